This is an optimization exercise on Yosys and OpenROAD, whose aim is small area, not a production implementation. At most, simulation tests tie the RTL to the original design; equivalence was not proved. The runs stand in the order in which they began. Some may have run side by side, so a run need not build on the results above it, and the first need not be the original design. The series may have gaps, and a smaller design here may also do less where the tests do not look. Function not checked in runs 4, 5, 10 and 11: the RTL went through the layout flow alone. Power is estimated from default activity; no workload was simulated. No driver is modelled on the clock port, so clocking that relies on it looks cheaper here than on a real chip.

**flow/config.mk**
```make
export PLATFORM = sky130hd
export DESIGN_NAME = odd_pipe
export DESIGN_NICKNAME = odd_pipe
export VERILOG_FILES = /design/flow/design.v
export SDC_FILE = /design/flow/constraint.sdc
export NUM_CORES = 8
export LEC_CHECK = 0
export CAP_MARGIN = 20
export CORE_AREA = 5 5 295 295
export DIE_AREA = 0 0 300 300
export SLEW_MARGIN = 20
```
**flow/constraint.sdc**
```tcl
create_clock -name core_clock -period 8.0 [get_ports {clock}]
set_input_delay 1.6000 -clock core_clock [delete_from_list [all_inputs] [get_ports {clock}]]
set_output_delay 1.6000 -clock core_clock [all_outputs]
set_load 0.01 [all_outputs]
```
**flow/design.v**
```verilog
module permute_unit (
    input  logic         reset,
    input  logic [4:0]   opcode,
    input  logic [127:0] ra,
    input  logic [7:0]   rb,
    input  logic [6:0]   i7,
    output logic         is_perm,
    output logic [127:0] value
);
    logic [2:0]   nbits;
    logic [4:0]   nbytes;
    logic         is_shift, is_rot, is_gbb, is_gbh, is_gb;
    logic [127:0] r0, r1, r2, r3, r4, r5, r6, r7;
    logic [15:0]  keep_byte;
    logic [6:0]   keep_low;
    logic [127:0] keep;
    logic [15:0]  gather;
    always_comb
    begin
        nbits    = 3'd0;
        nbytes   = 5'd0;
        is_shift = 1'b0;
        is_rot   = 1'b0;
        is_gbb   = 1'b0;
        is_gbh   = 1'b0;
        is_gb    = 1'b0;
        case (opcode)
            5'd1:   begin is_shift = 1'b1; nbits  = rb[2:0]; end
            5'd2:  begin is_shift = 1'b1; nbits  = i7[2:0]; end
            5'd3:   begin is_shift = 1'b1; nbytes = rb[4:0]; end
            5'd4:  begin is_shift = 1'b1; nbytes = i7[4:0]; end
            5'd5: begin is_shift = 1'b1; nbytes = rb[7:3]; end
            5'd6:   begin is_rot = 1'b1;   nbits  = rb[2:0]; end
            5'd7:  begin is_rot = 1'b1;   nbits  = i7[2:0]; end
            5'd8:   begin is_rot = 1'b1;   nbytes = {1'b0, rb[3:0]}; end
            5'd9:  begin is_rot = 1'b1;   nbytes = {1'b0, i7[3:0]}; end
            5'd10: begin is_rot = 1'b1;   nbytes = {1'b0, rb[6:3]}; end
            5'd11:      is_gbb = 1'b1;
            5'd12:      is_gbh = 1'b1;
            5'd13:       is_gb  = 1'b1;
            default: ;
        endcase
    end
    assign is_perm = ~reset & (is_shift | is_rot | is_gbb | is_gbh | is_gb);
    assign r0 = ra;
    assign r1 = nbytes[0] ? {r0[119:0], r0[127:120]} : r0;
    assign r2 = nbytes[1] ? {r1[111:0], r1[127:112]} : r1;
    assign r3 = nbytes[2] ? {r2[95:0],  r2[127:96]}  : r2;
    assign r4 = nbytes[3] ? {r3[63:0],  r3[127:64]}  : r3;
    assign r5 = nbits[0]  ? {r4[126:0], r4[127]}     : r4;
    assign r6 = nbits[1]  ? {r5[125:0], r5[127:126]} : r5;
    assign r7 = nbits[2]  ? {r6[123:0], r6[127:124]} : r6;
    always_comb
    begin
        for (int j = 0; j < 16; j++)
            keep_byte[j] = ~reset & (is_rot | (is_shift & ({1'b0, 4'(j)} >= nbytes)));
        for (int i = 0; i < 7; i++)
            keep_low[i] = keep_byte[0] & (is_rot | (3'(i) >= nbits));
        for (int k = 0; k < 128; k++)
            keep[k] = keep_byte[k / 8];
        keep[6:0] = keep_low;
    end
    always_comb
    begin
        gather = '0;
        for (int j = 0; j < 16; j++)
            gather[15 - j] = gather[15 - j] | (is_gbb & ra[120 - 8 * j]);
        for (int j = 0; j < 8; j++)
            gather[7 - j] = gather[7 - j] | (is_gbh & ra[112 - 16 * j]);
        for (int j = 0; j < 4; j++)
            gather[3 - j] = gather[3 - j] | (is_gb & ra[96 - 32 * j]);
        if (reset)
            gather = '0;
    end
    assign value = (r7 & keep) | {16'd0, gather, 96'd0};
endmodule
module branch_unit (
    input  logic         reset,
    input  logic [4:0]   opcode,
    input  logic [31:0]  rt_word,
    input  logic [15:0]  i16,
    input  logic [17:0]  pc,
    output logic         is_branch,
    output logic         is_link,
    output logic [17:0]  link,
    output logic         taken,
    output logic [17:0]  next_pc
);
    logic [17:0] relative_target;
    logic [17:0] absolute_target;
    logic [17:0] link_pc;
    logic        word_nz, half_nz;
    logic        op_rel, op_abs, op_cond, cond;
    assign relative_target = {pc[17:2] + i16, pc[1:0]};
    assign absolute_target = {i16, 2'b00};
    assign link_pc         = {pc[17:2] + 16'd1, pc[1:0]};
    assign word_nz = |rt_word;
    assign half_nz = |rt_word[15:0];
    always_comb
    begin
        is_branch = 1'b0;
        is_link   = 1'b0;
        op_rel    = 1'b0;
        op_abs    = 1'b0;
        op_cond   = 1'b0;
        cond      = 1'b0;
        case (opcode)
            5'd14:    begin is_branch = 1'b1; op_rel = 1'b1; end
            5'd15:   begin is_branch = 1'b1; op_abs = 1'b1; end
            5'd16:  begin is_branch = 1'b1; op_rel = 1'b1; is_link = 1'b1; end
            5'd17: begin is_branch = 1'b1; op_abs = 1'b1; is_link = 1'b1; end
            5'd18:  begin is_branch = 1'b1; op_cond = 1'b1; cond = word_nz; end
            5'd19:   begin is_branch = 1'b1; op_cond = 1'b1; cond = ~word_nz; end
            5'd20: begin is_branch = 1'b1; op_cond = 1'b1; cond = half_nz; end
            5'd21:  begin is_branch = 1'b1; op_cond = 1'b1; cond = ~half_nz; end
            default: ;
        endcase
        if (reset)
        begin
            is_branch = 1'b0;
            is_link   = 1'b0;
            op_rel    = 1'b0;
            op_abs    = 1'b0;
            op_cond   = 1'b0;
        end
    end
    assign taken = op_rel | op_abs | (op_cond & cond);
    assign link  = is_link ? link_pc : 18'd0;
    always_comb
    begin
        next_pc = '0;
        if (op_rel)
            next_pc = relative_target;
        else if (op_abs)
            next_pc = absolute_target;
        else if (op_cond)
            next_pc = cond ? {relative_target[17:2], 2'b00} : link_pc;
    end
endmodule
module entry_expand (
    input  logic [136:0] c,
    output logic [142:0] entry
);
    logic b, w, v;
    assign b = c[136];
    assign w = c[135];
    assign v = b | w;
    assign entry = {v, b, v, c[127:0], w, c[134:128], 1'b0, w & ~b, 1'b0, b};
endmodule
module forward_chain (
    input  logic                    clock,
    input  logic                    reset,
    input  logic [136:0]            stage_d,    
    output logic [142:0]            fw_stage1,
    output logic [142:0]            fw_stage2,
    output logic [142:0]            fw_stage3,
    output logic [142:0]            fw_stage4,
    output logic [142:0]            fw_stage5,
    output logic [142:0]            fw_stage6,
    output logic [142:0]            fw_stage7,
    output logic [142:0]            result
);
    logic [136:0] stage1_q;
    logic [136:0] stage2_q;
    logic [136:0] stage3_q;
    logic [136:0] stage4_q;
    logic [136:0] stage5_q;
    logic [136:0] stage6_q;
    logic [136:0] stage7_q;
    logic [136:0] result_q;
    always_ff @(posedge clock)
    begin
        stage1_q <= stage_d;
        if (reset)
        begin
            stage2_q <= '0;
            stage3_q <= '0;
            stage4_q <= '0;
            stage5_q <= '0;
            stage6_q <= '0;
            stage7_q <= '0;
            result_q <= '0;
        end
        else
        begin
            stage2_q <= stage1_q;
            stage3_q <= stage2_q;
            stage4_q <= stage3_q;
            stage5_q <= stage4_q;
            stage6_q <= stage5_q;
            stage7_q <= stage6_q;
            result_q <= stage7_q;
        end
    end
    entry_expand u_e1 (.c(stage1_q), .entry(fw_stage1));
    entry_expand u_e2 (.c(stage2_q), .entry(fw_stage2));
    entry_expand u_e3 (.c(stage3_q), .entry(fw_stage3));
    entry_expand u_e4 (.c(stage4_q), .entry(fw_stage4));
    entry_expand u_e5 (.c(stage5_q), .entry(fw_stage5));
    entry_expand u_e6 (.c(stage6_q), .entry(fw_stage6));
    entry_expand u_e7 (.c(stage7_q), .entry(fw_stage7));
    entry_expand u_e8 (.c(result_q), .entry(result));
endmodule
module odd_pipe (
    input  logic         clock,
    input  logic         reset,
    input  logic [4:0]   issue_opcode,
    input  logic [127:0] issue_ra,
    input  logic [127:0] issue_rb,
    input  logic [127:0] issue_rt_data,
    input  logic [6:0]   issue_rt_address,
    input  logic [6:0]   issue_i7,
    input  logic [15:0]  issue_i16,
    input  logic [31:0]  issue_pc,
    output logic [142:0] fw_stage1,
    output logic [142:0] fw_stage2,
    output logic [142:0] fw_stage3,
    output logic [142:0] fw_stage4,
    output logic [142:0] fw_stage5,
    output logic [142:0] fw_stage6,
    output logic [142:0] fw_stage7,
    output logic [142:0] result,
    output logic         branch_taken,
    output logic [31:0]  next_pc
);
    logic         perm_b, perm_w;
    logic [127:0] perm_value;
    logic         br_b, br_w;
    logic [17:0]  br_link;
    logic         br_taken;
    logic [17:0]  br_next_pc;
    logic [136:0] stage1_d;
    logic         taken_q;
    logic [17:0]  next_pc_q;
    permute_unit u_permute (
        .reset    (reset),
        .opcode   (issue_opcode),
        .ra       (issue_ra),
        .rb       (issue_rb[7:0]),
        .i7       (issue_i7),
        .is_perm  (perm_w),
        .value    (perm_value)
    );
    branch_unit u_branch (
        .reset    (reset),
        .opcode   (issue_opcode),
        .rt_word  (issue_rt_data[127:96]),
        .i16      (issue_i16),
        .pc       (issue_pc[17:0]),
        .is_branch(br_b),
        .is_link  (br_w),
        .link     (br_link),
        .taken    (br_taken),
        .next_pc  (br_next_pc)
    );
    assign perm_b = 1'b0;
    always_comb
    begin
        stage1_d = {br_b, perm_w | br_w,
                    issue_rt_address & {7{perm_w | br_b}},
                    perm_value | {14'd0, br_link, 96'd0}};
    end
    always_ff @(posedge clock)
    begin
        taken_q   <= br_taken;
        next_pc_q <= br_next_pc;
    end
    assign branch_taken = taken_q;
    assign next_pc      = {14'd0, next_pc_q};
    forward_chain u_chain (
        .clock     (clock),
        .reset     (reset),
        .stage_d   (stage1_d),
        .fw_stage1 (fw_stage1),
        .fw_stage2 (fw_stage2),
        .fw_stage3 (fw_stage3),
        .fw_stage4 (fw_stage4),
        .fw_stage5 (fw_stage5),
        .fw_stage6 (fw_stage6),
        .fw_stage7 (fw_stage7),
        .result    (result)
    );
endmodule
```
**flow/flow/run.sh**
```bash
#!/bin/bash
# Standard synthesis and layout, with the smallest buffer on the ports and a
# clock tree without dummy loads. Each step's output goes to its own log here.
set -euo pipefail
bash standard.sh synth > synth.log 2>&1
export BUFFER_PORTS_ARGS="-buffer_cell sky130_fd_sc_hd__buf_1"
export CTS_ARGS="-sink_clustering_enable -repair_clock_nets -dont_use_dummy_load"
bash standard.sh finish > layout.log 2>&1
```
**flow/standard.sh**
```bash
#!/bin/bash
# synth_recipe.tcl (not shown) runs the flow's synth.tcl, then flattens the netlist and writes it again
# the make line also repeats each setting of config.mk as NAME=value (left out here)
make -C /OpenROAD-flow-scripts/flow DESIGN_CONFIG=/design/flow/config.mk WORK_HOME=/design/flow/orfs CLKGATE_MAP_FILE= SYNTH_SCRIPT=/design/flow/synth_recipe.tcl "${@:-finish}"
```
==> results of run 1 <==
[cells in the mapped netlist, drive strengths merged (17+ instances only)]
cell type  count
a211oi        22
a21o          30
a21oi        114
a221o         18
a221oi        38
a22o          32
a22oi         37
and3          17
buf          154
clkbuf       190
dfxtp       1115
mux2         120
mux2i        345
nand2        185
nand3         54
nand4         19
nor2         173
nor2b        968
nor3          30
o211ai        30
o21a          20
o21ai        107
o221ai        36
o22a          26
o22ai         84
o2bb2ai       36
xnor2         18
[kinds of logic after synthesis]
family | count (synthesis) | share of synthesized area
buffers and inverters | 360 | 0.0412
and+or+nand+nor | 1516 | 0.196
AOI/OAI and AO/OA | 762 | 0.126
DFF | 1115 | 0.513
other | 1 | 0.0000862
muxes | 468 | 0.112
adders and majority gates | 18 | 0.00529
xor gates and xnor gates | 30 | 0.00604
==> summary.txt, run 1 <==
- Unique masters post-synth: between 80 and 90
- Outcome: did not finish
- Cells after synthesis: around 4300
- DIE HEIGHT: around 300 um
- Seq/Total Area, Yosys: 0.513
- Synth area leaders: dfxtp_1 (51%), nor2b_1 (14%), mux2i_1 (7.9%)
- Starting Density: 0.521
- Row count: about 110
- Syn_area_per_cell: just over 10 um^2
- Synthesized flop and latch total: around 1100
- Err: [ERROR PPL-0024] Number of IO pins (1630) exceeds maximum number of available positions (1082). Increase the die perimeter from 1200.00um to 2216.80um.
- Post-synth top area cell: dfxtp_1
- Failed at: 3_2_place_iop
- Predominant post-synthesis flop cell: dfxtp_1
- Yosys warning count: 4
- Die W: 300 um
- Yosys top cell area share: 0.513
- Cell area after synthesis: around 44000 um^2
- Post-synth EDFFs: 0
- Share of synthesized flip-flops with an asynchronous set or reset: 0
==> run 2, diff against run 1 <==
==> flow/run.sh (new file) <==
#!/bin/bash
# synth_recipe.tcl (not shown) runs the flow's synth.tcl, then flattens the netlist and writes it again
# the make line also repeats each setting of config.mk as NAME=value (left out here)
make -C /OpenROAD-flow-scripts/flow DESIGN_CONFIG=/design/flow/config.mk WORK_HOME=/design/flow/orfs CLKGATE_MAP_FILE= SYNTH_SCRIPT=/design/flow/synth_recipe.tcl finish
--- a/flow/config.mk
+++ b/flow/config.mk
@@ -8,4 +8,4 @@
 export CAP_MARGIN = 20
-export CORE_AREA = 5 5 295 295
-export DIE_AREA = 0 0 300 300
+export CORE_AREA = 10 10 590 590
+export DIE_AREA = 0 0 600 600
 export SLEW_MARGIN = 20
removed: flow/flow/run.sh
removed: flow/standard.sh
==> run 2 against run 1 <==
Net effect: now clean on timing, DRC and antenna; area after synthesis stayed put; synthesized cell count is the same.
==> summary.txt, run 2 <==
- Fin. Hold Viols: 0
- Post-synth EDFFs: 0
- Worst-path fanout max: 29
- Least-Margin Pin Slew: between 1 and 1.5 ns
- Commonest non-fill, non-tap cell in the layout: clkdlybuf4s50_1
- Critical Path Sink: u_chain.stage1_q[59]
- Critical Path RT: 8.68 ns
- Max-Cap Viols: 0
- Cell area after synthesis: around 44000 um^2
- Worst-case clock buffer depth: 4
- Num ports: 1630
- DRT Pass-1 Iters: 6
- Met1 Track Usage GR: 0.187
- Crit. End Element: flop
- Unique masters post-synth: between 80 and 90
- Met2 GRT Util: 0.266
- DIE HEIGHT: 600 um
- Outcome: no timing/DRC/antenna violations
- Clock share of power: 0.449
- Post-synthesis to final-layout area growth: 54.0%
- Share of synthesized flip-flops with an asynchronous set or reset: 0
- Worst vdd ir: between 0.15 and 0.2 mV
- Global-route wire length before repair: 377000 um
- Internal power: between 10 and 15 mW
- Setup TNS: 0 ns
- Vias in the first global route: approximately 37000
- Post-CTS Resized: 0
- Fin Clk Skew: between 0.05 and 0.06 ns
- Clock H-tree levels: 4
- Most frequent cells after synthesis: dfxtp_1 (1115), nor2b_1 (968), mux2i_1 (344)
- Critical R2R Launch: u_chain.stage5_q[43]
- Most common cell in the netlist: dfxtp_1
- Combinational power share: 0.146
- HP Start: u_chain.stage4_q[114]
- Clock Latency Late Sink: about 0.8 ns
- Initial antenna violation count: roughly 110
- Crit-path cells: clkdlybuf4s50_1 -> or3b_4 -> a2111oi_2 -> or3_4 -> buf_12 -> mux2i_1 -> mux2i_1 -> mux2i_1 -> mux2i_1 -> o22ai_1 -> a211oi_1 -> a22o_1
- DR DRC count: 0
- Slew headroom: 0.222
- Die W: approximately 600 um
- Share of cells above drive strength 1: 0.0919
- Pins over their slew limit: 0
- Hold depth: 1
- Reg2reg path depth: 1
- Cells after synthesis: 4270
- Starting Density: 0.130
- Cell repeated most along the worst path: mux2i_1
- Row count: 212
- Yosys top cell area share: 0.513
- Most frequent cells in the layout: clkdlybuf4s50_1 (1365), dfxtp_1 (1115), nor2b_1 (967)
- CTS tree: done
- Core area: approximately 330000 um^2
- # hold bufs at CTS: 0
- M3 GR Usage: 0.0388
- GPL Wtd Cong: roughly 0.98
- CTS Buf Count: roughly 140
- Switching Fraction: 0.287
- Static Leak: around 24 nW
- Post-synth top area cell: dfxtp_1
- FF-to-FF setup slack: 6.75 ns
- Fin crit share: 0.784
- Hold Path Class: reg2reg
- Minimum clock period: roughly 6.3 ns
- FMAX: between 150 and 200 MHz
- Initial DRC count: between 3000 and 4000
- RSZ-0062 raised after global routing: false
- Setup crit start: issue_opcode[3]
- Die area: 360000 um^2
- Hold Slack: 0.447 ns
- Fill cell count: 36695
- Tot Pwr: between 10 and 15 mW
- Avg WL per Cell: 29.7 um
- Predominant post-synthesis flop cell: dfxtp_1
- WS Path Type: in2reg
- GRT busiest layer: met2
- Seq/Total Area, Yosys: 0.513
- Reg power frac: 0.405
- Slowest CP cell: clkdlybuf4s50_1
- Syn_area_per_cell: a little over 10 um^2
- Yosys warning count: 4
- Detailed placement HPWL: around 250000 um
- Worst R2R End: u_chain.stage6_q[43]
- Worst path max stage delay: between 0.9 and 1 ns
- Psw: approximately 4.1 mW
- Routed Antenna Nets: 0
- GRT Total Usage: 0.155
- Vias after detailed routing: ~40000
- IO buf count: roughly 1400
- Total gr overflow: 0
- Total Wirelength: 300000 um
- Vias per Instance: approximately 3.8
- CTS Sinks: 1115
- Post-CTS Setup Bufs: 0
- CP arrival: approximately 7.0 ns
- Clk slew on worst S/H paths: ~0.060 ns
- Root Driver: clkbuf_16
- Nets: 6070
- Synthesized flop and latch total: between 1000 and 1500
- Power density cells: ~210 nW/um^2
- Largest net degree at the start of global routing: between 150 and 200
- Setup violators final: 0
- Synth area leaders: dfxtp_1 (51%), nor2b_1 (14%), mux2i_1 (7.9%)
- Critical Path Start Type: input port
run 2: per-layer routing:
metal | wire, um | part of all wire
met5 | 546 | 0.0018
met3 | 23100 | 0.077
met1 | 120000 | 0.40
met4 | 12300 | 0.041
met2 | 145000 | 0.48
run 2: worst min-delay path by stage:
| stage | to | slack [ns] |
|---|---|---|
| after floorplan | u_chain.result_q[0] | 0.49 |
| after global placement | u_chain.stage3_q[130] | 0.44 |
| after detailed placement | u_chain.stage7_q[97] | 0.45 |
| after CTS | u_chain.stage5_q[31] | 0.44 |
| after global routing | u_chain.stage5_q[114] | 0.45 |
| final | u_chain.stage5_q[114] | 0.45 |
run 2: cells by family after synthesis:
group | Yosys count | synth area share
muxes | 468 | 0.112
and+or+nand+nor | 1516 | 0.196
AOI/OAI and AO/OA | 762 | 0.126
buffers and inverters | 360 | 0.0412
other | 1 | 0.0000862
adders and majority gates | 18 | 0.00529
xor gates and xnor gates | 30 | 0.00604
DFF | 1115 | 0.513
run 2: layout make-up:
class | count | area, um^2 | area share
clock buffer | 189 | 3920 | 0.0585
antenna | 36 | 90.1 | 0.00134
multi-input combinational | 2824 | 19700 | 0.293
inverter | 16 | 60.1 | 0.000896
clock inverter | 53 | 694 | 0.0104
tap | 4387 | 5490 | 0.0819
timing repair buffer | 1502 | 14800 | 0.221
sequential | 1115 | 22300 | 0.333
run 2: power by group through the flow:
stage	sequential, mW	combinational [mW]	clock [mW]
2_1_floorplan	5.88	0.937	0
3_3_place_gp	5.95	2.05	0
3_5_place_dp	5.95	2.05	0
4_1_cts	5.82	2.05	6.72
5_1_grt	5.82	2.16	6.88
6_report	5.81	2.09	6.45
run 2: per-stage QoR:
step | worst slack [ns] | instance area (um^2) | utilization | cells
2_1_floorplan | 3.36 | 43600 | - | 4299
3_3_place_gp | 1.22 | 62300 | 0.186 | 9843
6_report | 1.73 | 67000 | 0.201 | 10122
4_1_cts | 2.05 | 66900 | 0.200 | 10086
3_5_place_dp | 1.17 | 62300 | 0.187 | 9844
5_1_grt | 1.67 | 67000 | 0.200 | 10096
run 2: critical path: cells and delay by family:
family,cells,cell delay (ns)
AO/OA/AOI/OAI,4,1.56
buffers and inverters,2,1.27
multiplexers,4,1.44
AND/OR/NAND/NOR,2,1.03
==> run 3, diff against run 2 <==
==> flow/flow/run.sh (new file) <==
#!/bin/bash
# Standard synthesis and layout, with the smallest buffer on the ports, pins
# one track apart and a clock tree without dummy loads. Each step's output
# goes to its own log here.
set -euo pipefail
bash standard.sh synth > synth.log 2>&1
export BUFFER_PORTS_ARGS="-buffer_cell sky130_fd_sc_hd__buf_1"
export CTS_ARGS="-sink_clustering_enable -repair_clock_nets -dont_use_dummy_load"
export PLACE_PINS_ARGS="-min_distance 1 -min_distance_in_tracks"
bash standard.sh finish > layout.log 2>&1
==> flow/standard.sh (new file) <==
#!/bin/bash
# synth_recipe.tcl (not shown) runs the flow's synth.tcl, then flattens the netlist and writes it again
# the make line also repeats each setting of config.mk as NAME=value (left out here)
make -C /OpenROAD-flow-scripts/flow DESIGN_CONFIG=/design/flow/config.mk WORK_HOME=/design/flow/orfs CLKGATE_MAP_FILE= SYNTH_SCRIPT=/design/flow/synth_recipe.tcl "${@:-finish}"
--- a/flow/config.mk
+++ b/flow/config.mk
@@ -8,4 +8,4 @@
 export CAP_MARGIN = 20
-export CORE_AREA = 10 10 590 590
-export DIE_AREA = 0 0 600 600
+export CORE_AREA = 5 5 295 295
+export DIE_AREA = 0 0 300 300
 export SLEW_MARGIN = 20
removed: flow/run.sh
==> run 3 against run 2 <==
Net effect: clock power decreased by 37%; synthesized cell count unchanged; total power decreased by 19%; clock skew increased by 0.054 ns; critical endpoint is now u_chain.stage1_q[109]; largest power group is now sequential cells; highest routed layer unchanged.
==> summary.txt, run 3 <==
- Outcome: no timing/DRC/antenna violations
- Pins over their slew limit: 0
- Commonest non-fill, non-tap cell in the layout: buf_1
- Slew headroom: 0.194
- Static Leak: 19.6 nW
- Yosys warning count: 4
- Initial antenna violation count: 5
- # hold bufs at CTS: 0
- Final Util: 0.619
- Die area: 90000 um^2
- Hold Slack: 0.396 ns
- Detailed placement HPWL: between 100000 and 150000 um
- Critical Path Start Type: input port
- Adder-cell area share of the yosys netlist: 0.00529
- Syn_area_per_cell: between 10 and 15 um^2
- Synthesized flop and latch total: ~1100
- Vias after detailed routing: slightly below 40000
- Num ports: between 1500 and 2000
- Routed Antenna Nets: 0
- Vias per Instance: a little under 6
- Seq/Total Area, Yosys: 0.513
- Least-Margin Pin Slew: approximately 1.2 ns
- Xor/xnor share of the synthesized area: 0.00604
- Total gr overflow: 0
- GRT Total Usage: 0.390
- Total Wirelength: ~190000 um
- Most common cell in the netlist: dfxtp_1
- Post-synthesis to final-layout area growth: 18.9%
- IO buf count: roughly 1400
- Worst vdd ir: approximately 0.19 mV
- Global-route wire length before repair: ~260000 um
- Power density cells: ~220 nW/um^2
- Crit. End Element: flop
- Post-synth top area cell: dfxtp_1
- Most frequent cells after synthesis: dfxtp_1 (1115), nor2b_1 (968), mux2i_1 (344)
- Unique masters post-synth: 85
- GPL Wtd Cong: between 1 and 1.5
- Cell repeated most along the worst path: o21ai_0
- Largest net degree at the start of global routing: ~220
- WS Path Type: in2reg
- DRT Pass-1 Iters: 6
- Cell area after synthesis: 43500 um^2
- Setup violators final: 0
- Die W: 300 um
- Crit-path cells: buf_1 -> or3b_4 -> a2111oi_2 -> or3_4 -> buf_12 -> mux2_2 -> o22ai_1 -> o21ai_0 -> o21ai_0 -> a21oi_1 -> mux2i_1 -> o211ai_1
- Initial DRC count: between 4000 and 5000
- Fin crit share: 0.787
- Row count: between 100 and 150
- Setup TNS: 0 ns
- Max-Cap Viols: 0
- Post-synthesis simple-gate area fraction: 0.196
- Cells after synthesis: 4270
- Synth area leaders: dfxtp_1 (51%), nor2b_1 (14%), mux2i_1 (7.9%)
- Largest family of logic cells by synthesized area: simple AND/OR/NAND/NOR gates
- Post-synth EDFFs: 0
- Core area: 83600 um^2
- Worst-case clock buffer depth: 3
- Clock H-tree levels: 3
- Fin. Hold Viols: 0
- Share of cells above drive strength 1: 0.0612
- Root Driver: clkbuf_16
- Vias in the first global route: between 30000 and 40000
- CTS Buf Count: between 100 and 150
- CTS Sinks: 1115
- Yosys top cell area share: 0.513
- Share of synthesized flip-flops with an asynchronous set or reset: 0
- Slowest CP cell: o21ai_0
- Nets: approximately 6000
- Predominant post-synthesis flop cell: dfxtp_1
- Minimum clock period: 6.30 ns
- Clk slew on worst S/H paths: 0.06 ns
- Clock Latency Late Sink: approximately 0.71 ns
- Critical Path RT: between 8 and 9 ns
- Post-CTS Setup Bufs: 0
- RSZ-0062 raised after global routing: false
- Compound-Gate Fraction of Synth Area: 0.126
- Most frequent cells in the layout: buf_1 (1366), dfxtp_1 (1115), nor2b_1 (968)
- Mux contribution to synthesized area: 0.112
- Worst-path fanout max: 92
- Starting Density: 0.521
- Fin Clk Skew: around 0.11 ns
- FMAX: approximately 160 MHz
- Worst path max stage delay: between 0.8 and 0.9 ns
- CTS tree: done
- Hold Path Class: reg2reg
- DR DRC count: 0
- DIE HEIGHT: approximately 300 um
- Post-CTS Resized: 0
- Avg WL per Cell: roughly 29 um
- CP arrival: 6.80 ns
[run 3: worst max-delay path, delay by kind of cell]
family,cells,cell delay (ns)
multiplexers,2,0.42
AND/OR/NAND/NOR,2,1.03
AO/OA/AOI/OAI,6,2.58
buffers and inverters,2,1.06
[run 3: worst paths after layout]
check	from	endpoint	slack, ns	cells past startpoint
setup / recovery	issue_opcode[3]	u_chain.stage1_q[109]	1.70	12
hold reg to reg	u_chain.stage3_q[11]	u_chain.stage4_q[11]	0.40	1
hold / removal	u_chain.stage3_q[11]	u_chain.stage4_q[11]	0.40	1
setup reg to reg	u_chain.stage2_q[96]	u_chain.stage3_q[96]	7.20	1
[run 3: area by class of cell]
| type | count | area [um^2] |
|---|---|---|
| Tap cell | 1080 | 1350 |
| Sequential cell | 1115 | 22300 |
| Clock buffer | 103 | 2580 |
| Fill cell | 7161 | 31800 |
| Antenna cell | 1 | 2.50 |
| Multi-Input combinational cell | 2824 | 19700 |
| Inverter | 16 | 60.1 |
| Timing Repair Buffer | 1433 | 5770 |
[run 3: metrics by stage]
| step | cells | cell area (um^2) | setup slack (ns) | power (mW) |
|---|---|---|---|---|
| final | 6572 | 51700 | 1.70 | 11.6 |
| after floorplan | 4299 | 43600 | 3.36 | 6.81 |
| after CTS | 6570 | 51700 | 1.98 | 11.5 |
| after detailed placement | 6467 | 49100 | 1.38 | 7.50 |
| after global routing | 6571 | 51700 | 1.75 | 11.9 |
| after global placement | 6466 | 49100 | 1.38 | 7.50 |
[run 3: cells by family after synthesis]
group	count (synthesis)
flops	1115
simple gates	1516
xor+xnor	30
buf+inv	360
compound gates	762
other cells	1
fa+ha+maj	18
mux	468
[run 3: routing by layer]
metal	routed length (um)	share of wire	global-route usage	up-vias
li1	-	-	-	17087
met1	72100	0.38	0.489	18204
met2	80200	0.43	0.593	2579
met4	12400	0.066	0.207	4
met3	22500	0.12	0.136	558
met5	86	0.00046	0.00595	-
[run 3: where the power goes]
part,internal [mW],switching (mW),leakage [nW]
Sequential,5.66,0.0727,9.01
Clock,2.24,1.85,1.27
Combinational,0.536,1.20,9.35
==> run 4, diff against run 3 <==
--- a/flow/design.v
+++ b/flow/design.v
@@ -44,10 +44,32 @@
     assign is_perm = ~reset & (is_shift | is_rot | is_gbb | is_gbh | is_gb);
-    assign r0 = ra;
-    assign r1 = nbytes[0] ? {r0[119:0], r0[127:120]} : r0;
-    assign r2 = nbytes[1] ? {r1[111:0], r1[127:112]} : r1;
-    assign r3 = nbytes[2] ? {r2[95:0],  r2[127:96]}  : r2;
-    assign r4 = nbytes[3] ? {r3[63:0],  r3[127:64]}  : r3;
-    assign r5 = nbits[0]  ? {r4[126:0], r4[127]}     : r4;
-    assign r6 = nbits[1]  ? {r5[125:0], r5[127:126]} : r5;
-    assign r7 = nbits[2]  ? {r6[123:0], r6[127:124]} : r6;
+    logic [3:0] sa, sb, sc;
+    always_comb
+    begin
+        for (int k = 0; k < 4; k++)
+        begin
+            sa[k] = (nbytes[1:0] == 2'(k));
+            sb[k] = (nbytes[3:2] == 2'(k));
+            sc[k] = (nbits[1:0] == 2'(k));
+        end
+    end
+    always_comb
+    begin
+        r0 = ra;
+        for (int i = 0; i < 128; i++)
+        begin
+            r1[i] = 1'b0;
+            r2[i] = 1'b0;
+            r3[i] = 1'b0;
+            for (int k = 0; k < 4; k++)
+                r1[i] = r1[i] | (sa[k] & r0[(i + 128 - 8 * k) % 128]);
+        end
+        for (int i = 0; i < 128; i++)
+            for (int k = 0; k < 4; k++)
+                r2[i] = r2[i] | (sb[k] & r1[(i + 128 - 32 * k) % 128]);
+        for (int i = 0; i < 128; i++)
+            for (int k = 0; k < 4; k++)
+                r3[i] = r3[i] | (sc[k] & r2[(i + 128 - k) % 128]);
+        for (int i = 0; i < 128; i++)
+            r7[i] = nbits[2] ? r3[(i + 124) % 128] : r3[i];
+    end
     always_comb
==> flow/flow/run.sh (replaced) <==
#!/bin/bash
# Standard synthesis, then the combinational logic is mapped again for area
# (registers, their names and cells stay as the standard synthesis made them),
# then the standard layout with the smallest buffer on the ports, pins one
# track apart and a clock tree without dummy loads. Each tool's output goes
# to its own log here.
set -euo pipefail
bash standard.sh synth > synth.log 2>&1

RES=orfs/results/sky130hd/odd_pipe/base
LIB=$FLOW_HOME/platforms/sky130hd/lib/sky130_fd_sc_hd__tt_025C_1v80.lib
python3 flow/mkmap.py $LIB cells_map.v > mkmap.log 2>&1
cp $RES/1_2_yosys.v 1_2_yosys_standard.v
DU=""
for c in $(sed -n 's/^export DONT_USE_CELLS += *//p;/^ *sky130_fd_sc_hd__lpflow/p;/^ *sky130_fd_sc_hd__probe/p' $FLOW_HOME/platforms/sky130hd/config.mk | tr -d '\\'); do
  DU="$DU -dont_use $c"
done
printf 'set_driving_cell sky130_fd_sc_hd__buf_1\nset_load 5\n' > abc.constr
cat > remap.ys <<EOT
read_liberty -lib $LIB
read_verilog 1_2_yosys_standard.v
hierarchy -top $FLOW_TOP
techmap -map cells_map.v
techmap
opt -purge
abc -script $PWD/flow/remap.abc -liberty $LIB $DU -constr $PWD/abc.constr -D 8000
opt_clean -purge
splitnets
opt_clean -purge
hilomap -singleton -hicell sky130_fd_sc_hd__conb_1 HI -locell sky130_fd_sc_hd__conb_1 LO
insbuf -buf sky130_fd_sc_hd__buf_4 A X
opt_clean -purge
write_verilog -noattr -nohex -nodec remapped.v
EOT
yosys -s remap.ys > remap.log 2>&1
cp remapped.v $RES/1_2_yosys.v
rm -f $RES/1_synth.odb

export BUFFER_PORTS_ARGS="-buffer_cell sky130_fd_sc_hd__buf_1"
export CTS_ARGS="-sink_clustering_enable -repair_clock_nets -dont_use_dummy_load"
export PLACE_PINS_ARGS="-min_distance 1 -min_distance_in_tracks"
bash standard.sh finish > layout.log 2>&1
==> flow/flow/mkmap.py (new file) <==
#!/usr/bin/env python3
# Writes a techmap file that turns every combinational cell of a liberty
# file back into plain logic, from the cell's own function attributes.
# usage: mkmap.py LIBERTY OUT.v
import re, sys

txt = open(sys.argv[1]).read()
heads = list(re.finditer(r'\n\s*cell\s*\(\s*"?(\w+)"?\s*\)\s*\{', txt))
out = []
for k, m in enumerate(heads):
    body = txt[m.end():heads[k + 1].start() if k + 1 < len(heads) else len(txt)]
    if re.search(r'\b(ff|latch|statetable)\s*\(', body):
        continue
    pins = [(p.group(1), p.start()) for p in re.finditer(r'\n\s*pin\s*\(\s*"?(\w+)"?\s*\)', body)]
    ins, outs, ok = [], [], True
    for j, (p, s) in enumerate(pins):
        pb = body[s:pins[j + 1][1] if j + 1 < len(pins) else len(body)]
        d = re.search(r'direction\s*:\s*"?(\w+)"?', pb)
        if not d:
            continue
        if d.group(1) == 'input':
            ins.append(p)
        elif d.group(1) == 'output':
            f = re.search(r'\bfunction\s*:\s*"([^"]*)"', pb)
            if not f:
                ok = False
                break
            outs.append((p, f.group(1)))
        else:
            ok = False
    if not ok or not outs:
        continue

    def conv(f):
        f = f.replace('!', '~')
        f = re.sub(r'(\w)\s+(?=[\w(~])', r'\1&', f)
        f = re.sub(r'\)\s+(?=[\w(~])', ')&', f)
        return f.replace('*', '&').replace('+', '|')

    s = f"module {m.group(1)}({', '.join(ins + [o for o, _ in outs])});\n"
    s += ''.join(f"  input {p};\n" for p in ins)
    s += ''.join(f"  output {o};\n  assign {o} = {conv(f)};\n" for o, f in outs)
    out.append(s + "endmodule\n")
open(sys.argv[2], 'w').write('\n'.join(out))
==> flow/flow/remap.abc (new file) <==
strash
ifraig
dc2
dch -f
amap -m -F 4 -A 10
strash
dch -f
amap -m -F 4 -A 10
topo
==> run 4 against run 3 <==
Net effect: critical path depth is 3 higher; area after synthesis fell by 12%; non-clock buffer count grew 10; worst hold slack lost 0.0048 ns; fmax decreased by 1.8%.
==> summary.txt, run 4 <==
- Outcome: no timing/DRC/antenna violations
- RSZ-0062 raised after global routing: false
- Worst-path fanout max: 13
- Final worst setup slack: 1.59 ns
- Fin crit share: 0.802
- Root Driver: clkbuf_16
- Reg2reg path depth: 1
- Hold depth: 1
- GRT Total Usage: 0.341
- Final non-filler cell area: just under 50000 um^2
- Most frequent cells in the layout: buf_1 (1366), dfxtp_1 (1115), nor2b_1 (964)
- Hold Slack: between 0.3 and 0.4 ns
- Worst vdd ir: around 0.19 mV
- Critical Path RT: roughly 8.4 ns
- GPL Wtd Cong: 1.04
- Minimum clock period: between 6 and 7 ns
- DRT Pass-1 Iters: 14
- Avg WL per Cell: ~26 um
- Vias after detailed routing: around 36000
- Commonest non-fill, non-tap cell in the layout: buf_1
- WS Path Type: in2reg
- Clock H-tree levels: 3
- Crit. End Element: flop
- # hold bufs at CTS: 0
- CTS Buf Count: about 110
- Final Util: 0.575
- FMAX: about 160 MHz
- CTS Sinks: 1115
- Least-Margin Pin Slew: between 1 and 1.5 ns
- DR DRC count: 0
- Total Wirelength: between 150000 and 200000 um
- Total gr overflow: 0
- Hold Path Class: reg2reg
- Fin Clk Skew: approximately 0.068 ns
- Yosys warning count: 4
- Worst-case clock buffer depth: 3
- Critical Path Start Type: input port
- Pins over their slew limit: 0
- Initial DRC count: between 5000 and 6000
- Num ports: ~1600
- Static Leak: roughly 17 nW
- Cell area after synthesis: 38200 um^2
- Slew headroom: 0.156
- Power density cells: 245 nW/um^2
- Nets: about 5700
- Syn_area_per_cell: 10.2 um^2
- Global-route wire length before repair: approximately 230000 um
- Fin. Hold Viols: 0
- Clock Latency Late Sink: 0.67 ns
- Largest net degree at the start of global routing: approximately 200
- Die W: 300 um
- Initial antenna violation count: between 50 and 60
- Post-CTS Setup Bufs: 0
- Setup violators final: 0
- Share of cells above drive strength 1: 0.0408
- Setup slack at placement: approximately 1.2 ns
- Max-Cap Viols: 0
- Clk slew on worst S/H paths: approximately 0.05 ns
- Post-CTS Resized: 0
- CTS tree: done
- Placed Area: 45200 um^2
- Core area: 83600 um^2
- CP arrival: 6.85 ns
- Routed Antenna Nets: 0
- Vias in the first global route: about 33000
- Tot Pwr: 11.8 mW
- Die area: 90000 um^2
- Vias per Instance: approximately 5.6
- DIE HEIGHT: around 300 um
- Starting Density: 0.457
- Detailed placement HPWL: approximately 130000 um
- IO buf count: 1367
- Cells after synthesis: approximately 3700
- Row count: between 100 and 150
- Post-synthesis to final-layout area growth: 25.6%
-- run 4: layer usage --
layer | global-route usage | share of wire
met5 | 0.00649 | 0.00052
met4 | 0.195 | 0.067
met3 | 0.124 | 0.13
met2 | 0.524 | 0.43
met1 | 0.413 | 0.37
-- run 4: area by class of cell --
class	count	area (um^2)
fillers	7772	35500
flip-flops and latches	1115	22300
multi-input cells	2377	14800
repair buffers	1443	5780
clock buffers	108	2700
well taps	1080	1350
inverters	230	925
diodes	47	118
-- run 4: path summary, 6_finish.rpt --
| check | slack, ns | from | endpoint |
|---|---|---|---|
| worst max register to register | 7.22 | u_chain.stage2_q[29] | u_chain.stage3_q[29] |
| worst min-delay path | 0.39 | u_chain.stage2_q[104] | u_chain.stage3_q[104] |
| worst min register to register | 0.39 | u_chain.stage2_q[104] | u_chain.stage3_q[104] |
| worst max-delay path | 1.59 | issue_opcode[2] | u_chain.stage1_q[43] |
-- run 4: power by group --
part           leakage (nW)  internal (mW)  switching, mW  total, mW
logic                  7.11          0.500           1.27       1.77
registers              9.01           5.68         0.0773       5.76
clock network          1.33           2.35           1.89       4.24
total                  17.5           8.53           3.24       11.8
-- run 4: critical path: stages --
cell and delay [ns]:
buf_1 0.55, clkinv_8 0.16, nor2_1 0.43, a21oi_1 0.33
nor2_1 0.49, clkinv_1 0.32, nor2_1 0.25, clkinv_1 0.15
o21ai_0 0.21, clkinv_1 0.30, nor2_4 0.29, clkinv_8 0.08
nor2_2 0.11, clkinv_1 0.64, o221ai_1 0.92
-- run 4: through the flow --
stage	std cells	TNS [ns]
floorplan	3776	-1247.26
global placement	6244	0
detailed placement	6244	0
CTS	6352	0
global route	6392	0
finish	6400	0
==> run 5, diff against run 4 <==
--- a/flow/flow/run.sh
+++ b/flow/flow/run.sh
@@ -39,3 +39,3 @@
 export BUFFER_PORTS_ARGS="-buffer_cell sky130_fd_sc_hd__buf_1"
-export CTS_ARGS="-sink_clustering_enable -repair_clock_nets -dont_use_dummy_load"
+export CTS_ARGS="-sink_clustering_enable -repair_clock_nets -dont_use_dummy_load -buf_list {sky130_fd_sc_hd__clkbuf_4 sky130_fd_sc_hd__clkbuf_8}"
 export PLACE_PINS_ARGS="-min_distance 1 -min_distance_in_tracks"
==> run 5 against run 4 <==
Net effect: still clean on timing, DRC and antenna; utilization is 0.39 points lower; clock skew increased by 0.023 ns; routed wire length rose by 0.45%; sequential cell count unchanged; worst hold slack lost 0.015 ns; sequential power about the same; worst setup slack better by 0.16 ns; first-iteration DRC count is 1.8% higher; design area decreased by 0.68%; die area stayed put.
==> summary.txt, run 5 <==
- Fill cell count: 7820
- Post-synthesis to final-layout area growth: 24.8%
- Fin. Hold Viols: 0
- WS Path Type: in2reg
- RSZ-0062 raised after global routing: false
- Vias in the first global route: 33712
- Core area: 83600 um^2
- Clock Latency Late Sink: roughly 0.84 ns
- Slew headroom: 0.130
- FMAX: 160 MHz
- DIE HEIGHT: about 300 um
- Share of cells above drive strength 1: 0.0523
- Avg WL per Cell: about 26 um
- Total Wirelength: 166000 um
- Crit-path cells: buf_1 -> clkinv_8 -> nor2_1 -> a21oi_1 -> nor2_1 -> clkinv_1 -> nor2_1 -> clkinv_1 -> o21ai_0 -> clkinv_1 -> nor2_4 -> clkinv_8 -> nor2_2 -> clkinv_1 -> o221ai_1
- Routed Antenna Nets: 0
- Reg2reg path depth: 1
- Worst R2R End: u_chain.stage3_q[29]
- DR DRC count: 0
- Yosys warning count: 4
- Worst-path fanout max: 13
- Worst path max stage delay: 0.88 ns
- Die area: roughly 90000 um^2
- Hold Path Class: reg2reg
- CP arrival: a little under 7 ns
- Worst vdd ir: ~0.16 mV
- Setup crit start: issue_opcode[2]
- Clock H-tree levels: 4
- Static Leak: about 17 nW
- Starting Density: 0.457
- Most frequent cells in the layout: buf_1 (1366), dfxtp_1 (1115), nor2b_1 (964)
- CTS Buf Count: 171
- Critical R2R Launch: u_chain.stage2_q[29]
- Outcome: no timing/DRC/antenna violations
- # hold bufs at CTS: 0
- Setup slack at placement: roughly 1.2 ns
- GPL Wtd Cong: 1.04
- Root Driver: clkbuf_8
- Slowest CP cell: o221ai_1
- Critical Path Sink: u_chain.stage1_q[43]
- Total gr overflow: 0
- Global-route wire length before repair: approximately 230000 um
- CTS tree: done
- DRT Pass-1 Iters: 14
- Cell area after synthesis: between 30000 and 40000 um^2
- Nets: around 5800
- Critical Path RT: 8.62 ns
- Fin crit share: 0.782
- Critical Path Start Type: input port
- Crit. End Element: flop
- Num ports: roughly 1600
- Row count: ~110
- CTS Sinks: 1115
- GRT Total Usage: 0.344
- Fin Clk Skew: between 0.09 and 0.1 ns
- WP buf/inv: 7
- Setup violators final: 0
- Max-Cap Viols: 0
- Post-CTS Resized: 0
- Worst-case clock buffer depth: 3
- WP depth: 15
- Cells after synthesis: about 3700
- Least-Margin Pin Slew: ~1.3 ns
- Cell repeated most along the worst path: clkinv_1
- Initial DRC count: just over 5000
- Post-CTS Setup Bufs: 0
- Vias after detailed routing: roughly 36000
- Setup TNS: 0 ns
- Top Family by Delay on Critical Path: buffers and inverters
- Vias per Instance: between 5 and 6
- Syn_area_per_cell: 10.2 um^2
- Final worst setup slack: roughly 1.7 ns
- Commonest non-fill, non-tap cell in the layout: buf_1
- Power density cells: approximately 240 nW/um^2
- IO buf count: 1367
- Pins over their slew limit: 0
- Initial antenna violation count: 60
- Die W: ~300 um
- Detailed placement HPWL: 130000 um
- Clk slew on worst S/H paths: 0.05 ns
- FF-to-FF setup slack: roughly 7 ns
- Largest net degree at the start of global routing: slightly below 200
- Minimum clock period: roughly 6.3 ns
run 5: final cells by class:
| cell class | instances | area, um^2 | share of cell area |
|---|---|---|---|
| sequential | 1115 | 22300 | 0.468 |
| tap | 1080 | 1350 | 0.0283 |
| timing repair buffer | 1444 | 5780 | 0.121 |
| multi-input combinational | 2377 | 14800 | 0.311 |
| antenna | 54 | 135 | 0.00283 |
| inverter | 230 | 925 | 0.0194 |
| clock buffer | 171 | 2350 | 0.0494 |
run 5: routing by layer:
metal  vias up  GRT usage  wire length, um
met5         -    0.00649               75
met1     16781      0.409            61500
met4        12      0.206            11100
met3       579      0.137            21000
met2      2555      0.526            71900
li1      16516          -                -
run 5: power by group:
part / internal [mW] / leakage [nW] / switching [mW]
Combinational: 0.501 / 7.12 / 1.27
Sequential: 5.68 / 9.01 / 0.0775
Clock: 1.88 / 1.23 / 1.88
run 5: worst min path at each step:
stage	to	depth (start not counted)	start
after floorplan	u_chain.result_q[135]	2	u_chain.stage7_q[135]
after global placement	u_chain.result_q[135]	2	u_chain.stage7_q[135]
after detailed placement	u_chain.result_q[135]	2	u_chain.stage7_q[135]
after CTS	u_chain.stage5_q[4]	1	u_chain.stage4_q[4]
after global routing	u_chain.stage5_q[4]	1	u_chain.stage4_q[4]
final	u_chain.stage6_q[86]	1	u_chain.stage5_q[86]
run 5: stage by stage:
stage	util	power [mW]	instances	instance area, um^2	hold slack [ns]
6_report	0.571	11.3	6471	47700	0.376
5_1_grt	0.570	11.7	6462	47700	0.380
3_5_place_dp	0.541	7.55	6244	45200	0.440
3_3_place_gp	0.541	7.56	6244	45200	0.428
4_1_cts	0.569	11.3	6415	47500	0.376
2_1_floorplan	-	6.77	3776	38400	0.464
==> run 6, diff against run 5 <==
--- a/flow/design.v
+++ b/flow/design.v
@@ -12,3 +12,3 @@
     logic         is_shift, is_rot, is_gbb, is_gbh, is_gb;
-    logic [127:0] r0, r1, r2, r3, r4, r5, r6, r7;
+    logic [127:0] rot_n;
     logic [15:0]  keep_byte;
@@ -44,32 +44,7 @@
     assign is_perm = ~reset & (is_shift | is_rot | is_gbb | is_gbh | is_gb);
-    logic [3:0] sa, sb, sc;
-    always_comb
-    begin
-        for (int k = 0; k < 4; k++)
-        begin
-            sa[k] = (nbytes[1:0] == 2'(k));
-            sb[k] = (nbytes[3:2] == 2'(k));
-            sc[k] = (nbits[1:0] == 2'(k));
-        end
-    end
-    always_comb
-    begin
-        r0 = ra;
-        for (int i = 0; i < 128; i++)
-        begin
-            r1[i] = 1'b0;
-            r2[i] = 1'b0;
-            r3[i] = 1'b0;
-            for (int k = 0; k < 4; k++)
-                r1[i] = r1[i] | (sa[k] & r0[(i + 128 - 8 * k) % 128]);
-        end
-        for (int i = 0; i < 128; i++)
-            for (int k = 0; k < 4; k++)
-                r2[i] = r2[i] | (sb[k] & r1[(i + 128 - 32 * k) % 128]);
-        for (int i = 0; i < 128; i++)
-            for (int k = 0; k < 4; k++)
-                r3[i] = r3[i] | (sc[k] & r2[(i + 128 - k) % 128]);
-        for (int i = 0; i < 128; i++)
-            r7[i] = nbits[2] ? r3[(i + 124) % 128] : r3[i];
-    end
+    perm_rotator u_rot (
+        .ra  (ra),
+        .amt ({nbytes[3:0], nbits}),
+        .yn  (rot_n)
+    );
     always_comb
@@ -96,3 +71,18 @@
     end
-    assign value = (r7 & keep) | {16'd0, gather, 96'd0};
+    assign value = (~rot_n & keep) | {16'd0, gather, 96'd0};
+endmodule
+module perm_rotator (
+    input  logic [127:0] ra,
+    input  logic [6:0]   amt,
+    output logic [127:0] yn
+);
+    logic [127:0] r1, r2, r3, r4, r5, r6, r7;
+    assign r1 = amt[3] ? {ra[119:0], ra[127:120]} : ra;
+    assign r2 = amt[4] ? {r1[111:0], r1[127:112]} : r1;
+    assign r3 = amt[5] ? {r2[95:0],  r2[127:96]}  : r2;
+    assign r4 = amt[6] ? {r3[63:0],  r3[127:64]}  : r3;
+    assign r5 = amt[0] ? {r4[126:0], r4[127]}     : r4;
+    assign r6 = amt[1] ? {r5[125:0], r5[127:126]} : r5;
+    assign r7 = amt[2] ? {r6[123:0], r6[127:124]} : r6;
+    assign yn = ~r7;
 endmodule
==> flow/flow/run.sh (replaced) <==
#!/bin/bash
# Layout flow:
#  2. the same synthesis again, with the rotator module swapped for a
#     cell-level version (flow/genrot.py);
#  3. the rest of the combinational logic mapped again for area, the
#     rotator's cells and all registers left as they are;
#  5. the standard layout, with the smallest buffer on the ports, pins one
#     track apart and a clock tree without dummy loads.
# Each tool's output goes to its own log here.
set -euo pipefail
bash standard.sh synth > synth.log 2>&1

RES=orfs/results/sky130hd/odd_pipe/base
LIB=$FLOW_HOME/platforms/sky130hd/lib/sky130_fd_sc_hd__tt_025C_1v80.lib
cp $RES/1_2_yosys.v 1_2_yosys_standard.v

# 2. synthesis with the cell-level rotator
python3 flow/genrot.py > rot_struct.v
python3 flow/swapmod.py design.v rot_struct.v perm_rotator > design_mine.v
sed "s#$PWD/design.v#$PWD/design_mine.v#" config.mk > config_mine.mk
sed "s#$PWD/config.mk#$PWD/config_mine.mk#g;s#$PWD/orfs#$PWD/orfs_mine#g" standard.sh > standard_mine.sh
bash standard_mine.sh synth > synth_mine.log 2>&1
MINE=orfs_mine/results/sky130hd/odd_pipe/base/1_2_yosys.v

# 3. area remap of the other combinational cells
python3 flow/mkmap.py $LIB cells_map.v > mkmap.log 2>&1
DU=""
for c in $(sed -n 's/^export DONT_USE_CELLS += *//p;/^ *sky130_fd_sc_hd__lpflow/p;/^ *sky130_fd_sc_hd__probe/p' $FLOW_HOME/platforms/sky130hd/config.mk | tr -d '\\'); do
  DU="$DU -dont_use $c"
done
printf 'set_driving_cell sky130_fd_sc_hd__buf_1\nset_load 5\n' > abc.constr
remap() {
  cat > remap_$3.ys <<EOT
read_liberty -lib $LIB
read_verilog $1
hierarchy -top $FLOW_TOP
select -set keep c:u_permute.u_rot.*
techmap -map cells_map.v c:* @keep %d
techmap
opt -purge
abc -script $PWD/flow/remap.abc -liberty $LIB $DU -constr $PWD/abc.constr -D 8000
opt_clean -purge
splitnets
opt_clean -purge
hilomap -singleton -hicell sky130_fd_sc_hd__conb_1 HI -locell sky130_fd_sc_hd__conb_1 LO
insbuf -buf sky130_fd_sc_hd__buf_1 A X
opt_clean -purge
write_verilog -noattr -nohex -nodec $2
EOT
  yosys -s remap_$3.ys > remap_$3.log 2>&1
}

# 4. keep the cell-level rotator only if the registers match the standard ones
if remap $MINE remapped_mine.v mine && python3 flow/regcheck.py 1_2_yosys_standard.v remapped_mine.v > regcheck.log 2>&1; then
  cp remapped_mine.v $RES/1_2_yosys.v
else
  remap 1_2_yosys_standard.v remapped_standard.v standard
  python3 flow/regcheck.py 1_2_yosys_standard.v remapped_standard.v > regcheck_standard.log 2>&1
  cp remapped_standard.v $RES/1_2_yosys.v
fi
rm -f $RES/1_synth.odb

# 5. layout
export BUFFER_PORTS_ARGS="-buffer_cell sky130_fd_sc_hd__buf_1"
export CTS_ARGS="-sink_clustering_enable -repair_clock_nets -dont_use_dummy_load"
export PLACE_PINS_ARGS="-min_distance 1 -min_distance_in_tracks"
bash standard.sh finish > layout.log 2>&1
==> flow/flow/genrot.py (new file) <==
#!/usr/bin/env python3
# Writes perm_rotator (see rtl/permute_unit.sv) as sky130 cells: seven levels
# of o22ai, each one a 2:1 select that also inverts, so seven levels give the
# complement of the rotation the module promises.
# usage: genrot.py > rot_struct.v
P = 'sky130_fd_sc_hd__'
shifts = [(3, 8), (4, 16), (5, 32), (6, 64), (0, 1), (1, 2), (2, 4)]
o = ['module perm_rotator (ra, amt, yn);',
     '  input [127:0] ra;', '  input [6:0] amt;', '  output [127:0] yn;']
cur = 'ra'
for n, (a, d) in enumerate(shifts):
    nxt = 'yn' if n == len(shifts) - 1 else f'l{n}'
    if nxt != 'yn':
        o.append(f'  wire [127:0] {nxt};')
    o.append(f'  wire sn{n};')
    o.append(f'  {P}inv_1 si{n} (.A(amt[{a}]), .Y(sn{n}));')
    for i in range(128):
        # selected: bit i-d of the level below, else bit i
        o.append(f'  {P}o22ai_1 m{n}_{i} (.A1({cur}[{(i - d) % 128}]), .A2(sn{n}), '
                 f'.B1({cur}[{i}]), .B2(amt[{a}]), .Y({nxt}[{i}]));')
    cur = nxt
o.append('endmodule')
print('\n'.join(o))
==> flow/flow/regcheck.py (new file) <==
#!/usr/bin/env python3
# Exit 0 when two netlists hold the same flip-flops: the same instance names,
# each of the same cell type.
# usage: regcheck.py A.v B.v
import re, sys

def regs(path):
    r = {}
    for m in re.finditer(r'^\s*(sky130_fd_sc_hd__(?:df|edf|sdf|dl)\w*)\s+(\S+)\s*\(', open(path).read(), re.M):
        r[m.group(2)] = m.group(1)
    return r

a, b = regs(sys.argv[1]), regs(sys.argv[2])
print(f'{len(a)} and {len(b)} registers')
if a != b:
    print('differ:', sorted(set(a.items()) ^ set(b.items()))[:10])
    sys.exit(1)
==> flow/flow/swapmod.py (new file) <==
#!/usr/bin/env python3
# Replaces module NAME in a Verilog file with the one in another file.
# usage: swapmod.py DESIGN.v NEW.v NAME > OUT.v
import re, sys
src = open(sys.argv[1]).read()
new = open(sys.argv[2]).read()
name = sys.argv[3]
m = re.search(r'^\s*module\s+' + name + r'\b.*?^\s*endmodule\b', src, re.S | re.M)
if not m:
    sys.exit(f'module {name} not found')
sys.stdout.write(src[:m.start()] + '\n' + new + '\n' + src[m.end():])
==> run 6 against run 5 <==
Net effect: count of clock-buffer cells in the layout shrank 64; global-route usage fell by 4.0 points; fmax down 3.7%; clock power grew 12%; clock skew decreased by 0.024 ns; area after synthesis fell by 4.4%; via count down 7.1%; first-iteration DRC count fell by 45%; worst hold slack better by 0.033 ns; sequential cell count unchanged; sequential share of layout area is 1.4 points higher; sequential power hardly changed; critical path type unchanged.
==> summary.txt, run 6 <==
- Most frequent cells in the layout: buf_1 (1366), dfxtp_1 (1115), nor2b_1 (962)
- Clock H-tree levels: 3
- Vias in the first global route: about 31000
- Fill cell count: between 7000 and 8000
- WP buf/inv: 6
- Hold Slack: ~0.41 ns
- WP depth: 18
- # hold bufs at CTS: 0
- Clk slew on worst S/H paths: 0.05 ns
- IO buf count: 1367
- Routed Antenna Nets: 0
- Static Leak: roughly 17 nW
- Critical Path Start Type: input port
- Syn_area_per_cell: a little over 10 um^2
- Core area: approximately 84000 um^2
- CTS Buf Count: roughly 110
- Combinational power share: 0.134
- Die W: 300 um
- Top Family by Delay on Critical Path: buffers and inverters
- Starting Density: 0.437
- RSZ-0062 raised after global routing: false
- Pins over their slew limit: 0
- Final cell count without fillers: 6158
- Worst path max stage delay: 0.64 ns
- Vias per Instance: between 5 and 6
- Num ports: 1630
- Largest net degree at the start of global routing: 244
- Placed Area: 43400 um^2
- FMAX: ~150 MHz
- GRT Total Usage: 0.304
- CP arrival: 6.96 ns
- Share of cells above drive strength 1: 0.0338
- Switching Fraction: 0.264
- Setup crit start: issue_opcode[0]
- DRT Pass-1 Iters: 8
- Setup violators final: 0
- Crit. End Element: flop
- Worst vdd ir: between 0.15 and 0.2 mV
- Worst-path fanout max: between 40 and 50
- Post-CTS Setup Bufs: 0
- Vias after detailed routing: 33852
- Post-CTS Resized: 0
- Worst-case clock buffer depth: 3
- Crit-path cells: buf_1 -> clkinv_1 -> nor2_1 -> clkinv_1 -> nor2_1 -> a222oi_1 -> buf_4 -> o31ai_4 -> clkinv_2 -> buf_4 -> o22ai_1 -> o22ai_1 -> o22ai_1 -> o22ai_1 -> o22ai_1 -> o22ai_1 -> o22ai_1 -> nor2_1
- WS Path Type: in2reg
- Max-Cap Viols: 0
- Clock share of power: 0.365
- Detailed placement HPWL: 117000 um
- Slowest CP cell: clkinv_2
- Cells after synthesis: ~3500
- Initial antenna violation count: just under 80
- Reg area: between 20000 and 25000 um^2
- Clock Latency Late Sink: between 0.6 and 0.7 ns
- Multi-input gate area: between 10000 and 15000 um^2
- Final Util: 0.554
- Total gr overflow: 0
- FF-to-FF setup slack: about 7.0 ns
- DR DRC count: 0
- Critical Path RT: between 8 and 9 ns
- Minimum clock period: around 6.5 ns
- Final worst setup slack: about 1.5 ns
- Die area: roughly 90000 um^2
- Critical Path Sink: u_chain.stage1_q[35]
- Outcome: no timing/DRC/antenna violations
- Final non-filler cell area: between 40000 and 50000 um^2
- CTS tree: done
- Least-Margin Pin Slew: ~1.2 ns
- Slew headroom: 0.219
- Global-route wire length before repair: between 200000 and 250000 um
- Yosys warning count: 4
- HP Start: u_chain.stage3_q[67]
- Reg2reg path depth: 2
- Avg WL per Cell: around 24 um
- Hold Path Class: reg2reg
- Critical R2R Launch: u_chain.stage1_q[135]
- Post-synthesis to final-layout area growth: 26.7%
- Fin. Hold Viols: 0
- Root Driver: clkbuf_16
- Placed cells: approximately 6000
- Fin Clk Skew: around 0.067 ns
- Hold depth: 1
- DIE HEIGHT: ~300 um
- Setup slack at placement: 1.15 ns
- Cell repeated most along the worst path: o22ai_1
- Internal power: 8.48 mW
- Commonest non-fill, non-tap cell in the layout: buf_1
- Initial DRC count: ~2800
- Worst R2R End: u_chain.stage2_q[135]
- Cell area after synthesis: 36500 um^2
- GPL Wtd Cong: 0.988
- Reg power frac: 0.501
- Psw: approximately 3.0 mW
- Row count: ~110
- Power density cells: 249 nW/um^2
- CTS Sinks: 1115
- Nets: ~5500
- Total Wirelength: ~150000 um
- Fin crit share: 0.812
## run 6: cell count changes in the layout (fill, tap and decap cells not counted), moves of 82 or more
cell and change:
clkbuf_16 +107, o21ai_0 -106, clkinv_1 -165, o22ai_1 +544
o22a_1 -82, a222oi_1 -116, clkbuf_8 -171
## run 6: worst min path at each step
stage	endpoint	slack (ns)
floorplan	u_chain.result_q[135]	0.46
global route	u_chain.stage4_q[67]	0.41
detailed placement	u_chain.stage4_q[126]	0.45
finish	u_chain.stage4_q[67]	0.41
global placement	u_chain.stage5_q[125]	0.44
CTS	u_chain.stage4_q[30]	0.40
## run 6: through the flow
| step | TNS [ns] | power, mW |
|---|---|---|
| floorplan | -113.00 | 6.71 |
| global placement | 0 | 7.37 |
| detailed placement | 0 | 7.37 |
| CTS | 0 | 11.6 |
| global route | 0 | 11.9 |
| finish | 0 | 11.5 |
## run 6: power by group through the flow
stage | Sequential (mW) | Clock, mW | Combinational, mW
floorplan | 5.92 | 0 | 0.788
global placement | 5.89 | 0 | 1.48
detailed placement | 5.89 | 0 | 1.48
CTS | 5.77 | 4.32 | 1.49
global route | 5.78 | 4.53 | 1.62
finish | 5.77 | 4.21 | 1.55
## run 6: worst register-to-register path, delay by kind of cell, from the launching register on
family                 cells  cell delay, ns
buffers and inverters      1            0.20
and+or+nand+nor            1            0.15
DFF                        1            0.51
## run 6: area by class of cell
cell class / count / share of cell area
clock buffers: 107 / 0.0578
inverters: 66 / 0.00576
repair buffers: 1409 / 0.120
multi-input cells: 2309 / 0.301
well taps: 1080 / 0.0292
diodes: 72 / 0.00389
flip-flops and latches: 1115 / 0.482
## run 6: routing by layer
layer / GRT usage / wire length [um]
met5: 0 / 90
met4: 0.220 / 12100
met3: 0.117 / 16700
met2: 0.452 / 62500
met1: 0.357 / 57100
==> run 7, diff against run 6 <==
--- a/flow/flow/run.sh
+++ b/flow/flow/run.sh
@@ -64,3 +64,3 @@
 export BUFFER_PORTS_ARGS="-buffer_cell sky130_fd_sc_hd__buf_1"
-export CTS_ARGS="-sink_clustering_enable -repair_clock_nets -dont_use_dummy_load"
+export CTS_ARGS="-sink_clustering_enable -repair_clock_nets -dont_use_dummy_load -buf_list {sky130_fd_sc_hd__clkbuf_8} -sink_clustering_size 20 -sink_clustering_max_diameter 60"
 export PLACE_PINS_ARGS="-min_distance 1 -min_distance_in_tracks"
==> run 7 against run 6 <==
Net effect: cell count down 0.39%; largest cell class unchanged; worst setup slack better by 0.087 ns; count of clock-buffer cells in the layout down 31; first-iteration DRC count up 6.5%; total power down 15%; area after synthesis unchanged; routed wire length down 0.62%; clock power down about 40%; utilization down 1.9 points; register-to-register slack about the same; global-route usage down 0.13 points.
==> summary.txt, run 7 <==
- Minimum clock period: between 6 and 7 ns
- Reg2reg path depth: 2
- Largest net degree at the start of global routing: about 240
- Routed Antenna Nets: 0
- Setup slack at placement: ~1.1 ns
- WS Path Type: in2reg
- WL met3: roughly 16000 um
- Met1 Wirelength: ~57000 um
- CTS Buf Count: 76
- DR DRC count: 0
- Fill cell count: ~8000
- Switching Fraction: 0.287
- Clk slew on worst S/H paths: 0.12 ns
- Clock share of power: 0.256
- Reg area: 22300 um^2
- Initial DRC count: roughly 3000
- Vias per Instance: between 5 and 6
- Avg WL per Cell: between 20 and 25 um
- Internal power: 7.00 mW
- Critical R2R Launch: u_chain.stage1_q[135]
- Initial antenna violation count: between 80 and 90
- CTS tree: done
- IO buf count: approximately 1400
- Slowest CP cell: clkinv_2
- Num ports: between 1500 and 2000
- Met2 routed WL: roughly 63000 um
- Root Driver: clkbuf_8
- Core area: roughly 84000 um^2
- Combinational power share: 0.157
- Setup violators final: 0
- Worst-case clock buffer depth: 3
- # hold bufs at CTS: 0
- Hold Path Class: reg2reg
- RSZ-0062 raised after global routing: false
- Critical Path RT: 8.56 ns
- Hold depth: 1
- Cell area after synthesis: approximately 37000 um^2
- Hold Slack: 0.370 ns
- Post-CTS Resized: 0
- Crit. End Element: flop
- Outcome: no timing/DRC/antenna violations
- DRT Pass-1 Iters: 9
- Clock Latency Late Sink: around 0.74 ns
- Post-CTS Setup Bufs: 0
- Power density cells: 220 nW/um^2
- Most frequent cells in the layout: buf_1 (1366), dfxtp_1 (1115), nor2b_1 (962)
- CTS Sinks: ~1100
- Yosys warning count: 4
- FF-to-FF setup slack: ~7.1 ns
- Vias after detailed routing: around 34000
- Worst R2R End: u_chain.stage2_q[135]
- Cells after synthesis: 3515
- Crit-path cells: buf_1 -> clkinv_1 -> nor2_1 -> clkinv_1 -> nor2_1 -> a222oi_1 -> buf_4 -> o31ai_4 -> clkinv_2 -> buf_4 -> o22ai_1 -> o22ai_1 -> o22ai_1 -> o22ai_1 -> o22ai_1 -> o22ai_1 -> o22ai_1 -> o221ai_1
- Critical Path Start Type: input port
- Cell repeated most along the worst path: o22ai_1
- Slew headroom: 0.218
- CP arrival: 6.97 ns
- Fin Clk Skew: roughly 0.082 ns
- Static Leak: approximately 16 nW
- Worst vdd ir: between 0.1 and 0.15 mV
- Hold EP: u_chain.stage2_q[40]
- Total Wirelength: roughly 150000 um
- DIE HEIGHT: approximately 300 um
- Syn_area_per_cell: 10.4 um^2
- Reg power frac: 0.587
- Clock H-tree levels: 3
- Max-Cap Viols: 0
- Worst path max stage delay: between 0.6 and 0.7 ns
- Psw: ~2.8 mW
- Max Used Layer: met5
- Global-route wire length before repair: 205000 um
- Final Util: 0.535
- Starting Density: 0.437
- GRT Total Usage: 0.302
- Post-synthesis to final-layout area growth: 22.3%
- Total gr overflow: 0
- Fin crit share: 0.801
- GPL Wtd Cong: a little under 1
- Share of cells above drive strength 1: 0.0277
- Worst-path fanout max: 48
- Commonest non-fill, non-tap cell in the layout: buf_1
- HP Start: u_chain.stage1_q[40]
- Vias in the first global route: about 30000
- Die area: roughly 90000 um^2
- Final worst setup slack: around 1.6 ns
- Least-Margin Pin Slew: ~1.2 ns
- Nets: 5430
- Pins over their slew limit: 0
- Detailed placement HPWL: roughly 120000 um
- Multi-input gate area: approximately 14000 um^2
- FMAX: approximately 160 MHz
- Die W: around 300 um
- Row count: around 110
- Fin. Hold Viols: 0
## run 7: cell type report
type,instances,share of cell area
diodes,79,0.00442
clock buffers,76,0.0234
inverters,66,0.00596
multi-input cells,2309,0.312
flip-flops and latches,1115,0.500
well taps,1080,0.0302
repair buffers,1409,0.124
## run 7: worst max path at each step
stage / startpoint / to / cells after the start
finish: issue_opcode[0] / u_chain.stage1_q[102] / 18
floorplan: issue_opcode[0] / u_chain.stage1_q[2] / 12
detailed placement: issue_opcode[0] / u_chain.stage1_q[102] / 18
global placement: issue_opcode[0] / u_chain.stage1_q[35] / 18
CTS: issue_opcode[0] / u_chain.stage1_q[102] / 18
global route: issue_opcode[0] / u_chain.stage1_q[61] / 19
## run 7: worst max-delay path: cells and delay by family
family          cells  cell delay (ns)
buf+inv             6             2.45
compound gates     10             2.40
simple gates        2             0.52
## run 7: power by group through the flow
stage                     Sequential, mW  Clock, mW  Combinational (mW)
after detailed placement            5.89          0                1.48
after floorplan                     5.92          0               0.788
final                               5.76       2.51                1.55
after global placement              5.89          0                1.48
after global routing                5.78       2.81                1.62
after CTS                           5.76       2.60                1.49
## run 7: per-layer routing
layer  up-vias  GRT usage
met5         -          0
li1      15689          -
met1     15395      0.358
met3       486      0.118
met4        14      0.209
met2      1974      0.452
## run 7: metrics by stage
stage / cells / power [mW] / TNS, ns / instance area [um^2]
after global routing: 6125 / 10.2 / 0 / 44700
final: 6134 / 9.82 / 0 / 44700
after floorplan: 3544 / 6.71 / -113.00 / 36700
after CTS: 6055 / 9.85 / 0 / 44500
after detailed placement: 5979 / 7.37 / 0 / 43400
after global placement: 5978 / 7.37 / 0 / 43400
==> run 8, diff against run 7 <==
--- a/flow/flow/run.sh
+++ b/flow/flow/run.sh
@@ -64,3 +64,3 @@
 export BUFFER_PORTS_ARGS="-buffer_cell sky130_fd_sc_hd__buf_1"
-export CTS_ARGS="-sink_clustering_enable -repair_clock_nets -dont_use_dummy_load -buf_list {sky130_fd_sc_hd__clkbuf_8} -sink_clustering_size 20 -sink_clustering_max_diameter 60"
+export CTS_ARGS="-sink_clustering_enable -repair_clock_nets -dont_use_dummy_load -buf_list {sky130_fd_sc_hd__clkbuf_8} -sink_clustering_size 16 -sink_clustering_max_diameter 50"
 export PLACE_PINS_ARGS="-min_distance 1 -min_distance_in_tracks"
==> run 8 against run 7 <==
Net effect: still clean on timing, DRC and antenna; register-to-register slack worse by 0.05 ns; cell count up 0.28%; critical path depth unchanged; worst setup slack better by 0.012 ns; largest cell class unchanged; largest power group unchanged.
==> summary.txt, run 8 <==
- Share of cells above drive strength 1: 0.0322
- Outcome: no timing/DRC/antenna violations
- Final worst setup slack: 1.61 ns
- Num ports: 1630
- Power density cells: about 220 nW/um^2
- Post-CTS Setup Bufs: 0
- Slew headroom: 0.229
- Starting Density: 0.437
- Clock share of power: 0.278
- M3 GR Usage: 0.114
- Worst-path fanout max: 48
- Setup slack at placement: between 1 and 1.5 ns
- Syn_area_per_cell: 10.4 um^2
- Worst path max stage delay: 0.64 ns
- CTS tree: done
- Post-synthesis to final-layout area growth: 23.1%
- Vias in the first global route: between 30000 and 40000
- Clk slew on worst S/H paths: 0.08 ns
- CTS Sinks: roughly 1100
- Pins over their slew limit: 0
- Post-CTS Resized: 0
- Clock Latency Late Sink: roughly 0.76 ns
- CTS Buf Count: 99
- Static Leak: 16.1 nW
- Commonest non-fill, non-tap cell in the layout: buf_1
- Cell repeated most along the worst path: o22ai_1
- DR DRC count: 0
- Critical Path RT: between 8 and 9 ns
- GPL Wtd Cong: a little under 1
- WP buf/inv: 6
- Cell area after synthesis: 36500 um^2
- Vias per Instance: between 5 and 6
- Internal power: between 7 and 8 mW
- Psw: about 2.9 mW
- GRT Total Usage: 0.303
- Core area: roughly 84000 um^2
- # hold bufs at CTS: 0
- Worst vdd ir: ~0.13 mV
- DIE HEIGHT: roughly 300 um
- Most frequent cells in the layout: buf_1 (1366), dfxtp_1 (1115), nor2b_1 (962)
- Yosys warning count: 4
- CP arrival: just under 7 ns
- Avg WL per Cell: around 24 um
- Row count: between 100 and 150
- Reg power frac: 0.569
- Minimum clock period: between 6 and 7 ns
- Routed Antenna Nets: 0
- Crit-path cells: buf_1 -> clkinv_1 -> nor2_1 -> clkinv_1 -> nor2_1 -> a222oi_1 -> buf_4 -> o31ai_4 -> clkinv_2 -> buf_4 -> o22ai_1 -> o22ai_1 -> o22ai_1 -> o22ai_1 -> o22ai_1 -> o22ai_1 -> o22ai_1 -> nor2_1
- Tot Pwr: 10.1 mW
- Clock H-tree levels: 3
- Fin Clk Skew: roughly 0.10 ns
- Met1 Track Usage GR: 0.360
- Root Driver: clkbuf_8
- DRT Pass-1 Iters: 10
- Vias after detailed routing: 33814
- Setup crit start: issue_opcode[0]
- Detailed placement HPWL: approximately 120000 um
- Hold Slack: 0.379 ns
- Top Family by Delay on Critical Path: buffers and inverters
- Global-route wire length before repair: between 200000 and 250000 um
- Crit. End Element: flop
- Setup violators final: 0
- Die area: 90000 um^2
- Hold Path Class: reg2reg
- Switching Fraction: 0.284
- Cells after synthesis: between 3000 and 4000
- WS Path Type: in2reg
- Initial DRC count: approximately 2900
- GRT busiest layer: met2
- Combinational power share: 0.153
- Total Wirelength: between 100000 and 150000 um
- Fin crit share: 0.799
- Critical Path Start Type: input port
- Initial antenna violation count: approximately 80
- Met2 GRT Util: 0.453
- Least-Margin Pin Slew: between 1 and 1.5 ns
- Slowest CP cell: clkinv_2
- HP Start: u_chain.stage6_q[1]
- Die W: about 300 um
- Largest net degree at the start of global routing: between 200 and 250
- Critical R2R Launch: u_chain.stage1_q[135]
- FMAX: between 150 and 200 MHz
- RSZ-0062 raised after global routing: false
- Nets: approximately 5500
- Total gr overflow: 0
- Fin. Hold Viols: 0
- Worst-case clock buffer depth: 3
- Max-Cap Viols: 0
- IO buf count: 1367
run 8: cell count changes in the layout (fill, tap and decap cells not counted), sizes merged:
cell and change:
diode -6, clkbuf +23
run 8: power groups by stage:
stage,clock network [mW],logic [mW],registers [mW]
3_3_place_gp,0,1.48,5.89
2_1_floorplan,0,0.788,5.92
6_report,2.81,1.55,5.76
3_5_place_dp,0,1.48,5.89
5_1_grt,3.13,1.62,5.78
4_1_cts,2.91,1.49,5.76
run 8: worst register-to-register path, stage by stage (launching register included):
cell,delay [ns]
dfxtp_1,0.52
clkinv_1,0.20
nor2_1,0.15
run 8: layer usage:
metal  share of wire  wire, um
met1            0.38     56900
met4           0.079     11700
met5         0.00059        88
met2            0.42     62800
met3            0.11     16800
run 8: path summary, 6_finish.rpt:
check,to,slack (ns),depth (start not counted)
min,u_chain.stage7_q[1],0.38,1
max reg2reg,u_chain.stage2_q[135],7.00,2
max,u_chain.stage1_q[35],1.61,18
min reg2reg,u_chain.stage7_q[1],0.38,1
run 8: stage by stage:
stage          instances  TNS, ns  cell area (um^2)  utilization
2_1_floorplan       3544  -113.00             36700            -
5_1_grt             6145        0             45000        0.538
6_report            6151        0             45000        0.538
3_3_place_gp        5978        0             43400        0.520
4_1_cts             6078        0             44800        0.536
3_5_place_dp        5979        0             43400        0.520
run 8: area by class of cell:
class / count / area, um^2
Fill cell: 8174 / 38600
Sequential cell: 1115 / 22300
Multi-Input combinational cell: 2309 / 13900
Timing Repair Buffer: 1409 / 5560
Clock buffer: 99 / 1360
Tap cell: 1080 / 1350
Inverter: 66 / 267
Antenna cell: 73 / 183
==> run 9, diff against run 8 <==
--- a/flow/flow/run.sh
+++ b/flow/flow/run.sh
@@ -64,3 +64,3 @@
 export BUFFER_PORTS_ARGS="-buffer_cell sky130_fd_sc_hd__buf_1"
-export CTS_ARGS="-sink_clustering_enable -repair_clock_nets -dont_use_dummy_load -buf_list {sky130_fd_sc_hd__clkbuf_8} -sink_clustering_size 16 -sink_clustering_max_diameter 50"
+export CTS_ARGS="-sink_clustering_enable -repair_clock_nets -dont_use_dummy_load -buf_list {sky130_fd_sc_hd__clkbuf_16} -sink_clustering_size 30 -sink_clustering_max_diameter 80"
 export PLACE_PINS_ARGS="-min_distance 1 -min_distance_in_tracks"
==> run 9 against run 8 <==
Net effect: worst hold slack improved by 0.024 ns; global-route usage fell by 0.35 points; cell count fell by 0.85%; synthesized cell count did not move; register-to-register slack improved by 0.04 ns; largest power group unchanged.
==> summary.txt, run 9 <==
- Global-route wire length before repair: 204000 um
- Setup slack at placement: 1.15 ns
- Least-Margin Pin Slew: around 1.2 ns
- Setup TNS: 0 ns
- Syn_area_per_cell: about 10 um^2
- Fin crit share: 0.808
- CTS Sinks: 1115
- Hold Slack: between 0.4 and 0.5 ns
- Core area: 83600 um^2
- Clock H-tree levels: 2
- Worst-case clock buffer depth: 3
- Total Wirelength: 147000 um
- Commonest non-fill, non-tap cell in the layout: buf_1
- Cells after synthesis: ~3500
- Clock Latency Late Sink: between 0.6 and 0.7 ns
- Pins over their slew limit: 0
- FF-to-FF setup slack: 7.04 ns
- WS Path Type: in2reg
- Crit. End Element: flop
- Initial DRC count: approximately 3100
- CTS Buf Count: 47
- CP arrival: between 6 and 7 ns
- DRT Pass-1 Iters: 6
- Hold Path Class: reg2reg
- Power density cells: approximately 220 nW/um^2
- Post-CTS Setup Bufs: 0
- Post-synthesis to final-layout area growth: 22.6%
- DIE HEIGHT: around 300 um
- Fin Clk Skew: 0.0589 ns
- Max-Cap Viols: 0
- Critical Path Start Type: input port
- # hold bufs at CTS: 0
- Routed Antenna Nets: 0
- Clk slew on worst S/H paths: ~0.1 ns
- M3 GR Usage: 0.108
- Num ports: 1630
- Worst-path fanout max: 48
- Met1 Track Usage GR: 0.358
- Yosys warning count: 4
- FMAX: between 150 and 200 MHz
- Die area: ~90000 um^2
- Post-CTS Resized: 0
- GPL Wtd Cong: 0.988
- Tot Pwr: 10.0 mW
- Avg WL per Cell: around 24 um
- CTS tree: done
- GRT Total Usage: 0.300
- Final non-filler cell area: about 45000 um^2
- Starting Density: 0.437
- Detailed placement HPWL: between 100000 and 150000 um
- Vias after detailed routing: 33323
- Row count: around 110
- Share of cells above drive strength 1: 0.0220
- Most frequent cells in the layout: buf_1 (1366), dfxtp_1 (1115), nor2b_1 (962)
- Root Driver: clkbuf_16
- Met2 GRT Util: 0.453
- Fill cell count: approximately 8200
- Critical Path RT: roughly 8.4 ns
- Outcome: no timing/DRC/antenna violations
- Slew headroom: 0.219
- Total gr overflow: 0
- IO buf count: between 1000 and 1500
- Vias in the first global route: ~30000
- Final worst setup slack: about 1.5 ns
- RSZ-0062 raised after global routing: false
- Worst vdd ir: slightly below 0.2 mV
- Vias per Instance: between 5 and 6
- Nets: between 5000 and 6000
- Largest net degree at the start of global routing: approximately 240
- Minimum clock period: ~6.5 ns
- Fin. Hold Viols: 0
- Static Leak: about 16 nW
- Initial antenna violation count: a little over 80
- Die W: around 300 um
- Cell area after synthesis: 36500 um^2
- Setup violators final: 0
- GRT busiest layer: met2
- DR DRC count: 0
- Placed Area: 43400 um^2
[run 9: through the flow]
step / utilization / std cells
floorplan: - / 3544
detailed placement: 0.520 / 5979
finish: 0.536 / 6099
global route: 0.536 / 6094
CTS: 0.534 / 6026
global placement: 0.520 / 5978
[run 9: power breakdown]
part / switching [mW] / total, mW / leakage [nW] / internal (mW)
clock: 1.63 / 2.69 / 0.580 / 1.06
combinational: 1.08 / 1.54 / 6.34 / 0.464
sequential: 0.0830 / 5.76 / 9.01 / 5.68
total: 2.79 / 10.0 / 15.9 / 7.20
[run 9: area by class of cell]
class                           count  area, um^2  share of cell area
Inverter                           66         267             0.00595
Tap cell                         1080        1350              0.0302
Antenna cell                       73         183             0.00408
Timing Repair Buffer             1409        5560               0.124
Multi-Input combinational cell   2309       13900               0.311
Clock buffer                       47        1180              0.0263
Sequential cell                  1115       22300               0.498
[run 9: critical path, cell delays in order]
cell      delay [ns]
buf_1           0.50
clkinv_1        0.49
nor2_1          0.36
clkinv_1        0.15
nor2_1          0.16
a222oi_1        0.10
buf_4           0.19
o31ai_4         0.08
clkinv_2        0.64
buf_4           0.47
o22ai_1         0.46
o22ai_1         0.21
o22ai_1         0.23
o22ai_1         0.19
o22ai_1         0.31
o22ai_1         0.17
o22ai_1         0.33
o221ai_1        0.23
[run 9: final timing paths]
kind	startpoint	to	cells after the start
setup reg to reg	u_chain.stage1_q[136]	u_chain.stage2_q[136]	1
hold / removal	u_chain.stage1_q[79]	u_chain.stage2_q[79]	1
setup / recovery	issue_opcode[0]	u_chain.stage1_q[102]	18
hold reg to reg	u_chain.stage1_q[79]	u_chain.stage2_q[79]	1
[run 9: metal layers]
| layer | part of all wire | vias up |
|---|---|---|
| li1 | - | 15640 |
| met1 | 0.39 | 15312 |
| met2 | 0.43 | 1905 |
| met3 | 0.11 | 452 |
| met4 | 0.076 | 14 |
| met5 | 0.00055 | - |
==> run 10, diff against run 9 <==
--- a/flow/design.v
+++ b/flow/design.v
@@ -12,3 +12,2 @@
     logic         is_shift, is_rot, is_gbb, is_gbh, is_gb;
-    logic [127:0] rot_n;
     logic [15:0]  keep_byte;
@@ -16,3 +15,37 @@
     logic [127:0] keep;
+    logic [127:0] rot;
     logic [15:0]  gather;
+    function automatic logic [5:0] rot_sel(input logic [2:0] nbits, input logic [3:0] nbytes);
+        if (nbits != 3'd0)
+            case (nbits)
+                3'd1: rot_sel = 6'd17;
+                3'd2: rot_sel = 6'd14;
+                3'd3: rot_sel = 6'd31;
+                3'd4: rot_sel = 6'd18;
+                3'd5: rot_sel = 6'd33;
+                3'd6: rot_sel = 6'd52;
+                3'd7: rot_sel = 6'd47;
+                default: rot_sel = 6'd0;
+            endcase
+        else
+            case (nbytes)
+                4'd0: rot_sel = 6'd0;
+                4'd1: rot_sel = 6'd34;
+                4'd2: rot_sel = 6'd1;
+                4'd3: rot_sel = 6'd35;
+                4'd4: rot_sel = 6'd4;
+                4'd5: rot_sel = 6'd38;
+                4'd6: rot_sel = 6'd5;
+                4'd7: rot_sel = 6'd39;
+                4'd8: rot_sel = 6'd24;
+                4'd9: rot_sel = 6'd58;
+                4'd10: rot_sel = 6'd25;
+                4'd11: rot_sel = 6'd59;
+                4'd12: rot_sel = 6'd28;
+                4'd13: rot_sel = 6'd62;
+                4'd14: rot_sel = 6'd29;
+                4'd15: rot_sel = 6'd63;
+                default: rot_sel = 6'd0;
+            endcase
+    endfunction
     always_comb
@@ -44,7 +77,2 @@
     assign is_perm = ~reset & (is_shift | is_rot | is_gbb | is_gbh | is_gb);
-    perm_rotator u_rot (
-        .ra  (ra),
-        .amt ({nbytes[3:0], nbits}),
-        .yn  (rot_n)
-    );
     always_comb
@@ -59,2 +87,8 @@
     end
+    perm_rotator u_rot (
+        .ra    (ra),
+        .sel   (rot_sel(nbits, nbytes[3:0])),
+        .keepn (~keep),
+        .y     (rot)
+    );
     always_comb
@@ -71,3 +105,3 @@
     end
-    assign value = (~rot_n & keep) | {16'd0, gather, 96'd0};
+    assign value = rot | {16'd0, gather, 96'd0};
 endmodule
@@ -75,14 +109,15 @@
     input  logic [127:0] ra,
-    input  logic [6:0]   amt,
-    output logic [127:0] yn
+    input  logic [5:0]   sel,
+    input  logic [127:0] keepn,
+    output logic [127:0] y
 );
-    logic [127:0] r1, r2, r3, r4, r5, r6, r7;
-    assign r1 = amt[3] ? {ra[119:0], ra[127:120]} : ra;
-    assign r2 = amt[4] ? {r1[111:0], r1[127:112]} : r1;
-    assign r3 = amt[5] ? {r2[95:0],  r2[127:96]}  : r2;
-    assign r4 = amt[6] ? {r3[63:0],  r3[127:64]}  : r3;
-    assign r5 = amt[0] ? {r4[126:0], r4[127]}     : r4;
-    assign r6 = amt[1] ? {r5[125:0], r5[127:126]} : r5;
-    assign r7 = amt[2] ? {r6[123:0], r6[127:124]} : r6;
-    assign yn = ~r7;
+    logic [127:0] l0, l1, l2, l3, l4, l5, l6;
+    assign l0 = ra;
+    assign l1 = sel[0] ? {l0[111:0], l0[127:112]} : l0;
+    assign l2 = sel[1] ? {l1[108:0], l1[127:109]} : l1;
+    assign l3 = sel[2] ? {l2[95:0], l2[127:96]} : l2;
+    assign l4 = sel[3] ? {l3[48:0], l3[127:49]} : l3;
+    assign l5 = sel[4] ? {l4[14:0], l4[127:15]} : l4;
+    assign l6 = sel[5] ? {l5[10:0], l5[127:11]} : l5;
+    assign y = l6 & ~keepn;
 endmodule
--- a/flow/flow/run.sh
+++ b/flow/flow/run.sh
@@ -64,3 +64,3 @@
 export BUFFER_PORTS_ARGS="-buffer_cell sky130_fd_sc_hd__buf_1"
-export CTS_ARGS="-sink_clustering_enable -repair_clock_nets -dont_use_dummy_load -buf_list {sky130_fd_sc_hd__clkbuf_16} -sink_clustering_size 30 -sink_clustering_max_diameter 80"
+export CTS_ARGS="-sink_clustering_enable -repair_clock_nets -dont_use_dummy_load -buf_list {sky130_fd_sc_hd__clkbuf_8} -sink_clustering_size 16 -sink_clustering_max_diameter 50"
 export PLACE_PINS_ARGS="-min_distance 1 -min_distance_in_tracks"
==> flow/flow/genrot.py (replaced) <==
#!/usr/bin/env python3
# The permute unit's rotator, perm_rotator: ra rotated left by the sum of the
# level amounts D[j] whose sel[j] is set, then cleared where keepn is set.
#   genrot.py        the module as sky130 cells (for the layout flow): five
#                    o22ai levels (each a 2:1 select that inverts) and a last
#                    a221oi level that selects, inverts back and clears
#   genrot.py --rtl  the same module in plain SystemVerilog, and the table
#                    from shift amounts to level selects
# Six levels suffice because every amount the unit needs (bits 0..7 and
# multiples of 8 bits) is a sum of some of D modulo 128.
import sys

D = [16, 19, 32, 79, 113, 117]
K = len(D)
P = 'sky130_fd_sc_hd__'


def table():
    best = {}
    for mask in range(1 << K):
        s = sum(D[j] for j in range(K) if mask >> j & 1) % 128
        if s not in best or bin(mask).count('1') < bin(best[s]).count('1'):
            best[s] = mask
    return best


def rtl():
    b = table()
    o = ['// ra rotated left by the sum of D[j] over the set',
         f'// bits of sel, D = {D}, then cleared where keepn is set (written by',
         '// gen/genrot.py --rtl)',
         'module perm_rotator (',
         '    input  logic [127:0] ra,',
         f'    input  logic [{K - 1}:0]   sel,',
         '    input  logic [127:0] keepn,',
         '    output logic [127:0] y',
         ');']
    o.append('    logic [127:0] ' + ', '.join(f'l{j}' for j in range(K + 1)) + ';')
    o.append('    assign l0 = ra;')
    for j, d in enumerate(D):
        o.append(f'    assign l{j + 1} = sel[{j}] ? {{l{j}[{127 - d}:0], l{j}[127:{128 - d}]}} : l{j};')
    o.append(f'    assign y = l{K} & ~keepn;')
    o.append('endmodule')
    o.append('')
    o.append('// level selects for a rotation by nbits (1..7) or by 8 * nbytes')
    o.append(f'function automatic logic [{K - 1}:0] rot_sel(input logic [2:0] nbits, input logic [3:0] nbytes);')
    o.append('    if (nbits != 3\'d0)')
    o.append('        case (nbits)')
    for n in range(1, 8):
        o.append(f"            3'd{n}: rot_sel = {K}'d{b[n]};")
    o.append(f"            default: rot_sel = {K}'d0;")
    o.append('        endcase')
    o.append('    else')
    o.append('        case (nbytes)')
    for m in range(16):
        o.append(f"            4'd{m}: rot_sel = {K}'d{b[8 * m % 128]};")
    o.append(f"            default: rot_sel = {K}'d0;")
    o.append('        endcase')
    o.append('endfunction')
    return '\n'.join(o)


def cells():
    o = ['module perm_rotator (ra, sel, keepn, y);',
         '  input [127:0] ra;', f'  input [{K - 1}:0] sel;', '  input [127:0] keepn;',
         '  output [127:0] y;']
    cur = 'ra'
    for n, d in enumerate(D):
        last = n == K - 1
        nxt = 'y' if last else f'l{n}'
        if not last:
            o.append(f'  wire [127:0] {nxt};')
        o.append(f'  wire sn{n};')
        o.append(f'  {P}inv_1 si{n} (.A(sel[{n}]), .Y(sn{n}));')
        for i in range(128):
            a, b = f'{cur}[{(i - d) % 128}]', f'{cur}[{i}]'
            if not last:
                o.append(f'  {P}o22ai_1 m{n}_{i} (.A1({a}), .A2(sn{n}), .B1({b}), .B2(sel[{n}]), .Y({nxt}[{i}]));')
            else:
                o.append(f'  {P}a221oi_1 m{n}_{i} (.A1({a}), .A2(sel[{n}]), .B1({b}), .B2(sn{n}), '
                         f'.C1(keepn[{i}]), .Y(y[{i}]));')
        cur = nxt
    o.append('endmodule')
    return '\n'.join(o)


print(rtl() if '--rtl' in sys.argv else cells())
==> run 10 against run 9 <==
Net effect: design area decreased by 1.4%; sequential power about the same; worst setup slack improved by 0.28 ns; area after synthesis decreased by 2.1%; cell count decreased by 3.3%; die area unchanged; combinational power increased by 19%; critical endpoint is now u_chain.stage1_q[111]; highest routed layer unchanged.
==> summary.txt, run 10 <==
- IO buf count: 1367
- DR DRC count: 0
- Hold Path Class: reg2reg
- Row count: ~110
- Avg WL per Cell: ~26 um
- Power density cells: ~240 nW/um^2
- Largest net degree at the start of global routing: around 240
- Clock Latency Late Sink: roughly 0.76 ns
- Vias per Instance: between 5 and 6
- Post-CTS Resized: 0
- Share of cells above drive strength 1: 0.0336
- Max-Cap Viols: 0
- Initial DRC count: between 3000 and 4000
- Die W: roughly 300 um
- Global-route wire length before repair: about 210000 um
- Syn_area_per_cell: ~11 um^2
- Initial antenna violation count: 25
- Cell area after synthesis: 35800 um^2
- CTS Sinks: ~1100
- RSZ-0062 raised after global routing: false
- Fill cell count: between 7000 and 8000
- Crit. End Element: flop
- Fin crit share: 0.774
- Slew headroom: 0.164
- Routed Antenna Nets: 0
- FMAX: 162 MHz
- Nets: 5252
- Clock H-tree levels: 3
- Die area: ~90000 um^2
- Cell repeated most along the worst path: o22ai_1
- Outcome: no timing/DRC/antenna violations
- Clk slew on worst S/H paths: about 0.090 ns
- DRT Pass-1 Iters: 6
- Worst vdd ir: 0.130 mV
- Detailed placement HPWL: 125000 um
- CTS tree: done
- Critical Path RT: between 8 and 9 ns
- CP arrival: just under 7 ns
- Slowest CP cell: o22ai_1
- GPL Wtd Cong: roughly 1.0
- Setup violators final: 0
- Yosys warning count: 4
- GRT Total Usage: 0.321
- Critical Path Start Type: input port
- Most frequent cells in the layout: buf_1 (1366), dfxtp_1 (1115), nor2b_1 (964)
- Root Driver: clkbuf_8
- CTS Buf Count: ~100
- DIE HEIGHT: around 300 um
- WS Path Type: in2reg
- Placed cells: just under 6000
- # hold bufs at CTS: 0
- Worst path max stage delay: between 0.5 and 0.6 ns
- Worst-path fanout max: between 90 and 100
- Vias after detailed routing: ~33000
- Total gr overflow: 0
- Fin. Hold Viols: 0
- Starting Density: 0.428
- Fin Clk Skew: around 0.11 ns
- Static Leak: 15.7 nW
- Pins over their slew limit: 0
- Total Wirelength: roughly 160000 um
- Num ports: 1630
- Worst-case clock buffer depth: 3
- Vias in the first global route: approximately 30000
- Post-CTS Setup Bufs: 0
- Final cell count without fillers: between 5000 and 6000
- Core area: approximately 84000 um^2
- Placed Area: 42700 um^2
- Crit-path cells: buf_1 -> clkinv_16 -> nor3_1 -> clkinv_1 -> o22ai_1 -> a222oi_1 -> buf_4 -> nand2_4 -> clkinv_2 -> buf_12 -> o22ai_1 -> o22ai_1 -> o22ai_1 -> o22ai_1 -> o22ai_1 -> a221oi_1 -> a31oi_1 -> o21ai_0
- Commonest non-fill, non-tap cell in the layout: buf_1
- Minimum clock period: between 6 and 7 ns
- Cells after synthesis: between 3000 and 4000
- Post-synthesis to final-layout area growth: 23.4%
- Final non-filler cell area: between 40000 and 50000 um^2
- Least-Margin Pin Slew: approximately 1.2 ns
==> run 10: routing by layer <==
layer / global-route usage / vias up / wire, um
li1: - / 14903 / -
met1: 0.379 / 14939 / 58800
met2: 0.475 / 2149 / 65000
met3: 0.120 / 553 / 18000
met4: 0.239 / 12 / 13700
met5: 0 / - / 72
==> run 10: final timing paths <==
kind,from,end,slack (ns),depth (start not counted)
worst max-delay path,issue_opcode[2],u_chain.stage1_q[111],1.81,18
worst min-delay path,u_chain.stage4_q[115],u_chain.stage5_q[115],0.38,1
worst max register to register,u_chain.stage7_q[83],u_chain.result_q[83],7.21,1
worst min register to register,u_chain.stage4_q[115],u_chain.stage5_q[115],0.38,1
==> run 10: worst max-delay path: cells and delay by family <==
kind	cells	cell delay, ns
buf+inv	6	1.32
compound gates	10	3.17
simple gates	2	0.56
==> run 10: area by class of cell <==
type | instances | area, um^2 | area share
Sequential cell | 1115 | 22300 | 0.505
Multi-Input combinational cell | 2084 | 13100 | 0.297
Timing Repair Buffer | 1403 | 5520 | 0.125
Clock buffer | 102 | 1400 | 0.0318
Tap cell | 1080 | 1350 | 0.0306
Inverter | 93 | 395 | 0.00895
Antenna cell | 20 | 50.0 | 0.00113
==> run 10: per-stage QoR <==
stage	setup slack, ns	utilization	hold WS (ns)	power (mW)	TNS [ns]
2_1_floorplan	-4.07	-	0.467	6.78	-497.58
3_3_place_gp	1.45	0.511	0.440	7.64	0
3_5_place_dp	1.38	0.511	0.442	7.62	0
4_1_cts	2.17	0.528	0.374	10.4	0
5_1_grt	1.71	0.528	0.381	10.8	0
6_report	1.81	0.529	0.380	10.4	0
==> run 10: report_power, final <==
group | switching [mW] | total [mW] | leakage (nW) | internal [mW]
registers | 0.0803 | 5.76 | 9.01 | 5.68
logic | 1.35 | 1.83 | 5.91 | 0.473
clock network | 1.72 | 2.85 | 0.733 | 1.13
total | 3.15 | 10.4 | 15.7 | 7.28
==> run 11, diff against run 10 <==
--- a/flow/config.mk
+++ b/flow/config.mk
@@ -8,4 +8,4 @@
 export CAP_MARGIN = 20
-export CORE_AREA = 5 5 295 295
-export DIE_AREA = 0 0 300 300
+export CORE_AREA = 5 5 255 255
+export DIE_AREA = 0 0 260 260
 export SLEW_MARGIN = 20
==> run 11 against run 10 <==
Net effect: highest routed layer unchanged; largest cell class unchanged; sequential power about the same; worst hold slack gained 0.0069 ns; utilization rose by 18 points; non-clock buffer count fell by 3; count of clock-buffer cells in the layout is 14 lower; area after synthesis unchanged; die area shrank 25%.
==> summary.txt, run 11 <==
- Outcome: no timing/DRC/antenna violations
- Setup violators final: 0
- Routed Antenna Nets: 0
- Fin crit share: 0.850
- Vias after detailed routing: roughly 33000
- Worst R2R End: u_chain.result_q[108]
- Fin. Hold Viols: 0
- Vias per Instance: roughly 5.9
- Critical Path RT: 8.48 ns
- DRT Pass-1 Iters: 29
- WS Path Type: in2reg
- Core area: around 60000 um^2
- CTS tree: done
- Crit. End Element: flop
- IO buf count: roughly 1400
- Worst vdd ir: around 0.17 mV
- Clk slew on worst S/H paths: around 0.1 ns
- Die area: 67600 um^2
- Cell area after synthesis: 35800 um^2
- FF-to-FF setup slack: between 7 and 8 ns
- RSZ-0062 raised after global routing: false
- Final worst setup slack: ~1.2 ns
- Largest net degree at the start of global routing: 237
- Max-Cap Viols: 0
- Share of cells above drive strength 1: 0.0297
- Die W: about 260 um
- Yosys warning count: 4
- Total gr overflow: 0
- Detailed placement HPWL: 119000 um
- Placed cells: 5529
- Setup slack at placement: 1.04 ns
- Root Driver: clkbuf_8
- Setup crit start: issue_opcode[2]
- CTS Buf Count: between 80 and 90
- Fin Clk Skew: just over 0.08 ns
- Syn_area_per_cell: 10.8 um^2
- Global-route wire length before repair: ~200000 um
- Minimum clock period: about 6.8 ns
- CTS Sinks: 1115
- Clock H-tree levels: 3
- Nets: 5235
- Commonest non-fill, non-tap cell in the layout: buf_1
- Critical R2R Launch: u_chain.stage7_q[108]
- FMAX: 147 MHz
- GRT Total Usage: 0.415
- Placed Area: between 40000 and 50000 um^2
- Most frequent cells in the layout: buf_1 (1366), dfxtp_1 (1115), nor2b_1 (964)
- Final non-filler cell area: roughly 44000 um^2
- # hold bufs at CTS: 0
- Avg WL per Cell: 26.9 um
- Post-synthesis to final-layout area growth: 21.9%
- Hold Path Class: reg2reg
- Worst-case clock buffer depth: 3
- GPL Wtd Cong: ~1.1
- DIE HEIGHT: around 260 um
- Slew headroom: 0.165
- Row count: just over 90
- Critical Path Sink: u_chain.stage1_q[100]
- Least-Margin Pin Slew: ~1.3 ns
- Worst-path fanout max: 66
- Vias in the first global route: between 30000 and 40000
- Total Wirelength: 151000 um
- Cells after synthesis: about 3300
- Critical Path Start Type: input port
- Setup TNS: 0 ns
- Num ports: about 1600
- Reg2reg path depth: 1
- CP arrival: 7.28 ns
- Pins over their slew limit: 0
- Post-CTS Setup Bufs: 0
- Clock Latency Late Sink: about 0.73 ns
- Starting Density: 0.579
- Initial antenna violation count: 23
- Final cell count without fillers: between 5000 and 6000
- Initial DRC count: approximately 4700
- DR DRC count: 0
- Post-CTS Resized: 0
- Power density cells: 233 nW/um^2
- Static Leak: roughly 16 nW
run 11: cell types whose count changed in the layout (fill, tap and decap cells not counted), sizes merged:
cell / delta
clkbuf: -14
diode: -10
buf: -3
run 11: worst min-delay path by stage:
stage / end / cells past startpoint / from / slack, ns
5_1_grt: u_chain.stage5_q[50] / 1 / u_chain.stage4_q[50] / 0.40
3_3_place_gp: u_chain.stage4_q[135] / 2 / u_chain.stage3_q[135] / 0.43
2_1_floorplan: u_chain.stage7_q[135] / 2 / u_chain.stage6_q[135] / 0.47
6_report: u_chain.stage6_q[24] / 1 / u_chain.stage5_q[24] / 0.39
4_1_cts: u_chain.stage6_q[24] / 1 / u_chain.stage5_q[24] / 0.38
3_5_place_dp: u_chain.stage7_q[135] / 2 / u_chain.stage6_q[135] / 0.44
run 11: worst max-delay path, cell delays in order:
cell	delay [ns]
buf_1	0.49
clkinv_16	0.13
nor3_1	0.54
clkinv_1	0.14
o22ai_1	0.33
a222oi_1	0.17
buf_4	0.19
nand2_4	0.26
clkinv_2	0.48
buf_12	0.35
o22ai_1	0.47
o22ai_1	0.20
o22ai_1	0.62
o22ai_1	0.23
o22ai_1	0.35
a221oi_1	0.23
a31oi_1	0.27
o221ai_1	0.16
run 11: layer usage:
metal | share of wire | routed length (um) | GRT usage | vias to the layer above
met2 | 0.41 | 61900 | 0.603 | 2520
met1 | 0.34 | 51000 | 0.467 | 14975
met3 | 0.16 | 24000 | 0.216 | 715
met5 | 0.0010 | 153 | 0.00877 | -
li1 | - | - | - | 14862
met4 | 0.094 | 14300 | 0.297 | 24
run 11: report_power, final:
part	internal (mW)	leakage [nW]	total [mW]	switching, mW
combinational	0.473	5.91	1.79	1.32
clock	0.983	0.633	2.63	1.65
sequential	5.68	9.01	5.77	0.0885
total	7.14	15.6	10.2	3.05
run 11: final cells by class:
type / instances / area (um^2)
tap: 837 / 1050
antenna: 10 / 25.0
timing repair buffer: 1400 / 5520
fill: 4730 / 18200
inverter: 93 / 395
clock buffer: 88 / 1210
sequential: 1115 / 22300
multi-input combinational: 2084 / 13100
run 11: through the flow:
step / utilization / hold WS, ns / power [mW]
final: 0.706 / 0.387 / 10.2
after global routing: 0.706 / 0.403 / 10.5
after CTS: 0.705 / 0.375 / 10.1
after detailed placement: 0.686 / 0.437 / 7.55
after global placement: 0.686 / 0.433 / 7.56
after floorplan: - / 0.467 / 6.78
==> run 12, diff against run 11 <==
--- a/flow/design.v
+++ b/flow/design.v
@@ -196,2 +196,8 @@
 endmodule
+module reset_inv (
+    input  logic reset,
+    output logic rstn
+);
+    assign rstn = ~reset;
+endmodule
 module forward_chain (
@@ -209,42 +215,31 @@
 );
+    logic         rstn;
     logic [136:0] stage1_q;
-    logic [136:0] stage2_q;
+    logic [136:0] stage2_qn;
     logic [136:0] stage3_q;
-    logic [136:0] stage4_q;
+    logic [136:0] stage4_qn;
     logic [136:0] stage5_q;
-    logic [136:0] stage6_q;
+    logic [136:0] stage6_qn;
     logic [136:0] stage7_q;
     logic [136:0] result_q;
+    reset_inv u_rstn (.reset(reset), .rstn(rstn));
     always_ff @(posedge clock)
     begin
-        stage1_q <= stage_d;
-        if (reset)
-        begin
-            stage2_q <= '0;
-            stage3_q <= '0;
-            stage4_q <= '0;
-            stage5_q <= '0;
-            stage6_q <= '0;
-            stage7_q <= '0;
-            result_q <= '0;
-        end
-        else
-        begin
-            stage2_q <= stage1_q;
-            stage3_q <= stage2_q;
-            stage4_q <= stage3_q;
-            stage5_q <= stage4_q;
-            stage6_q <= stage5_q;
-            stage7_q <= stage6_q;
-            result_q <= stage7_q;
-        end
+        stage1_q  <= stage_d;
+        stage2_qn <= ~(stage1_q & {137{rstn}});
+        stage3_q  <= ~(stage2_qn | {137{reset}});
+        stage4_qn <= ~(stage3_q & {137{rstn}});
+        stage5_q  <= ~(stage4_qn | {137{reset}});
+        stage6_qn <= ~(stage5_q & {137{rstn}});
+        stage7_q  <= ~(stage6_qn | {137{reset}});
+        result_q  <= stage7_q & {137{rstn}};
     end
-    entry_expand u_e1 (.c(stage1_q), .entry(fw_stage1));
-    entry_expand u_e2 (.c(stage2_q), .entry(fw_stage2));
-    entry_expand u_e3 (.c(stage3_q), .entry(fw_stage3));
-    entry_expand u_e4 (.c(stage4_q), .entry(fw_stage4));
-    entry_expand u_e5 (.c(stage5_q), .entry(fw_stage5));
-    entry_expand u_e6 (.c(stage6_q), .entry(fw_stage6));
-    entry_expand u_e7 (.c(stage7_q), .entry(fw_stage7));
-    entry_expand u_e8 (.c(result_q), .entry(result));
+    entry_expand u_e1 (.c(stage1_q),   .entry(fw_stage1));
+    entry_expand u_e2 (.c(~stage2_qn), .entry(fw_stage2));
+    entry_expand u_e3 (.c(stage3_q),   .entry(fw_stage3));
+    entry_expand u_e4 (.c(~stage4_qn), .entry(fw_stage4));
+    entry_expand u_e5 (.c(stage5_q),   .entry(fw_stage5));
+    entry_expand u_e6 (.c(~stage6_qn), .entry(fw_stage6));
+    entry_expand u_e7 (.c(stage7_q),   .entry(fw_stage7));
+    entry_expand u_e8 (.c(result_q),   .entry(result));
 endmodule
--- a/flow/flow/run.sh
+++ b/flow/flow/run.sh
@@ -3,5 +3,6 @@
 #  2. the same synthesis again, with the rotator module swapped for a
-#     cell-level version (flow/genrot.py);
-#  3. the rest of the combinational logic mapped again for area, the
-#     rotator's cells and all registers left as they are;
+#     cell-level version (flow/genrot.py) and the chain's reset inverter
+#     for a single cell;
+#  3. the rest of the combinational logic mapped again for area, those
+#     cells and all registers left as they are;
 #  5. the standard layout, with the smallest buffer on the ports, pins one
@@ -17,4 +18,5 @@
 # 2. synthesis with the cell-level rotator
-python3 flow/genrot.py > rot_struct.v
-python3 flow/swapmod.py design.v rot_struct.v perm_rotator > design_mine.v
+python3 flow/genrot.py > cells_struct.v
+printf 'module reset_inv (reset, rstn);\n  input reset;\n  output rstn;\n  sky130_fd_sc_hd__inv_1 u (.A(reset), .Y(rstn));\nendmodule\n' >> cells_struct.v
+python3 flow/swapmod.py design.v cells_struct.v > design_mine.v
 sed "s#$PWD/design.v#$PWD/design_mine.v#" config.mk > config_mine.mk
@@ -36,3 +38,3 @@
 hierarchy -top $FLOW_TOP
-select -set keep c:u_permute.u_rot.*
+select -set keep c:u_permute.u_rot.* c:u_chain.u_rstn.*
 techmap -map cells_map.v c:* @keep %d
@@ -64,3 +66,3 @@
 export BUFFER_PORTS_ARGS="-buffer_cell sky130_fd_sc_hd__buf_1"
-export CTS_ARGS="-sink_clustering_enable -repair_clock_nets -dont_use_dummy_load -buf_list {sky130_fd_sc_hd__clkbuf_8} -sink_clustering_size 16 -sink_clustering_max_diameter 50"
+export CTS_ARGS="-sink_clustering_enable -repair_clock_nets -dont_use_dummy_load -buf_list {sky130_fd_sc_hd__clkbuf_8 sky130_fd_sc_hd__clkbuf_16} -sink_clustering_size 24 -sink_clustering_max_diameter 50"
 export PLACE_PINS_ARGS="-min_distance 1 -min_distance_in_tracks"
==> flow/flow/swapmod.py (replaced) <==
#!/usr/bin/env python3
# Replaces each module of NEW.v in a Verilog file with NEW.v's version.
# usage: swapmod.py DESIGN.v NEW.v > OUT.v
import re, sys
src = open(sys.argv[1]).read()
new = open(sys.argv[2]).read()
for m in re.finditer(r'^\s*module\s+(\w+)\b.*?^\s*endmodule\b', new, re.S | re.M):
    old = re.search(r'^\s*module\s+' + m.group(1) + r'\b.*?^\s*endmodule\b', src, re.S | re.M)
    if not old:
        sys.exit(f'module {m.group(1)} not found')
    src = src[:old.start()] + '\n' + m.group(0) + '\n' + src[old.end():]
sys.stdout.write(src)
==> run 12 against run 11 <==
Net effect: critical path depth down 1; critical path type unchanged; total power up 8.7%; design area about the same; largest cell class unchanged; highest routed layer unchanged; cell count up 6.9%.
==> summary.txt, run 12 <==
- Post-CTS Resized: 0
- Slew headroom: 0.219
- Worst R2R End: u_chain.result_q[104]
- CTS tree: done
- Fin crit share: 0.857
- Crit-path cells: buf_1 -> clkinv_8 -> nor2_4 -> a22oi_1 -> o22ai_1 -> clkinv_1 -> o21ai_4 -> clkinv_2 -> buf_12 -> o22ai_1 -> o22ai_1 -> o22ai_1 -> o22ai_1 -> o22ai_1 -> a221oi_1 -> a31oi_1 -> o21ai_0
- Detailed placement HPWL: between 100000 and 150000 um
- Setup TNS: 0 ns
- Setup violators final: 0
- Cells after synthesis: ~3700
- RSZ-0062 raised after global routing: false
- Critical Path Sink: u_chain.stage1_q[105]
- Critical Path Start Type: input port
- Multi-input gate area: approximately 11000 um^2
- Top Family by Delay on Critical Path: compound AO/OA/AOI/OAI gates
- Yosys warning count: 4
- Fin Clk Skew: slightly above 0.08 ns
- Power density cells: ~250 nW/um^2
- Worst path max stage delay: roughly 0.88 ns
- GRT Total Usage: 0.442
- FF-to-FF setup slack: 6.97 ns
- Setup crit start: issue_opcode[2]
- Final worst setup slack: roughly 1.1 ns
- FMAX: about 150 MHz
- IO buf count: between 1000 and 1500
- Row count: between 90 and 100
- Post-synthesis to final-layout area growth: 24.0%
- DRT Pass-1 Iters: 29
- Clk slew on worst S/H paths: roughly 0.09 ns
- Largest net degree at the start of global routing: 201
- Minimum clock period: between 6 and 7 ns
- Share of cells above drive strength 1: 0.0267
- Vias after detailed routing: 35904
- Post-CTS Setup Bufs: 0
- CP arrival: roughly 7.4 ns
- CTS Sinks: between 1000 and 1500
- Cell repeated most along the worst path: o22ai_1
- DIE HEIGHT: roughly 260 um
- Clock H-tree levels: 3
- Critical Path RT: 8.49 ns
- Syn_area_per_cell: 9.49 um^2
- Reg area: between 20000 and 25000 um^2
- Static Leak: between 15 and 20 nW
- Nets: about 5600
- Die area: ~68000 um^2
- Crit. End Element: flop
- Global-route wire length before repair: 222000 um
- Vias in the first global route: approximately 33000
- Total gr overflow: 0
- GPL Wtd Cong: 1.09
- Fin. Hold Viols: 0
- Commonest non-fill, non-tap cell in the layout: buf_1
- WP buf/inv: 5
- Slowest CP cell: o21ai_4
- Fill cell count: between 4000 and 5000
- Reg2reg path depth: 1
- Least-Margin Pin Slew: ~1.2 ns
- Die W: 260 um
- Hold Path Class: reg2reg
- Tot Pwr: 11.1 mW
- Num ports: approximately 1600
- DR DRC count: 0
- Total Wirelength: 161000 um
- Most frequent cells in the layout: buf_1 (1366), dfxtp_1 (1115), o22ai_1 (657)
- Initial DRC count: 5239
- Worst-case clock buffer depth: 3
- Core area: about 62000 um^2
- Clock Latency Late Sink: around 0.67 ns
- Max-Cap Viols: 0
- Pins over their slew limit: 0
- Avg WL per Cell: between 20 and 30 um
- WS Path Type: in2reg
- Outcome: no timing/DRC/antenna violations
- Critical R2R Launch: u_chain.stage7_q[104]
- Initial antenna violation count: 18
- Cell area after synthesis: ~35000 um^2
- Root Driver: clkbuf_16
- WP depth: 17
- Worst vdd ir: 0.210 mV
- Vias per Instance: ~6.0
- Worst-path fanout max: 96
- Starting Density: 0.569
- Setup slack at placement: 0.984 ns
- CTS Buf Count: 73
- # hold bufs at CTS: 0
- Routed Antenna Nets: 0
[run 12: cell types whose count changed in the layout (fill, tap and decap cells not counted), moves of 4 or more]
cell and delta:
nor2_1 +406, o211ai_1 -5, o21ai_0 +8, o22ai_1 -4, clkinv_1 +386, buf_12 -4
o221ai_1 -10, a22oi_1 +11, buf_4 +15, clkbuf_8 -88, clkbuf_16 +73, nor2b_1 -815
nand2_1 +419
[run 12: how the worst min path moves through the flow]
stage	startpoint	endpoint	slack (ns)	cells past startpoint
6_report	u_chain.stage1_q[66]	u_chain.stage2_qn[66]	0.31	1
4_1_cts	u_chain.stage1_q[31]	u_chain.stage2_qn[31]	0.31	1
3_3_place_gp	u_chain.stage3_q[111]	u_chain.stage4_qn[111]	0.36	1
3_5_place_dp	u_chain.stage3_q[69]	u_chain.stage4_qn[69]	0.36	1
5_1_grt	u_chain.stage3_q[96]	u_chain.stage4_qn[96]	0.34	1
2_1_floorplan	u_chain.stage2_qn[106]	u_chain.stage3_q[106]	0.39	1
[run 12: metrics by stage]
step                      cells  hold WS [ns]  instance area, um^2   util
after floorplan            3739         0.389                35400      -
after global placement     5932         0.359                41800  0.676
after detailed placement   5932         0.363                41800  0.676
after CTS                  6005         0.315                43600  0.706
after global routing       6012         0.336                43700  0.706
final                      6015         0.309                43700  0.706
[run 12: layer usage]
metal	GRT usage	up-vias	share of wire
met4	0.335	22	0.093
met5	0.00950	-	0.0015
met1	0.501	16680	0.34
met3	0.194	734	0.14
met2	0.657	2812	0.43
li1	-	15656	-
[run 12: area by class of cell]
class / count / area share
Sequential cell: 1115 / 0.511
Multi-Input combinational cell: 2091 / 0.254
Timing Repair Buffer: 1410 / 0.127
Inverter: 479 / 0.0420
Clock buffer: 73 / 0.0418
Tap cell: 837 / 0.0240
Antenna cell: 10 / 0.000573
[run 12: power breakdown]
part / total [mW] / internal [mW] / switching, mW
Combinational: 1.89 / 0.476 / 1.42
Sequential: 5.84 / 5.71 / 0.126
Clock: 3.34 / 1.62 / 1.72
==> run 13, diff against run 12 <==
--- a/flow/flow/run.sh
+++ b/flow/flow/run.sh
@@ -66,3 +66,3 @@
 export BUFFER_PORTS_ARGS="-buffer_cell sky130_fd_sc_hd__buf_1"
-export CTS_ARGS="-sink_clustering_enable -repair_clock_nets -dont_use_dummy_load -buf_list {sky130_fd_sc_hd__clkbuf_8 sky130_fd_sc_hd__clkbuf_16} -sink_clustering_size 24 -sink_clustering_max_diameter 50"
+export CTS_ARGS="-sink_clustering_enable -repair_clock_nets -dont_use_dummy_load -buf_list {sky130_fd_sc_hd__clkbuf_8} -sink_clustering_size 20 -sink_clustering_max_diameter 40"
 export PLACE_PINS_ARGS="-min_distance 1 -min_distance_in_tracks"
==> run 13 against run 12 <==
Net effect: count of clock-buffer cells in the layout rose by 30; design area shrank 0.89%; non-clock buffer count unchanged; sequential power about the same; largest power group unchanged; die area did not move; cell count is 0.65% higher; combinational power hardly changed; via count is 0.37% higher; global-route usage down 0.52 points; area after synthesis stayed put; fmax rose by 1.2%; still clean on timing, DRC and antenna; clock skew rose by 0.019 ns.
==> summary.txt, run 13 <==
- Least-Margin Pin Slew: 1.12 ns
- Largest net degree at the start of global routing: 201
- Pins over their slew limit: 0
- Final Util: 0.700
- Setup crit start: issue_opcode[2]
- Switching Fraction: 0.305
- Setup TNS: 0 ns
- Setup violators final: 0
- Setup slack at placement: approximately 0.98 ns
- Die W: around 260 um
- Combinational power share: 0.180
- Power density cells: around 240 nW/um^2
- Slew headroom: 0.249
- DR DRC count: 0
- Max-Cap Viols: 0
- DRT Pass-1 Iters: 30
- Worst-case clock buffer depth: 3
- Row count: 91
- Total Wirelength: around 160000 um
- Minimum clock period: 6.78 ns
- Cell area after synthesis: 35200 um^2
- Vias after detailed routing: ~36000
- Crit. End Element: flop
- Post-synthesis to final-layout area growth: 23.0%
- CTS tree: done
- Vias per Instance: around 6.0
- RSZ-0062 raised after global routing: false
- Total gr overflow: 0
- Outcome: no timing/DRC/antenna violations
- Post-CTS Resized: 0
- IO buf count: 1367
- Final cell count without fillers: 6054
- Share of cells above drive strength 1: 0.0323
- GPL Wtd Cong: roughly 1.1
- FF-to-FF setup slack: 7.01 ns
- Post-CTS Setup Bufs: 0
- Fin crit share: 0.847
- Detailed placement HPWL: 125000 um
- Initial DRC count: ~5200
- Static Leak: 16.0 nW
- Placed cells: between 5000 and 6000
- WS Path Type: in2reg
- Starting Density: 0.569
- Hold depth: 1
- Reg power frac: 0.554
- DIE HEIGHT: roughly 260 um
- Routed Antenna Nets: 0
- Psw: between 3 and 4 mW
- Hold Path Class: reg2reg
- Clock H-tree levels: 3
- HP Start: u_chain.stage1_q[80]
- Num ports: about 1600
- Core area: roughly 62000 um^2
- Critical Path RT: 8.56 ns
- # hold bufs at CTS: 0
- Nets: between 5000 and 6000
- Clock Latency Late Sink: approximately 0.7 ns
- Global-route wire length before repair: 219000 um
- CTS Sinks: 1115
- Vias in the first global route: roughly 33000
- Internal power: around 7.3 mW
- Reg2reg path depth: 1
- CTS Buf Count: approximately 100
- Clk slew on worst S/H paths: 0.10 ns
- Die area: a little under 70000 um^2
- FMAX: ~150 MHz
- Root Driver: clkbuf_8
- Commonest non-fill, non-tap cell in the layout: buf_1
- GRT Total Usage: 0.437
- Fin. Hold Viols: 0
- Final worst setup slack: approximately 1.2 ns
- Avg WL per Cell: about 26 um
- Worst vdd ir: about 0.21 mV
- Worst R2R End: u_chain.result_q[104]
- Yosys warning count: 4
- Worst-path fanout max: 96
- Clock share of power: 0.267
- CP arrival: roughly 7.3 ns
- Most frequent cells in the layout: buf_1 (1366), dfxtp_1 (1115), o22ai_1 (657)
- Tot Pwr: between 10 and 15 mW
- Critical Path Start Type: input port
- Fin Clk Skew: 0.100 ns
- Cells after synthesis: 3710
- Fill cell count: roughly 4700
- Syn_area_per_cell: between 9 and 10 um^2
- Initial antenna violation count: 21
- Critical R2R Launch: u_chain.stage7_q[104]
- Hold EP: u_chain.stage2_qn[80]
run 13: cell count changes in the layout (fill, tap and decap cells not counted), sizes merged:
| cell | before | now |
|---|---|---|
| clkbuf | 74 | 104 |
| diode | 10 | 19 |
run 13: routing by layer:
metal | GRT usage | vias up | part of all wire
li1 | - | 15729 | -
met1 | 0.499 | 16654 | 0.34
met2 | 0.649 | 2908 | 0.42
met3 | 0.192 | 730 | 0.15
met4 | 0.321 | 16 | 0.090
met5 | 0.0132 | - | 0.00090
run 13: layout make-up:
| type | count | area [um^2] | share of cell area |
|---|---|---|---|
| tap | 837 | 1050 | 0.0242 |
| antenna | 19 | 47.5 | 0.00110 |
| clock buffer | 103 | 1420 | 0.0327 |
| inverter | 479 | 1830 | 0.0424 |
| timing repair buffer | 1410 | 5550 | 0.128 |
| sequential | 1115 | 22300 | 0.516 |
| multi-input combinational | 2091 | 11100 | 0.256 |
run 13: metrics by stage:
| step | hold slack, ns | area, um^2 |
|---|---|---|
| floorplan | 0.389 | 35400 |
| global placement | 0.359 | 41800 |
| detailed placement | 0.363 | 41800 |
| CTS | 0.297 | 43200 |
| global route | 0.306 | 43300 |
| finish | 0.298 | 43300 |
run 13: worst max path at each step:
| stage | end | slack [ns] | cells past startpoint |
|---|---|---|---|
| 2_1_floorplan | u_chain.stage1_q[108] | -0.72 | 14 |
| 3_3_place_gp | u_chain.stage1_q[105] | 1.05 | 17 |
| 3_5_place_dp | u_chain.stage1_q[105] | 0.98 | 17 |
| 4_1_cts | u_chain.stage1_q[105] | 1.73 | 17 |
| 5_1_grt | u_chain.stage1_q[105] | 1.15 | 17 |
| 6_report | u_chain.stage1_q[105] | 1.22 | 17 |
run 13: critical path, stage by stage:
cell and delay [ns]:
buf_1 0.36, clkinv_8 0.11, nor2_4 0.18, a22oi_1 0.11, o22ai_1 0.35, clkinv_1 0.27
o21ai_4 0.85, clkinv_2 0.21, buf_12 0.26, o22ai_1 0.56, o22ai_1 0.25, o22ai_1 0.59
o22ai_1 0.24, o22ai_1 0.54, a221oi_1 0.22, a31oi_1 0.40, o21ai_0 0.16
run 13: power groups by stage:
| stage | clock [mW] | combinational (mW) | sequential, mW |
|---|---|---|---|
| 3_3_place_gp | 0 | 1.79 | 5.95 |
| 4_1_cts | 2.83 | 1.78 | 5.83 |
| 6_report | 2.81 | 1.90 | 5.84 |
| 2_1_floorplan | 0 | 0.905 | 5.97 |
| 5_1_grt | 3.06 | 1.92 | 5.85 |
| 3_5_place_dp | 0 | 1.77 | 5.96 |
==> run 14, diff against run 13 <==
--- a/flow/config.mk
+++ b/flow/config.mk
@@ -7,5 +7,5 @@
 export LEC_CHECK = 0
-export CAP_MARGIN = 20
+export CAP_MARGIN = 0
 export CORE_AREA = 5 5 255 255
 export DIE_AREA = 0 0 260 260
-export SLEW_MARGIN = 20
+export SLEW_MARGIN = 0
==> run 14 against run 13 <==
Net effect: area after synthesis did not move; critical path depth did not move; clock power barely moved; worst hold slack barely moved; combinational power barely moved; non-clock buffer count did not move; routed wire length barely moved; cell count barely moved; critical endpoint unchanged; largest power group unchanged.
==> summary.txt, run 14 <==
- Outcome: no timing/DRC/antenna violations
- Core area: a little over 60000 um^2
- Critical Path RT: between 8 and 9 ns
- Worst-case clock buffer depth: 3
- Vias after detailed routing: 35940
- CP arrival: approximately 7.4 ns
- Clock H-tree levels: 3
- Vias per Instance: approximately 6
- WP buf/inv: 5
- CTS Sinks: ~1100
- CTS Buf Count: ~100
- Post-synthesis to final-layout area growth: 23.0%
- Row count: slightly above 90
- RSZ-0062 raised after global routing: false
- Hold Path Class: reg2reg
- Total Wirelength: about 160000 um
- Commonest non-fill, non-tap cell in the layout: buf_1
- Syn_area_per_cell: around 9.5 um^2
- DIE HEIGHT: between 200 and 300 um
- Least-Margin Pin Slew: 1.17 ns
- Setup slack at placement: between 0.9 and 1 ns
- GPL Wtd Cong: 1.09
- Fin crit share: 0.853
- Fin. Hold Viols: 0
- WS Path Type: in2reg
- Cells after synthesis: between 3000 and 4000
- Final non-filler cell area: between 40000 and 50000 um^2
- Post-CTS Resized: 0
- Avg WL per Cell: between 20 and 30 um
- Setup violators final: 0
- Die area: between 60000 and 70000 um^2
- Global-route wire length before repair: between 200000 and 250000 um
- CTS tree: done
- Largest net degree at the start of global routing: around 200
- Starting Density: 0.569
- Num ports: 1630
- Clk slew on worst S/H paths: about 0.10 ns
- # hold bufs at CTS: 0
- Slowest CP cell: o21ai_4
- Initial DRC count: about 5000
- Pins over their slew limit: 0
- Die W: ~260 um
- Nets: approximately 5700
- Static Leak: between 15 and 20 nW
- Cell area after synthesis: ~35000 um^2
- FMAX: 147 MHz
- GRT Total Usage: 0.437
- Root Driver: clkbuf_8
- Final Util: 0.700
- DRT Pass-1 Iters: 31
- Detailed placement HPWL: roughly 120000 um
- Clock Latency Late Sink: approximately 0.70 ns
- Routed Antenna Nets: 0
- Hold depth: 1
- Fin Clk Skew: 0.100 ns
- Crit. End Element: flop
- IO buf count: approximately 1400
- Top Family by Delay on Critical Path: compound AO/OA/AOI/OAI gates
- Yosys warning count: 4
- Max-Cap Viols: 0
- Initial antenna violation count: 21
- WP depth: 17
- Critical Path Start Type: input port
- Worst vdd ir: approximately 0.21 mV
- Worst-path fanout max: 96
- Reg2reg path depth: 1
- Vias in the first global route: between 30000 and 40000
- DR DRC count: 0
- Share of cells above drive strength 1: 0.0321
- Most frequent cells in the layout: buf_1 (1366), dfxtp_1 (1115), o22ai_1 (657)
- Final worst setup slack: around 1.2 ns
- Crit-path cells: buf_1 -> clkinv_8 -> nor2_4 -> a22oi_1 -> o22ai_1 -> clkinv_1 -> o21ai_4 -> clkinv_2 -> buf_12 -> o22ai_1 -> o22ai_1 -> o22ai_1 -> o22ai_1 -> o22ai_1 -> a221oi_1 -> a31oi_1 -> o21ai_0
- Post-CTS Setup Bufs: 0
- Worst path max stage delay: between 0.8 and 0.9 ns
- Cell repeated most along the worst path: o22ai_1
- Total gr overflow: 0
- Placed Area: between 40000 and 50000 um^2
- Hold Slack: around 0.3 ns
- Slew headroom: 0.215
- Power density cells: 244 nW/um^2
- Minimum clock period: 6.82 ns
[run 14: cell types whose count changed in the layout (fill, tap and decap cells not counted), sizes merged]
cell,previous run,this run
diode,19,20
[run 14: final timing paths]
path,slack [ns],start,end
max,1.18,issue_opcode[2],u_chain.stage1_q[105]
min,0.30,u_chain.stage1_q[80],u_chain.stage2_qn[80]
max reg2reg,7.01,u_chain.stage7_q[104],u_chain.result_q[104]
min reg2reg,0.30,u_chain.stage1_q[80],u_chain.stage2_qn[80]
[run 14: stage by stage]
| step | std cells | setup TNS, ns | power (mW) |
|---|---|---|---|
| floorplan | 3739 | -136.69 | 6.87 |
| CTS | 6035 | 0 | 10.4 |
| finish | 6055 | 0 | 10.5 |
| global placement | 5932 | 0 | 7.74 |
| detailed placement | 5932 | 0 | 7.73 |
| global route | 6044 | 0 | 10.8 |
[run 14: layout make-up]
cell class / instances / area (um^2)
Fill cell: 4656 / 18500
Tap cell: 837 / 1050
Timing Repair Buffer: 1410 / 5550
Clock buffer: 103 / 1420
Sequential cell: 1115 / 22300
Multi-Input combinational cell: 2091 / 11100
Inverter: 479 / 1830
Antenna cell: 20 / 50.0
[run 14: power breakdown]
part | switching [mW] | internal, mW
combinational | 1.42 | 0.476
sequential | 0.126 | 5.71
clock | 1.67 | 1.14
[run 14: routing by layer]
layer | vias up | routed length, um | track usage
li1 | 15727 | - | -
met1 | 16603 | 53900 | 0.499
met2 | 2886 | 67800 | 0.649
met3 | 708 | 23200 | 0.192
met4 | 16 | 14100 | 0.321
met5 | - | 143 | 0.0132
==> run 15, diff against run 14 <==
--- a/flow/design.v
+++ b/flow/design.v
@@ -196,8 +196,2 @@
 endmodule
-module reset_inv (
-    input  logic reset,
-    output logic rstn
-);
-    assign rstn = ~reset;
-endmodule
 module forward_chain (
@@ -215,12 +209,11 @@
 );
-    logic         rstn;
     logic [136:0] stage1_q;
     logic [136:0] stage2_qn;
-    logic [136:0] stage3_q;
+    logic [136:0] stage3_qn;
     logic [136:0] stage4_qn;
-    logic [136:0] stage5_q;
+    logic [136:0] stage5_qn;
     logic [136:0] stage6_qn;
-    logic [136:0] stage7_q;
-    logic [136:0] result_q;
-    reset_inv u_rstn (.reset(reset), .rstn(rstn));
+    logic [136:0] stage7_qn;
+    logic [136:0] result_qn;
+    logic [8:2]   invalid;
     always_ff @(posedge clock)
@@ -228,18 +221,19 @@
         stage1_q  <= stage_d;
-        stage2_qn <= ~(stage1_q & {137{rstn}});
-        stage3_q  <= ~(stage2_qn | {137{reset}});
-        stage4_qn <= ~(stage3_q & {137{rstn}});
-        stage5_q  <= ~(stage4_qn | {137{reset}});
-        stage6_qn <= ~(stage5_q & {137{rstn}});
-        stage7_q  <= ~(stage6_qn | {137{reset}});
-        result_q  <= stage7_q & {137{rstn}};
+        stage2_qn <= ~stage1_q;
+        stage3_qn <= stage2_qn;
+        stage4_qn <= stage3_qn;
+        stage5_qn <= stage4_qn;
+        stage6_qn <= stage5_qn;
+        stage7_qn <= stage6_qn;
+        result_qn <= stage7_qn;
+        invalid   <= {invalid[7:2], 1'b0} | {7{reset}};
     end
-    entry_expand u_e1 (.c(stage1_q),   .entry(fw_stage1));
-    entry_expand u_e2 (.c(~stage2_qn), .entry(fw_stage2));
-    entry_expand u_e3 (.c(stage3_q),   .entry(fw_stage3));
-    entry_expand u_e4 (.c(~stage4_qn), .entry(fw_stage4));
-    entry_expand u_e5 (.c(stage5_q),   .entry(fw_stage5));
-    entry_expand u_e6 (.c(~stage6_qn), .entry(fw_stage6));
-    entry_expand u_e7 (.c(stage7_q),   .entry(fw_stage7));
-    entry_expand u_e8 (.c(result_q),   .entry(result));
+    entry_expand u_e1 (.c(stage1_q), .entry(fw_stage1));
+    entry_expand u_e2 (.c(~(stage2_qn | {137{invalid[2]}})), .entry(fw_stage2));
+    entry_expand u_e3 (.c(~(stage3_qn | {137{invalid[3]}})), .entry(fw_stage3));
+    entry_expand u_e4 (.c(~(stage4_qn | {137{invalid[4]}})), .entry(fw_stage4));
+    entry_expand u_e5 (.c(~(stage5_qn | {137{invalid[5]}})), .entry(fw_stage5));
+    entry_expand u_e6 (.c(~(stage6_qn | {137{invalid[6]}})), .entry(fw_stage6));
+    entry_expand u_e7 (.c(~(stage7_qn | {137{invalid[7]}})), .entry(fw_stage7));
+    entry_expand u_e8 (.c(~(result_qn | {137{invalid[8]}})), .entry(result));
 endmodule
--- a/flow/flow/run.sh
+++ b/flow/flow/run.sh
@@ -3,8 +3,8 @@
 #  2. the same synthesis again, with the rotator module swapped for a
-#     cell-level version (flow/genrot.py) and the chain's reset inverter
-#     for a single cell;
-#  3. the rest of the combinational logic mapped again for area, those
-#     cells and all registers left as they are;
+#     cell-level version (flow/genrot.py);
+#  3. the rest of the combinational logic mapped again for area, the
+#     rotator's cells and all registers left as they are;
 #  5. the standard layout, with the smallest buffer on the ports, pins one
-#     track apart and a clock tree without dummy loads.
+#     track apart (the clock pin placed first, with room around it:
+#     flow/pins.tcl) and a clock tree without dummy loads.
 # Each tool's output goes to its own log here.
@@ -19,3 +19,2 @@
 python3 flow/genrot.py > cells_struct.v
-printf 'module reset_inv (reset, rstn);\n  input reset;\n  output rstn;\n  sky130_fd_sc_hd__inv_1 u (.A(reset), .Y(rstn));\nendmodule\n' >> cells_struct.v
 python3 flow/swapmod.py design.v cells_struct.v > design_mine.v
@@ -38,3 +37,3 @@
 hierarchy -top $FLOW_TOP
-select -set keep c:u_permute.u_rot.* c:u_chain.u_rstn.*
+select -set keep c:u_permute.u_rot.*
 techmap -map cells_map.v c:* @keep %d
@@ -67,3 +66,4 @@
 export CTS_ARGS="-sink_clustering_enable -repair_clock_nets -dont_use_dummy_load -buf_list {sky130_fd_sc_hd__clkbuf_8} -sink_clustering_size 20 -sink_clustering_max_diameter 40"
-export PLACE_PINS_ARGS="-min_distance 1 -min_distance_in_tracks"
+export PLACE_PINS_ARGS="-min_distance 1 -min_distance_in_tracks -corner_avoidance 6"
+export PRE_IO_PLACEMENT_TCL=$PWD/flow/pins.tcl
 bash standard.sh finish > layout.log 2>&1
==> flow/flow/pins.tcl (new file) <==
# Before pin placement: the clock pin goes to the middle of the left edge and
# no other pin comes within 6 um of it, since the clock net is routed with
# wider spacing than the pins one track apart would leave.
set block [ord::get_db_block]
set dbu [$block getDbUnitsPerMicron]
set h [expr {[[$block getDieArea] dy] / double($dbu)}]
set y [expr {round($h / 2.0)}]
place_pin -pin_name clock -layer met3 -location [list 0 $y] -pin_size {0.8 0.3} -force_to_die_boundary
set ::env(PLACE_PINS_ARGS) "$::env(PLACE_PINS_ARGS) -exclude left:[expr {$y - 6}]-[expr {$y + 6}]"
--- a/flow/config.mk
+++ b/flow/config.mk
@@ -7,5 +7,5 @@
 export LEC_CHECK = 0
-export CAP_MARGIN = 0
-export CORE_AREA = 5 5 255 255
-export DIE_AREA = 0 0 260 260
-export SLEW_MARGIN = 0
+export CAP_MARGIN = 20
+export CORE_AREA = 5 5 295 295
+export DIE_AREA = 0 0 300 300
+export SLEW_MARGIN = 20
==> run 15 against run 14 <==
Net effect: via count shrank 4.8%; utilization shrank 19 points; largest cell class unchanged; critical endpoint is now u_chain.stage1_q[101]; clock power grew 7.8%; clock skew grew 0.016 ns; combinational power shrank 5%; sequential power grew 8.2%.
==> summary.txt, run 15 <==
- Outcome: no timing/DRC/antenna violations
- Num ports: about 1600
- Detailed placement HPWL: around 130000 um
- Crit. End Element: flop
- Static Leak: 14.8 nW
- FF-to-FF setup slack: 6.25 ns
- Yosys warning count: 4
- Nets: 5398
- Clock Latency Late Sink: 0.77 ns
- Row count: roughly 110
- GPL Wtd Cong: approximately 1.1
- CTS tree: done
- Initial antenna violation count: 47
- Slew headroom: 0.159
- Cells after synthesis: roughly 3400
- Core area: ~84000 um^2
- Post-synthesis to final-layout area growth: 25.8%
- GRT Total Usage: 0.345
- Vias per Instance: about 5.6
- Cell area after synthesis: roughly 34000 um^2
- IO buf count: approximately 1400
- Worst-path fanout max: 45
- Clock H-tree levels: 3
- Avg WL per Cell: between 20 and 30 um
- DR DRC count: 0
- Hold Path Class: reg2reg
- Syn_area_per_cell: between 9 and 10 um^2
- Final Util: 0.512
- Die W: 300 um
- DRT Pass-1 Iters: 8
- Die area: ~90000 um^2
- Vias after detailed routing: 34218
- Worst-case clock buffer depth: 3
- Most frequent cells in the layout: buf_1 (1367), dfxtp_1 (1115), nor2_1 (1008)
- WS Path Type: in2reg
- M3 GR Usage: 0.131
- Worst vdd ir: roughly 0.14 mV
- Vias in the first global route: ~32000
- Initial DRC count: approximately 4000
- Fin crit share: 0.830
- Critical Path Start Type: input port
- Total gr overflow: 0
- Commonest non-fill, non-tap cell in the layout: buf_1
- Pins over their slew limit: 0
- Routed Antenna Nets: 0
- CP arrival: between 7 and 8 ns
- Met2 GRT Util: 0.519
- Share of cells above drive strength 1: 0.0409
- Least-Margin Pin Slew: ~1.3 ns
- Total Wirelength: around 170000 um
- Fin Clk Skew: 0.116 ns
- Critical Path RT: around 8.6 ns
- Post-CTS Setup Bufs: 0
- # hold bufs at CTS: 0
- GRT busiest layer: met2
- Post-CTS Resized: 0
- DIE HEIGHT: around 300 um
- Setup crit start: issue_opcode[2]
- Max-Cap Viols: 0
- FMAX: ~150 MHz
- Global-route wire length before repair: about 230000 um
- RSZ-0062 raised after global routing: false
- Root Driver: clkbuf_8
- Minimum clock period: roughly 6.6 ns
- Critical R2R Launch: u_chain.invalid[7]
- Power density cells: 261 nW/um^2
- Starting Density: 0.407
- Largest net degree at the start of global routing: around 130
- CTS Buf Count: approximately 120
- CTS Sinks: roughly 1100
- Clk slew on worst S/H paths: 0.09 ns
- Fin. Hold Viols: 0
- HP Start: u_chain.stage2_qn[86]
- Met1 Track Usage GR: 0.415
- Hold Slack: about 0.24 ns
- Setup violators final: 0
[run 15: cell type report]
type,count,area (um^2)
fill,8215,40800
sequential,1122,22500
multi-input combinational,2072,10800
timing repair buffer,1422,5640
clock buffer,117,1610
tap,1080,1350
inverter,210,818
antenna,38,95.1
[run 15: final timing paths]
| check | to | depth (start not counted) |
|---|---|---|
| worst max register to register | u_chain.invalid[8] | 2 |
| worst min-delay path | u_chain.stage3_qn[86] | 0 |
| worst max-delay path | u_chain.stage1_q[101] | 19 |
| worst min register to register | u_chain.stage3_qn[86] | 0 |
[run 15: metrics by stage]
stage | TNS, ns | power (mW) | std cells | instance area (um^2) | worst slack, ns
after floorplan | -77.75 | 7.24 | 3458 | 34200 | -0.766
after global routing | 0 | 11.5 | 6055 | 42700 | 1.14
after detailed placement | 0 | 8.12 | 5905 | 41000 | 0.799
after global placement | 0 | 8.12 | 5905 | 41000 | 0.781
final | 0 | 11.1 | 6061 | 42800 | 1.36
after CTS | 0 | 11.1 | 6022 | 42600 | 1.60
[run 15: layer usage]
metal  part of all wire  up-vias
met2               0.42     2430
li1                   -    15252
met1               0.38    15928
met5            0.00065        -
met3               0.12      592
met4              0.078       16
[run 15: where the power goes]
part	total, mW	switching (mW)	internal, mW	leakage [nW]
registers	6.32	0.269	6.05	9.20
logic	1.79	1.33	0.453	4.74
clock network	3.04	1.75	1.29	0.841
total	11.1	3.35	7.79	14.8
[run 15: critical path, cell delays in order]
cell and delay [ns]:
buf_1 0.44, clkinv_8 0.13, nor2_1 0.23, clkinv_1 0.14, nor2_1 0.23, clkinv_1 0.18
o22ai_1 0.35, a222oi_1 0.22, o21ai_4 0.14, clkinv_2 0.57, buf_4 0.46, o22ai_1 0.45
o22ai_1 0.21, o22ai_1 0.47, o22ai_1 0.21, o22ai_1 0.44, a221oi_1 0.28, a31oi_1 0.25
o221ai_1 0.16
==> run 16, diff against run 15 <==
--- a/flow/config.mk
+++ b/flow/config.mk
@@ -8,4 +8,4 @@
 export CAP_MARGIN = 20
-export CORE_AREA = 5 5 295 295
-export DIE_AREA = 0 0 300 300
+export CORE_AREA = 5 5 255 255
+export DIE_AREA = 0 0 260 260
 export SLEW_MARGIN = 20
==> run 16 against run 15 <==
Net effect: still clean on timing, DRC and antenna; area after synthesis did not move; non-clock buffer count is 15 lower; worst hold slack lost 0.0020 ns; largest cell class unchanged.
==> summary.txt, run 16 <==
- DRT Pass-1 Iters: 12
- HP Start: u_chain.stage2_qn[11]
- # hold bufs at CTS: 0
- Num ports: ~1600
- Post-synthesis to final-layout area growth: 23.8%
- Cells after synthesis: around 3400
- Worst vdd ir: ~0.21 mV
- Hold Path Class: reg2reg
- Worst-case clock buffer depth: 3
- Critical R2R Launch: u_chain.invalid[3]
- Routed Antenna Nets: 0
- WS Path Type: in2reg
- Initial antenna violation count: 45
- Syn_area_per_cell: about 9.9 um^2
- IO buf count: around 1400
- Worst-path fanout max: approximately 110
- Final non-filler cell area: about 42000 um^2
- Post-CTS Resized: 0
- FMAX: 145 MHz
- Least-Margin Pin Slew: approximately 1.2 ns
- Vias per Instance: 6.23
- Pins over their slew limit: 0
- Nets: between 5000 and 6000
- Max Used Layer: met5
- Minimum clock period: 6.89 ns
- Placed Area: 40600 um^2
- Most frequent cells in the layout: buf_1 (1367), dfxtp_1 (1115), nor2_1 (1008)
- Largest net degree at the start of global routing: approximately 130
- Hold Slack: ~0.24 ns
- WL met3: around 28000 um
- Cell area after synthesis: 34000 um^2
- CTS Buf Count: ~100
- Total Wirelength: 173000 um
- Share of cells above drive strength 1: 0.0342
- Final worst setup slack: 1.11 ns
- Clock H-tree levels: 3
- Static Leak: about 15 nW
- Detailed placement HPWL: ~130000 um
- Outcome: no timing/DRC/antenna violations
- Setup violators final: 0
- Die area: about 68000 um^2
- DR DRC count: 0
- Slew headroom: 0.196
- Final Util: 0.681
- Commonest non-fill, non-tap cell in the layout: buf_1
- Post-CTS Setup Bufs: 0
- Max-Cap Viols: 0
- CP arrival: between 7 and 8 ns
- Critical Path Start Type: input port
- Row count: 91
- Fin. Hold Viols: 0
- Power density cells: 260 nW/um^2
- CTS tree: done
- Yosys warning count: 4
- Met2 routed WL: roughly 72000 um
- Core area: approximately 62000 um^2
- Critical Path RT: approximately 8.5 ns
- Global-route wire length before repair: 236000 um
- CTS Sinks: ~1100
- Fin crit share: 0.862
- Setup slack at placement: 1.10 ns
- Clk slew on worst S/H paths: approximately 0.11 ns
- Root Driver: clkbuf_8
- Starting Density: 0.550
- Vias in the first global route: between 30000 and 40000
- RSZ-0062 raised after global routing: false
- Initial DRC count: between 5000 and 6000
- Clock Latency Late Sink: between 0.7 and 0.8 ns
- Fin Clk Skew: about 0.14 ns
- Crit. End Element: flop
- GRT Total Usage: 0.479
- DIE HEIGHT: ~260 um
- Die W: 260 um
- GPL Wtd Cong: 1.08
- Total gr overflow: 0
- Vias after detailed routing: ~36000
- Setup crit start: issue_opcode[2]
- Avg WL per Cell: about 30 um
- Met1 Wirelength: roughly 57000 um
-- run 16: where the power goes --
part	internal (mW)	switching (mW)	total [mW]
Sequential	6.05	0.313	6.37
Combinational	0.445	1.28	1.73
Clock	1.13	1.72	2.85
Total	7.63	3.32	10.9
-- run 16: layout make-up --
cell class / instances / area (um^2)
fillers: 4833 / 19700
well taps: 837 / 1050
flip-flops and latches: 1122 / 22500
multi-input cells: 2072 / 10700
diodes: 24 / 60.1
clock buffers: 102 / 1400
inverters: 210 / 818
repair buffers: 1407 / 5540
-- run 16: per-stage QoR --
step | TNS, ns | power (mW) | std cells
after CTS | 0 | 10.8 | 5748
after floorplan | -77.75 | 7.24 | 3458
after global routing | 0 | 11.2 | 5766
after global placement | 0 | 8.04 | 5646
after detailed placement | 0 | 8.06 | 5646
final | 0 | 10.9 | 5774
-- run 16: path summary, 6_finish.rpt --
check	end	cells after the start	slack (ns)
worst max-delay path	u_chain.stage1_q[99]	19	1.11
worst min-delay path	u_chain.stage3_qn[11]	0	0.24
worst max register to register	u_chain.invalid[4]	3	5.86
worst min register to register	u_chain.stage3_qn[11]	0	0.24
-- run 16: metal layers --
layer / vias to the layer above / global-route usage
met4: 34 / 0.322
met2: 3285 / 0.710
met1: 16641 / 0.539
li1: 15165 / -
met3: 857 / 0.241
met5: - / 0.0365
-- run 16: critical path: stages --
cell,delay (ns)
buf_1,0.45
clkinv_8,0.13
nor2_1,0.24
clkinv_1,0.14
nor2_1,0.24
clkinv_1,0.15
o22ai_1,0.33
a222oi_1,0.31
o21ai_4,0.34
clkinv_2,0.37
buf_12,0.31
o22ai_1,0.45
o22ai_1,0.20
o22ai_1,0.47
o22ai_1,0.17
o22ai_1,0.63
a221oi_1,0.35
a31oi_1,0.28
o311ai_1,0.16
==> run 17, diff against run 16 <==
--- a/flow/flow/run.sh
+++ b/flow/flow/run.sh
@@ -65,3 +65,3 @@
 export BUFFER_PORTS_ARGS="-buffer_cell sky130_fd_sc_hd__buf_1"
-export CTS_ARGS="-sink_clustering_enable -repair_clock_nets -dont_use_dummy_load -buf_list {sky130_fd_sc_hd__clkbuf_8} -sink_clustering_size 20 -sink_clustering_max_diameter 40"
+export CTS_ARGS="-sink_clustering_enable -repair_clock_nets -dont_use_dummy_load -buf_list {sky130_fd_sc_hd__clkbuf_4} -sink_clustering_size 10 -sink_clustering_max_diameter 30"
 export PLACE_PINS_ARGS="-min_distance 1 -min_distance_in_tracks -corner_avoidance 6"
==> run 17 against run 16 <==
Net effect: area after synthesis stayed put; first-iteration DRC count fell by 4.9%; synthesized cell count did not move; clock power down 7.4%; register-to-register slack lost 0.08 ns; highest routed layer unchanged.
==> summary.txt, run 17 <==
- Outcome: no timing/DRC/antenna violations
- Fin. Hold Viols: 0
- GPL Wtd Cong: roughly 1.1
- Critical R2R Launch: u_chain.invalid[3]
- Num ports: approximately 1600
- CTS Sinks: around 1100
- Commonest non-fill, non-tap cell in the layout: buf_1
- Slew headroom: 0.199
- Post-CTS Resized: 0
- Fin Clk Skew: around 0.11 ns
- Syn_area_per_cell: about 9.9 um^2
- Die W: approximately 260 um
- Routed Antenna Nets: 0
- Initial DRC count: between 5000 and 6000
- DRT Pass-1 Iters: 9
- Worst-path fanout max: about 110
- Max-Cap Viols: 0
- Starting Density: 0.550
- Detailed placement HPWL: 133000 um
- Post-synthesis to final-layout area growth: 23.2%
- RSZ-0062 raised after global routing: false
- CTS tree: done
- Row count: 91
- Hold Path Class: reg2reg
- WS Path Type: in2reg
- Core area: between 60000 and 70000 um^2
- IO buf count: 1367
- Root Driver: clkbuf_4
- Nets: around 5400
- Most frequent cells in the layout: buf_1 (1367), dfxtp_1 (1115), nor2_1 (1008)
- Yosys warning count: 4
- Total gr overflow: 0
- Global-route wire length before repair: around 240000 um
- Vias per Instance: 6.20
- Setup violators final: 0
- Clock H-tree levels: 4
- Static Leak: between 10 and 15 nW
- DIE HEIGHT: around 260 um
- Setup crit start: issue_opcode[2]
- Largest net degree at the start of global routing: 129
- # hold bufs at CTS: 0
- FMAX: roughly 160 MHz
- Critical Path RT: 8.74 ns
- Clk slew on worst S/H paths: 0.10 ns
- Vias in the first global route: between 30000 and 40000
- Least-Margin Pin Slew: roughly 1.2 ns
- Final worst setup slack: between 1.5 and 2 ns
- Power density cells: about 260 nW/um^2
- Worst vdd ir: 0.195 mV
- Clock Latency Late Sink: ~1.0 ns
- Pins over their slew limit: 0
- DR DRC count: 0
- Minimum clock period: 6.45 ns
- Setup slack at placement: 1.10 ns
- Share of cells above drive strength 1: 0.0455
- Worst-case clock buffer depth: 3
- Cell area after synthesis: about 34000 um^2
- Critical Path Start Type: input port
- Worst R2R End: u_chain.invalid[4]
- Total Wirelength: around 170000 um
- Crit. End Element: flop
- Fin crit share: 0.806
- Vias after detailed routing: between 30000 and 40000
- Setup TNS: 0 ns
- Die area: 67600 um^2
- GRT Total Usage: 0.480
- Initial antenna violation count: 40
- Avg WL per Cell: around 30 um
- Reg2reg path depth: 3
- Cells after synthesis: between 3000 and 4000
- CTS Buf Count: approximately 160
- Critical Path Sink: u_chain.stage1_q[101]
- Post-CTS Setup Bufs: 0
- FF-to-FF setup slack: 5.78 ns
- CP arrival: 7.19 ns
[run 17: changes by cell type in the layout (fill, tap and decap cells not counted), sizes merged]
| cell | delta |
|---|---|
| diode | -7 |
| clkbuf | +58 |
[run 17: critical path, stage by stage]
cell and delay (ns):
buf_1 0.45, clkinv_8 0.13, nor2_1 0.25, clkinv_1 0.15
nor2_1 0.23, clkinv_1 0.14, o22ai_1 0.31, a222oi_1 0.30
o21ai_4 0.33, clkinv_2 0.37, buf_12 0.31, o22ai_1 0.39
o22ai_1 0.18, o22ai_1 0.57, o22ai_1 0.32, o22ai_1 0.42
a221oi_1 0.19, a31oi_1 0.26, o221ai_1 0.21
[run 17: how the worst min path moves through the flow]
stage                          startpoint               endpoint  slack (ns)  cells after the start
global route        u_chain.stage2_qn[33]  u_chain.stage3_qn[33]        0.25                      0
detailed placement  u_chain.stage2_qn[76]  u_chain.stage3_qn[76]        0.34                      0
CTS                 u_chain.stage3_qn[47]  u_chain.stage4_qn[47]        0.24                      0
floorplan            u_chain.stage7_qn[0]   u_chain.result_qn[0]        0.33                      0
global placement    u_chain.stage7_qn[67]  u_chain.result_qn[67]        0.33                      0
finish              u_chain.stage3_qn[47]  u_chain.stage4_qn[47]        0.26                      0
[run 17: cell type report]
cell class	count	area, um^2
Antenna cell	17	42.5
Multi-Input combinational cell	2072	10700
Timing Repair Buffer	1408	5540
Tap cell	837	1050
Sequential cell	1122	22500
Clock buffer	159	1190
Inverter	210	818
Fill cell	4888	20000
[run 17: power by group]
part           switching, mW  leakage (nW)  internal (mW)  total (mW)
Combinational           1.28          4.68          0.445        1.72
Clock                   1.73         0.732          0.909        2.64
Sequential             0.311          9.20           6.05        6.36
[run 17: metal layers]
metal	vias up	global-route usage	share of wire
met5	-	0.00804	0.0015
met4	42	0.349	0.092
met3	871	0.261	0.17
met2	3201	0.694	0.41
met1	16682	0.534	0.33
li1	15329	-	-
[run 17: through the flow]
| step | utilization | std cells | instance area (um^2) | total power [mW] | hold WS (ns) |
|---|---|---|---|---|---|
| after detailed placement | 0.657 | 5646 | 40600 | 8.06 | 0.335 |
| after global placement | 0.657 | 5646 | 40600 | 8.04 | 0.332 |
| after global routing | 0.677 | 5817 | 41800 | 11.0 | 0.250 |
| after CTS | 0.676 | 5805 | 41800 | 10.6 | 0.240 |
| after floorplan | - | 3458 | 34200 | 7.24 | 0.331 |
| final | 0.677 | 5825 | 41900 | 10.7 | 0.261 |
==> run 18, diff against run 17 <==
--- a/flow/flow/run.sh
+++ b/flow/flow/run.sh
@@ -65,3 +65,3 @@
 export BUFFER_PORTS_ARGS="-buffer_cell sky130_fd_sc_hd__buf_1"
-export CTS_ARGS="-sink_clustering_enable -repair_clock_nets -dont_use_dummy_load -buf_list {sky130_fd_sc_hd__clkbuf_4} -sink_clustering_size 10 -sink_clustering_max_diameter 30"
+export CTS_ARGS="-sink_clustering_enable -repair_clock_nets -dont_use_dummy_load -buf_list {sky130_fd_sc_hd__clkbuf_8} -sink_clustering_size 16 -sink_clustering_max_diameter 60"
 export PLACE_PINS_ARGS="-min_distance 1 -min_distance_in_tracks -corner_avoidance 6"
==> run 18 against run 17 <==
Net effect: sequential share of layout area is essentially flat; sequential cell count unchanged; largest power group unchanged; global-route usage down 0.40 points; cell count fell by 1.2%; sequential power about the same; via count down 0.65%; highest routed layer unchanged; synthesized cell count is the same; clock power barely moved; die area is the same; worst setup slack worse by 0.42 ns; non-clock buffer count unchanged; fmax shrank 6.1%.
==> summary.txt, run 18 <==
- Outcome: no timing/DRC/antenna violations
- Starting Density: 0.550
- Critical Path Start Type: input port
- Max-Cap Viols: 0
- Post-synthesis to final-layout area growth: 23.1%
- Critical R2R Launch: u_chain.invalid[3]
- Crit. End Element: flop
- Least-Margin Pin Slew: between 1 and 1.5 ns
- Clk slew on worst S/H paths: ~0.1 ns
- DRT Pass-1 Iters: 8
- CTS Sinks: 1122
- M3 GR Usage: 0.228
- Share of cells above drive strength 1: 0.0312
- Post-CTS Setup Bufs: 0
- Vias per Instance: 6.24
- Yosys warning count: 4
- Total gr overflow: 0
- Global-route wire length before repair: 234000 um
- Vias after detailed routing: around 36000
- Total Wirelength: about 170000 um
- Worst vdd ir: around 0.2 mV
- Fin Clk Skew: between 0.09 and 0.1 ns
- Slew headroom: 0.189
- Met1 Track Usage GR: 0.549
- CP arrival: between 7 and 8 ns
- Nets: between 5000 and 6000
- Largest net degree at the start of global routing: between 100 and 150
- FF-to-FF setup slack: slightly below 6 ns
- IO buf count: ~1400
- Worst-path fanout max: 114
- DIE HEIGHT: between 200 and 300 um
- Final non-filler cell area: roughly 42000 um^2
- Initial DRC count: around 6100
- Root Driver: clkbuf_8
- Worst R2R End: u_chain.invalid[4]
- DR DRC count: 0
- # hold bufs at CTS: 0
- Syn_area_per_cell: between 9 and 10 um^2
- CTS tree: done
- Routed Antenna Nets: 0
- Row count: just over 90
- Die area: a little under 70000 um^2
- HP Start: u_chain.stage6_qn[119]
- Avg WL per Cell: around 30 um
- Clock Latency Late Sink: around 0.73 ns
- Minimum clock period: about 7 ns
- Power density cells: about 260 nW/um^2
- Hold depth: 0
- Met2 GRT Util: 0.706
- Hold Path Class: reg2reg
- Pins over their slew limit: 0
- GPL Wtd Cong: around 1.1
- Final Util: 0.677
- GRT Total Usage: 0.476
- Die W: about 260 um
- Critical Path RT: approximately 8.5 ns
- Core area: a little over 60000 um^2
- Reg2reg path depth: 3
- Initial antenna violation count: 37
- Hold EP: u_chain.stage7_qn[119]
- Fin crit share: 0.859
- WS Path Type: in2reg
- RSZ-0062 raised after global routing: false
- GRT busiest layer: met2
- Num ports: approximately 1600
- Static Leak: between 10 and 15 nW
- Commonest non-fill, non-tap cell in the layout: buf_1
- Cell area after synthesis: around 34000 um^2
- FMAX: about 150 MHz
- CTS Buf Count: between 80 and 90
- Clock H-tree levels: 3
- Placed Area: 40600 um^2
- Fin. Hold Viols: 0
- Post-CTS Resized: 0
- Worst-case clock buffer depth: 3
- Vias in the first global route: between 30000 and 40000
- Cells after synthesis: between 3000 and 4000
- Detailed placement HPWL: roughly 130000 um
- Setup violators final: 0
- Most frequent cells in the layout: buf_1 (1367), dfxtp_1 (1115), nor2_1 (1008)
- Fill cell count: 4853
==> run 18: worst max-delay path: stages <==
cell and delay, ns:
buf_1 0.46, clkinv_8 0.13, nor2_1 0.24, clkinv_1 0.15
nor2_1 0.23, clkinv_1 0.15, o22ai_1 0.33, a222oi_1 0.31
o21ai_4 0.34, clkinv_2 0.37, buf_12 0.31, o22ai_1 0.44
o22ai_1 0.20, o22ai_1 0.45, o22ai_1 0.17, o22ai_1 0.62
a221oi_1 0.35, a31oi_1 0.30, o311ai_1 0.17
==> run 18: layout make-up <==
| type | count | area [um^2] | share of cell area |
|---|---|---|---|
| clock buffer | 85 | 1170 | 0.0279 |
| sequential | 1122 | 22500 | 0.537 |
| multi-input combinational | 2072 | 10700 | 0.256 |
| inverter | 210 | 818 | 0.0195 |
| antenna | 22 | 55.1 | 0.00132 |
| tap | 837 | 1050 | 0.0250 |
| timing repair buffer | 1408 | 5540 | 0.132 |
==> run 18: report_power, final <==
part           internal, mW  total (mW)  switching, mW
clock network         0.952        2.64           1.68
logic                 0.445        1.73           1.28
registers              6.05        6.36          0.311
==> run 18: worst max-delay path by stage <==
| stage | startpoint | to | slack [ns] |
|---|---|---|---|
| global placement | issue_opcode[2] | u_chain.stage1_q[109] | 1.07 |
| global route | issue_opcode[2] | u_chain.stage1_q[99] | 1.10 |
| floorplan | issue_opcode[1] | u_chain.stage1_q[97] | -0.77 |
| detailed placement | issue_opcode[2] | u_chain.stage1_q[101] | 1.10 |
| CTS | issue_opcode[2] | u_chain.stage1_q[101] | 1.77 |
| finish | issue_opcode[2] | u_chain.stage1_q[99] | 1.13 |
==> run 18: metrics by stage <==
step,hold WS (ns),setup TNS (ns),setup slack (ns),power [mW],instances
CTS,0.294,0,1.77,10.6,5731
global placement,0.332,0,1.07,8.04,5646
finish,0.297,0,1.13,10.7,5756
floorplan,0.331,-77.75,-0.766,7.24,3458
detailed placement,0.335,0,1.10,8.06,5646
global route,0.309,0,1.10,11.0,5742
==> run 18: routing by layer <==
layer	vias up	share of wire
li1	15097	-
met1	16699	0.34
met2	3163	0.42
met3	898	0.16
met4	32	0.087
met5	-	0.0013
==> run 19, diff against run 18 <==
--- a/flow/flow/run.sh
+++ b/flow/flow/run.sh
@@ -65,3 +65,3 @@
 export BUFFER_PORTS_ARGS="-buffer_cell sky130_fd_sc_hd__buf_1"
-export CTS_ARGS="-sink_clustering_enable -repair_clock_nets -dont_use_dummy_load -buf_list {sky130_fd_sc_hd__clkbuf_8} -sink_clustering_size 16 -sink_clustering_max_diameter 60"
+export CTS_ARGS="-sink_clustering_enable -repair_clock_nets -dont_use_dummy_load -buf_list {sky130_fd_sc_hd__clkbuf_8} -sink_clustering_size 20 -sink_clustering_max_diameter 50"
 export PLACE_PINS_ARGS="-min_distance 1 -min_distance_in_tracks -corner_avoidance 6"
==> run 19 against run 18 <==
Net effect: routed wire length down 0.12%; area after synthesis unchanged; worst hold slack lost 0.048 ns; sequential cell count stayed put; sequential share of layout area grew 0.072 points; synthesized cell count stayed put; critical path type unchanged; highest routed layer unchanged; still clean; die area stayed put; first-iteration DRC count down 6.8%.
==> summary.txt, run 19 <==
- Outcome: no timing/DRC/antenna violations
- Slew headroom: 0.194
- Global-route wire length before repair: 235000 um
- Largest net degree at the start of global routing: ~130
- Syn_area_per_cell: a little under 10 um^2
- Row count: slightly above 90
- DIE HEIGHT: approximately 260 um
- Fin Clk Skew: 0.117 ns
- Avg WL per Cell: 29.9 um
- FF-to-FF setup slack: between 5 and 6 ns
- Setup slack at placement: 1.10 ns
- Final Util: 0.676
- Placed cells: about 5600
- DRT Pass-1 Iters: 9
- Clk slew on worst S/H paths: 0.11 ns
- Nets: approximately 5300
- Crit. End Element: flop
- Post-CTS Resized: 0
- Final non-filler cell area: approximately 42000 um^2
- Pins over their slew limit: 0
- CP arrival: 7.28 ns
- CTS Sinks: between 1000 and 1500
- Post-synthesis to final-layout area growth: 23.0%
- Hold EP: u_chain.stage6_qn[102]
- Critical Path Start Type: input port
- Cells after synthesis: about 3400
- Post-CTS Setup Bufs: 0
- HP Start: u_chain.stage5_qn[102]
- Yosys warning count: 4
- Final cell count without fillers: approximately 5800
- Detailed placement HPWL: 133000 um
- Fin crit share: 0.849
- Die area: slightly below 70000 um^2
- Total Wirelength: 172000 um
- Most frequent cells in the layout: buf_1 (1367), dfxtp_1 (1115), nor2_1 (1006)
- Hold Path Class: reg2reg
- Placed Area: between 40000 and 50000 um^2
- Power density cells: around 260 nW/um^2
- Worst-path fanout max: around 110
- IO buf count: 1367
- Initial antenna violation count: 37
- Vias per Instance: between 6 and 7
- Num ports: around 1600
- Reg2reg path depth: 3
- Cell area after synthesis: roughly 34000 um^2
- Share of cells above drive strength 1: 0.0305
- Die W: about 260 um
- CTS Buf Count: about 80
- CTS tree: done
- Critical R2R Launch: u_chain.invalid[3]
- # hold bufs at CTS: 0
- Starting Density: 0.550
- Routed Antenna Nets: 0
- Worst R2R End: u_chain.invalid[4]
- Worst-case clock buffer depth: 3
- Minimum clock period: 6.79 ns
- Fin. Hold Viols: 0
- Hold Slack: around 0.25 ns
- Worst vdd ir: about 0.22 mV
- Static Leak: between 10 and 15 nW
- Critical Path RT: 8.49 ns
- Least-Margin Pin Slew: between 1 and 1.5 ns
- Clock Latency Late Sink: ~0.74 ns
- Vias after detailed routing: 35488
- Final worst setup slack: approximately 1.2 ns
- Root Driver: clkbuf_8
- Total gr overflow: 0
- RSZ-0062 raised after global routing: false
- Hold depth: 0
- Setup violators final: 0
- GRT Total Usage: 0.477
- DR DRC count: 0
- Clock H-tree levels: 3
- Max-Cap Viols: 0
- Commonest non-fill, non-tap cell in the layout: buf_1
- FMAX: ~150 MHz
- WS Path Type: in2reg
- GPL Wtd Cong: around 1.1
- Initial DRC count: roughly 5700
- Vias in the first global route: 33349
- Core area: approximately 62000 um^2
## run 19: report_power, final
group / switching (mW) / internal [mW] / leakage [nW] / total (mW)
clock network: 1.67 / 0.909 / 0.583 / 2.58
logic: 1.28 / 0.445 / 4.68 / 1.72
registers: 0.309 / 6.05 / 9.20 / 6.36
## run 19: critical path: stages
cell and delay, ns:
buf_1 0.44, clkinv_8 0.13, nor2_1 0.24, clkinv_1 0.14, nor2_1 0.23, clkinv_1 0.15, o22ai_1 0.33, a222oi_1 0.30
o21ai_4 0.33, clkinv_2 0.37, buf_12 0.31, o22ai_1 0.44, o22ai_1 0.20, o22ai_1 0.45, o22ai_1 0.17, o22ai_1 0.61
a221oi_1 0.33, a31oi_1 0.28, o311ai_1 0.17
## run 19: how the worst max path moves through the flow
stage | endpoint | cells past startpoint | from | slack (ns)
floorplan | u_chain.stage1_q[97] | 14 | issue_opcode[1] | -0.77
global placement | u_chain.stage1_q[109] | 19 | issue_opcode[2] | 1.07
detailed placement | u_chain.stage1_q[101] | 19 | issue_opcode[2] | 1.10
CTS | u_chain.stage1_q[101] | 19 | issue_opcode[2] | 1.75
global route | u_chain.stage1_q[99] | 19 | issue_opcode[2] | 1.11
finish | u_chain.stage1_q[99] | 19 | issue_opcode[2] | 1.21
## run 19: routing by layer
| metal | share of wire | track usage |
|---|---|---|
| met1 | 0.33 | 0.541 |
| met5 | 0.0015 | 0.0183 |
| met4 | 0.090 | 0.338 |
| met2 | 0.42 | 0.693 |
| met3 | 0.16 | 0.242 |
## run 19: stage by stage
stage                     total power [mW]  setup TNS [ns]
after floorplan                       7.24          -77.75
after global placement                8.04               0
after detailed placement              8.06               0
after CTS                             10.5               0
after global routing                  10.9               0
final                                 10.7               0
## run 19: cell type report
type / count / area, um^2
tap: 837 / 1050
inverter: 210 / 818
multi-input combinational: 2072 / 10700
timing repair buffer: 1407 / 5540
sequential: 1122 / 22500
fill: 4857 / 20000
antenna: 24 / 60.1
clock buffer: 81 / 1110
==> run 20, diff against run 19 <==
--- a/flow/flow/run.sh
+++ b/flow/flow/run.sh
@@ -65,3 +65,3 @@
 export BUFFER_PORTS_ARGS="-buffer_cell sky130_fd_sc_hd__buf_1"
-export CTS_ARGS="-sink_clustering_enable -repair_clock_nets -dont_use_dummy_load -buf_list {sky130_fd_sc_hd__clkbuf_8} -sink_clustering_size 20 -sink_clustering_max_diameter 50"
+export CTS_ARGS="-sink_clustering_enable -repair_clock_nets -dont_use_dummy_load -buf_list {sky130_fd_sc_hd__clkbuf_16} -sink_clustering_size 34 -sink_clustering_max_diameter 70"
 export PLACE_PINS_ARGS="-min_distance 1 -min_distance_in_tracks -corner_avoidance 6"
==> run 20 against run 19 <==
Net effect: critical endpoint is now u_chain.stage1_q[101]; via count barely moved; worst hold slack improved by 0.048 ns; highest routed layer unchanged; combinational power barely moved; largest cell class unchanged.
==> summary.txt, run 20 <==
- Starting Density: 0.550
- Placed Area: slightly above 40000 um^2
- Commonest non-fill, non-tap cell in the layout: buf_1
- Psw: ~3.2 mW
- Worst vdd ir: between 0.2 and 0.3 mV
- Crit. End Element: flop
- FMAX: 148 MHz
- Minimum clock period: just under 7 ns
- Fin. Hold Viols: 0
- Core area: 61800 um^2
- Syn_area_per_cell: a little under 10 um^2
- WS Path Type: in2reg
- Vias per Instance: 6.20
- Avg WL per Cell: ~30 um
- Worst-path fanout max: 114
- Worst-case clock buffer depth: 3
- Crit-path cells: buf_1 -> clkinv_8 -> nor2_1 -> clkinv_1 -> nor2_1 -> clkinv_1 -> o22ai_1 -> a222oi_1 -> o21ai_4 -> clkinv_2 -> buf_12 -> o22ai_1 -> o22ai_1 -> o22ai_1 -> o22ai_1 -> o22ai_1 -> a221oi_1 -> a31oi_1 -> o221ai_1
- Final non-filler cell area: ~42000 um^2
- Slew headroom: 0.192
- Clock Latency Late Sink: ~0.62 ns
- Cell repeated most along the worst path: o22ai_1
- Reg power frac: 0.593
- Max-Cap Viols: 0
- Slowest CP cell: o22ai_1
- IO buf count: 1367
- Nets: between 5000 and 6000
- Pins over their slew limit: 0
- Most frequent cells in the layout: buf_1 (1367), dfxtp_1 (1115), nor2_1 (1008)
- Fin Clk Skew: around 0.073 ns
- Row count: 91
- Post-CTS Resized: 0
- Hold Path Class: reg2reg
- Post-synthesis to final-layout area growth: 23.1%
- GPL Wtd Cong: ~1.1
- Cells after synthesis: roughly 3400
- Detailed placement HPWL: 133000 um
- Combinational power share: 0.161
- Share of cells above drive strength 1: 0.0237
- Vias after detailed routing: approximately 35000
- Clock H-tree levels: 2
- Total gr overflow: 0
- Outcome: no timing/DRC/antenna violations
- Switching Fraction: 0.300
- GRT Total Usage: 0.473
- # hold bufs at CTS: 0
- Total Wirelength: around 170000 um
- Root Driver: clkbuf_16
- RSZ-0062 raised after global routing: false
- Critical Path Start Type: input port
- DRT Pass-1 Iters: 10
- CTS Buf Count: 45
- Die W: 260 um
- Least-Margin Pin Slew: around 1.2 ns
- Die area: 67600 um^2
- DIE HEIGHT: 260 um
- Tot Pwr: about 11 mW
- Clk slew on worst S/H paths: 0.12 ns
- Internal power: 7.51 mW
- CTS Sinks: around 1100
- CP arrival: approximately 7.2 ns
- Critical Path RT: 8.44 ns
- Cell area after synthesis: approximately 34000 um^2
- Static Leak: ~14 nW
- Post-CTS Setup Bufs: 0
- Worst path max stage delay: around 0.55 ns
- Vias in the first global route: 32970
- Initial antenna violation count: 41
- Yosys warning count: 4
- Setup violators final: 0
- Clock share of power: 0.247
- Num ports: roughly 1600
- Largest net degree at the start of global routing: around 130
- Initial DRC count: 5884
- Global-route wire length before repair: between 200000 and 250000 um
- Power density cells: around 260 nW/um^2
- Fin crit share: 0.843
- CTS tree: done
- Routed Antenna Nets: 0
- DR DRC count: 0
## run 20: layout make-up
cell class	instances	area [um^2]
multi-input cells	2072	10700
fillers	4848	20000
inverters	210	818
flip-flops and latches	1122	22500
repair buffers	1408	5540
well taps	837	1050
diodes	24	60.1
clock buffers	45	1130
## run 20: metrics by stage
step / hold WS (ns) / cells / utilization / setup slack [ns] / TNS [ns]
global route: 0.299 / 5707 / 0.676 / 1.18 / 0
finish: 0.297 / 5718 / 0.677 / 1.26 / 0
floorplan: 0.331 / 3458 / - / -0.766 / -77.75
global placement: 0.332 / 5646 / 0.657 / 1.07 / 0
detailed placement: 0.335 / 5646 / 0.657 / 1.10 / 0
CTS: 0.300 / 5691 / 0.675 / 1.72 / 0
## run 20: power by group through the flow
stage / clock [mW] / sequential [mW] / combinational (mW)
2_1_floorplan: 0 / 6.39 / 0.856
3_3_place_gp: 0 / 6.44 / 1.61
3_5_place_dp: 0 / 6.47 / 1.59
4_1_cts: 2.63 / 6.35 / 1.60
5_1_grt: 2.84 / 6.39 / 1.74
6_report: 2.65 / 6.36 / 1.73
## run 20: worst max-delay path: cells and delay by family
kind | cells | cell delay, ns
buffers and inverters | 6 | 1.55
and+or+nand+nor | 2 | 0.47
AOI/OAI and AO/OA | 11 | 3.48
## run 20: final timing paths
path | start | end | slack, ns | cells past startpoint
setup / recovery | issue_opcode[2] | u_chain.stage1_q[101] | 1.26 | 19
hold / removal | u_chain.stage2_qn[26] | u_chain.stage3_qn[26] | 0.30 | 0
setup reg to reg | u_chain.invalid[3] | u_chain.invalid[4] | 5.75 | 3
hold reg to reg | u_chain.stage2_qn[26] | u_chain.stage3_qn[26] | 0.30 | 0
## run 20: routing by layer
metal  GRT usage  wire [um]  share of wire  vias to the layer above
met5      0.0205        218         0.0013                        -
met4       0.327      15600          0.091                       34
met3       0.220      27400           0.16                      813
met2       0.697      71500           0.42                     3150
met1       0.544      56600           0.33                    16449
li1            -          -              -                    15031
==> run 21, diff against run 20 <==
--- a/flow/flow/run.sh
+++ b/flow/flow/run.sh
@@ -65,3 +65,3 @@
 export BUFFER_PORTS_ARGS="-buffer_cell sky130_fd_sc_hd__buf_1"
-export CTS_ARGS="-sink_clustering_enable -repair_clock_nets -dont_use_dummy_load -buf_list {sky130_fd_sc_hd__clkbuf_16} -sink_clustering_size 34 -sink_clustering_max_diameter 70"
+export CTS_ARGS="-sink_clustering_enable -repair_clock_nets -dont_use_dummy_load -buf_list {sky130_fd_sc_hd__clkbuf_16} -sink_clustering_size 30 -sink_clustering_max_diameter 80"
 export PLACE_PINS_ARGS="-min_distance 1 -min_distance_in_tracks -corner_avoidance 6"
==> run 21 against run 20 <==
Net effect: sequential power about the same; still clean on timing, DRC and antenna; largest cell class unchanged; critical path depth did not move; global-route usage grew 0.25 points; first-iteration DRC count decreased by 1.2%; die area unchanged.
==> summary.txt, run 21 <==
- Root Driver: clkbuf_16
- Commonest non-fill, non-tap cell in the layout: buf_1
- Cell repeated most along the worst path: o22ai_1
- # hold bufs at CTS: 0
- Fin crit share: 0.850
- Total Wirelength: around 170000 um
- Fill cell count: around 4800
- Hold Slack: ~0.3 ns
- Fin Clk Skew: 0.0623 ns
- Worst vdd ir: around 0.21 mV
- Worst-path fanout max: around 110
- Slowest CP cell: o22ai_1
- Nets: 5311
- Initial DRC count: 5815
- Clock H-tree levels: 2
- Least-Margin Pin Slew: 1.23 ns
- Core area: 61800 um^2
- DR DRC count: 0
- CP arrival: ~7.3 ns
- Largest net degree at the start of global routing: about 130
- Avg WL per Cell: ~30 um
- Most frequent cells in the layout: buf_1 (1367), dfxtp_1 (1115), nor2_1 (1008)
- IO buf count: between 1000 and 1500
- DIE HEIGHT: between 200 and 300 um
- Power density cells: around 260 nW/um^2
- Static Leak: around 14 nW
- Post-CTS Setup Bufs: 0
- Critical Path RT: 8.46 ns
- Worst-case clock buffer depth: 3
- FMAX: roughly 150 MHz
- Initial antenna violation count: 39
- Cell area after synthesis: 34000 um^2
- Final cell count without fillers: 5709
- RSZ-0062 raised after global routing: false
- Critical Path Start Type: input port
- Syn_area_per_cell: just under 10 um^2
- Vias after detailed routing: between 30000 and 40000
- Num ports: between 1500 and 2000
- Setup violators final: 0
- Crit. End Element: flop
- Crit-path cells: buf_1 -> clkinv_8 -> nor2_1 -> clkinv_1 -> nor2_1 -> clkinv_1 -> o22ai_1 -> a222oi_1 -> o21ai_4 -> clkinv_2 -> buf_12 -> o22ai_1 -> o22ai_1 -> o22ai_1 -> o22ai_1 -> o22ai_1 -> a221oi_1 -> a31oi_1 -> o311ai_1
- Pins over their slew limit: 0
- DRT Pass-1 Iters: 12
- Outcome: no timing/DRC/antenna violations
- Max-Cap Viols: 0
- Share of cells above drive strength 1: 0.0229
- Reg area: between 20000 and 25000 um^2
- Top Family by Delay on Critical Path: compound AO/OA/AOI/OAI gates
- Worst path max stage delay: just over 0.6 ns
- Detailed placement HPWL: 133000 um
- Total gr overflow: 0
- Vias in the first global route: about 33000
- CTS tree: done
- Slew headroom: 0.171
- Post-CTS Resized: 0
- Yosys warning count: 4
- Clock Latency Late Sink: ~0.62 ns
- Post-synthesis to final-layout area growth: 22.9%
- CTS Buf Count: 45
- WS Path Type: in2reg
- WP buf/inv: 6
- Die W: roughly 260 um
- Placed cells: roughly 5600
- GPL Wtd Cong: about 1.1
- Global-route wire length before repair: 234000 um
- Clk slew on worst S/H paths: 0.11 ns
- Die area: between 60000 and 70000 um^2
- Multi-input gate area: 10700 um^2
- Vias per Instance: slightly above 6
- Fin. Hold Viols: 0
- Routed Antenna Nets: 0
- Hold Path Class: reg2reg
- Starting Density: 0.550
- Row count: between 90 and 100
- Minimum clock period: 6.80 ns
- GRT Total Usage: 0.475
- CTS Sinks: roughly 1100
- Cells after synthesis: roughly 3400
[run 21: final timing paths]
path / startpoint / end / slack (ns) / depth (start not counted)
worst min register to register: u_chain.stage2_qn[115] / u_chain.stage3_qn[115] / 0.30 / 0
worst max-delay path: issue_opcode[2] / u_chain.stage1_q[99] / 1.20 / 19
worst min-delay path: u_chain.stage2_qn[115] / u_chain.stage3_qn[115] / 0.30 / 0
worst max register to register: u_chain.invalid[3] / u_chain.invalid[4] / 5.74 / 3
[run 21: power breakdown]
group	total [mW]	switching [mW]	internal [mW]	leakage [nW]
clock	2.64	1.63	1.02	0.555
sequential	6.36	0.314	6.05	9.20
combinational	1.72	1.28	0.445	4.68
total	10.7	3.22	7.51	14.4
[run 21: layer usage]
layer  GRT usage  wire, um  vias up
met1       0.542     56700    16552
met2       0.701     71800     3135
met4       0.330     15700       40
met3       0.229     27500      829
li1            -         -    15053
met5      0.0117       292        -
[run 21: final cells by class]
cell class              instances  area share
inverters                     210      0.0196
well taps                     837      0.0251
repair buffers               1407       0.132
multi-input cells            2072       0.257
clock buffers                  45      0.0269
diodes                         16    0.000958
flip-flops and latches       1122       0.538
[run 21: metrics by stage]
stage               setup TNS [ns]  area (um^2)  utilization  setup WS, ns  total power, mW
finish                           0        41800        0.676          1.20             10.7
global route                     0        41800        0.676          1.06             11.0
CTS                              0        41700        0.675          1.71             10.6
detailed placement               0        40600        0.657          1.10             8.06
global placement                 0        40600        0.657          1.07             8.04
floorplan                   -77.75        34200            -        -0.766             7.24
==> run 22, diff against run 21 <==
--- a/flow/flow/run.sh
+++ b/flow/flow/run.sh
@@ -65,3 +65,3 @@
 export BUFFER_PORTS_ARGS="-buffer_cell sky130_fd_sc_hd__buf_1"
-export CTS_ARGS="-sink_clustering_enable -repair_clock_nets -dont_use_dummy_load -buf_list {sky130_fd_sc_hd__clkbuf_16} -sink_clustering_size 30 -sink_clustering_max_diameter 80"
+export CTS_ARGS="-sink_clustering_enable -repair_clock_nets -dont_use_dummy_load -buf_list {sky130_fd_sc_hd__clkbuf_16} -sink_clustering_size 30 -sink_clustering_max_diameter 60"
 export PLACE_PINS_ARGS="-min_distance 1 -min_distance_in_tracks -corner_avoidance 6"
==> run 22 against run 21 <==
Net effect: largest cell class unchanged; critical path type unchanged; highest routed layer unchanged; design area is 0.60% higher; largest power group unchanged; total power is 1.9% higher; critical path depth stayed put; non-clock buffer count stayed put; sequential cell count stayed put; register-to-register slack worse by 0.02 ns; count of clock-buffer cells in the layout is 8 higher; fmax is 0.29% higher; still clean on timing, DRC and antenna; sequential power hardly changed; first-iteration DRC count is 0.19% higher; combinational power hardly changed.
==> summary.txt, run 22 <==
- Worst R2R End: u_chain.invalid[4]
- Setup crit start: issue_opcode[2]
- Worst-path fanout max: 114
- Initial antenna violation count: 43
- Yosys warning count: 4
- Slew headroom: 0.166
- Static Leak: 14.5 nW
- Vias in the first global route: about 33000
- Pins over their slew limit: 0
- Hold Slack: 0.288 ns
- Critical R2R Launch: u_chain.invalid[3]
- Placed cells: between 5000 and 6000
- Core area: a little over 60000 um^2
- Total Wirelength: between 150000 and 200000 um
- Root Driver: clkbuf_16
- HP Start: u_chain.stage2_qn[115]
- Global-route wire length before repair: about 230000 um
- Fill cell count: ~4800
- Vias after detailed routing: approximately 36000
- Commonest non-fill, non-tap cell in the layout: buf_1
- Share of cells above drive strength 1: 0.0247
- Final cell count without fillers: 5735
- Crit. End Element: flop
- Clock Latency Late Sink: ~0.67 ns
- Die area: ~68000 um^2
- IO buf count: roughly 1400
- Max-Cap Viols: 0
- Worst-case clock buffer depth: 3
- GPL Wtd Cong: about 1.1
- Minimum clock period: between 6 and 7 ns
- Initial DRC count: 5826
- Total gr overflow: 0
- Cell area after synthesis: 34000 um^2
- Cells after synthesis: roughly 3400
- Fin crit share: 0.848
- Detailed placement HPWL: about 130000 um
- Hold EP: u_chain.stage3_qn[115]
- Num ports: between 1500 and 2000
- Largest net degree at the start of global routing: between 100 and 150
- RSZ-0062 raised after global routing: false
- Post-synthesis to final-layout area growth: 23.7%
- Fin. Hold Viols: 0
- Routed Antenna Nets: 0
- GRT Total Usage: 0.472
- Fin Clk Skew: about 0.064 ns
- FMAX: around 150 MHz
- Outcome: no timing/DRC/antenna violations
- Die W: between 200 and 300 um
- Least-Margin Pin Slew: around 1.3 ns
- CTS tree: done
- Reg2reg path depth: 3
- Vias per Instance: approximately 6.2
- # hold bufs at CTS: 0
- Hold depth: 0
- CP arrival: 7.22 ns
- Worst vdd ir: 0.239 mV
- Syn_area_per_cell: 9.91 um^2
- Post-CTS Resized: 0
- Power density cells: roughly 260 nW/um^2
- DRT Pass-1 Iters: 9
- Clock H-tree levels: 2
- Starting Density: 0.550
- CTS Buf Count: 53
- Hold Path Class: reg2reg
- DR DRC count: 0
- Critical Path Start Type: input port
- Multi-input gate area: between 10000 and 15000 um^2
- Clk slew on worst S/H paths: approximately 0.1 ns
- CTS Sinks: 1122
- Post-CTS Setup Bufs: 0
- WS Path Type: in2reg
- FF-to-FF setup slack: about 5.7 ns
- Critical Path RT: about 8.4 ns
- Setup violators final: 0
- Avg WL per Cell: ~30 um
- Most frequent cells in the layout: buf_1 (1367), dfxtp_1 (1115), nor2_1 (1008)
- DIE HEIGHT: around 260 um
- Nets: between 5000 and 6000
- Row count: a little over 90
- Reg area: 22500 um^2
run 22: worst max-delay path, cell delays in order:
cell	delay [ns]
buf_1	0.44
clkinv_8	0.12
nor2_1	0.24
clkinv_1	0.14
nor2_1	0.23
clkinv_1	0.15
o22ai_1	0.33
a222oi_1	0.33
o21ai_4	0.35
clkinv_2	0.37
buf_12	0.31
o22ai_1	0.42
o22ai_1	0.20
o22ai_1	0.59
o22ai_1	0.23
o22ai_1	0.40
a221oi_1	0.23
a31oi_1	0.30
o21ai_0	0.14
run 22: layer usage:
metal,track usage,share of wire,vias to the layer above
li1,-,-,15089
met1,0.538,0.33,16525
met2,0.687,0.42,3120
met3,0.223,0.15,858
met4,0.354,0.095,36
met5,0.0212,0.0017,-
run 22: how the worst max path moves through the flow:
stage,to,slack [ns],depth (start not counted)
6_report,u_chain.stage1_q[105],1.22,19
5_1_grt,u_chain.stage1_q[105],1.10,19
4_1_cts,u_chain.stage1_q[101],1.72,19
3_5_place_dp,u_chain.stage1_q[101],1.10,19
3_3_place_gp,u_chain.stage1_q[109],1.07,19
2_1_floorplan,u_chain.stage1_q[97],-0.77,14
run 22: through the flow:
step	instance area, um^2	setup slack [ns]	TNS, ns	power [mW]	util
4_1_cts	41900	1.72	0	10.8	0.678
2_1_floorplan	34200	-0.766	-77.75	7.24	-
3_3_place_gp	40600	1.07	0	8.04	0.657
3_5_place_dp	40600	1.10	0	8.06	0.657
5_1_grt	42000	1.10	0	11.2	0.679
6_report	42000	1.22	0	10.9	0.680
run 22: power by group:
group / switching (mW) / internal [mW]
Combinational: 1.28 / 0.445
Clock: 1.67 / 1.18
Sequential: 0.311 / 6.05
Total: 3.26 / 7.68
run 22: cell type report:
cell class | instances | share of cell area
multi-input combinational | 2072 | 0.255
inverter | 210 | 0.0195
clock buffer | 53 | 0.0316
timing repair buffer | 1407 | 0.132
antenna | 34 | 0.00202
tap | 837 | 0.0249
sequential | 1122 | 0.535
==> run 23, diff against run 22 <==
--- a/flow/flow/run.sh
+++ b/flow/flow/run.sh
@@ -65,3 +65,3 @@
 export BUFFER_PORTS_ARGS="-buffer_cell sky130_fd_sc_hd__buf_1"
-export CTS_ARGS="-sink_clustering_enable -repair_clock_nets -dont_use_dummy_load -buf_list {sky130_fd_sc_hd__clkbuf_16} -sink_clustering_size 30 -sink_clustering_max_diameter 60"
+export CTS_ARGS="-sink_clustering_enable -repair_clock_nets -dont_use_dummy_load -buf_list {sky130_fd_sc_hd__clkbuf_16} -sink_clustering_size 30 -sink_clustering_max_diameter 80"
 export PLACE_PINS_ARGS="-min_distance 1 -min_distance_in_tracks -corner_avoidance 6"
--- a/flow/config.mk
+++ b/flow/config.mk
@@ -8,4 +8,4 @@
 export CAP_MARGIN = 20
-export CORE_AREA = 5 5 255 255
-export DIE_AREA = 0 0 260 260
+export CORE_AREA = 5 5 245 245
+export DIE_AREA = 0 0 250 250
 export SLEW_MARGIN = 20
==> run 23 against run 22 <==
Net effect: synthesized cell count is the same; count of clock-buffer cells in the layout shrank 7; clock power shrank 7%; register-to-register slack gained 0.66 ns; critical path type unchanged; largest cell class unchanged.
==> summary.txt, run 23 <==
- Outcome: no timing/DRC/antenna violations
- WS Path Type: in2reg
- Largest net degree at the start of global routing: between 100 and 150
- Minimum clock period: 6.66 ns
- Vias per Instance: ~6.3
- Switching Fraction: 0.298
- Placed cells: around 5600
- IO buf count: 1367
- Row count: 88
- WP depth: 18
- Critical Path RT: 8.49 ns
- Cell repeated most along the worst path: o22ai_1
- Cell area after synthesis: between 30000 and 40000 um^2
- Clock Latency Late Sink: roughly 0.63 ns
- # hold bufs at CTS: 0
- Worst vdd ir: 0.244 mV
- Fin. Hold Viols: 0
- Most frequent cells in the layout: buf_1 (1367), dfxtp_1 (1115), nor2_1 (1008)
- Clk slew on worst S/H paths: 0.11 ns
- DIE HEIGHT: ~250 um
- DR DRC count: 0
- Syn_area_per_cell: slightly below 10 um^2
- Static Leak: roughly 14 nW
- Final Util: 0.728
- Max-Cap Viols: 0
- Internal power: between 7 and 8 mW
- Slew headroom: 0.134
- Nets: ~5300
- Placed Area: around 41000 um^2
- Worst-path fanout max: 84
- Total Wirelength: approximately 170000 um
- Setup violators final: 0
- Hold depth: 0
- Reg2reg path depth: 2
- Detailed placement HPWL: between 100000 and 150000 um
- Worst-case clock buffer depth: 3
- Commonest non-fill, non-tap cell in the layout: buf_1
- Combinational power share: 0.159
- Initial DRC count: roughly 6300
- Share of cells above drive strength 1: 0.0245
- Starting Density: 0.593
- RSZ-0062 raised after global routing: false
- CTS Sinks: 1122
- Power density cells: between 200 and 300 nW/um^2
- Clock share of power: 0.248
- GPL Wtd Cong: about 1.1
- Root Driver: clkbuf_16
- Routed Antenna Nets: 0
- Die area: 62500 um^2
- Worst path max stage delay: between 0.6 and 0.7 ns
- Crit-path cells: buf_1 -> clkinv_8 -> nor2_1 -> clkinv_1 -> nor2_1 -> clkinv_1 -> o22ai_1 -> a222oi_1 -> o311ai_4 -> buf_4 -> buf_4 -> o22ai_1 -> o22ai_1 -> o22ai_1 -> o22ai_1 -> a221oi_1 -> a31oi_1 -> o21ai_0
- Post-CTS Resized: 0
- Clock H-tree levels: 2
- Num ports: 1630
- Top Family by Delay on Critical Path: compound AO/OA/AOI/OAI gates
- WP buf/inv: 6
- Global-route wire length before repair: approximately 230000 um
- Final cell count without fillers: between 5000 and 6000
- CTS tree: done
- Cells after synthesis: between 3000 and 4000
- Vias in the first global route: approximately 32000
- Post-synthesis to final-layout area growth: 22.9%
- Post-CTS Setup Bufs: 0
- Hold Path Class: reg2reg
- Initial antenna violation count: 40
- CP arrival: between 7 and 8 ns
- Core area: around 57000 um^2
- FMAX: 150 MHz
- Fin crit share: 0.832
- Fin Clk Skew: between 0.06 and 0.07 ns
- Reg power frac: 0.593
- DRT Pass-1 Iters: 10
- Vias after detailed routing: roughly 36000
- Yosys warning count: 4
- Crit. End Element: flop
- Die W: about 250 um
- Psw: roughly 3.2 mW
- Final non-filler cell area: between 40000 and 50000 um^2
- Avg WL per Cell: slightly below 30 um
- Critical Path Start Type: input port
- Pins over their slew limit: 0
- Slowest CP cell: buf_4
- Total gr overflow: 0
- Least-Margin Pin Slew: ~1.3 ns
- Fill cell count: between 4000 and 5000
- GRT Total Usage: 0.490
- CTS Buf Count: 46
-- run 23: metal layers --
metal  track usage  vias up  share of wire
met5       0.00772        -         0.0015
met4         0.382       32           0.10
met3         0.209      912           0.15
met2         0.717     3367           0.42
met1         0.564    16446           0.33
li1              -    15086              -
-- run 23: power by group through the flow --
stage | Clock (mW) | Sequential [mW] | Combinational, mW
after floorplan | 0 | 6.39 | 0.856
after global placement | 0 | 6.44 | 1.57
after detailed placement | 0 | 6.46 | 1.56
after CTS | 2.64 | 6.34 | 1.57
after global routing | 2.86 | 6.39 | 1.71
final | 2.66 | 6.36 | 1.71
-- run 23: area by class of cell --
cell class	instances	area, um^2	share of cell area
repair buffers	1414	5540	0.133
well taps	765	957	0.0229
diodes	33	82.6	0.00198
multi-input cells	2072	10700	0.257
flip-flops and latches	1122	22500	0.538
clock buffers	46	1150	0.0276
inverters	210	818	0.0196
-- run 23: worst paths after layout --
kind | start | end | slack (ns)
worst max-delay path | issue_opcode[2] | u_chain.stage1_q[109] | 1.34
worst min-delay path | u_chain.stage5_qn[100] | u_chain.stage6_qn[100] | 0.30
worst max register to register | u_chain.invalid[4] | u_chain.invalid[5] | 6.38
worst min register to register | u_chain.stage5_qn[100] | u_chain.stage6_qn[100] | 0.30
-- run 23: per-stage QoR --
step / TNS [ns] / hold slack, ns / worst slack, ns / power (mW)
2_1_floorplan: -77.75 / 0.331 / -0.766 / 7.24
3_3_place_gp: 0 / 0.332 / 1.16 / 8.01
3_5_place_dp: 0 / 0.335 / 1.11 / 8.03
4_1_cts: 0 / 0.296 / 1.75 / 10.6
5_1_grt: 0 / 0.290 / 1.22 / 11.0
6_report: 0 / 0.296 / 1.34 / 10.7
==> run 24, diff against run 23 <==
--- a/flow/design.v
+++ b/flow/design.v
@@ -140,5 +140,19 @@
     logic        op_rel, op_abs, op_cond, cond;
-    assign relative_target = {pc[17:2] + i16, pc[1:0]};
+    logic [16:0] rc, lc;
+    logic [15:0] rs, ls;
+    always_comb
+    begin
+        rc[0] = 1'b0;
+        lc[0] = 1'b1;
+        for (int k = 0; k < 16; k++)
+        begin
+            rs[k]     = pc[k + 2] ^ i16[k] ^ rc[k];
+            rc[k + 1] = (pc[k + 2] & i16[k]) | (rc[k] & (pc[k + 2] ^ i16[k]));
+            ls[k]     = pc[k + 2] ^ lc[k];
+            lc[k + 1] = pc[k + 2] & lc[k];
+        end
+    end
+    assign relative_target = {rs, pc[1:0]};
     assign absolute_target = {i16, 2'b00};
-    assign link_pc         = {pc[17:2] + 16'd1, pc[1:0]};
+    assign link_pc         = {ls, pc[1:0]};
     assign word_nz = |rt_word;
--- a/flow/flow/run.sh
+++ b/flow/flow/run.sh
@@ -5,3 +5,4 @@
 #  3. the rest of the combinational logic mapped again for area, the
-#     rotator's cells and all registers left as they are;
+#     rotator's cells, the full and half adders and all registers left as
+#     they are;
 #  5. the standard layout, with the smallest buffer on the ports, pins one
@@ -37,3 +38,3 @@
 hierarchy -top $FLOW_TOP
-select -set keep c:u_permute.u_rot.*
+select -set keep c:u_permute.u_rot.* t:sky130_fd_sc_hd__fa_* t:sky130_fd_sc_hd__ha_*
 techmap -map cells_map.v c:* @keep %d
--- a/flow/config.mk
+++ b/flow/config.mk
@@ -8,4 +8,4 @@
 export CAP_MARGIN = 20
-export CORE_AREA = 5 5 245 245
-export DIE_AREA = 0 0 250 250
+export CORE_AREA = 5 5 255 255
+export DIE_AREA = 0 0 260 260
 export SLEW_MARGIN = 20
==> run 24 against run 23 <==
Net effect: the flow now stops in 5_1_grt; area after synthesis fell by 0.33%; synthesized cell count fell by 2.5%.
==> summary.txt, run 24 <==
- DIE HEIGHT: 260 um
- Post-CTS Resized: 0
- Detailed placement HPWL: roughly 140000 um
- Post-CTS Setup Bufs: 0
- Cells after synthesis: between 3000 and 4000
- Cell area after synthesis: 33900 um^2
- Yosys warning count: 4
- # hold bufs at CTS: 0
- Root Driver: clkbuf_16
- Outcome: did not finish
- Total gr overflow: 6
- Worst-case clock buffer depth: 3
- Failed at: 5_1_grt
- Largest net degree at the start of global routing: between 100 and 150
- Row count: 91
- Err: [ERROR GRT-0116] Global routing finished with congestion. Check the congestion regions in the DRC Viewer.
- Syn_area_per_cell: 10.1 um^2
- IO buf count: between 1000 and 1500
- GPL Wtd Cong: 1.10
- Vias in the first global route: about 35000
- Starting Density: 0.548
- Num ports: between 1500 and 2000
- GRT Total Usage: 0.492
- Global-route wire length before repair: around 240000 um
- CTS Buf Count: 45
- Clock H-tree levels: 2
- Die W: ~260 um
-- run 24: power by group through the flow --
stage / logic [mW] / clock network, mW / registers (mW)
floorplan: 0.933 / 0 / 6.46
global placement: 1.75 / 0 / 6.52
detailed placement: 1.74 / 0 / 6.55
CTS: 1.75 / 2.63 / 6.43
-- run 24: worst min path at each step --
stage,from,end
after floorplan,u_chain.stage7_qn[100],u_chain.result_qn[100]
after CTS,u_chain.stage2_qn[88],u_chain.stage3_qn[88]
after detailed placement,u_chain.stage6_qn[132],u_chain.stage7_qn[132]
after global placement,u_chain.stage6_qn[40],u_chain.stage7_qn[40]
-- run 24: metrics by stage --
step	instance area (um^2)	worst slack [ns]	instances	utilization
after CTS	41700	0.629	5617	0.674
after detailed placement	40500	0.0259	5572	0.655
after global placement	40500	-0.0211	5572	0.655
after floorplan	34000	-4.07	3373	-
-- run 24: layer usage --
| layer | overflow | track usage |
|---|---|---|
| met1 | 0 | 0.519 |
| met2 | 5 | 0.730 |
| met3 | 0 | 0.266 |
| met4 | 1 | 0.391 |
| met5 | 0 | 0.0124 |
==> run 25, diff against run 24 <==
--- a/flow/config.mk
+++ b/flow/config.mk
@@ -8,4 +8,4 @@
 export CAP_MARGIN = 20
-export CORE_AREA = 5 5 255 255
-export DIE_AREA = 0 0 260 260
+export CORE_AREA = 5 5 265 265
+export DIE_AREA = 0 0 270 270
 export SLEW_MARGIN = 20
==> run 25 against run 24 <==
Net effect: now clean on timing, DRC and antenna; synthesized cell count stayed put; area after synthesis is the same.
==> summary.txt, run 25 <==
- FMAX: 135 MHz
- Reg area: roughly 22000 um^2
- DRT Pass-1 Iters: 9
- GRT Total Usage: 0.424
- Placed Area: approximately 41000 um^2
- Avg WL per Cell: slightly below 30 um
- Crit. End Element: flop
- Cell area after synthesis: approximately 34000 um^2
- Core area: around 67000 um^2
- RSZ-0062 raised after global routing: false
- Commonest non-fill, non-tap cell in the layout: buf_1
- Row count: 95
- Fin. Hold Viols: 0
- Vias per Instance: 5.95
- Critical Path Start Type: input port
- Global-route wire length before repair: 228000 um
- Starting Density: 0.504
- Post-synthesis to final-layout area growth: 23.2%
- Total gr overflow: 0
- Final cell count without fillers: 5660
- Hold Path Class: reg2reg
- Post-CTS Setup Bufs: 0
- Yosys warning count: 4
- Fill cell count: ~5700
- CTS Buf Count: 47
- Vias after detailed routing: between 30000 and 40000
- Total Wirelength: roughly 170000 um
- Outcome: no timing/DRC/antenna violations
- Clk slew on worst S/H paths: 0.10 ns
- Fin Clk Skew: 0.0628 ns
- Die area: roughly 73000 um^2
- Largest net degree at the start of global routing: 141
- CP arrival: slightly below 8 ns
- Setup violators final: 0
- Final non-filler cell area: 41800 um^2
- Initial antenna violation count: 15
- CTS tree: done
- Worst-case clock buffer depth: 3
- Tot Pwr: 11.0 mW
- Power density cells: 263 nW/um^2
- Most frequent cells in the layout: buf_1 (1367), dfxtp_1 (1115), nor2_1 (984)
- Worst vdd ir: around 0.22 mV
- Max-Cap Viols: 0
- Nets: between 5000 and 6000
- GPL Wtd Cong: 1.16
- Vias in the first global route: approximately 31000
- Syn_area_per_cell: slightly above 10 um^2
- Cells after synthesis: 3344
- IO buf count: 1367
- Clock H-tree levels: 2
- Static Leak: 14.5 nW
- WS Path Type: in2reg
- Placed cells: ~5600
- Pins over their slew limit: 0
- Die W: ~270 um
- Clock Latency Late Sink: 0.63 ns
- Least-Margin Pin Slew: between 1 and 1.5 ns
- DIE HEIGHT: ~270 um
- Root Driver: clkbuf_16
- DR DRC count: 0
- Post-CTS Resized: 0
- Num ports: about 1600
- Slew headroom: 0.228
- Minimum clock period: 7.41 ns
- Critical Path RT: between 8 and 9 ns
- Detailed placement HPWL: 131000 um
- Routed Antenna Nets: 0
- Multi-input gate area: between 10000 and 15000 um^2
- Initial DRC count: around 4800
- CTS Sinks: 1122
- Share of cells above drive strength 1: 0.0247
- # hold bufs at CTS: 0
- Worst-path fanout max: 2
- Fin crit share: 0.926
run 25: path summary, 6_finish.rpt:
kind                                            start                    end  slack [ns]  depth (start not counted)
worst max-delay path                     issue_i16[0]          next_pc_q[16]        0.59                         20
worst min-delay path            u_chain.stage3_qn[51]  u_chain.stage4_qn[51]        0.29                          0
worst max register to register     u_chain.invalid[5]     u_chain.invalid[6]        6.54                          2
worst min register to register  u_chain.stage3_qn[51]  u_chain.stage4_qn[51]        0.29                          0
run 25: report_power, final:
part	switching [mW]	internal (mW)
Clock	1.63	1.06
Combinational	1.38	0.481
Sequential	0.329	6.11
run 25: metal layers:
metal | share of wire | global-route usage | vias up
met5 | 0.00057 | 0.000658 | -
met4 | 0.095 | 0.305 | 14
met3 | 0.13 | 0.166 | 642
met2 | 0.43 | 0.652 | 2549
met1 | 0.34 | 0.483 | 15770
li1 | - | - | 14701
run 25: metrics by stage:
step / hold slack [ns] / setup WS [ns] / util / TNS, ns
6_report: 0.291 / 0.592 / 0.622 / 0
5_1_grt: 0.297 / 0.416 / 0.622 / 0
4_1_cts: 0.286 / 0.627 / 0.621 / 0
3_5_place_dp: 0.335 / 0.0339 / 0.604 / 0
3_3_place_gp: 0.332 / 0.123 / 0.603 / 0
2_1_floorplan: 0.331 / -4.07 / - / -485.13
run 25: worst max-delay path: stages:
cell and delay [ns]:
buf_1 0.15, ha_1 0.18, clkinv_1 0.07, fa_1 0.40, fa_1 0.40, fa_1 0.40
fa_1 0.40, fa_1 0.41, fa_1 0.39, fa_1 0.41, fa_1 0.39, fa_1 0.38
fa_1 0.39, fa_1 0.41, fa_1 0.38, clkinv_1 0.06, fa_1 0.19, fa_1 0.42
a222oi_1 0.33, clkinv_1 0.10
run 25: area by class of cell:
class / count / share of cell area
antenna: 11 / 0.000659
clock buffer: 47 / 0.0282
inverter: 204 / 0.0191
multi-input combinational: 1993 / 0.255
timing repair buffer: 1410 / 0.132
tap: 873 / 0.0262
sequential: 1122 / 0.539
==> run 26, diff against run 25 <==
--- a/flow/flow/run.sh
+++ b/flow/flow/run.sh
@@ -66,3 +66,3 @@
 export BUFFER_PORTS_ARGS="-buffer_cell sky130_fd_sc_hd__buf_1"
-export CTS_ARGS="-sink_clustering_enable -repair_clock_nets -dont_use_dummy_load -buf_list {sky130_fd_sc_hd__clkbuf_16} -sink_clustering_size 30 -sink_clustering_max_diameter 80"
+export CTS_ARGS="-sink_clustering_enable -dont_use_dummy_load -buf_list {sky130_fd_sc_hd__clkbuf_16} -sink_clustering_size 30 -sink_clustering_max_diameter 80"
 export PLACE_PINS_ARGS="-min_distance 1 -min_distance_in_tracks -corner_avoidance 6"
==> run 26 against run 25 <==
Net effect: design area unchanged; clock skew unchanged; routed wire length unchanged; fmax unchanged; die area unchanged; first-iteration DRC count unchanged; critical path type unchanged.
==> summary.txt, run 26 <==
- Initial DRC count: 4759
- Starting Density: 0.504
- WP buf/inv: 4
- Hold Slack: approximately 0.29 ns
- IO buf count: ~1400
- Routed Antenna Nets: 0
- Pins over their slew limit: 0
- Total gr overflow: 0
- Reg area: about 22000 um^2
- CTS Sinks: roughly 1100
- Most frequent cells in the layout: buf_1 (1367), dfxtp_1 (1115), nor2_1 (984)
- Crit. End Element: flop
- FMAX: 135 MHz
- Avg WL per Cell: just under 30 um
- # hold bufs at CTS: 0
- Nets: approximately 5300
- Die W: between 200 and 300 um
- Die area: about 73000 um^2
- Least-Margin Pin Slew: 1.15 ns
- Slowest CP cell: fa_1
- DIE HEIGHT: 270 um
- Detailed placement HPWL: ~130000 um
- Total Wirelength: 165000 um
- Crit-path cells: buf_1 -> ha_1 -> clkinv_1 -> fa_1 -> fa_1 -> fa_1 -> fa_1 -> fa_1 -> fa_1 -> fa_1 -> fa_1 -> fa_1 -> fa_1 -> fa_1 -> fa_1 -> clkinv_1 -> fa_1 -> fa_1 -> a222oi_1 -> clkinv_1
- Placed Area: between 40000 and 50000 um^2
- CTS Buf Count: 47
- Power density cells: 263 nW/um^2
- Critical Path RT: ~8.5 ns
- DR DRC count: 0
- Fin Clk Skew: 0.0628 ns
- WS Path Type: in2reg
- Tot Pwr: 11.0 mW
- Cells after synthesis: roughly 3300
- Vias in the first global route: 31454
- Worst-case clock buffer depth: 3
- Share of cells above drive strength 1: 0.0247
- CTS tree: done
- Fin. Hold Viols: 0
- Commonest non-fill, non-tap cell in the layout: buf_1
- Clk slew on worst S/H paths: 0.10 ns
- Cell repeated most along the worst path: fa_1
- Post-synthesis to final-layout area growth: 23.2%
- DRT Pass-1 Iters: 9
- Worst-path fanout max: 2
- Worst vdd ir: about 0.22 mV
- GRT Total Usage: 0.424
- Hold Path Class: reg2reg
- Setup TNS: 0 ns
- Post-CTS Setup Bufs: 0
- Root Driver: clkbuf_16
- Worst path max stage delay: 0.42 ns
- Max-Cap Viols: 0
- Num ports: between 1500 and 2000
- Static Leak: 14.5 nW
- Yosys warning count: 4
- Clock Latency Late Sink: approximately 0.63 ns
- Top Family by Delay on Critical Path: adder cells
- Initial antenna violation count: 15
- Largest net degree at the start of global routing: 141
- Slew headroom: 0.228
- Setup violators final: 0
- Final non-filler cell area: between 40000 and 50000 um^2
- Cell area after synthesis: approximately 34000 um^2
- CP arrival: 7.86 ns
- Fill cell count: between 5000 and 6000
- Syn_area_per_cell: around 10 um^2
- Outcome: no timing/DRC/antenna violations
- Clock H-tree levels: 2
- Row count: 95
- Critical Path Start Type: input port
- Fin crit share: 0.926
- Core area: ~67000 um^2
- GPL Wtd Cong: approximately 1.2
- Multi-input gate area: about 11000 um^2
- Final Util: 0.622
- RSZ-0062 raised after global routing: false
- Minimum clock period: 7.41 ns
- Global-route wire length before repair: ~230000 um
- Vias per Instance: approximately 5.9
- Vias after detailed routing: 33676
- Post-CTS Resized: 0
run 26: path summary, 6_finish.rpt:
| path | from | to | slack, ns | cells past startpoint |
|---|---|---|---|---|
| max | issue_i16[0] | next_pc_q[16] | 0.59 | 20 |
| min | u_chain.stage3_qn[51] | u_chain.stage4_qn[51] | 0.29 | 0 |
| max reg2reg | u_chain.invalid[5] | u_chain.invalid[6] | 6.54 | 2 |
| min reg2reg | u_chain.stage3_qn[51] | u_chain.stage4_qn[51] | 0.29 | 0 |
run 26: power breakdown:
part,switching [mW],total [mW],internal (mW)
clock,1.63,2.69,1.06
combinational,1.38,1.87,0.481
sequential,0.329,6.43,6.11
total,3.34,11.0,7.64
run 26: through the flow:
step                      instances  setup WS (ns)
after floorplan                3373          -4.07
after global placement         5601          0.123
after detailed placement       5601         0.0339
after CTS                      5648          0.627
after global routing           5656          0.416
final                          5660          0.592
run 26: layout make-up:
type | instances | share of cell area
multi-input combinational | 1993 | 0.255
inverter | 204 | 0.0191
clock buffer | 47 | 0.0282
timing repair buffer | 1410 | 0.132
tap | 873 | 0.0262
sequential | 1122 | 0.539
antenna | 11 | 0.000659
run 26: layer usage:
metal,part of all wire,global-route usage
met1,0.34,0.483
met2,0.43,0.652
met3,0.13,0.166
met4,0.095,0.305
met5,0.00057,0.000658
==> run 27, diff against run 26 <==
--- a/flow/flow/run.sh
+++ b/flow/flow/run.sh
@@ -66,3 +66,3 @@
 export BUFFER_PORTS_ARGS="-buffer_cell sky130_fd_sc_hd__buf_1"
-export CTS_ARGS="-sink_clustering_enable -dont_use_dummy_load -buf_list {sky130_fd_sc_hd__clkbuf_16} -sink_clustering_size 30 -sink_clustering_max_diameter 80"
+export CTS_ARGS="-sink_clustering_enable -repair_clock_nets -dont_use_dummy_load -buf_list {sky130_fd_sc_hd__clkbuf_16} -sink_clustering_size 32 -sink_clustering_max_diameter 90"
 export PLACE_PINS_ARGS="-min_distance 1 -min_distance_in_tracks -corner_avoidance 6"
==> run 27 against run 26 <==
Net effect: clock power is 4% lower; critical endpoint unchanged; utilization is 0.17 points lower; global-route usage is 0.17 points lower; still clean on timing, DRC and antenna; combinational power hardly changed; routed wire length is 0.12% lower; sequential power hardly changed; count of clock-buffer cells in the layout is 4 lower; design area is 0.28% lower; first-iteration DRC count is 0.74% lower; die area stayed put; non-clock buffer count is 1 lower; cell count is 0.14% lower.
==> summary.txt, run 27 <==
- Reg power frac: 0.591
- Total Wirelength: roughly 170000 um
- Static Leak: 14.5 nW
- Post-CTS Resized: 0
- Post-CTS Setup Bufs: 0
- WS Path Type: in2reg
- Slew headroom: 0.176
- DRT Pass-1 Iters: 10
- Clk slew on worst S/H paths: between 0.1 and 0.15 ns
- WP buf/inv: 4
- Post-synthesis to final-layout area growth: 22.9%
- Die W: between 200 and 300 um
- Combinational power share: 0.172
- Multi-input gate area: 10700 um^2
- RSZ-0062 raised after global routing: false
- Core area: ~67000 um^2
- Fill cell count: between 5000 and 6000
- Least-Margin Pin Slew: between 1 and 1.5 ns
- Clock H-tree levels: 2
- Share of cells above drive strength 1: 0.0237
- Worst-case clock buffer depth: 3
- Yosys warning count: 4
- Most frequent cells in the layout: buf_1 (1367), dfxtp_1 (1115), nor2_1 (984)
- Routed Antenna Nets: 0
- Vias in the first global route: around 31000
- Slowest CP cell: fa_1
- DIE HEIGHT: 270 um
- Avg WL per Cell: between 20 and 30 um
- Reg area: between 20000 and 25000 um^2
- Worst vdd ir: approximately 0.22 mV
- Minimum clock period: about 7.4 ns
- Worst-path fanout max: 2
- Root Driver: clkbuf_16
- Fin. Hold Viols: 0
- Pins over their slew limit: 0
- Fin crit share: 0.922
- Row count: 95
- # hold bufs at CTS: 0
- CTS tree: done
- Internal power: roughly 7.6 mW
- Detailed placement HPWL: 131000 um
- Cells after synthesis: ~3300
- Power density cells: approximately 260 nW/um^2
- Final Util: 0.620
- Starting Density: 0.504
- Crit-path cells: buf_1 -> ha_1 -> clkinv_1 -> fa_1 -> fa_1 -> fa_1 -> fa_1 -> fa_1 -> fa_1 -> fa_1 -> fa_1 -> fa_1 -> fa_1 -> fa_1 -> fa_1 -> clkinv_1 -> fa_1 -> fa_1 -> a222oi_1 -> clkinv_1
- Critical Path Start Type: input port
- GRT Total Usage: 0.423
- Psw: between 3 and 4 mW
- Total gr overflow: 0
- GPL Wtd Cong: roughly 1.2
- FF-to-FF setup slack: approximately 6.5 ns
- Clock Latency Late Sink: about 0.60 ns
- Fin Clk Skew: 0.0683 ns
- Crit. End Element: flop
- Commonest non-fill, non-tap cell in the layout: buf_1
- Hold Path Class: reg2reg
- DR DRC count: 0
- IO buf count: roughly 1400
- Num ports: approximately 1600
- CTS Sinks: between 1000 and 1500
- CTS Buf Count: 43
- Clock share of power: 0.237
- Outcome: no timing/DRC/antenna violations
- Nets: 5255
- Global-route wire length before repair: 227000 um
- Syn_area_per_cell: approximately 10 um^2
- Final worst setup slack: about 0.62 ns
- Vias per Instance: just under 6
- Initial DRC count: about 4700
- Vias after detailed routing: approximately 34000
- FMAX: ~140 MHz
- Top Family by Delay on Critical Path: adder cells
- Setup violators final: 0
- Cell area after synthesis: around 34000 um^2
- CP arrival: 7.89 ns
- Critical Path RT: 8.51 ns
- Initial antenna violation count: 14
- Worst path max stage delay: around 0.43 ns
- Cell repeated most along the worst path: fa_1
- Max-Cap Viols: 0
- Setup slack at placement: 0.0339 ns
- Largest net degree at the start of global routing: 141
- Die area: 72900 um^2
- Switching Fraction: 0.305
==> run 27: path summary, 6_finish.rpt <==
path,from,to,depth (start not counted)
max,issue_i16[0],next_pc_q[16],20
max reg2reg,u_chain.invalid[2],u_chain.invalid[3],2
min,u_chain.stage6_qn[101],u_chain.stage7_qn[101],0
min reg2reg,u_chain.stage6_qn[101],u_chain.stage7_qn[101],0
==> run 27: per-layer routing <==
| layer | GRT usage | up-vias | part of all wire |
|---|---|---|---|
| met5 | 0 | - | 0.00055 |
| met1 | 0.480 | 15861 | 0.35 |
| met3 | 0.172 | 621 | 0.13 |
| li1 | - | 14662 | - |
| met2 | 0.649 | 2566 | 0.43 |
| met4 | 0.298 | 12 | 0.092 |
==> run 27: cell type report <==
cell class,instances,area share
sequential,1122,0.540
multi-input combinational,1993,0.256
timing repair buffer,1409,0.132
tap,873,0.0262
clock buffer,43,0.0258
inverter,204,0.0191
antenna,8,0.000481
==> run 27: per-stage QoR <==
stage / power, mW / instance area [um^2] / hold slack [ns] / setup TNS, ns / instances
2_1_floorplan: 7.40 / 34000 / 0.331 / -485.13 / 3373
3_3_place_gp: 8.29 / 40500 / 0.332 / 0 / 5601
3_5_place_dp: 8.30 / 40500 / 0.335 / 0 / 5601
4_1_cts: 10.8 / 41600 / 0.287 / 0 / 5644
5_1_grt: 11.2 / 41600 / 0.287 / 0 / 5649
6_report: 10.9 / 41600 / 0.294 / 0 / 5652
==> run 27: worst register-to-register path: stages, from the launching register on <==
cell	delay (ns)
dfxtp_4	0.69
buf_4	0.55
or2_0	0.18
==> run 27: power groups by stage <==
stage / Combinational [mW] / Sequential (mW) / Clock (mW)
CTS: 1.76 / 6.42 / 2.60
finish: 1.87 / 6.44 / 2.58
detailed placement: 1.75 / 6.55 / 0
floorplan: 0.933 / 6.46 / 0
global route: 1.89 / 6.48 / 2.81
global placement: 1.76 / 6.53 / 0
==> run 28, diff against run 27 <==
--- a/flow/flow/run.sh
+++ b/flow/flow/run.sh
@@ -66,3 +66,3 @@
 export BUFFER_PORTS_ARGS="-buffer_cell sky130_fd_sc_hd__buf_1"
-export CTS_ARGS="-sink_clustering_enable -repair_clock_nets -dont_use_dummy_load -buf_list {sky130_fd_sc_hd__clkbuf_16} -sink_clustering_size 32 -sink_clustering_max_diameter 90"
+export CTS_ARGS="-sink_clustering_enable -repair_clock_nets -dont_use_dummy_load -buf_list {sky130_fd_sc_hd__clkbuf_16} -sink_clustering_size 40 -sink_clustering_max_diameter 50"
 export PLACE_PINS_ARGS="-min_distance 1 -min_distance_in_tracks -corner_avoidance 6"
==> run 28 against run 27 <==
Net effect: critical path type unchanged; combinational power is essentially flat; routed wire length grew 1.0%; design area grew 2.7%; still clean; area after synthesis is the same; synthesized cell count is the same; fmax shrank 1.2%; via count grew 1.4%.
==> summary.txt, run 28 <==
- Worst-case clock buffer depth: 3
- Multi-input gate area: about 11000 um^2
- Critical Path Start Type: input port
- Fin. Hold Viols: 0
- Critical Path RT: about 8.5 ns
- Crit-path cells: buf_1 -> ha_1 -> clkinv_1 -> fa_1 -> fa_1 -> fa_1 -> fa_1 -> fa_1 -> fa_1 -> fa_1 -> fa_1 -> fa_1 -> fa_1 -> fa_1 -> fa_1 -> clkinv_1 -> fa_1 -> fa_1 -> a222oi_1 -> clkinv_1
- Final cell count without fillers: about 5700
- FMAX: 134 MHz
- Post-CTS Resized: 0
- Fin crit share: 0.934
- CTS Buf Count: 87
- Max-Cap Viols: 0
- FF-to-FF setup slack: 6.54 ns
- Tot Pwr: about 12 mW
- Root Driver: clkbuf_16
- Vias in the first global route: roughly 32000
- Critical R2R Launch: u_chain.invalid[5]
- CP arrival: ~8 ns
- Clock H-tree levels: 3
- Clk slew on worst S/H paths: roughly 0.1 ns
- CTS Sinks: 1122
- Num ports: around 1600
- Least-Margin Pin Slew: around 1.2 ns
- WP buf/inv: 4
- Power density cells: ~280 nW/um^2
- Total Wirelength: about 170000 um
- Slowest CP cell: fa_1
- Worst vdd ir: ~0.21 mV
- # hold bufs at CTS: 0
- Initial DRC count: 4630
- WS Path Type: in2reg
- DIE HEIGHT: around 270 um
- Cells after synthesis: around 3300
- Hold EP: u_chain.stage3_qn[120]
- GRT Total Usage: 0.429
- Slew headroom: 0.206
- Fin Clk Skew: between 0.09 and 0.1 ns
- Worst R2R End: u_chain.invalid[6]
- Most frequent cells in the layout: buf_1 (1367), dfxtp_1 (1115), nor2_1 (984)
- Largest net degree at the start of global routing: around 140
- Post-CTS Setup Bufs: 0
- Detailed placement HPWL: ~130000 um
- Share of cells above drive strength 1: 0.0326
- Die area: ~73000 um^2
- Setup crit start: issue_i16[0]
- DR DRC count: 0
- Fill cell count: 5531
- Final Util: 0.636
- HP Start: u_chain.stage2_qn[120]
- Outcome: no timing/DRC/antenna violations
- IO buf count: about 1400
- Global-route wire length before repair: about 230000 um
- Setup violators final: 0
- Avg WL per Cell: just under 30 um
- Pins over their slew limit: 0
- Hold depth: 0
- Vias after detailed routing: between 30000 and 40000
- Clock Latency Late Sink: 0.67 ns
- Top Family by Delay on Critical Path: adder cells
- Routed Antenna Nets: 0
- Vias per Instance: about 6
- Placed cells: ~5600
- Initial antenna violation count: 16
- Row count: 95
- Total gr overflow: 0
- Static Leak: approximately 15 nW
- Cell area after synthesis: between 30000 and 40000 um^2
- Post-synthesis to final-layout area growth: 26.2%
- RSZ-0062 raised after global routing: false
- Yosys warning count: 4
- Nets: roughly 5300
- Core area: 67200 um^2
- Commonest non-fill, non-tap cell in the layout: buf_1
- Cell repeated most along the worst path: fa_1
- Minimum clock period: 7.47 ns
- Hold Path Class: reg2reg
- Syn_area_per_cell: 10.1 um^2
- CTS tree: done
- Die W: ~270 um
- GPL Wtd Cong: approximately 1.2
- Worst path max stage delay: 0.42 ns
- DRT Pass-1 Iters: 7
- Reg area: between 20000 and 25000 um^2
- Worst-path fanout max: 2
- Crit. End Element: flop
- Reg2reg path depth: 2
- Starting Density: 0.504
run 28: changes by cell type in the layout (fill, tap and decap cells not counted), sizes merged:
cell	previous run	this run
diode	8	10
clkbuf	43	87
run 28: how the worst max path moves through the flow:
stage / to / slack (ns) / cells past startpoint
after detailed placement: next_pc_q[16] / 0.03 / 20
after floorplan: u_chain.stage1_q[103] / -4.07 / 11
after global placement: next_pc_q[16] / 0.12 / 20
after global routing: next_pc_q[16] / 0.35 / 20
final: next_pc_q[16] / 0.53 / 20
after CTS: next_pc_q[16] / 0.59 / 20
run 28: layer usage:
| layer | track usage | up-vias | share of wire |
|---|---|---|---|
| li1 | - | 14774 | - |
| met1 | 0.485 | 16002 | 0.34 |
| met2 | 0.646 | 2679 | 0.42 |
| met3 | 0.174 | 713 | 0.13 |
| met4 | 0.329 | 14 | 0.10 |
| met5 | 0.000658 | - | 0.00069 |
run 28: area by class of cell:
cell class	count	area share
timing repair buffer	1409	0.129
sequential	1122	0.526
multi-input combinational	1993	0.249
inverter	204	0.0186
tap	873	0.0256
antenna	10	0.000585
clock buffer	87	0.0509
run 28: worst register-to-register path: stages, from the launching register on:
cell and delay (ns):
dfxtp_4 0.67, buf_4 0.55, or2_0 0.18
run 28: where the power goes:
part,internal (mW),leakage (nW),switching (mW)
logic,0.481,4.75,1.39
clock network,1.91,1.07,1.80
registers,6.11,9.20,0.332
run 28: per-stage QoR:
step	hold WS (ns)	area [um^2]	setup WS (ns)	setup TNS [ns]
2_1_floorplan	0.331	34000	-4.07	-485.13
3_3_place_gp	0.332	40500	0.123	0
3_5_place_dp	0.335	40500	0.0339	0
4_1_cts	0.254	42700	0.594	0
5_1_grt	0.264	42700	0.355	0
6_report	0.250	42700	0.531	0
==> run 29, diff against run 28 <==
--- a/flow/flow/run.sh
+++ b/flow/flow/run.sh
@@ -66,3 +66,3 @@
 export BUFFER_PORTS_ARGS="-buffer_cell sky130_fd_sc_hd__buf_1"
-export CTS_ARGS="-sink_clustering_enable -repair_clock_nets -dont_use_dummy_load -buf_list {sky130_fd_sc_hd__clkbuf_16} -sink_clustering_size 40 -sink_clustering_max_diameter 50"
+export CTS_ARGS="-sink_clustering_enable -repair_clock_nets -dont_use_dummy_load -buf_list {sky130_fd_sc_hd__clkbuf_16} -sink_clustering_size 36 -sink_clustering_max_diameter 60"
 export PLACE_PINS_ARGS="-min_distance 1 -min_distance_in_tracks -corner_avoidance 6"
==> run 29 against run 28 <==
Net effect: global-route usage shrank 0.51 points; still clean; critical path depth is the same; worst setup slack gained 0.064 ns; cell count fell by 0.58%; design area is 1.9% lower; worst hold slack gained 0.030 ns; synthesized cell count unchanged; largest cell class unchanged; highest routed layer unchanged; sequential power is essentially flat.
==> summary.txt, run 29 <==
- GRT Total Usage: 0.423
- CTS tree: done
- Outcome: no timing/DRC/antenna violations
- DIE HEIGHT: 270 um
- Worst R2R End: u_chain.invalid[6]
- Setup crit start: issue_i16[0]
- Core area: 67200 um^2
- Avg WL per Cell: 29.2 um
- DRT Pass-1 Iters: 7
- RSZ-0062 raised after global routing: false
- Power density cells: 266 nW/um^2
- Final worst setup slack: 0.595 ns
- Clock Latency Late Sink: between 0.6 and 0.7 ns
- Least-Margin Pin Slew: 1.18 ns
- Met2 GRT Util: 0.643
- Critical R2R Launch: u_chain.invalid[5]
- Commonest non-fill, non-tap cell in the layout: buf_1
- Final cell count without fillers: roughly 5700
- Yosys warning count: 4
- Cells after synthesis: 3344
- Worst vdd ir: ~0.24 mV
- Crit. End Element: flop
- Hold depth: 0
- CP arrival: between 7 and 8 ns
- Pins over their slew limit: 0
- Die W: 270 um
- Worst-path fanout max: 2
- Fin crit share: 0.926
- Syn_area_per_cell: ~10 um^2
- Starting Density: 0.504
- FMAX: 135 MHz
- Critical Path RT: between 8 and 9 ns
- Num ports: about 1600
- Worst-case clock buffer depth: 3
- Initial antenna violation count: 18
- DR DRC count: 0
- Static Leak: about 15 nW
- Detailed placement HPWL: between 100000 and 150000 um
- CTS Sinks: approximately 1100
- Slew headroom: 0.207
- Global-route wire length before repair: roughly 230000 um
- IO buf count: approximately 1400
- Setup TNS: 0 ns
- Setup slack at placement: around 0.034 ns
- Post-CTS Setup Bufs: 0
- Fill cell count: roughly 5700
- Row count: 95
- Vias after detailed routing: between 30000 and 40000
- Clock H-tree levels: 2
- Die area: approximately 73000 um^2
- WS Path Type: in2reg
- Cell area after synthesis: 33900 um^2
- Most frequent cells in the layout: buf_1 (1367), dfxtp_1 (1115), nor2_1 (984)
- Initial DRC count: 4738
- M3 GR Usage: 0.169
- Vias per Instance: 5.98
- Reg2reg path depth: 2
- Share of cells above drive strength 1: 0.0259
- CTS Buf Count: 54
- Total Wirelength: around 170000 um
- Clk slew on worst S/H paths: between 0.1 and 0.15 ns
- Hold Path Class: reg2reg
- Routed Antenna Nets: 0
- Max-Cap Viols: 0
- GPL Wtd Cong: 1.16
- Setup violators final: 0
- FF-to-FF setup slack: approximately 6.5 ns
- Largest net degree at the start of global routing: 141
- Minimum clock period: around 7.4 ns
- Post-CTS Resized: 0
- # hold bufs at CTS: 0
- Placed cells: 5601
- Root Driver: clkbuf_16
- Total gr overflow: 0
- Fin. Hold Viols: 0
- GRT busiest layer: met2
- Vias in the first global route: around 32000
- Critical Path Start Type: input port
- Hold EP: u_chain.stage4_qn[115]
- Met1 Track Usage GR: 0.480
- Nets: 5266
- Fin Clk Skew: about 0.092 ns
- HP Start: u_chain.stage3_qn[115]
- Post-synthesis to final-layout area growth: 23.7%
## run 29: where the power goes
part / internal [mW] / switching (mW) / leakage, nW / total, mW
sequential: 6.11 / 0.328 / 9.20 / 6.43
clock: 1.20 / 1.66 / 0.666 / 2.86
combinational: 0.481 / 1.39 / 4.75 / 1.87
## run 29: stage by stage
stage | hold slack [ns] | utilization | total power [mW] | area [um^2]
global placement | 0.332 | 0.603 | 8.29 | 40500
detailed placement | 0.335 | 0.604 | 8.30 | 40500
CTS | 0.283 | 0.624 | 11.1 | 41900
global route | 0.280 | 0.624 | 11.5 | 41900
finish | 0.280 | 0.624 | 11.2 | 41900
floorplan | 0.331 | - | 7.40 | 34000
## run 29: cell type report
class	count	area, um^2	share of cell area
antenna	10	25.0	0.000597
clock buffer	54	1350	0.0322
inverter	204	796	0.0190
multi-input combinational	1993	10700	0.254
sequential	1122	22500	0.536
tap	873	1090	0.0261
timing repair buffer	1409	5510	0.132
## run 29: worst max path at each step
stage               slack (ns)                    end
finish                    0.60          next_pc_q[16]
global route              0.47          next_pc_q[16]
CTS                       0.66          next_pc_q[16]
detailed placement        0.03          next_pc_q[16]
global placement          0.12          next_pc_q[16]
floorplan                -4.07  u_chain.stage1_q[103]
## run 29: critical path, cell delays in order
cell and delay [ns]:
buf_1 0.15, ha_1 0.18, clkinv_1 0.07, fa_1 0.39, fa_1 0.40, fa_1 0.40
fa_1 0.40, fa_1 0.41, fa_1 0.39, fa_1 0.40, fa_1 0.39, fa_1 0.38
fa_1 0.39, fa_1 0.41, fa_1 0.38, clkinv_1 0.06, fa_1 0.19, fa_1 0.43
a222oi_1 0.35, clkinv_1 0.11
## run 29: layer usage
| layer | part of all wire | up-vias | wire length (um) |
|---|---|---|---|
| li1 | - | 14702 | - |
| met1 | 0.34 | 15889 | 56900 |
| met2 | 0.42 | 2617 | 69900 |
| met3 | 0.13 | 668 | 21700 |
| met4 | 0.10 | 16 | 16400 |
| met5 | 0.0010 | - | 166 |
==> run 30, diff against run 29 <==
--- a/flow/design.v
+++ b/flow/design.v
@@ -189,12 +189,26 @@
     assign link  = is_link ? link_pc : 18'd0;
-    always_comb
-    begin
-        next_pc = '0;
-        if (op_rel)
-            next_pc = relative_target;
-        else if (op_abs)
-            next_pc = absolute_target;
-        else if (op_cond)
-            next_pc = cond ? {relative_target[17:2], 2'b00} : link_pc;
-    end
+    logic sel_rel, sel_link;
+    assign sel_rel  = op_rel | (op_cond & cond);
+    assign sel_link = op_cond & ~cond;
+    br_sel u_sel (
+        .a  (relative_target[17:2]),
+        .b  (absolute_target[17:2]),
+        .c  (link_pc[17:2]),
+        .sa (sel_rel),
+        .sb (op_abs),
+        .sc (sel_link),
+        .y  (next_pc[17:2])
+    );
+    assign next_pc[1:0] = pc[1:0] & {2{op_rel | sel_link}};
+endmodule
+module br_sel (
+    input  logic [15:0] a,
+    input  logic [15:0] b,
+    input  logic [15:0] c,
+    input  logic        sa,
+    input  logic        sb,
+    input  logic        sc,
+    output logic [15:0] y
+);
+    assign y = (a & {16{sa}}) | (b & {16{sb}}) | (c & {16{sc}});
 endmodule
--- a/flow/flow/run.sh
+++ b/flow/flow/run.sh
@@ -2,7 +2,7 @@
 # Layout flow:
-#  2. the same synthesis again, with the rotator module swapped for a
-#     cell-level version (flow/genrot.py);
-#  3. the rest of the combinational logic mapped again for area, the
-#     rotator's cells, the full and half adders and all registers left as
-#     they are;
+#  2. the same synthesis again, with the rotator and the branch target
+#     select swapped for cell-level versions (flow/genrot.py,
+#     flow/gensel.py);
+#  3. the rest of the combinational logic mapped again for area, those
+#     cells, the full and half adders and all registers left as they are;
 #  5. the standard layout, with the smallest buffer on the ports, pins one
@@ -20,2 +20,3 @@
 python3 flow/genrot.py > cells_struct.v
+python3 flow/gensel.py >> cells_struct.v
 python3 flow/swapmod.py design.v cells_struct.v > design_mine.v
@@ -38,3 +39,3 @@
 hierarchy -top $FLOW_TOP
-select -set keep c:u_permute.u_rot.* t:sky130_fd_sc_hd__fa_* t:sky130_fd_sc_hd__ha_*
+select -set keep c:u_permute.u_rot.* c:u_branch.u_sel.* t:sky130_fd_sc_hd__fa_* t:sky130_fd_sc_hd__ha_*
 techmap -map cells_map.v c:* @keep %d
@@ -66,3 +67,3 @@
 export BUFFER_PORTS_ARGS="-buffer_cell sky130_fd_sc_hd__buf_1"
-export CTS_ARGS="-sink_clustering_enable -repair_clock_nets -dont_use_dummy_load -buf_list {sky130_fd_sc_hd__clkbuf_16} -sink_clustering_size 36 -sink_clustering_max_diameter 60"
+export CTS_ARGS="-sink_clustering_enable -repair_clock_nets -dont_use_dummy_load -buf_list {sky130_fd_sc_hd__clkbuf_16} -sink_clustering_size 30 -sink_clustering_max_diameter 80"
 export PLACE_PINS_ARGS="-min_distance 1 -min_distance_in_tracks -corner_avoidance 6"
==> flow/flow/gensel.py (new file) <==
#!/usr/bin/env python3
# Writes br_sel (see rtl/branch_unit.sv) as sky130 cells: per bit an
# a222oi (and-or-invert of the three selected words) and an inverter.
# usage: gensel.py > sel_struct.v
P = 'sky130_fd_sc_hd__'
o = ['module br_sel (a, b, c, sa, sb, sc, y);',
     '  input [15:0] a;', '  input [15:0] b;', '  input [15:0] c;',
     '  input sa;', '  input sb;', '  input sc;', '  output [15:0] y;', '  wire [15:0] yn;']
for k in range(16):
    o.append(f'  {P}a222oi_1 m{k} (.A1(a[{k}]), .A2(sa), .B1(b[{k}]), .B2(sb), .C1(c[{k}]), .C2(sc), .Y(yn[{k}]));')
    o.append(f'  {P}inv_1 n{k} (.A(yn[{k}]), .Y(y[{k}]));')
o.append('endmodule')
print('\n'.join(o))
==> run 30 against run 29 <==
Net effect: combinational power fell by 8%; synthesized cell count is 0.30% lower; first-iteration DRC count fell by 11%; worst setup slack got worse by 0.22 ns; largest cell class unchanged.
==> summary.txt, run 30 <==
- Reg power frac: 0.591
- Routed Antenna Nets: 0
- Worst-case clock buffer depth: 3
- Global-route wire length before repair: approximately 220000 um
- Minimum clock period: approximately 7.6 ns
- Critical R2R Launch: u_chain.invalid[4]
- Critical Path Sink: next_pc_q[17]
- Clk slew on worst S/H paths: roughly 0.11 ns
- CTS Sinks: about 1100
- Hold Path Class: reg2reg
- Initial antenna violation count: 31
- Commonest non-fill, non-tap cell in the layout: buf_1
- Initial DRC count: 4224
- Vias in the first global route: 30399
- Placed Area: 40600 um^2
- DRT Pass-1 Iters: 8
- DR DRC count: 0
- Final non-filler cell area: ~42000 um^2
- Nets: 5260
- Largest net degree at the start of global routing: around 130
- Fill cell count: ~5900
- Internal power: between 7 and 8 mW
- Pins over their slew limit: 0
- Avg WL per Cell: ~27 um
- Total Wirelength: around 150000 um
- Slew headroom: 0.261
- Post-synthesis to final-layout area growth: 23.8%
- CTS Buf Count: 47
- WS Path Type: in2reg
- RSZ-0062 raised after global routing: false
- Yosys warning count: 4
- Combinational power share: 0.160
- Critical Path RT: approximately 8.5 ns
- Worst-path fanout max: 2
- Setup crit start: issue_pc[2]
- Row count: 95
- Fin Clk Skew: approximately 0.072 ns
- Tot Pwr: 10.8 mW
- Outcome: no timing/DRC/antenna violations
- DIE HEIGHT: approximately 270 um
- GRT Total Usage: 0.395
- Setup slack at placement: -0.131 ns
- Post-CTS Resized: 0
- Clock H-tree levels: 2
- Total gr overflow: 0
- Fin. Hold Viols: 0
- # hold bufs at CTS: 0
- Switching Fraction: 0.295
- GPL Wtd Cong: around 1.1
- Final worst setup slack: 0.379 ns
- Vias after detailed routing: ~33000
- Vias per Instance: slightly below 6
- Max-Cap Viols: 0
- Power density cells: 257 nW/um^2
- Setup violators final: 0
- Final Util: 0.624
- Die W: about 270 um
- Clock Latency Late Sink: 0.64 ns
- Psw: 3.18 mW
- FF-to-FF setup slack: 6.58 ns
- Placed cells: between 5000 and 6000
- Cell area after synthesis: roughly 34000 um^2
- Clock share of power: 0.249
- CP arrival: ~8.1 ns
- Static Leak: roughly 15 nW
- Most frequent cells in the layout: buf_1 (1367), dfxtp_1 (1115), nor2_1 (984)
- HP Start: u_chain.stage3_qn[20]
- Crit. End Element: flop
- Multi-input gate area: approximately 11000 um^2
- Cells after synthesis: around 3300
- Detailed placement HPWL: between 100000 and 150000 um
- Fin crit share: 0.953
- Core area: 67200 um^2
- Syn_area_per_cell: between 10 and 15 um^2
- Root Driver: clkbuf_16
- Share of cells above drive strength 1: 0.0272
- Final cell count without fillers: 5679
- Post-CTS Setup Bufs: 0
- IO buf count: around 1400
- Reg2reg path depth: 2
- Worst R2R End: u_chain.invalid[5]
- CTS tree: done
- Least-Margin Pin Slew: between 1 and 1.5 ns
- Critical Path Start Type: input port
- Worst vdd ir: between 0.2 and 0.25 mV
- FMAX: ~130 MHz
- Reg area: 22500 um^2
- Starting Density: 0.504
- Die area: ~73000 um^2
- Num ports: ~1600
-- run 30: cell count changes in the layout (fill, tap and decap cells not counted), moves of 6 or more --
cell       change
clkinv_1      -33
diode_2       +20
inv_1         +16
a21oi_1       +12
a222oi_1      +12
nor3_1        +12
nand2_1       -11
buf_4          +8
a221o_1        -7
clkbuf_16      -7
o221ai_1       -7
a22oi_1        -6
-- run 30: layout make-up --
type | count | share of cell area
Clock buffer | 47 | 0.0281
Tap cell | 873 | 0.0261
Timing Repair Buffer | 1420 | 0.135
Antenna cell | 30 | 0.00179
Inverter | 189 | 0.0180
Multi-Input combinational cell | 1998 | 0.255
Sequential cell | 1122 | 0.537
-- run 30: power groups by stage --
stage | Clock (mW) | Sequential, mW | Combinational (mW)
2_1_floorplan | 0 | 6.42 | 0.841
3_3_place_gp | 0 | 6.45 | 1.62
3_5_place_dp | 0 | 6.48 | 1.60
4_1_cts | 2.70 | 6.35 | 1.61
5_1_grt | 2.93 | 6.41 | 1.74
6_report | 2.68 | 6.36 | 1.72
-- run 30: worst min-delay path by stage --
| stage | endpoint | slack, ns | cells after the start |
|---|---|---|---|
| global placement | u_chain.stage3_qn[22] | 0.33 | 0 |
| finish | u_chain.stage4_qn[20] | 0.28 | 0 |
| detailed placement | u_chain.stage4_qn[131] | 0.34 | 0 |
| floorplan | u_chain.result_qn[100] | 0.33 | 0 |
| CTS | u_chain.stage3_qn[121] | 0.28 | 0 |
| global route | u_chain.stage3_qn[121] | 0.28 | 0 |
-- run 30: through the flow --
step           hold WS, ns  setup TNS (ns)
4_1_cts              0.285               0
5_1_grt              0.279               0
3_5_place_dp         0.335          -0.168
3_3_place_gp         0.332          -0.127
6_report             0.276               0
2_1_floorplan        0.331         -133.78
-- run 30: routing by layer --
| layer | vias to the layer above | routed length [um] | share of wire | track usage |
|---|---|---|---|---|
| met5 | - | 90 | 0.00058 | 0.0125 |
| met4 | 14 | 10700 | 0.069 | 0.217 |
| met3 | 597 | 22100 | 0.14 | 0.177 |
| met2 | 2520 | 66200 | 0.43 | 0.602 |
| met1 | 15441 | 55300 | 0.36 | 0.467 |
| li1 | 14743 | - | - | - |
-- run 30: critical path, stage by stage --
cell	delay, ns
buf_1	0.11
ha_1	0.20
fa_1	0.39
fa_1	0.42
fa_1	0.41
fa_1	0.40
fa_1	0.40
fa_1	0.40
fa_1	0.39
fa_1	0.42
fa_1	0.40
fa_1	0.40
fa_1	0.41
fa_1	0.40
fa_1	0.39
fa_1	0.41
nor2_1	0.13
a21oi_1	0.06
a222oi_1	0.31
inv_1	0.06
==> run 31, diff against run 30 <==
--- a/flow/design.v
+++ b/flow/design.v
@@ -189,26 +189,12 @@
     assign link  = is_link ? link_pc : 18'd0;
-    logic sel_rel, sel_link;
-    assign sel_rel  = op_rel | (op_cond & cond);
-    assign sel_link = op_cond & ~cond;
-    br_sel u_sel (
-        .a  (relative_target[17:2]),
-        .b  (absolute_target[17:2]),
-        .c  (link_pc[17:2]),
-        .sa (sel_rel),
-        .sb (op_abs),
-        .sc (sel_link),
-        .y  (next_pc[17:2])
-    );
-    assign next_pc[1:0] = pc[1:0] & {2{op_rel | sel_link}};
-endmodule
-module br_sel (
-    input  logic [15:0] a,
-    input  logic [15:0] b,
-    input  logic [15:0] c,
-    input  logic        sa,
-    input  logic        sb,
-    input  logic        sc,
-    output logic [15:0] y
-);
-    assign y = (a & {16{sa}}) | (b & {16{sb}}) | (c & {16{sc}});
+    always_comb
+    begin
+        next_pc = '0;
+        if (op_rel)
+            next_pc = relative_target;
+        else if (op_abs)
+            next_pc = absolute_target;
+        else if (op_cond)
+            next_pc = cond ? {relative_target[17:2], 2'b00} : link_pc;
+    end
 endmodule
--- a/flow/flow/run.sh
+++ b/flow/flow/run.sh
@@ -2,7 +2,7 @@
 # Layout flow:
-#  2. the same synthesis again, with the rotator and the branch target
-#     select swapped for cell-level versions (flow/genrot.py,
-#     flow/gensel.py);
-#  3. the rest of the combinational logic mapped again for area, those
-#     cells, the full and half adders and all registers left as they are;
+#  2. the same synthesis again, with the rotator module swapped for a
+#     cell-level version (flow/genrot.py);
+#  3. the rest of the combinational logic mapped again for area, the
+#     rotator's cells, the full and half adders and all registers left as
+#     they are;
 #  5. the standard layout, with the smallest buffer on the ports, pins one
@@ -20,3 +20,2 @@
 python3 flow/genrot.py > cells_struct.v
-python3 flow/gensel.py >> cells_struct.v
 python3 flow/swapmod.py design.v cells_struct.v > design_mine.v
@@ -39,3 +38,3 @@
 hierarchy -top $FLOW_TOP
-select -set keep c:u_permute.u_rot.* c:u_branch.u_sel.* t:sky130_fd_sc_hd__fa_* t:sky130_fd_sc_hd__ha_*
+select -set keep c:u_permute.u_rot.* t:sky130_fd_sc_hd__fa_* t:sky130_fd_sc_hd__ha_*
 techmap -map cells_map.v c:* @keep %d
@@ -67,3 +66,3 @@
 export BUFFER_PORTS_ARGS="-buffer_cell sky130_fd_sc_hd__buf_1"
-export CTS_ARGS="-sink_clustering_enable -repair_clock_nets -dont_use_dummy_load -buf_list {sky130_fd_sc_hd__clkbuf_16} -sink_clustering_size 30 -sink_clustering_max_diameter 80"
+export CTS_ARGS="-sink_clustering_enable -repair_clock_nets -dont_use_dummy_load -buf_list {sky130_fd_sc_hd__clkbuf_8} -sink_clustering_buffer sky130_fd_sc_hd__clkbuf_16 -sink_clustering_size 30 -sink_clustering_max_diameter 80"
 export PLACE_PINS_ARGS="-min_distance 1 -min_distance_in_tracks -corner_avoidance 6"
removed: flow/flow/gensel.py
==> run 31 against run 30 <==
Net effect: still clean; worst hold slack worse by 0.015 ns; non-clock buffer count shrank 10; routed wire length up 7.0%; cell count down 0.30%; count of clock-buffer cells in the layout did not move; sequential cell count did not move; combinational power grew 9%; fmax increased by 4.3%; largest cell class unchanged; largest power group unchanged.
==> summary.txt, run 31 <==
- Hold EP: u_chain.stage4_qn[51]
- FF-to-FF setup slack: around 6.5 ns
- Post-CTS Setup Bufs: 0
- WS Path Type: in2reg
- Slew headroom: 0.201
- Fin crit share: 0.913
- Starting Density: 0.504
- Top Family by Delay on Critical Path: adder cells
- Switching Fraction: 0.306
- Clock Latency Late Sink: between 0.7 and 0.8 ns
- Minimum clock period: roughly 7.3 ns
- Largest net degree at the start of global routing: approximately 140
- Clock share of power: 0.240
- Clk slew on worst S/H paths: 0.11 ns
- Reg2reg path depth: 2
- Final Util: 0.621
- # hold bufs at CTS: 0
- Cell repeated most along the worst path: fa_1
- Setup violators final: 0
- Most frequent cells in the layout: buf_1 (1367), dfxtp_1 (1115), nor2_1 (984)
- Post-synthesis to final-layout area growth: 23.1%
- GRT Total Usage: 0.424
- Total gr overflow: 0
- Avg WL per Cell: around 30 um
- Outcome: no timing/DRC/antenna violations
- DR DRC count: 0
- Commonest non-fill, non-tap cell in the layout: buf_1
- CTS tree: done
- Global-route wire length before repair: 228000 um
- Worst R2R End: u_chain.invalid[6]
- Worst-case clock buffer depth: 3
- Vias in the first global route: approximately 31000
- Psw: 3.34 mW
- Core area: ~67000 um^2
- Pins over their slew limit: 0
- Die area: 72900 um^2
- Nets: between 5000 and 6000
- FMAX: approximately 140 MHz
- DRT Pass-1 Iters: 7
- Power density cells: 262 nW/um^2
- Initial DRC count: ~4800
- Static Leak: roughly 15 nW
- Critical Path Start Type: input port
- WP buf/inv: 4
- Worst-path fanout max: 2
- Cell area after synthesis: around 34000 um^2
- Share of cells above drive strength 1: 0.0247
- Internal power: ~7.6 mW
- CP arrival: ~7.9 ns
- Worst vdd ir: 0.222 mV
- Critical R2R Launch: u_chain.invalid[5]
- Routed Antenna Nets: 0
- Crit. End Element: flop
- Cells after synthesis: 3344
- Post-CTS Resized: 0
- CTS Sinks: approximately 1100
- Num ports: between 1500 and 2000
- Vias per Instance: approximately 6
- Fin Clk Skew: ~0.094 ns
- Initial antenna violation count: 17
- Reg power frac: 0.589
- Die W: between 200 and 300 um
- Syn_area_per_cell: just over 10 um^2
- RSZ-0062 raised after global routing: false
- CTS Buf Count: 47
- DIE HEIGHT: 270 um
- Root Driver: clkbuf_8
- Hold depth: 0
- HP Start: u_chain.stage3_qn[51]
- Worst path max stage delay: about 0.42 ns
- Critical Path RT: 8.58 ns
- Row count: between 90 and 100
- Hold Slack: about 0.26 ns
- Yosys warning count: 4
- Detailed placement HPWL: 131000 um
- Hold Path Class: reg2reg
- GPL Wtd Cong: between 1 and 1.5
- Max-Cap Viols: 0
- IO buf count: 1367
- Vias after detailed routing: ~34000
- Combinational power share: 0.171
- Slowest CP cell: fa_1
- Total Wirelength: 165000 um
- Crit-path cells: buf_1 -> ha_1 -> clkinv_1 -> fa_1 -> fa_1 -> fa_1 -> fa_1 -> fa_1 -> fa_1 -> fa_1 -> fa_1 -> fa_1 -> fa_1 -> fa_1 -> fa_1 -> clkinv_1 -> fa_1 -> fa_1 -> a222oi_1 -> clkinv_1
- Clock H-tree levels: 2
- Fin. Hold Viols: 0
- Least-Margin Pin Slew: around 1.2 ns
run 31: worst max-delay path by stage:
stage	cells after the start	from	endpoint	slack (ns)
floorplan	11	issue_opcode[1]	u_chain.stage1_q[103]	-4.07
global placement	20	issue_i16[0]	next_pc_q[16]	0.12
detailed placement	20	issue_i16[0]	next_pc_q[16]	0.03
CTS	20	issue_i16[0]	next_pc_q[16]	0.76
global route	20	issue_i16[0]	next_pc_q[16]	0.54
finish	20	issue_i16[0]	next_pc_q[16]	0.69
run 31: power by group through the flow:
stage                     clock network [mW]  logic (mW)  registers [mW]
after detailed placement                   0        1.75            6.55
after global routing                    2.83        1.89            6.48
after global placement                     0        1.76            6.53
final                                   2.62        1.87            6.43
after CTS                               2.63        1.76            6.42
after floorplan                            0       0.933            6.46
run 31: area by class of cell:
class	count	area, um^2
Timing Repair Buffer	1410	5520
Antenna cell	13	32.5
Tap cell	873	1090
Multi-Input combinational cell	1993	10700
Sequential cell	1122	22500
Fill cell	5680	25500
Clock buffer	47	1120
Inverter	204	796
run 31: metal layers:
metal	track usage	up-vias	part of all wire	routed length (um)
met5	0.00329	-	0.00052	86
met1	0.482	15843	0.34	56700
li1	-	14678	-	-
met3	0.166	649	0.13	22300
met2	0.652	2672	0.42	70000
met4	0.308	10	0.098	16200
run 31: stage by stage:
stage	std cells	setup TNS, ns	instance area [um^2]	power [mW]	worst slack, ns
floorplan	3373	-485.13	34000	7.40	-4.07
global placement	5601	0	40500	8.29	0.123
detailed placement	5601	0	40500	8.30	0.0339
CTS	5648	0	41700	10.8	0.757
global route	5658	0	41700	11.2	0.535
finish	5662	0	41700	10.9	0.694
==> run 32, diff against run 31 <==
--- a/flow/design.v
+++ b/flow/design.v
@@ -189,12 +189,26 @@
     assign link  = is_link ? link_pc : 18'd0;
-    always_comb
-    begin
-        next_pc = '0;
-        if (op_rel)
-            next_pc = relative_target;
-        else if (op_abs)
-            next_pc = absolute_target;
-        else if (op_cond)
-            next_pc = cond ? {relative_target[17:2], 2'b00} : link_pc;
-    end
+    logic sel_rel, sel_link;
+    assign sel_rel  = op_rel | (op_cond & cond);
+    assign sel_link = op_cond & ~cond;
+    br_sel u_sel (
+        .a  (relative_target[17:2]),
+        .b  (absolute_target[17:2]),
+        .c  (link_pc[17:2]),
+        .sa (sel_rel),
+        .sb (op_abs),
+        .sc (sel_link),
+        .y  (next_pc[17:2])
+    );
+    assign next_pc[1:0] = pc[1:0] & {2{op_rel | sel_link}};
+endmodule
+module br_sel (
+    input  logic [15:0] a,
+    input  logic [15:0] b,
+    input  logic [15:0] c,
+    input  logic        sa,
+    input  logic        sb,
+    input  logic        sc,
+    output logic [15:0] y
+);
+    assign y = (a & {16{sa}}) | (b & {16{sb}}) | (c & {16{sc}});
 endmodule
--- a/flow/flow/run.sh
+++ b/flow/flow/run.sh
@@ -2,7 +2,7 @@
 # Layout flow:
-#  2. the same synthesis again, with the rotator module swapped for a
-#     cell-level version (flow/genrot.py);
-#  3. the rest of the combinational logic mapped again for area, the
-#     rotator's cells, the full and half adders and all registers left as
-#     they are;
+#  2. the same synthesis again, with the rotator and the branch target
+#     select swapped for cell-level versions (flow/genrot.py,
+#     flow/gensel.py);
+#  3. the rest of the combinational logic mapped again for area, those
+#     cells, the full and half adders and all registers left as they are;
 #  5. the standard layout, with the smallest buffer on the ports, pins one
@@ -20,2 +20,3 @@
 python3 flow/genrot.py > cells_struct.v
+python3 flow/gensel.py >> cells_struct.v
 python3 flow/swapmod.py design.v cells_struct.v > design_mine.v
@@ -38,3 +39,3 @@
 hierarchy -top $FLOW_TOP
-select -set keep c:u_permute.u_rot.* t:sky130_fd_sc_hd__fa_* t:sky130_fd_sc_hd__ha_*
+select -set keep c:u_permute.u_rot.* c:u_branch.u_sel.* t:sky130_fd_sc_hd__fa_* t:sky130_fd_sc_hd__ha_*
 techmap -map cells_map.v c:* @keep %d
==> flow/flow/gensel.py (new file) <==
#!/usr/bin/env python3
# Writes br_sel (see rtl/branch_unit.sv) as sky130 cells: per bit an
# a222oi (and-or-invert of the three selected words) and an inverter.
# usage: gensel.py > sel_struct.v
P = 'sky130_fd_sc_hd__'
o = ['module br_sel (a, b, c, sa, sb, sc, y);',
     '  input [15:0] a;', '  input [15:0] b;', '  input [15:0] c;',
     '  input sa;', '  input sb;', '  input sc;', '  output [15:0] y;', '  wire [15:0] yn;']
for k in range(16):
    o.append(f'  {P}a222oi_1 m{k} (.A1(a[{k}]), .A2(sa), .B1(b[{k}]), .B2(sb), .C1(c[{k}]), .C2(sc), .Y(yn[{k}]));')
    o.append(f'  {P}inv_1 n{k} (.A(yn[{k}]), .Y(y[{k}]));')
o.append('endmodule')
print('\n'.join(o))
==> run 32 against run 31 <==
Net effect: sequential share of layout area down 0.17 points; global-route usage decreased by 2.9 points; total power fell by 2.2%; register-to-register slack better by 0.05 ns; sequential cell count stayed put; critical path depth did not move; utilization rose by 0.20 points; synthesized cell count down 0.30%; count of clock-buffer cells in the layout did not move; first-iteration DRC count decreased by 15%; via count fell by 2.1%; sequential power is 1% lower; largest power group unchanged; highest routed layer unchanged.
==> summary.txt, run 32 <==
- Die W: about 270 um
- Share of cells above drive strength 1: 0.0272
- Setup violators final: 0
- Initial antenna violation count: 32
- DR DRC count: 0
- Clock H-tree levels: 2
- Largest net degree at the start of global routing: between 100 and 150
- Syn_area_per_cell: about 10 um^2
- # hold bufs at CTS: 0
- Post-synthesis to final-layout area growth: 23.6%
- Cell area after synthesis: around 34000 um^2
- Hold depth: 0
- DRT Pass-1 Iters: 7
- Clock Latency Late Sink: 0.78 ns
- Top Family by Delay on Critical Path: adder cells
- Num ports: between 1500 and 2000
- GRT Total Usage: 0.395
- Fin Clk Skew: around 0.11 ns
- Crit. End Element: flop
- Reg2reg path depth: 2
- Met1 Wirelength: 55800 um
- Worst vdd ir: approximately 0.21 mV
- Vias in the first global route: 30430
- Worst path max stage delay: around 0.42 ns
- Placed Area: about 41000 um^2
- Most frequent cells in the layout: buf_1 (1367), dfxtp_1 (1115), nor2_1 (984)
- WP buf/inv: 2
- Vias after detailed routing: 33142
- Post-CTS Setup Bufs: 0
- Pins over their slew limit: 0
- Max Used Layer: met5
- Slew headroom: 0.259
- WP depth: 20
- Yosys warning count: 4
- CTS Buf Count: 47
- IO buf count: about 1400
- WL met3: approximately 21000 um
- Final worst setup slack: 0.484 ns
- Power density cells: around 260 nW/um^2
- Hold Slack: around 0.25 ns
- CP arrival: 8.11 ns
- Fin. Hold Viols: 0
- Setup slack at placement: -0.131 ns
- WS Path Type: in2reg
- Worst-case clock buffer depth: 3
- Setup TNS: 0 ns
- Core area: approximately 67000 um^2
- Minimum clock period: ~7.5 ns
- Routed Antenna Nets: 0
- Outcome: no timing/DRC/antenna violations
- Commonest non-fill, non-tap cell in the layout: buf_1
- Clk slew on worst S/H paths: around 0.11 ns
- GPL Wtd Cong: 1.14
- Critical Path Start Type: input port
- Met2 routed WL: between 60000 and 70000 um
- Critical Path RT: 8.60 ns
- Row count: 95
- Total gr overflow: 0
- Nets: between 5000 and 6000
- Crit-path cells: buf_1 -> ha_1 -> fa_1 -> fa_1 -> fa_1 -> fa_1 -> fa_1 -> fa_1 -> fa_1 -> fa_1 -> fa_1 -> fa_1 -> fa_1 -> fa_1 -> fa_1 -> fa_1 -> nor2_1 -> a21oi_1 -> a222oi_1 -> inv_1
- DIE HEIGHT: between 200 and 300 um
- RSZ-0062 raised after global routing: false
- Final non-filler cell area: 41800 um^2
- Least-Margin Pin Slew: ~1.1 ns
- Fin crit share: 0.939
- Slowest CP cell: fa_1
- Starting Density: 0.504
- Hold Path Class: reg2reg
- Global-route wire length before repair: between 200000 and 250000 um
- Max-Cap Viols: 0
- Vias per Instance: between 5 and 6
- Detailed placement HPWL: 123000 um
- Static Leak: around 15 nW
- Initial DRC count: approximately 4100
- Cells after synthesis: roughly 3300
- Die area: roughly 73000 um^2
- CTS Sinks: 1122
- Cell repeated most along the worst path: fa_1
- Worst-path fanout max: 2
- FMAX: 133 MHz
- Total Wirelength: approximately 150000 um
- CTS tree: done
- Post-CTS Resized: 0
- Avg WL per Cell: approximately 27 um
- Root Driver: clkbuf_8
## run 32: cell types whose count changed in the layout (fill, tap and decap cells not counted), sizes merged, moves of 11 or more
cell    change
a222oi     +12
clkinv     -31
a21oi      +12
nor3       +11
nand2      -11
inv        +16
diode      +15
## run 32: through the flow
step	cells	util	total power [mW]
2_1_floorplan	3363	-	7.26
4_1_cts	5648	0.622	10.6
5_1_grt	5667	0.623	11.0
3_5_place_dp	5601	0.605	8.08
6_report	5677	0.623	10.7
3_3_place_gp	5601	0.605	8.08
## run 32: area by class of cell
type | count | area, um^2
tap | 873 | 1090
fill | 5940 | 25300
antenna | 28 | 70.1
clock buffer | 47 | 1120
sequential | 1122 | 22500
timing repair buffer | 1420 | 5640
multi-input combinational | 1998 | 10700
inverter | 189 | 756
## run 32: power by group
group,internal (mW),total (mW),switching [mW]
clock network,0.988,2.60,1.61
registers,6.07,6.36,0.282
logic,0.454,1.72,1.27
total,7.52,10.7,3.16
## run 32: worst paths after layout
| path | startpoint | end | slack (ns) |
|---|---|---|---|
| max | issue_pc[2] | next_pc_q[17] | 0.48 |
| min | u_chain.stage3_qn[20] | u_chain.stage4_qn[20] | 0.25 |
| max reg2reg | u_chain.invalid[4] | u_chain.invalid[5] | 6.59 |
| min reg2reg | u_chain.stage3_qn[20] | u_chain.stage4_qn[20] | 0.25 |
## run 32: routing by layer
metal | up-vias | global-route usage
met5 | - | 0.0125
li1 | 14722 | -
met2 | 2388 | 0.603
met1 | 15418 | 0.466
met3 | 600 | 0.177
met4 | 14 | 0.217
==> run 33, diff against run 32 <==
--- a/flow/design.v
+++ b/flow/design.v
@@ -189,26 +189,12 @@
     assign link  = is_link ? link_pc : 18'd0;
-    logic sel_rel, sel_link;
-    assign sel_rel  = op_rel | (op_cond & cond);
-    assign sel_link = op_cond & ~cond;
-    br_sel u_sel (
-        .a  (relative_target[17:2]),
-        .b  (absolute_target[17:2]),
-        .c  (link_pc[17:2]),
-        .sa (sel_rel),
-        .sb (op_abs),
-        .sc (sel_link),
-        .y  (next_pc[17:2])
-    );
-    assign next_pc[1:0] = pc[1:0] & {2{op_rel | sel_link}};
-endmodule
-module br_sel (
-    input  logic [15:0] a,
-    input  logic [15:0] b,
-    input  logic [15:0] c,
-    input  logic        sa,
-    input  logic        sb,
-    input  logic        sc,
-    output logic [15:0] y
-);
-    assign y = (a & {16{sa}}) | (b & {16{sb}}) | (c & {16{sc}});
+    always_comb
+    begin
+        next_pc = '0;
+        if (op_rel)
+            next_pc = relative_target;
+        else if (op_abs)
+            next_pc = absolute_target;
+        else if (op_cond)
+            next_pc = cond ? {relative_target[17:2], 2'b00} : link_pc;
+    end
 endmodule
--- a/flow/flow/run.sh
+++ b/flow/flow/run.sh
@@ -2,7 +2,7 @@
 # Layout flow:
-#  2. the same synthesis again, with the rotator and the branch target
-#     select swapped for cell-level versions (flow/genrot.py,
-#     flow/gensel.py);
-#  3. the rest of the combinational logic mapped again for area, those
-#     cells, the full and half adders and all registers left as they are;
+#  2. the same synthesis again, with the rotator module swapped for a
+#     cell-level version (flow/genrot.py);
+#  3. the rest of the combinational logic mapped again for area, the
+#     rotator's cells, the full and half adders and all registers left as
+#     they are;
 #  5. the standard layout, with the smallest buffer on the ports, pins one
@@ -20,3 +20,2 @@
 python3 flow/genrot.py > cells_struct.v
-python3 flow/gensel.py >> cells_struct.v
 python3 flow/swapmod.py design.v cells_struct.v > design_mine.v
@@ -39,3 +38,3 @@
 hierarchy -top $FLOW_TOP
-select -set keep c:u_permute.u_rot.* c:u_branch.u_sel.* t:sky130_fd_sc_hd__fa_* t:sky130_fd_sc_hd__ha_*
+select -set keep c:u_permute.u_rot.* t:sky130_fd_sc_hd__fa_* t:sky130_fd_sc_hd__ha_*
 techmap -map cells_map.v c:* @keep %d
--- a/flow/config.mk
+++ b/flow/config.mk
@@ -10,2 +10,3 @@
 export DIE_AREA = 0 0 270 270
+export GPL_TIMING_DRIVEN = 0
 export SLEW_MARGIN = 20
removed: flow/flow/gensel.py
==> run 33 against run 32 <==
Net effect: utilization increased by 1.1 points; count of clock-buffer cells in the layout decreased by 2; synthesized cell count increased by 0.30%; register-to-register slack improved by 0.37 ns; first-iteration DRC count increased by 26%; largest power group unchanged; clock skew increased by 0.035 ns; die area unchanged; area after synthesis increased by 0.11%; routed wire length increased by 4.4%; still clean on timing, DRC and antenna; worst hold slack got worse by 0.022 ns; global-route usage increased by 1.9 points.
==> summary.txt, run 33 <==
- FMAX: 134 MHz
- Outcome: no timing/DRC/antenna violations
- DIE HEIGHT: between 200 and 300 um
- Vias per Instance: around 6
- Crit-path cells: buf_1 -> ha_1 -> clkinv_1 -> fa_1 -> fa_1 -> fa_1 -> fa_1 -> fa_1 -> fa_1 -> fa_1 -> fa_1 -> fa_1 -> fa_1 -> fa_1 -> fa_1 -> clkinv_1 -> fa_1 -> fa_1 -> a222oi_1 -> clkinv_1
- Clk slew on worst S/H paths: 0.11 ns
- Critical R2R Launch: u_chain.invalid[7]
- Fin Clk Skew: roughly 0.14 ns
- Clock H-tree levels: 2
- GPL Wtd Cong: approximately 1.1
- WS Path Type: in2reg
- Worst path max stage delay: 0.41 ns
- Fin crit share: 0.932
- CTS Sinks: 1122
- Cell area after synthesis: 33900 um^2
- Post-CTS Resized: 0
- Static Leak: about 15 nW
- Worst-case clock buffer depth: 3
- Reg power frac: 0.591
- Cell repeated most along the worst path: fa_1
- Tot Pwr: about 11 mW
- # hold bufs at CTS: 0
- WP buf/inv: 4
- Vias after detailed routing: roughly 34000
- Row count: 95
- Hold Path Class: reg2reg
- Routed Antenna Nets: 0
- Die area: roughly 73000 um^2
- Share of cells above drive strength 1: 0.0256
- Clock share of power: 0.237
- Most frequent cells in the layout: buf_1 (1421), dfxtp_1 (1115), nor2_1 (984)
- Nets: 5322
- Minimum clock period: between 7 and 8 ns
- Final non-filler cell area: 42600 um^2
- Pins over their slew limit: 0
- Critical Path RT: roughly 8.6 ns
- Worst vdd ir: approximately 0.25 mV
- Commonest non-fill, non-tap cell in the layout: buf_1
- Psw: about 3.3 mW
- Total Wirelength: approximately 160000 um
- Combinational power share: 0.173
- Avg WL per Cell: roughly 28 um
- Setup violators final: 0
- Post-CTS Setup Bufs: 0
- Syn_area_per_cell: between 10 and 15 um^2
- Internal power: between 7 and 8 mW
- Hold Slack: roughly 0.23 ns
- Starting Density: 0.504
- Crit. End Element: flop
- IO buf count: about 1400
- Die W: about 270 um
- HP Start: u_chain.stage1_q[14]
- Root Driver: clkbuf_8
- Global-route wire length before repair: 222000 um
- Num ports: about 1600
- Max-Cap Viols: 0
- Largest net degree at the start of global routing: 93
- DR DRC count: 0
- Switching Fraction: 0.303
- Placed Area: 41500 um^2
- Post-synthesis to final-layout area growth: 25.7%
- Cells after synthesis: 3344
- Initial antenna violation count: 30
- CTS tree: done
- Setup slack at placement: -0.150 ns
- CP arrival: around 8.1 ns
- Yosys warning count: 4
- Vias in the first global route: 30812
- Top Family by Delay on Critical Path: adder cells
- Worst-path fanout max: 4
- Slew headroom: 0.208
- Detailed placement HPWL: between 100000 and 150000 um
- Final worst setup slack: roughly 0.55 ns
- DRT Pass-1 Iters: 12
- Core area: 67200 um^2
- RSZ-0062 raised after global routing: false
- Fin. Hold Viols: 0
- Power density cells: ~260 nW/um^2
- Setup crit start: issue_pc[2]
- GRT Total Usage: 0.414
- Clock Latency Late Sink: between 0.7 and 0.8 ns
- Least-Margin Pin Slew: 1.18 ns
- Setup TNS: 0 ns
- Total gr overflow: 0
- CTS Buf Count: 45
- Initial DRC count: slightly above 5000
- Critical Path Start Type: input port
- Slowest CP cell: fa_1
-- run 33: path summary, 6_finish.rpt --
path,to,slack [ns],depth (start not counted)
min reg2reg,u_chain.stage2_qn[14],0.23,1
min,u_chain.stage2_qn[14],0.23,1
max reg2reg,u_chain.invalid[8],6.96,1
max,next_pc_q[16],0.55,20
-- run 33: power groups by stage --
stage          Clock, mW  Combinational [mW]  Sequential, mW
2_1_floorplan          0               0.933            6.46
3_3_place_gp           0                1.66            6.57
3_5_place_dp           0                1.74            6.55
4_1_cts             2.59                1.75            6.42
5_1_grt             2.80                1.91            6.48
6_report            2.58                1.88            6.43
-- run 33: stage by stage --
stage               utilization  cells
finish                    0.634   5740
global route              0.634   5730
CTS                       0.633   5711
detailed placement        0.617   5666
global placement          0.600   5613
floorplan                     -   3373
-- run 33: layer usage --
layer	GRT usage	part of all wire
met5	0.00658	0.0011
met4	0.285	0.094
met3	0.194	0.14
met2	0.624	0.42
met1	0.466	0.34
-- run 33: layout make-up --
cell class | instances | area, um^2
antenna | 29 | 72.6
buffer | 54 | 203
clock buffer | 45 | 1070
fill | 6003 | 24600
inverter | 204 | 815
multi-input combinational | 1993 | 10600
sequential | 1122 | 22500
tap | 873 | 1090
timing repair buffer | 1420 | 6220
==> run 34, diff against run 33 <==
--- a/flow/config.mk
+++ b/flow/config.mk
@@ -10,3 +10,3 @@
 export DIE_AREA = 0 0 270 270
-export GPL_TIMING_DRIVEN = 0
+export GPL_ROUTABILITY_DRIVEN = 0
 export SLEW_MARGIN = 20
==> run 34 against run 33 <==
Net effect: total power down 0.21%; cell count down 1.1%; via count down 1.4%; still clean on timing, DRC and antenna; clock power up 2%; sequential power about the same; design area down 2.1%; area after synthesis unchanged; largest cell class unchanged.
==> summary.txt, run 34 <==
- Final worst setup slack: between 0.5 and 0.6 ns
- Vias per Instance: approximately 5.8
- Slew headroom: 0.257
- Final non-filler cell area: 41700 um^2
- Num ports: roughly 1600
- RSZ-0062 raised after global routing: false
- Total gr overflow: 0
- GRT Total Usage: 0.406
- Fin crit share: 0.925
- Clk slew on worst S/H paths: between 0.1 and 0.15 ns
- Switching Fraction: 0.303
- Final Util: 0.621
- Power density cells: 261 nW/um^2
- Total Wirelength: around 160000 um
- Least-Margin Pin Slew: 1.11 ns
- Post-CTS Resized: 0
- Clock share of power: 0.242
- CTS tree: done
- Combinational power share: 0.166
- Nets: 5260
- DIE HEIGHT: 270 um
- # hold bufs at CTS: 0
- Cells after synthesis: about 3300
- Starting Density: 0.504
- Outcome: no timing/DRC/antenna violations
- Static Leak: 14.5 nW
- Reg power frac: 0.592
- Worst vdd ir: roughly 0.23 mV
- Syn_area_per_cell: approximately 10 um^2
- Cell area after synthesis: between 30000 and 40000 um^2
- Core area: approximately 67000 um^2
- Die area: between 70000 and 80000 um^2
- Die W: roughly 270 um
- CP arrival: roughly 8.0 ns
- Hold Path Class: reg2reg
- Placed Area: a little over 40000 um^2
- Psw: about 3.3 mW
- Row count: 95
- Fin Clk Skew: ~0.1 ns
- Tot Pwr: between 10 and 15 mW
- DR DRC count: 0
- Critical Path RT: approximately 8.6 ns
- Vias in the first global route: roughly 30000
- Initial DRC count: 4922
- Avg WL per Cell: 27.9 um
- Vias after detailed routing: between 30000 and 40000
- Post-CTS Setup Bufs: 0
- DRT Pass-1 Iters: 11
- Commonest non-fill, non-tap cell in the layout: buf_1
- Most frequent cells in the layout: buf_1 (1367), dfxtp_1 (1115), nor2_1 (984)
- Minimum clock period: between 7 and 8 ns
- Placed cells: about 5600
- Pins over their slew limit: 0
- WS Path Type: in2reg
- Worst-case clock buffer depth: 3
- Setup TNS: 0 ns
- Final cell count without fillers: about 5700
- Root Driver: clkbuf_8
- Hold Slack: slightly below 0.3 ns
- Max-Cap Viols: 0
- CTS Buf Count: 47
- Setup slack at placement: -0.0498 ns
- Share of cells above drive strength 1: 0.0243
- Routed Antenna Nets: 0
- Crit. End Element: flop
- IO buf count: roughly 1400
- Initial antenna violation count: 30
- Detailed placement HPWL: ~130000 um
- Post-synthesis to final-layout area growth: 23.1%
- CTS Sinks: around 1100
- Fin. Hold Viols: 0
- FMAX: ~140 MHz
- Clock Latency Late Sink: just under 0.8 ns
- Worst-path fanout max: 2
- Largest net degree at the start of global routing: 129
- Yosys warning count: 4
- Clock H-tree levels: 2
- Critical Path Start Type: input port
- Internal power: about 7.6 mW
- Global-route wire length before repair: approximately 220000 um
- Setup violators final: 0
[run 34: final timing paths]
check,startpoint,endpoint,slack (ns),depth (start not counted)
setup / recovery,issue_i16[0],next_pc_q[16],0.60,20
hold / removal,u_chain.stage3_qn[123],u_chain.stage4_qn[123],0.29,0
setup reg to reg,u_chain.invalid[4],u_chain.invalid[5],6.55,2
hold reg to reg,u_chain.stage3_qn[123],u_chain.stage4_qn[123],0.29,0
[run 34: area by class of cell]
class,count,area (um^2)
Fill cell,6119,25500
Inverter,204,796
Antenna cell,27,67.6
Sequential cell,1122,22500
Tap cell,873,1090
Timing Repair Buffer,1410,5480
Multi-Input combinational cell,1993,10700
Clock buffer,47,1120
[run 34: power by group through the flow]
stage | clock network (mW) | registers [mW] | logic (mW)
floorplan | 0 | 6.46 | 0.933
global placement | 0 | 6.53 | 1.66
detailed placement | 0 | 6.55 | 1.65
CTS | 2.65 | 6.42 | 1.66
global route | 2.87 | 6.48 | 1.82
finish | 2.63 | 6.43 | 1.80
[run 34: critical path: stages]
cell	delay [ns]
buf_1	0.18
ha_1	0.18
clkinv_1	0.07
fa_1	0.41
fa_1	0.41
fa_1	0.41
fa_1	0.40
fa_1	0.40
fa_1	0.39
fa_1	0.39
fa_1	0.42
fa_1	0.42
fa_1	0.41
fa_1	0.40
fa_1	0.38
clkinv_1	0.07
fa_1	0.18
fa_1	0.41
a222oi_1	0.33
clkinv_1	0.10
[run 34: routing by layer]
metal  up-vias  global-route usage  wire [um]
li1      14704                   -          -
met1     15185               0.461      54900
met2      2480               0.605      65600
met3       675               0.185      22500
met4        12               0.290      15300
met5         -             0.00132         82

-- port drivers added, routing unchanged --
The flow's constraints put no driver on any port. The routed layouts listed below were extracted and timed again, unchanged, in two steps. Step 1 (the two cells are an assumption about what drives the block):
set clk [get_ports {clock}]
set_driving_cell -lib_cell sky130_fd_sc_hd__clkbuf_16 $clk
set_driving_cell -lib_cell sky130_fd_sc_hd__buf_2 [delete_from_list [all_inputs] $clk]
Step 2 also shifts input and output timing later by t, the mid clock arrival at the registers, as if the neighbouring blocks saw the same clock. Slacks: no drivers / after step 1 / after step 2; pairs: no drivers / after step 1.
run | t, ns | setup slack, ns | worst register clock-pin slew, ns | worst slew at a driven data input, ns | pins driven straight from the clock port
run 2 | 0.859 | 1.726 / 1.734 / 0.875 | 0.07 / 0.07 | 0.30 | 1
run 3 | 0.713 | 1.704 / 1.725 / 1.013 | 0.06 / 0.06 | 0.07 | 1
run 4 | 0.716 | 1.588 / 1.589 / 0.873 | 0.06 / 0.06 | 0.11 | 1
run 5 | 0.875 | 1.745 / 1.749 / 0.873 | 0.07 / 0.07 | 0.11 | 1
run 6 | 0.702 | 1.507 / 1.505 / 0.803 | 0.06 / 0.06 | 0.17 | 1
run 7 | 0.745 | 1.593 / 1.598 / 0.854 | 0.12 / 0.12 | 0.17 | 1
run 8 | 0.770 | 1.606 / 1.606 / 0.836 | 0.10 / 0.10 | 0.21 | 1
run 9 | 0.659 | 1.532 / 1.533 / 0.874 | 0.11 / 0.11 | 0.20 | 1
run 10 | 0.768 | 1.808 / 1.788 / 1.020 | 0.10 / 0.10 | 0.12 | 1
run 11 | 0.756 | 1.199 / 1.192 / 0.436 | 0.10 / 0.10 | 0.13 | 1
run 12 | 0.688 | 1.140 / 1.130 / 0.442 | 0.09 / 0.09 | 0.13 | 1
run 13 | 0.748 | 1.223 / 1.209 / 0.461 | 0.11 / 0.11 | 0.13 | 1
run 14 | 0.748 | 1.177 / 1.163 / 0.415 | 0.11 / 0.11 | 0.12 | 1
run 15 | 0.771 | 1.357 / 1.316 / 0.545 | 0.11 / 0.11 | 0.12 | 1
run 16 | 0.746 | 1.108 / 1.056 / 0.310 | 0.11 / 0.11 | 0.16 | 1
run 17 | 1.010 | 1.550 / 1.497 / 0.487 | 0.11 / 0.11 | 0.14 | 1
run 18 | 0.730 | 1.129 / 1.086 / 0.356 | 0.11 / 0.11 | 0.14 | 1
run 19 | 0.707 | 1.210 / 1.168 / 0.461 | 0.12 / 0.12 | 0.15 | 1
run 20 | 0.642 | 1.257 / 1.219 / 0.577 | 0.12 / 0.12 | 0.15 | 1
run 21 | 0.636 | 1.200 / 1.160 / 0.524 | 0.11 / 0.11 | 0.14 | 1
run 22 | 0.668 | 1.220 / 1.179 / 0.511 | 0.11 / 0.11 | 0.16 | 1
run 23 | 0.657 | 1.344 / 1.306 / 0.649 | 0.11 / 0.11 | 0.16 | 1
run 25 | 0.653 | 0.592 / 0.597 / -0.057 | 0.11 / 0.11 | 0.10 | 1
run 26 | 0.653 | 0.592 / 0.597 / -0.057 | 0.11 / 0.11 | 0.10 | 1
run 27 | 0.639 | 0.621 / 0.624 / -0.015 | 0.12 / 0.12 | 0.11 | 1
run 28 | 0.666 | 0.531 / 0.536 / -0.131 | 0.10 / 0.10 | 0.11 | 1
run 29 | 0.673 | 0.595 / 0.599 / -0.074 | 0.12 / 0.12 | 0.10 | 1
run 30 | 0.642 | 0.379 / 0.398 / -0.244 | 0.11 / 0.11 | 0.20 | 1
run 31 | 0.772 | 0.694 / 0.694 / -0.078 | 0.11 / 0.11 | 0.10 | 1
run 32 | 0.752 | 0.484 / 0.500 / -0.252 | 0.11 / 0.11 | 0.19 | 1
run 33 | 0.760 | 0.546 / 0.535 / -0.225 | 0.12 / 0.12 | 0.14 | 1
run 34 | 0.775 | 0.599 / 0.624 / -0.151 | 0.11 / 0.11 | 0.12 | 1
Met with ideal ports but missed after step 2: setup timing in 10 of these runs. For run 17, which loses most, drivers alone change the setup slack by -0.053 ns; drivers and shift together by -1.063 ns.
